This design comes from an exercise in tuning for small area and a short achievable clock period on the open sky130 flow, not from production work. In this exercise RTL edits were held to simulation tests only and were not proved equivalent to the original. Runs are listed by start time; runs that overlapped did not see each other's results, and the first one shown may already differ from the original design. Some runs may be left out. An edit can pass the tests and still lose a function that they never use. Power figures rest on the tool's default switching activity, not on a simulated workload.

==> design.v <==
module credit_if_else_raw_reg #(
  parameter int unsigned DEPTH    = 128,
  parameter logic [15:0] INIT_VAL = 16'd0
) (
  input  logic        clock,
  input  logic        reset,
  input  logic        req_valid,
  input  logic [15:0] req_bits_index,
  input  logic [15:0] req_bits_data_1,
  input  logic [7:0]  req_bits_opCode_1,
  input  logic [15:0] req_bits_data_0,
  input  logic [7:0]  req_bits_opCode_0,
  input  logic        req_bits_predicate,
  output logic        resp_valid,
  output logic [15:0] resp_bits_new_val,
  output logic        init_done,
  output logic [15:0] err_count
);
  localparam int unsigned AW = (DEPTH > 1) ? $clog2(DEPTH) : 1;
  localparam int unsigned CW = $clog2(DEPTH + 1);
  typedef enum logic [7:0] {
    OP_READ  = 8'd0,
    OP_WRITE = 8'd1,
    OP_ADD   = 8'd2,
    OP_SUB   = 8'd3
  } op_e;
  typedef enum logic {
    ST_SWEEP,
    ST_DONE
  } state_e;
  state_e          state;
  state_e          state_nx;
  logic [CW-1:0]   sweep_cnt;
  logic            sweep_we;
  logic [15:0]     mem [DEPTH];
  logic [15:0]     rd_data;
  logic            mem_we;
  logic [AW-1:0]   mem_waddr;
  logic [15:0]     mem_wdata;
  logic [7:0]      sel_op;
  logic [15:0]     sel_d;
  logic            req_zero;
  logic            req_badop;
  logic            a_valid;
  logic [AW-1:0]   a_addr;
  logic            a_zero;
  logic            a_badop;
  logic [7:0]      a_op;
  logic [15:0]     a_d;
  logic            b_valid;
  logic [AW-1:0]   b_addr;
  logic            b_zero;
  logic            b_badop;
  logic [7:0]      b_op;
  logic [15:0]     b_d;
  logic [15:0]     old_val;
  logic [15:0]     new_val;
  logic            b_we;
  logic [AW-1:0]   c_addr;
  logic            c_fwd;
  always_ff @(posedge clock or negedge reset) begin
    if (!reset) state <= ST_SWEEP;
    else        state <= state_nx;
  end
  always_comb begin
    state_nx = state;
    sweep_we = 1'b0;
    if (state == ST_SWEEP) begin
      if (sweep_cnt == CW'(DEPTH)) state_nx = ST_DONE;
      else                         sweep_we = 1'b1;
    end
  end
  assign init_done = (state == ST_DONE);
  always_ff @(posedge clock or negedge reset) begin
    if (!reset)        sweep_cnt <= '0;
    else if (sweep_we) sweep_cnt <= sweep_cnt + CW'(1);
  end
  always_comb begin
    sel_op    = req_bits_predicate ? req_bits_opCode_1 : req_bits_opCode_0;
    sel_d     = req_bits_predicate ? req_bits_data_1   : req_bits_data_0;
    req_zero  = ({16'd0, req_bits_index} >= DEPTH) || !init_done;
    req_badop = (sel_op > OP_SUB);
  end
  always_ff @(posedge clock or negedge reset) begin
    if (!reset) begin
      a_valid <= 1'b0;
      a_addr  <= '0;
      a_zero  <= 1'b0;
      a_badop <= 1'b0;
      a_op    <= '0;
      a_d     <= '0;
    end else begin
      a_valid <= req_valid;
      a_addr  <= req_bits_index[AW-1:0];
      a_zero  <= req_zero;
      a_badop <= req_badop;
      a_op    <= sel_op;
      a_d     <= sel_d;
    end
  end
  always_comb begin
    mem_we    = sweep_we | (b_valid & b_we);
    mem_waddr = sweep_we ? sweep_cnt[AW-1:0] : b_addr;
    mem_wdata = sweep_we ? INIT_VAL : new_val;
  end
  always_ff @(posedge clock) begin
    if (mem_we) mem[mem_waddr] <= mem_wdata;
    rd_data <= mem[a_addr];
  end
  always_ff @(posedge clock or negedge reset) begin
    if (!reset) begin
      b_valid <= 1'b0;
      b_addr  <= '0;
      b_zero  <= 1'b0;
      b_badop <= 1'b0;
      b_op    <= '0;
      b_d     <= '0;
    end else begin
      b_valid <= a_valid;
      b_addr  <= a_addr;
      b_zero  <= a_zero;
      b_badop <= a_badop;
      b_op    <= a_op;
      b_d     <= a_d;
    end
  end
  always_comb begin
    old_val = (c_fwd && (c_addr == b_addr)) ? resp_bits_new_val : rd_data;
    new_val = old_val;
    b_we    = 1'b0;
    if (b_zero) begin
      new_val = '0;
    end else if (!b_badop) begin
      case (b_op)
        OP_WRITE: begin
          new_val = b_d;
          b_we    = 1'b1;
        end
        OP_ADD: begin
          new_val = old_val + b_d;
          b_we    = 1'b1;
        end
        OP_SUB: begin
          new_val = (old_val >= b_d) ? (old_val - b_d) : '0;
          b_we    = 1'b1;
        end
        default: new_val = old_val;
      endcase
    end
  end
  always_ff @(posedge clock or negedge reset) begin
    if (!reset) begin
      resp_valid        <= 1'b0;
      resp_bits_new_val <= '0;
      c_addr            <= '0;
      c_fwd             <= 1'b0;
      err_count         <= '0;
    end else begin
      resp_valid <= b_valid;
      c_fwd      <= b_valid && !b_zero;
      c_addr     <= b_addr;
      if (b_valid) resp_bits_new_val <= new_val;
      if (b_valid && (b_zero || b_badop) && (err_count != '1))
        err_count <= err_count + 16'd1;
    end
  end
endmodule
==> run.sh <==
#!/bin/bash
# synth_recipe.tcl (not shown) runs the flow's synth.tcl, then flattens the netlist and writes it again
# the make line also repeats each setting of config.mk as NAME=value (left out here)
make -C /OpenROAD-flow-scripts/flow DESIGN_CONFIG=/design/flow/config.mk WORK_HOME=/design/flow/orfs CLKGATE_MAP_FILE= SYNTH_SCRIPT=/design/flow/synth_recipe.tcl finish
==> config.mk <==
export PLATFORM = sky130hd
export DESIGN_NAME = credit_if_else_raw_reg
export DESIGN_NICKNAME = credit_if_else_raw_reg
export VERILOG_FILES = /design/flow/design.v
export SDC_FILE = /design/flow/constraint.sdc
export NUM_CORES = 4
export LEC_CHECK = 0
export CAP_MARGIN = 20
export CORE_MARGIN = 2
export CORE_UTILIZATION = 40
export SLEW_MARGIN = 20
==> constraint.sdc <==
create_clock -name core_clock -period 5.5 [get_ports {clock}]
set_input_delay 1.1000 -clock core_clock [delete_from_list [all_inputs] [get_ports {clock}]]
set_output_delay 1.1000 -clock core_clock [all_outputs]
set_load 0.01 [all_outputs]
==> run summary, run 1 <==
The filler cells instantiated in the layout total 17480. During placement, the flow inserted port buffers numbering 101. TritonCTS built the clock tree. After the last flow step, the layout net total stands at 4204.

The count of hold-fix buffers inserted at cts came out at 0. The die extent in y is 465 µm. The number of synthesis warnings came out at 1. Tracing the worst setup path back leads to its startpoint at b_addr[6]. The clock slew at the register clock pins of the worst setup and hold paths is 60 ps. In this run the critical register-to-register path is launched from b_addr[6]. The share of layout cells above drive strength 1 came out at 29.5%. Clock latency on the worst-skew pair, taken at its later pin, is 840 ps. The number of buffer and inverter stages on the critical path is 2. The reported max-cap violation count came out at 0. The max-slew headroom at the worst pin came out at 35.0%. The setup slack of the worst register-to-register path came out at 310 ps. The floorplan step defined a die boundary enclosing 0.217 mm². The critical path data required time is 6110 ps. The number of antenna violations at the first check in global routing came to 8.

Among all flip-flop cells after synthesis, the most frequent one is sky130_fd_sc_hd__edfxtp_1. The detailed router finished its first iteration with 4556 violations. The cell count after placement came out at 6715.

After the flow finishes, the layout carries non-filler instances totaling 7101. Entering global routing, the biggest net connects 129 pins. The average instance in the mapped netlist occupies 22.7 µm².

The wire length per cell came out at 30.0 µm. The number of iterations in the first detailed-routing pass came out at 6. The number of buffers added by the clock tree synthesis step came out at 204. The fraction of the yosys area taken by sequential cells came out at 76.1%. The unique cell type count in the Yosys netlist came out at 72. The number of vias per cell after detailed routing is 5.75. For this run, the top clock speed supported by timing is 0.193 GHz. Once the clock tree was built, the resizer swapped 0 gates to a different size. The kind of cell with the highest combined delay along the critical path is simple AND/OR/NAND/NOR gates. The total number of vias came out at 40831.

The area overhead of the layout relative to synthesis is 14.6%. The via count of the first global-routing pass is 41203. The number of buffers on the longest clock path is 3. The ratio of total power to cell area came out at 334 mW/mm². STA classifies the critical path startpoint as a flop. The number of instances in the synthesized netlist came out at 3751. The longest individual stage delay on the worst path is 700 ps.

IR analysis of the VDD net gives a maximum drop of 0.287 mV. Global routing finished with a remaining overflow of 0. After clock tree synthesis, the setup repair step added 0 buffers. The worst setup skew after layout came out at 29.1 ps. The final count of negative-setup-slack endpoints is 0. The top fanout value on the critical path is 65. The number of cells on the worst reg-to-reg path is 15. In this run the static leakage power is 25.3 nW.

On the critical path, the stage with the largest delay is an instance of sky130_fd_sc_hd__and3_4. Setup repair after global routing left no endpoint under its margin. The accumulated negative setup slack is 0 ps. The final HPWL from detailed placement came out at 121000 µm. The count of pins on the block boundary is 102. The worst setup path is captured at a flop. The post-detailed-route DRC marker count came out at 0. The placeable core region came out at 0.212 mm². The die extent in x came out at 465 µm. The critical path is of the flop to flop type. The end of the worst register-to-register path is mem[89][11].

The final critical-path share of the clock period came out at 94.3%. The number of nets with antenna violations after detailed routing is 0. The clock period minus final worst setup slack is 5190 ps. The final count of pins violating max slew is 0. The initial utilization of the core area, before any placement, comes to 40.2%.

For the pin with the worst max-slew slack, the measured transition is 971 ps. The total power is 32.6 mW. In this run the number of H-tree levels came out at 4. The post-synthesis instance area is 0.0851 mm². The routability-driven placement congestion ratio is 0.875. The number of hold violations in the final report is 0. The tree is rooted in a sky130_fd_sc_hd__clkbuf_16. The first-pass GRT wire length came out at 305000 µm. The class of the most critical hold timing path is primary input to async pin. The arrival time at the worst endpoint is 5800 ps. The signal on the critical path passes through xnor2_1 > nand4_1 > nor2_4 > buf_4 > mux2_2 > ha_1 > nor3_1 > a21bo_2 > a21oi_1 > nor3_1 > a311o_1 > xnor2_1 > o221ai_1 > and3_4 > buf_12. The post-synthesis net count is 3855. Yosys mapped a number of flops with a built-in enable equal to 2048. The fraction of registers with async set/reset came out at 5.41%. The post-detailed-routing wire length came out at 213000 µm. The number of storage elements in the synthesis netlist is 2182. The floorplan has 169 rows.

The number of clock sinks seen by CTS came out at 2182. The flow ran to the end and the layout has no timing, DRC or antenna violations. The global router's overall resource usage is 19.6%.
placed cells by master (no fill, tap or decap), drive strengths merged, types with 12 or more instances in the layout:
cell type and instances:
a22oi 17, edfxtp 2048, a21oi 30, clkbuf 281, inv 46, clkinv 80
mux4 656, o2bb2ai 13, o21a 20, nand2b 15, nand2 53, mux2 39
nor2 181, xor2 12, buf 238, clkdlybuf4s50 99, nand3 25, ha 34
dfxtp 16, mux2i 36, dfrtp 118, xnor2 31, o21ai 25
worst max-delay path by stage:
| stage | endpoint | slack [ps] | cells past startpoint |
|---|---|---|---|
| after detailed placement | mem[90][11] | 370 | 15 |
| after floorplan | mem[0][13] | -90 | 15 |
| after global placement | mem[90][11] | 480 | 15 |
| after global routing | mem[77][11] | 8 | 15 |
| after CTS | mem[77][11] | 320 | 15 |
| final | mem[89][11] | 310 | 15 |
logic make-up after synthesis:
group                      synth area share (%)
buffers and inverters                      1.21
AOI/OAI and AO/OA                          1.60
and+or+nand+nor                            1.81
xor gates and xnor gates                  0.442
muxes                                      18.3
DFF                                        76.1
adders and majority gates                 0.547
report_power, final:
part           total [mW]  internal (mW)  leakage (nW)  switching (mW)
combinational       0.918          0.432          6.43           0.486
sequential           18.0           17.9          15.7          0.0996
clock                13.7           7.68          3.18            5.98
total                32.6           26.1          25.3            6.57
stage by stage:
step           utilization [%]  worst slack, ps  hold WS (ps)  cell area (µm²)
2_1_floorplan                -            -92.7           331            85200
3_5_place_dp              43.0              370           336            91100
3_3_place_gp              43.0              485           333            91100
4_1_cts                   46.0              318           265            97600
5_1_grt                   46.0             7.94           319            97600
6_report                  46.0              314           284            97600
cells in the mapped netlist (all sizes together) (9+ instances only):
cell type,n,share of area [%]
mux4,656,17
dfxtp,16,0.38
nor3,11,0.065
and3,10,0.073
nand2,53,0.23
mux2,39,0.52
edfxtp,2048,72
xnor2,31,0.32
dfrtp,118,3.5
ha,34,0.50
buf,92,0.60
inv,38,0.17
mux2i,36,0.42
a221o,9,0.11
clkbuf,102,0.45
nand2b,15,0.11
o21a,20,0.18
nand3,25,0.15
a21oi,30,0.18
nor2,181,0.80
xor2,12,0.12
a22oi,17,0.15
o21ai,25,0.15
o2bb2ai,13,0.13
layout make-up:
cell class / count / area, µm² / share of cell area [%]
Antenna cell: 4 / 10.0 / 0.0103
Multi-Input combinational cell: 1337 / 19500 / 20.0
Inverter: 38 / 143 / 0.146
Timing Repair Buffer: 337 / 3180 / 3.26
Clock buffer: 281 / 5680 / 5.83
Clock inverter: 101 / 762 / 0.781
Sequential cell: 2182 / 64800 / 66.4
Tap cell: 2821 / 3530 / 3.62
worst reg2reg max path, stage by stage, from the launching register on:
cell and delay [ps]:
sky130_fd_sc_hd__dfrtp_1 450, sky130_fd_sc_hd__xnor2_1 200, sky130_fd_sc_hd__nand4_1 160, sky130_fd_sc_hd__nor2_4 350, sky130_fd_sc_hd__buf_4 280, sky130_fd_sc_hd__mux2_2 390
sky130_fd_sc_hd__ha_1 400, sky130_fd_sc_hd__nor3_1 330, sky130_fd_sc_hd__a21bo_2 270, sky130_fd_sc_hd__a21oi_1 200, sky130_fd_sc_hd__nor3_1 90, sky130_fd_sc_hd__a311o_1 290
sky130_fd_sc_hd__xnor2_1 130, sky130_fd_sc_hd__o221ai_1 310, sky130_fd_sc_hd__and3_4 700, sky130_fd_sc_hd__buf_12 350
registers in the layout, summed over array words and instances, names as in the netlist:
register / flops
mem: 2048
a_d: 16
b_d: 16
err_count: 16
rd_data: 16
resp_bits_new_val: 16
a_op: 8
b_op: 8
sweep_cnt: 8
a_addr: 7
b_addr: 7
c_addr: 7
a_badop: 1
a_valid: 1
a_zero: 1
b_badop: 1
b_valid: 1
b_zero: 1
c_fwd: 1
resp_valid: 1
state: 1
routing by layer:
| metal | share of wire (%) | track usage [%] | vias up |
|---|---|---|---|
| met5 | 0.022 | 0 | - |
| met4 | 2.1 | 4.76 | 6 |
| met3 | 7.1 | 3.60 | 281 |
| met2 | 48 | 31.3 | 1564 |
| met1 | 43 | 28.1 | 22412 |
| li1 | - | - | 16568 |
==> inputs of run 2 (changes only) <==
==> design.v (replaced) <==
module credit_if_else_raw_reg #(
  parameter int unsigned DEPTH    = 128,
  parameter logic [15:0] INIT_VAL = 16'd0
) (
  input  logic        clock,
  input  logic        reset,
  input  logic        req_valid,
  input  logic [15:0] req_bits_index,
  input  logic [15:0] req_bits_data_1,
  input  logic [7:0]  req_bits_opCode_1,
  input  logic [15:0] req_bits_data_0,
  input  logic [7:0]  req_bits_opCode_0,
  input  logic        req_bits_predicate,
  output logic        resp_valid,
  output logic [15:0] resp_bits_new_val,
  output logic        init_done,
  output logic [15:0] err_count
);
  localparam int unsigned AW = (DEPTH > 1) ? $clog2(DEPTH) : 1;
  localparam int unsigned CW = $clog2(DEPTH + 1);
  logic [CW-1:0]   sweep_cnt;
  logic            sweep_we;
  assign sweep_we  = (sweep_cnt != CW'(DEPTH));
  always_ff @(posedge clock or negedge reset) begin
    if (!reset)        sweep_cnt <= '0;
    else if (sweep_we) sweep_cnt <= sweep_cnt + CW'(1);
  end
  always_ff @(posedge clock or negedge reset) begin
    if (!reset) init_done <= 1'b0;
    else        init_done <= init_done | !sweep_we;
  end
  logic [15:0]     mem [DEPTH];
  logic            a_valid;
  logic [AW-1:0]   a_addr;
  logic            a_zero;
  logic            a_badop;
  logic [1:0]      a_op;
  logic [15:0]     a_d;
  logic            b_valid;
  logic [AW-1:0]   b_addr;
  logic            b_zero;
  logic            b_badop;
  logic [1:0]      b_op;
  logic [15:0]     b_d;
  logic [15:0]     b_rd;
  logic            b_fwd;
  logic [15:0]     old_val;
  logic [15:0]     new_val;
  logic            w_en;
  logic [AW-1:0]   w_addr;
  logic [15:0]     w_data;
  logic [7:0]      sel_op;
  assign sel_op = req_bits_predicate ? req_bits_opCode_1 : req_bits_opCode_0;
  always_ff @(posedge clock or negedge reset) begin
    if (!reset) begin
      a_valid <= 1'b0;
      a_zero  <= 1'b0;
    end else begin
      a_valid <= req_valid;
      a_zero  <= (req_bits_index[15:AW] != '0) || !init_done;
    end
  end
  always_ff @(posedge clock) begin
    a_addr  <= req_bits_index[AW-1:0];
    a_badop <= (sel_op[7:2] != '0);
    a_op    <= sel_op[1:0];
    a_d     <= req_bits_predicate ? req_bits_data_1 : req_bits_data_0;
  end
  always_ff @(posedge clock or negedge reset) begin
    if (!reset) begin
      b_valid <= 1'b0;
      b_zero  <= 1'b0;
      b_fwd   <= 1'b0;
    end else begin
      b_valid <= a_valid;
      b_zero  <= a_zero;
      b_fwd   <= b_valid && !b_zero && (b_addr == a_addr);
    end
  end
  always_ff @(posedge clock) begin
    b_addr  <= a_addr;
    b_badop <= a_badop;
    b_op    <= a_op;
    b_d     <= a_d;
    b_rd    <= (w_en && (w_addr == a_addr)) ? w_data : mem[a_addr];
  end
  always_comb begin
    old_val = b_fwd ? resp_bits_new_val : b_rd;
    new_val = old_val;
    if (b_zero) begin
      new_val = '0;
    end else if (!b_badop) begin
      case (b_op)
        2'd1: new_val = b_d;
        2'd2: new_val = old_val + b_d;
        2'd3: new_val = (old_val >= b_d) ? (old_val - b_d) : '0;
        default: new_val = old_val;
      endcase
    end
  end
  always_ff @(posedge clock or negedge reset) begin
    if (!reset) begin
      resp_valid        <= 1'b0;
      resp_bits_new_val <= '0;
      err_count         <= '0;
      w_en              <= 1'b0;
    end else begin
      resp_valid <= b_valid;
      w_en       <= b_valid && !b_zero;
      if (b_valid) resp_bits_new_val <= new_val;
      if (b_valid && (b_zero || b_badop) && (err_count != '1))
        err_count <= err_count + 16'd1;
    end
  end
  always_ff @(posedge clock) begin
    w_addr <= b_addr;
    w_data <= new_val;
  end
  always_ff @(posedge clock) begin
    if (sweep_we)  mem[sweep_cnt[AW-1:0]] <= INIT_VAL;
    else if (w_en) mem[w_addr] <= w_data;
  end
endmodule
==> run summary, run 2 <==
The number of synthesis warnings is 1 (unchanged). The routability-driven placement congestion ratio is 0.862 (was 0.875). The first-pass GRT wire length is 302000 µm (was 305000 µm). The portion of netlist area occupied by mux cells came to 14.6% (was 18.3%). The die extent in y was 465 µm (about the same). The post-detailed-routing wire length was 207000 µm (was 213000 µm). The slew at the pin closest to its max-slew limit came out at 1100 ps (was 971 ps). The dominant cell type by area after synthesis is sky130_fd_sc_hd__edfxtp_1 (unchanged).

The final cell utilization of the core came out at 45.9% (was 46.0%). The post-synthesis instance area came out at 0.0849 mm² (was 0.0851 mm²). The type of element capturing the critical path was a flop (unchanged). The share of layout cells above drive strength 1 is 25.5% (was 29.5%). The total global routing overflow is 0 (unchanged).

The total area of sequential cells is 0.0645 mm² (was 0.0648 mm²). The final net count came out at 4494 (was 4204). The number of flip-flops in the largest register was 2048 (unchanged). The main combinational cell family by area after synthesis is multiplexers (unchanged). The die area is 0.216 mm² (was 0.217 mm²).

The accumulated negative setup slack is 0 ps (unchanged). The CTS root buffer is sky130_fd_sc_hd__clkbuf_16 (unchanged). The unique cell type count in the Yosys netlist is 71 (was 72).

The number of setup buffers added after CTS came out at 0 (unchanged). The relative contribution of sequential cells to total power is 54.4% (was 55.3%). The area overhead of the layout relative to synthesis is 14.3% (was 14.6%). The reported max-cap violation count is 0 (unchanged).

Most used standard cells in the synthesized netlist: 2048 x sky130_fd_sc_hd__edfxtp_1, 512 x sky130_fd_sc_hd__mux4_2, 178 x sky130_fd_sc_hd__nor2_1, 129 x sky130_fd_sc_hd__a22oi_1, 122 x sky130_fd_sc_hd__clkbuf_1 (was 2048 x sky130_fd_sc_hd__edfxtp_1, 656 x sky130_fd_sc_hd__mux4_2, 181 x sky130_fd_sc_hd__nor2_1, 118 x sky130_fd_sc_hd__dfrtp_1, 102 x sky130_fd_sc_hd__clkbuf_1). The most frequent standard cell in the layout excluding fill and tap cells is sky130_fd_sc_hd__edfxtp_1 (unchanged). The number of buffers on the longest clock path is 3 (unchanged). The register with the highest flop count is mem (unchanged). The area taken by multi-input logic gates is 0.0193 mm² (was 0.0195 mm²).

The max-slew headroom at the worst pin is 26.9% (was 35.0%). The class of the most critical hold timing path is flop to flop (was primary input to async pin). The final critical-path share of the clock period came to 76.6% (was 94.3%). The initial core utilization is 40.1% (was 40.2%).

The CTS tree is built (unchanged). The post-detailed-route DRC marker count came out at 0 (unchanged). The arrival time at the worst endpoint is 4680 ps (was 5800 ps). The post-cts sizing count came out at 0 (unchanged). The share of synthesized cell area in and, or, nand and nor gates was 2.28% (was 1.81%). The layout filler cell count came out at 17568 (was 17480).

The number of vias per cell after detailed routing came out at 5.68 (was 5.75). The adder-cell share of the synthesized area came out at 0.593% (was 0.547%). The share of power burned in the clock network came to 40.8% (was 41.9%). The final count of negative-setup-slack endpoints is 0 (unchanged). The top achievable clock speed is 0.237 GHz (was 0.193 GHz). The total number of vias is 41967 (was 40831). The number of hold violations in the final report was 0 (unchanged). The number of instances in the synthesized netlist came to 4064 (was 3751). Result of the run: no timing/DRC/antenna violations (unchanged).

The post-synthesis net count was 4171 (was 3855). The violation count after the first detailed-routing iteration came out at 4165 (was 4556). The worst setup skew after layout is 37.9 ps (was 29.1 ps). The average cell area after synthesis is 20.9 µm² (was 22.7 µm²). The clock slew at the register clock pins of the worst setup and hold paths came out at 60 ps (about the same). The number of antenna violations at the first check in global routing came out at 4 (was 8). The clock latency on the worst-skew pair is 860 ps (was 840 ps).

The number of clock sinks seen by CTS is 2187 (was 2182). The most instantiated flip-flop cell in the synthesis netlist is sky130_fd_sc_hd__edfxtp_1 (unchanged). The global router's overall resource usage is 19.1% (was 19.6%).

Ranking of synthesized cells by area: sky130_fd_sc_hd__edfxtp_1 72%, sky130_fd_sc_hd__mux4_2 14%, sky130_fd_sc_hd__dfxtp_1 2.1% (was sky130_fd_sc_hd__edfxtp_1 72%, sky130_fd_sc_hd__mux4_2 17%, sky130_fd_sc_hd__dfrtp_1 3.5%). The clock period minus final worst setup slack came to 4220 ps (was 5190 ps). The share of power burned in combinational logic was 4.8% (was 2.8%). The number of synthesized flops with an enable pin came out at 2048 (unchanged).

The count of hold-fix buffers inserted at cts is 0 (unchanged). The number of buffers added by the clock tree synthesis step was 207 (was 204). RSZ-0062 raised after global routing: false (unchanged). The xor-xnor portion of the synthesized cell area was 0.495% (was 0.442%). The number of nets with antenna violations after detailed routing came out at 0 (unchanged).

The ratio of total power to cell area was 342 mW/mm² (was 334 mW/mm²). Leading cell types in the layout, fill and taps excluded: 2048 x sky130_fd_sc_hd__edfxtp_1, 512 x sky130_fd_sc_hd__mux4_2, 225 x sky130_fd_sc_hd__buf_4 (was 2048 x sky130_fd_sc_hd__edfxtp_1, 656 x sky130_fd_sc_hd__mux4_2, 211 x sky130_fd_sc_hd__clkbuf_16). The placeable core region was 0.211 mm² (was 0.212 mm²). The number of iterations in the first detailed-routing pass came out at 5 (was 6). The peak supply drop is 0.265 mV (was 0.287 mV).

The final HPWL from detailed placement is 126000 µm (was 121000 µm). The hold slack was 324 ps (was 284 ps). The most frequently used cell type in the post-synthesis netlist is sky130_fd_sc_hd__edfxtp_1 (unchanged). The wire length per cell came out at 28.1 µm (was 30.0 µm). The area fraction in compound gates after synthesis came to 4.58% (was 1.60%). The total number of placement rows came out at 169 (unchanged). The via count of the first global-routing pass is 42065 (was 41203). The critical path data required time came to 5960 ps (was 6110 ps).

The fraction of registers with async set/reset came to 2.19% (was 5.41%). The total internal power was 26.1 mW (about the same). The switching component of the power is 7.14 mW (was 6.57 mW). The die extent in x was 465 µm (about the same).

The final count of pins violating max slew is 0 (unchanged). The leakage power total is 25.5 nW (was 25.3 nW). The nature of the critical path startpoint is a flop (unchanged). The fraction of the yosys area taken by sequential cells came out at 76.0% (was 76.1%). The number of port buffers came out at 101 (unchanged). The number of levels the H-tree was split into is 4 (unchanged). The largest net degree at the start of global routing is 98 (was 129). The area share of the largest cell type after synthesis was 72.5% (was 72.2%). The switching share of power came out at 21.5% (was 20.1%). The top fanout value on the critical path came to 19 (was 65).

The number of storage elements in the synthesis netlist came out at 2187 (was 2182). The classification of the worst setup path is flop to flop (unchanged). The count of pins on the block boundary is 102 (unchanged).
run 2: cell count changes after synthesis, sizes merged, moves of 14 or more:
cell and delta:
mux2 +16, dfrtp -70, mux4 -144, nor3 +35, a22oi +112, a221oi +65
a22o +64, buf +17, o21a -14, clkbuf +20, mux2i -14, a21oi +74
dfxtp +75, o22ai +32
run 2: layout make-up:
class                           count  share of cell area (%)
Inverter                           43                   0.166
Sequential cell                  2187                    66.5
Clock buffer                      292                    5.81
Clock inverter                     94                   0.805
Multi-Input combinational cell   1603                    19.9
Tap cell                         2821                    3.64
Antenna cell                        1                 0.00258
Timing Repair Buffer              345                    3.18
run 2: worst paths after layout:
check,startpoint,to,slack [ps],cells after the start
setup / recovery,sweep_cnt[5],mem[2][8],1280,9
max in group asynchronous,reset,err_count[9],4610,2
hold / removal,a_d[13],b_d[13],320,0
hold reg to reg,a_d[13],b_d[13],320,0
setup reg to reg,sweep_cnt[5],mem[2][8],1280,9
min in group asynchronous,reset,resp_bits_new_val[3],380,2
run 2: per-layer routing:
layer  vias up  routed length [µm]  GRT usage (%)
met1     22413               90700           28.1
met3       270               14000           3.06
met4         0                5180           5.19
li1      17693                   -              -
met5         -                   0              0
met2      1591               97600           29.7
run 2: critical path, cell delays in order (launching register included):
cell,delay (ps)
sky130_fd_sc_hd__dfrtp_1,440
sky130_fd_sc_hd__nor4_1,410
sky130_fd_sc_hd__and4_1,260
sky130_fd_sc_hd__buf_4,250
sky130_fd_sc_hd__and2_1,510
sky130_fd_sc_hd__mux2i_1,420
sky130_fd_sc_hd__nand3_1,230
sky130_fd_sc_hd__o21bai_2,290
sky130_fd_sc_hd__buf_4,250
sky130_fd_sc_hd__nor2_2,760
run 2: power groups by stage:
| stage | logic, mW | registers [mW] | clock network, mW |
|---|---|---|---|
| after global placement | 1.58 | 18.4 | 0 |
| after detailed placement | 1.58 | 18.4 | 0 |
| final | 1.59 | 18.1 | 13.5 |
| after global routing | 1.70 | 18.1 | 14.4 |
| after CTS | 1.59 | 18.1 | 13.8 |
| after floorplan | 1.03 | 18.4 | 0 |
run 2: logic make-up (layout without fill, tap and decap cells):
group / after synthesis / in the layout
DFF: 2187 / 2187
muxes: 589 / 589
AOI/OAI and AO/OA: 514 / 514
and+or+nand+nor: 413 / 413
buffers and inverters: 274 / 774
xor gates and xnor gates: 48 / 48
adders and majority gates: 39 / 39
other: 0 / 1
run 2: stage by stage:
stage               total power, mW  std cells  instance area, µm²  setup WS (ps)
global placement               20.0       6998               90600           1350
floorplan                      19.4       4064               84900           1890
detailed placement             20.0       6998               90600           1320
finish                         33.2       7386               97000           1280
global route                   34.2       7386               97000            995
CTS                            33.5       7384               97000           1290
==> inputs of run 3 (changes only) <==
==> design.v (replaced) <==
module credit_if_else_raw_reg #(
  parameter int unsigned DEPTH    = 128,
  parameter logic [15:0] INIT_VAL = 16'd0
) (
  input  logic        clock,
  input  logic        reset,
  input  logic        req_valid,
  input  logic [15:0] req_bits_index,
  input  logic [15:0] req_bits_data_1,
  input  logic [7:0]  req_bits_opCode_1,
  input  logic [15:0] req_bits_data_0,
  input  logic [7:0]  req_bits_opCode_0,
  input  logic        req_bits_predicate,
  output logic        resp_valid,
  output logic [15:0] resp_bits_new_val,
  output logic        init_done,
  output logic [15:0] err_count
);
  localparam int unsigned AW = 7;
  localparam int unsigned CW = 8;
  logic [CW-1:0]   sweep_cnt;
  logic            sweep_we;
  assign sweep_we  = !sweep_cnt[7];
  always_ff @(posedge clock or negedge reset) begin
    if (!reset)        sweep_cnt <= '0;
    else if (sweep_we) sweep_cnt <= sweep_cnt + CW'(1);
  end
  always_ff @(posedge clock or negedge reset) begin
    if (!reset) init_done <= 1'b0;
    else        init_done <= sweep_cnt[7];
  end
  logic [15:0]     mem [DEPTH];
  logic            a_valid;
  logic [3:0]      a_p0;       
  logic [3:0]      a_p1;       
  logic [7:0]      a_p2;       
  logic [AW-1:0]   a_addr;
  logic            a_zero;
  logic            a_badop;
  logic [1:0]      a_op;
  logic [15:0]     a_d;
  logic            b_valid;
  logic [AW-1:0]   b_addr;
  logic            b_zero;
  logic            b_err;
  logic            b_keep;
  logic            b_wr;
  logic            b_arith;
  logic            b_sub;
  logic [15:0]     b_d;
  logic [15:0]     b_rd;
  logic            b_fwd;
  logic [15:0]     old_val;
  logic [16:0]     sum;
  logic [15:0]     new_val;
  logic            w_en;
  logic [AW-1:0]   w_addr;
  logic [15:0]     w_data;
  logic [7:0]      sel_op;
  assign sel_op = req_bits_predicate ? req_bits_opCode_1 : req_bits_opCode_0;
  always_ff @(posedge clock or negedge reset) begin
    if (!reset) a_valid <= 1'b0;
    else        a_valid <= req_valid;
  end
  always_ff @(posedge clock) begin
    a_zero  <= (req_bits_index[15:AW] != '0) || !init_done;
    a_p0    <= 4'(1) << req_bits_index[1:0];
    a_p1    <= 4'(1) << req_bits_index[3:2];
    a_p2    <= 8'(1) << req_bits_index[6:4];
    a_badop <= (sel_op[7:2] != '0);
    a_op    <= sel_op[1:0];
    a_d     <= req_bits_predicate ? req_bits_data_1 : req_bits_data_0;
  end
  assign a_addr = {a_p2[7] | a_p2[6] | a_p2[5] | a_p2[4],
                   a_p2[7] | a_p2[6] | a_p2[3] | a_p2[2],
                   a_p2[7] | a_p2[5] | a_p2[3] | a_p2[1],
                   a_p1[3] | a_p1[2],
                   a_p1[3] | a_p1[1],
                   a_p0[3] | a_p0[2],
                   a_p0[3] | a_p0[1]};
  logic [15:0]     rd_mux;
  always_comb begin
    rd_mux = '0;
    for (int i = 0; i < DEPTH; i++)
      rd_mux |= {16{a_p0[i % 4] & a_p1[(i / 4) % 4] & a_p2[i / 16]}} & mem[i];
  end
  always_ff @(posedge clock or negedge reset) begin
    if (!reset) begin
      b_valid <= 1'b0;
      b_fwd   <= 1'b0;
    end else begin
      b_valid <= a_valid;
      b_fwd   <= b_valid && !b_zero && (b_addr == a_addr);
    end
  end
  always_ff @(posedge clock) begin
    b_addr  <= a_addr;
    b_zero  <= a_zero;
    b_err   <= a_zero | a_badop;
    b_keep  <= !a_zero & (a_badop | (a_op == 2'd0));
    b_wr    <= !a_zero & !a_badop & (a_op == 2'd1);
    b_arith <= !a_zero & !a_badop & a_op[1];
    b_sub   <= (a_op == 2'd3);
    b_d     <= (a_op == 2'd3) ? ~a_d : a_d;
    b_rd    <= (w_en && (w_addr == a_addr)) ? w_data : rd_mux;
  end
  assign old_val = b_fwd ? resp_bits_new_val : b_rd;
  assign sum     = {1'b0, old_val} + {1'b0, b_d} + 17'(b_sub);
  assign new_val = ({16{b_keep}} & old_val)
                 | ({16{b_wr}} & b_d)
                 | ({16{b_arith & (sum[16] | !b_sub)}} & sum[15:0]);
  always_ff @(posedge clock or negedge reset) begin
    if (!reset) begin
      resp_valid <= 1'b0;
      err_count  <= '0;
      w_en       <= 1'b0;
    end else begin
      resp_valid <= b_valid;
      w_en       <= b_valid && !b_zero;
      if (b_valid && b_err && (err_count != '1))
        err_count <= err_count + 16'd1;
    end
  end
  always_ff @(posedge clock) begin
    if (b_valid) resp_bits_new_val <= new_val;
    w_addr <= b_addr;
    w_data <= new_val;
  end
  always_ff @(posedge clock) begin
    if (sweep_we)  mem[sweep_cnt[AW-1:0]] <= INIT_VAL;
    else if (w_en) mem[w_addr] <= w_data;
  end
endmodule
==> run summary, run 3 <==
Result of the run: no timing/DRC/antenna violations (unchanged). The via count of the first global-routing pass is 51457 (was 42065). The number of cells on the worst reg-to-reg path came out at 7 (was 9). The initial core utilization is 40.2% (was 40.1%). The most instantiated flip-flop cell in the synthesis netlist is sky130_fd_sc_hd__edfxtp_1 (unchanged). The largest net degree at the start of global routing came to 129 (was 98). The number of setup buffers added after CTS came out at 0 (unchanged). Cell-by-cell listing of the critical path: and3_1 > buf_4 > a22o_1 > a221oi_1 > nand4_1 > nor4_1 > a31oi_1 (was nor4_1 > and4_1 > buf_4 > and2_1 > mux2i_1 > nand3_1 > o21bai_2 > buf_4 > nor2_2). The reported max-cap violation count is 0 (unchanged).

The violation count after the first detailed-routing iteration came out at 13879 (was 4165). The total global routing overflow is 0 (unchanged). The clock slew at the register clock pins of the worst setup and hold paths came out at 60 ps (about the same).

The number of antenna violations at the first check in global routing is 81 (was 4). The share of power burned in the clock network was 44.3% (was 40.8%). The type of element capturing the critical path is a flop (unchanged). The placeable core region came out at 0.200 mm² (was 0.211 mm²). The post-route cell area is 0.0955 mm² (was 0.0970 mm²).

The area share of the largest cell type after synthesis is 77.1% (was 72.5%). The family with the most delay on the worst path is simple AND/OR/NAND/NOR gates (unchanged). The origin of the worst min-delay path was a_valid (was a_d[13]).

The dominant cell type by area after synthesis was sky130_fd_sc_hd__edfxtp_1 (unchanged). The final critical-path share of the clock period is 89.1% (was 76.6%). The critical path's slowest cell is sky130_fd_sc_hd__nor4_1 (was sky130_fd_sc_hd__nor2_2). Most used standard cells in the synthesized netlist: 2064 x sky130_fd_sc_hd__edfxtp_1, 366 x sky130_fd_sc_hd__a22oi_1, 319 x sky130_fd_sc_hd__a22o_1, 312 x sky130_fd_sc_hd__a221oi_1, 312 x sky130_fd_sc_hd__clkbuf_1 (was 2048 x sky130_fd_sc_hd__edfxtp_1, 512 x sky130_fd_sc_hd__mux4_2, 178 x sky130_fd_sc_hd__nor2_1, 129 x sky130_fd_sc_hd__a22oi_1, 122 x sky130_fd_sc_hd__clkbuf_1).

The classification of the worst setup path is flop to flop (unchanged). The unique cell type count in the Yosys netlist is 60 (was 71). The final count of pins violating max slew came out at 0 (unchanged). The number of vias per cell after detailed routing is 7.67 (was 5.68).

The source of the critical timing path is a_p1[2] (was sweep_cnt[5]). The number of instances in the synthesized netlist came out at 4481 (was 4064). The number of nets with antenna violations after detailed routing was 0 (unchanged).

The worst setup skew after layout is 82.8 ps (was 37.9 ps). The number of clock sinks seen by CTS is 2198 (was 2187). The critical path data required time is 6270 ps (was 5960 ps). The first-pass GRT wire length is 573000 µm (was 302000 µm). The top fanout value on the critical path is 30 (was 19). The count of pins on the block boundary is 102 (unchanged).

The share of layout cells above drive strength 1 came out at 20.2% (was 25.5%). The class of the most critical hold timing path is flop to flop (unchanged). The cell area after placement came out at 0.0878 mm² (was 0.0906 mm²). The wire length per cell was 58.7 µm (was 28.1 µm). The most frequently used cell type in the post-synthesis netlist was sky130_fd_sc_hd__edfxtp_1 (unchanged). Leading cell types in the layout, fill and taps excluded: 2064 x sky130_fd_sc_hd__edfxtp_1, 435 x sky130_fd_sc_hd__buf_4, 365 x sky130_fd_sc_hd__a22oi_1 (was 2048 x sky130_fd_sc_hd__edfxtp_1, 512 x sky130_fd_sc_hd__mux4_2, 225 x sky130_fd_sc_hd__buf_4). The CTS tree is built (unchanged). The die extent in y came to 452 µm (was 465 µm). The fraction of registers with async set/reset came to 1.36% (was 2.19%). The beginning of the worst register-to-register path is a_p1[2] (was sweep_cnt[5]). The area overhead of the layout relative to synthesis was 18.9% (was 14.3%).

The switching share of power is 22.5% (was 21.5%). The number of flip-flops in the largest register is 2048 (unchanged). The final HPWL from detailed placement is 298000 µm (was 126000 µm). The clock period minus final worst setup slack is 4900 ps (was 4220 ps).

The final net count came to 5040 (was 4494). The ratio of total power to cell area is 370 mW/mm² (was 342 mW/mm²). The post-cts sizing count came out at 0 (unchanged). The count of hold-fix buffers inserted at cts is 0 (unchanged). The switching component of the power is 7.94 mW (was 7.14 mW). The slew at the pin closest to its max-slew limit was 1420 ps (was 1100 ps).

The peak supply drop came to 0.375 mV (was 0.265 mV). The clock latency on the worst-skew pair came out at 960 ps (was 860 ps). The number of synthesis warnings is 1 (unchanged).

The fraction of the yosys area taken by sequential cells is 80.7% (was 76.0%). The share of power burned in combinational logic is 3.9% (was 4.8%). The most frequent standard cell in the layout excluding fill and tap cells is sky130_fd_sc_hd__edfxtp_1 (unchanged). The CTS root buffer is sky130_fd_sc_hd__clkbuf_16 (unchanged). The post-synthesis instance area is 0.0803 mm² (was 0.0849 mm²). The nature of the critical path startpoint is a flop (unchanged).

Ranking of synthesized cells by area: sky130_fd_sc_hd__edfxtp_1 77%, sky130_fd_sc_hd__a22o_1 3.5%, sky130_fd_sc_hd__a22oi_1 3.4% (was sky130_fd_sc_hd__edfxtp_1 72%, sky130_fd_sc_hd__mux4_2 14%, sky130_fd_sc_hd__dfxtp_1 2.1%). The number of buffers on the longest clock path is 3 (unchanged). The total number of vias was 60276 (was 41967). The final count of negative-setup-slack endpoints is 0 (unchanged). The number of hold violations in the final report is 0 (unchanged). The register with the highest flop count was mem (unchanged).

The longest individual stage delay on the worst path was 1160 ps (was 760 ps). The number of storage elements in the synthesis netlist is 2198 (was 2187). The post-detailed-route DRC marker count is 0 (unchanged).

The relative contribution of sequential cells to total power came out at 51.8% (was 54.4%). The total internal power came out at 27.3 mW (was 26.1 mW). The end of the worst register-to-register path is b_rd[5] (was mem[2][8]). The die area came out at 0.204 mm² (was 0.216 mm²). The critical path endpoint is b_rd[5] (was mem[2][8]). The leakage power total came to 27.1 nW (was 25.5 nW). The accumulated negative setup slack is 0 ps (unchanged). The number of buffers added by the clock tree synthesis step came out at 225 (was 207). The critical path depth in cells is 7 (was 9). The total number of placement rows came to 164 (was 169).

The number of iterations in the first detailed-routing pass is 10 (was 5). The global router's overall resource usage came out at 44.4% (was 19.1%). The number of port buffers is 101 (unchanged). The number of synthesized flops with an enable pin is 2064 (was 2048).

The routability-driven placement congestion ratio came out at 1.11 (was 0.862). The post-detailed-routing wire length is 461000 µm (was 207000 µm). The top achievable clock speed was 0.204 GHz (was 0.237 GHz).

The setup slack of the worst register-to-register path is 600 ps (was 1280 ps). The post-synthesis net count is 4568 (was 4171). The arrival time at the worst endpoint is 5670 ps (was 4680 ps). The die extent in x is 452 µm (was 465 µm).

RSZ-0062 raised after global routing: false (unchanged). The average cell area after synthesis came out at 17.9 µm² (was 20.9 µm²). The number of levels the H-tree was split into is 4 (unchanged).

The number of buffer and inverter stages on the critical path was 1 (was 2). The max-slew headroom at the worst pin is 5.34% (was 26.9%).
[run 3: worst min-delay path by stage]
stage / end / cells past startpoint
2_1_floorplan: b_valid / 0
5_1_grt: w_addr[5] / 0
6_report: b_valid / 0
3_3_place_gp: b_valid / 0
4_1_cts: w_addr[5] / 0
3_5_place_dp: b_valid / 0
[run 3: power by group through the flow]
stage          Clock (mW)  Combinational [mW]  Sequential (mW)
2_1_floorplan           0               0.644             18.5
3_3_place_gp            0                1.29             18.6
3_5_place_dp            0                1.29             18.6
4_1_cts              15.4                1.30             18.3
5_1_grt              16.1                1.41             18.3
6_report             15.6                1.39             18.3
[run 3: metal layers]
| layer | up-vias | track usage [%] | share of wire [%] | routed length [µm] |
|---|---|---|---|---|
| met4 | 44 | 36.8 | 11 | 50200 |
| met1 | 30492 | 50.8 | 32 | 146000 |
| met5 | - | 3.36 | 0.17 | 776 |
| met2 | 7727 | 58.1 | 39 | 178000 |
| li1 | 19795 | - | - | - |
| met3 | 2218 | 26.9 | 19 | 85800 |
[run 3: logic make-up (layout without fill, tap and decap cells)]
family          after synthesis  after routing  share of synthesized area [%]
compound gates             1124           1124                           11.5
xor+xnor                     64             64                          0.698
fa+ha+maj                    19             19                          0.315
buf+inv                     344           1005                           1.66
flops                      2198           2198                           80.7
mux                          40             40                          0.556
other cells                   0             62                              0
simple gates                692            692                           4.62
[run 3: final cells by class]
| class | count | area, µm² |
|---|---|---|
| fill | 16681 | 104000 |
| sequential | 2198 | 64800 |
| multi-input combinational | 1939 | 14800 |
| clock buffer | 291 | 6030 |
| timing repair buffer | 574 | 4960 |
| tap | 2656 | 3320 |
| clock inverter | 125 | 1290 |
| antenna | 62 | 155 |
| inverter | 15 | 56.3 |
[run 3: metrics by stage]
stage	total power, mW	utilization (%)	std cells	hold slack (ps)	setup WS [ps]
2_1_floorplan	19.2	-	4481	331	2000
3_3_place_gp	19.9	43.9	7359	344	1040
3_5_place_dp	19.9	44.0	7371	341	1160
4_1_cts	35.0	47.7	7787	366	1160
5_1_grt	35.8	47.8	7805	373	1060
6_report	35.3	47.8	7860	362	597
==> inputs of run 4 (changes only) <==
==> design.v (replaced) <==
module credit_if_else_raw_reg #(
  parameter int unsigned DEPTH    = 128,
  parameter logic [15:0] INIT_VAL = 16'd0
) (
  input  logic        clock,
  input  logic        reset,
  input  logic        req_valid,
  input  logic [15:0] req_bits_index,
  input  logic [15:0] req_bits_data_1,
  input  logic [7:0]  req_bits_opCode_1,
  input  logic [15:0] req_bits_data_0,
  input  logic [7:0]  req_bits_opCode_0,
  input  logic        req_bits_predicate,
  output logic        resp_valid,
  output logic [15:0] resp_bits_new_val,
  output logic        init_done,
  output logic [15:0] err_count
);
  localparam int unsigned AW = 7;
  localparam int unsigned CW = 8;
  logic [CW-1:0]   sweep_cnt;
  logic            sweep_we;
  assign sweep_we  = !sweep_cnt[7];
  always_ff @(posedge clock or negedge reset) begin
    if (!reset)        sweep_cnt <= '0;
    else if (sweep_we) sweep_cnt <= sweep_cnt + CW'(1);
  end
  always_ff @(posedge clock or negedge reset) begin
    if (!reset) init_done <= 1'b0;
    else        init_done <= sweep_cnt[7];
  end
  logic [15:0]     mem [DEPTH];
  logic            a_valid;
  logic [AW-1:0]   a_addr;
  logic            a_zero;
  logic            a_badop;
  logic [1:0]      a_op;
  logic [15:0]     a_d;
  logic            a_keep;
  logic            a_wr;
  logic            a_arith;
  logic            a_sub;
  logic            b_valid;
  logic [AW-1:0]   b_addr;
  logic            b_zero;
  logic            b_err;
  logic            b_upd;      
  logic            b_sub;
  logic [15:0]     b_d;        
  logic [15:0]     b_rd;
  logic            b_keep_c, b_keep_r, b_wr, b_ar_c, b_ar_r;
  logic [16:0]     sum_c, sum_r;
  logic            en_c, en_r;
  logic [15:0]     upd_val;
  logic [15:0]     new_val;
  logic            w_en;
  logic [AW-1:0]   w_addr;
  logic [15:0]     w_data;
  logic            c_upd;      
  logic [7:0]      sel_op;
  assign sel_op = req_bits_predicate ? req_bits_opCode_1 : req_bits_opCode_0;
  always_ff @(posedge clock or negedge reset) begin
    if (!reset) a_valid <= 1'b0;
    else        a_valid <= req_valid;
  end
  always_ff @(posedge clock) begin
    a_zero  <= (req_bits_index[15:AW] != '0) || !init_done;
    a_addr  <= req_bits_index[AW-1:0];
    a_badop <= (sel_op[7:2] != '0);
    a_op    <= sel_op[1:0];
    a_d     <= req_bits_predicate ? req_bits_data_1 : req_bits_data_0;
  end
  assign a_keep  = !a_zero & (a_badop | (a_op == 2'd0));
  assign a_wr    = !a_zero & !a_badop & (a_op == 2'd1);
  assign a_arith = !a_zero & !a_badop & a_op[1];
  assign a_sub   = (a_op == 2'd3);
  logic [15:0]     rd_mux;
  assign rd_mux = mem[a_addr];
  logic            fwd;
  assign fwd = b_valid & b_upd & (b_addr == a_addr);
  always_ff @(posedge clock or negedge reset) begin
    if (!reset) begin
      b_valid <= 1'b0;
    end else begin
      b_valid <= a_valid;
    end
  end
  always_ff @(posedge clock) begin
    b_addr   <= a_addr;
    b_zero   <= a_zero;
    b_err    <= a_zero | a_badop;
    b_upd    <= a_wr | a_arith;
    b_sub    <= a_sub;
    b_d      <= a_sub ? ~a_d : a_d;
    b_keep_c <= a_keep & fwd;
    b_keep_r <= a_keep & !fwd;
    b_wr     <= a_wr;
    b_ar_c   <= a_arith & fwd;
    b_ar_r   <= a_arith & !fwd;
    b_rd     <= (w_en && (w_addr == a_addr)) ? w_data : rd_mux;
  end
  assign sum_c = {1'b0, resp_bits_new_val} + {1'b0, b_d} + 17'(b_sub);
  assign sum_r = {1'b0, b_rd} + {1'b0, b_d} + 17'(b_sub);
  assign en_c  = b_ar_c & (sum_c[16] | !b_sub);
  assign en_r  = b_ar_r & (sum_r[16] | !b_sub);
  assign upd_val = ({16{b_wr}} & b_d)
                 | ({16{en_c}} & sum_c[15:0])
                 | ({16{en_r}} & sum_r[15:0]);
  assign new_val = upd_val
                 | ({16{b_keep_c}} & resp_bits_new_val)
                 | ({16{b_keep_r}} & b_rd);
  always_ff @(posedge clock or negedge reset) begin
    if (!reset) begin
      resp_valid <= 1'b0;
      err_count  <= '0;
      w_en       <= 1'b0;
    end else begin
      resp_valid <= b_valid;
      w_en       <= b_valid & b_upd;
      if (b_valid && b_err && (err_count != '1))
        err_count <= err_count + 16'd1;
    end
  end
  always_ff @(posedge clock) begin
    resp_bits_new_val <= new_val;
    w_addr <= b_addr;
    w_data <= upd_val;
  end
  always_ff @(posedge clock) begin
    if (sweep_we)  mem[sweep_cnt[AW-1:0]] <= INIT_VAL;
    else if (w_en) mem[w_addr] <= w_data;
  end
endmodule
--- a/config.mk
+++ b/config.mk
@@ -8,4 +8,5 @@
 export CAP_MARGIN = 20
 export CORE_MARGIN = 2
 export CORE_UTILIZATION = 40
+export SETUP_SLACK_MARGIN = 3.0
 export SLEW_MARGIN = 20
==> run summary, run 4 <==
The via count of the first global-routing pass is 42353 (was 51457). RSZ-0062 raised after global routing: true (was false). The top fanout value on the critical path came out at 26 (was 30). The number of cells on the worst hold path is 0 (unchanged). The total number of placement rows is 169 (was 164). The accumulated negative setup slack came to 0 ps (unchanged). The unique cell type count in the Yosys netlist came to 62 (was 60). The number of port buffers came out at 101 (unchanged). The classification of the worst setup path is flop to flop (unchanged). The reported max-cap violation count came out at 0 (unchanged). The top achievable clock speed is 0.322 GHz (was 0.204 GHz). The first-pass GRT wire length is 328000 µm (was 573000 µm). The setup slack of the worst register-to-register path was 2390 ps (was 600 ps). The post-detailed-route DRC marker count came out at 0 (unchanged). The type of element capturing the critical path was a flop (unchanged).

The final HPWL from detailed placement is 130000 µm (was 298000 µm). The arrival time at the worst endpoint came out at 3910 ps (was 5670 ps). The post-synthesis instance area came out at 0.0849 mm² (was 0.0803 mm²).

The number of cells on the worst reg-to-reg path is 10 (was 7). The hold slack came out at 349 ps (was 362 ps). The most frequent standard cell in the layout excluding fill and tap cells is sky130_fd_sc_hd__edfxtp_1 (unchanged).

The initial core utilization was 40.1% (was 40.2%). The register with the highest flop count is mem (unchanged). The final count of negative-setup-slack endpoints is 0 (unchanged). The number of antenna violations at the first check in global routing is 13 (was 81). The die area came out at 0.216 mm² (was 0.204 mm²). The largest net degree at the start of global routing is 91 (was 129). The total global routing overflow is 0 (unchanged). The critical path's slowest cell is sky130_fd_sc_hd__nor3_2 (was sky130_fd_sc_hd__nor4_1).

The dominant cell type by area after synthesis was sky130_fd_sc_hd__edfxtp_1 (unchanged). The number of synthesis warnings came out at 1 (unchanged). The routability-driven placement congestion ratio came out at 0.904 (was 1.11). The max-slew headroom at the worst pin came out at 22.7% (was 5.34%). The number of clock sinks seen by CTS is 2190 (was 2198).

The clock period minus final worst setup slack came to 3110 ps (was 4900 ps). The final worst slack is 2390 ps (was 597 ps). The violation count after the first detailed-routing iteration was 6032 (was 13879).

The CTS tree is built (unchanged). The worst slack at placement is 1370 ps (was 1160 ps). The most frequently used cell type in the post-synthesis netlist was sky130_fd_sc_hd__edfxtp_1 (unchanged). The number of synthesized flops with an enable pin is 2048 (was 2064). The ratio of total power to cell area came out at 329 mW/mm² (was 370 mW/mm²). The share of layout cells above drive strength 1 is 37.4% (was 20.2%). The post-route cell area came out at 0.103 mm² (was 0.0955 mm²).

Cell-by-cell listing of the critical path: buf_6 > clkinv_8 > buf_4 > nand2_1 > nor2_1 > buf_4 > a22oi_1 > o221ai_1 > nor3_2 > a221o_1 (was and3_1 > buf_4 > a22o_1 > a221oi_1 > nand4_1 > nor4_1 > a31oi_1). The die extent in x came out at 465 µm (was 452 µm). Most used standard cells in the synthesized netlist: 2048 x sky130_fd_sc_hd__edfxtp_1, 602 x sky130_fd_sc_hd__mux4_2, 172 x sky130_fd_sc_hd__nor2_1, 113 x sky130_fd_sc_hd__dfxtp_1, 95 x sky130_fd_sc_hd__clkbuf_1 (was 2064 x sky130_fd_sc_hd__edfxtp_1, 366 x sky130_fd_sc_hd__a22oi_1, 319 x sky130_fd_sc_hd__a22o_1, 312 x sky130_fd_sc_hd__a221oi_1, 312 x sky130_fd_sc_hd__clkbuf_1).

The source of the critical timing path is a_addr[5] (was a_p1[2]). The clock slew at the register clock pins of the worst setup and hold paths is 60 ps (about the same). The slew at the pin closest to its max-slew limit is 1160 ps (was 1420 ps). The count of pins on the block boundary came out at 102 (unchanged). The final cell utilization of the core is 48.6% (was 47.8%).

The placeable core region is 0.212 mm² (was 0.200 mm²). The leakage power total came out at 27.4 nW (was 27.1 nW). The origin of the worst min-delay path is a_valid (unchanged). The number of nets with antenna violations after detailed routing came out at 0 (unchanged). The fraction of registers with async set/reset is 1.32% (was 1.36%). The number of instances in the synthesized netlist came out at 3868 (was 4481). The number of buffers added by the clock tree synthesis step came out at 212 (was 225). The final net count came out at 4515 (was 5040). The post-detailed-routing wire length came to 238000 µm (was 461000 µm). The clock latency on the worst-skew pair came out at 860 ps (was 960 ps). The number of flip-flops in the largest register is 2048 (unchanged).

The final count of pins violating max slew is 0 (unchanged). The number of hold violations in the final report came out at 0 (unchanged). The most instantiated flip-flop cell in the synthesis netlist is sky130_fd_sc_hd__edfxtp_1 (unchanged). The most prevalent standard cell on the critical path is sky130_fd_sc_hd__buf_4. The endpoint of the worst hold-timing path is b_valid (unchanged). The wire length per cell came to 32.1 µm (was 58.7 µm). The CTS root buffer was sky130_fd_sc_hd__clkbuf_16 (unchanged). The die extent in y came out at 465 µm (was 452 µm).

The total number of vias is 43403 (was 60276). The longest individual stage delay on the worst path was 430 ps (was 1160 ps). The nature of the critical path startpoint was a flop (unchanged). The post-synthesis net count was 3972 (was 4568). The global router's overall resource usage came to 21.4% (was 44.4%). The end of the worst register-to-register path is b_rd[13] (was b_rd[5]). The number of iterations in the first detailed-routing pass is 5 (was 10). The number of storage elements in the synthesis netlist came out at 2190 (was 2198). The area overhead of the layout relative to synthesis was 21.1% (was 18.9%). The fraction of the yosys area taken by sequential cells was 75.9% (was 80.7%). The class of the most critical hold timing path is flop to flop (unchanged).

The area share of the largest cell type after synthesis came out at 72.4% (was 77.1%). Ranking of synthesized cells by area: sky130_fd_sc_hd__edfxtp_1 72%, sky130_fd_sc_hd__mux4_2 16%, sky130_fd_sc_hd__dfxtp_1 2.7% (was sky130_fd_sc_hd__edfxtp_1 77%, sky130_fd_sc_hd__a22o_1 3.5%, sky130_fd_sc_hd__a22oi_1 3.4%). The cell area after placement was 0.0902 mm² (was 0.0878 mm²). The final critical-path share of the clock period is 56.5% (was 89.1%). The worst setup skew after layout is 38.2 ps (was 82.8 ps). The beginning of the worst register-to-register path is a_addr[5] (was a_p1[2]). The average cell area after synthesis is 22.0 µm² (was 17.9 µm²). The number of buffers on the longest clock path is 3 (unchanged).

The critical path data required time came out at 6300 ps (was 6270 ps). The peak supply drop came out at 0.349 mV (was 0.375 mV). Leading cell types in the layout, fill and taps excluded: 2048 x sky130_fd_sc_hd__edfxtp_1, 602 x sky130_fd_sc_hd__mux4_2, 222 x sky130_fd_sc_hd__clkbuf_16 (was 2064 x sky130_fd_sc_hd__edfxtp_1, 435 x sky130_fd_sc_hd__buf_4, 365 x sky130_fd_sc_hd__a22oi_1). The number of vias per cell after detailed routing is 5.85 (was 7.67). Result of the run: no timing/DRC/antenna violations (unchanged). The number of levels the H-tree was split into is 4 (unchanged).
run 4: cell types whose count changed after synthesis, moves of 105 or more:
cell                       before  now
sky130_fd_sc_hd__clkbuf_1     312   95
sky130_fd_sc_hd__mux4_2         0  602
sky130_fd_sc_hd__a22o_1       319    3
sky130_fd_sc_hd__and3_1       146   41
sky130_fd_sc_hd__a221oi_1     312    4
sky130_fd_sc_hd__a22oi_1      366   35
sky130_fd_sc_hd__nand4_1      152    6
run 4: worst max-delay path, delay by kind of cell (launching register included):
family                 cells  cell delay, ps
AOI/OAI and AO/OA          3             890
DFF                        1             320
and+or+nand+nor            3             670
buffers and inverters      4            1110
run 4: cell families (layout without fill, tap and decap cells):
kind of cell / count (synthesis) / count (layout) / share of synthesized area, %
compound gates: 256 / 256 / 2.18
fa+ha+maj: 36 / 36 / 0.566
buf+inv: 215 / 915 / 1.22
flops: 2190 / 2190 / 75.9
simple gates: 401 / 423 / 2.20
xor+xnor: 67 / 67 / 0.691
other cells: 0 / 7 / 0
mux: 703 / 703 / 17.2
run 4: worst max path at each step:
stage,to,depth (start not counted)
after floorplan,mem[32][0],7
after global placement,mem[58][5],7
after detailed placement,mem[58][3],7
after CTS,b_rd[12],11
after global routing,b_rd[13],11
final,b_rd[13],10
run 4: layer usage:
| metal | wire (µm) | vias up | GRT usage [%] |
|---|---|---|---|
| met1 | 95900 | 23313 | 30.3 |
| met5 | 0 | - | 0 |
| met2 | 114000 | 2225 | 34.2 |
| li1 | - | 17528 | - |
| met3 | 21400 | 337 | 3.97 |
| met4 | 6800 | 0 | 5.32 |
run 4: stage by stage:
stage	instances	power [mW]
5_1_grt	7412	34.7
4_1_cts	7342	33.9
2_1_floorplan	3868	19.2
3_5_place_dp	6745	19.6
6_report	7418	33.8
3_3_place_gp	6744	19.6
run 4: final cells by class:
class	instances	area, µm²
antenna	7	17.5
clock buffer	284	5700
clock inverter	109	995
fill	16811	109000
inverter	20	95.1
multi-input combinational	1485	21600
sequential	2190	64600
tap	2821	3530
timing repair buffer	502	6330
run 4: power by group:
group / switching, mW / internal, mW
registers: 0.0861 / 18.0
logic: 0.816 / 0.720
clock network: 6.25 / 7.94
total: 7.16 / 26.7
run 4: timing repair:
| item | 4_1_cts | 5_1_grt |
|---|---|---|
| hold buffers | 0 | 0 |
| cloned | 51 | 20 |
| setup buffers | 153 | 49 |
| endpoints found under the hold margin | 0 | 0 |
| endpoints found under the setup margin | 2807 | 1684 |
| pin swaps | 89 | 56 |
| resized for setup | 610 | 142 |
==> inputs of run 5 (changes only) <==
==> design.v (replaced) <==
module credit_if_else_raw_reg #(
  parameter int unsigned DEPTH    = 128,
  parameter logic [15:0] INIT_VAL = 16'd0
) (
  input  logic        clock,
  input  logic        reset,
  input  logic        req_valid,
  input  logic [15:0] req_bits_index,
  input  logic [15:0] req_bits_data_1,
  input  logic [7:0]  req_bits_opCode_1,
  input  logic [15:0] req_bits_data_0,
  input  logic [7:0]  req_bits_opCode_0,
  input  logic        req_bits_predicate,
  output logic        resp_valid,
  output logic [15:0] resp_bits_new_val,
  output logic        init_done,
  output logic [15:0] err_count
);
  localparam int unsigned AW = 7;
  localparam int unsigned CW = 8;
  logic [CW-1:0]   sweep_cnt;
  logic            sweep_on;
  assign sweep_on = !sweep_cnt[7];
  always_ff @(posedge clock or negedge reset) begin
    if (!reset)        sweep_cnt <= '0;
    else if (sweep_on) sweep_cnt <= sweep_cnt + CW'(1);
  end
  always_ff @(posedge clock or negedge reset) begin
    if (!reset) init_done <= 1'b0;
    else        init_done <= sweep_cnt[7];
  end
  logic [15:0]     mem [DEPTH];
  logic            a_valid;
  logic [AW-1:0]   a_addr;
  logic            a_zero;
  logic            a_badop;
  logic [1:0]      a_op;
  logic [15:0]     a_d;
  logic            a_keep;
  logic            a_wr;
  logic            a_arith;
  logic            a_sub;
  logic            b_valid;
  logic [AW-1:0]   b_addr;
  logic            b_err;
  logic            b_upd;      
  logic            b_sub;
  logic            b_dz;       
  logic [15:0]     b_d;        
  logic [15:0]     b_rd;
  logic            b_keep_c, b_keep_r, b_wr, b_ar_c, b_ar_r;
  logic [16:0]     sum_c, sum_r;
  logic            en_c, en_r;
  logic [15:0]     upd_val;
  logic [15:0]     new_val;
  logic [3:0]      w_p0;
  logic [3:0]      w_p1;
  logic [7:0]      w_p2;
  logic [15:0]     w_data;
  logic [7:0]      sel_op;
  assign sel_op = req_bits_predicate ? req_bits_opCode_1 : req_bits_opCode_0;
  always_ff @(posedge clock or negedge reset) begin
    if (!reset) begin
      a_valid <= 1'b0;
      a_zero  <= 1'b1;
    end else begin
      a_valid <= req_valid;
      a_zero  <= (req_bits_index[15:AW] != '0) || !init_done;
    end
  end
  always_ff @(posedge clock) begin
    a_addr  <= req_bits_index[AW-1:0];
    a_badop <= (sel_op[7:2] != '0);
    a_op    <= sel_op[1:0];
    a_d     <= req_bits_predicate ? req_bits_data_1 : req_bits_data_0;
  end
  assign a_keep  = !a_zero & (a_badop | (a_op == 2'd0));
  assign a_wr    = !a_zero & !a_badop & (a_op == 2'd1);
  assign a_arith = !a_zero & !a_badop & a_op[1];
  assign a_sub   = (a_op == 2'd3);
  logic [15:0]     rd_t0 [64];
  logic [15:0]     rd_t1 [32];
  logic [15:0]     rd_t2 [16];
  logic [15:0]     rd_t3 [8];
  logic [15:0]     rd_t4 [4];
  logic [15:0]     rd_t5 [2];
  logic [15:0]     rd_mux;
  always_comb begin
    for (int i = 0; i < 64; i++) rd_t0[i] = a_addr[0] ? mem[2*i+1]   : mem[2*i];
    for (int i = 0; i < 32; i++) rd_t1[i] = a_addr[1] ? rd_t0[2*i+1] : rd_t0[2*i];
    for (int i = 0; i < 16; i++) rd_t2[i] = a_addr[2] ? rd_t1[2*i+1] : rd_t1[2*i];
    for (int i = 0; i < 8; i++)  rd_t3[i] = a_addr[3] ? rd_t2[2*i+1] : rd_t2[2*i];
    for (int i = 0; i < 4; i++)  rd_t4[i] = a_addr[4] ? rd_t3[2*i+1] : rd_t3[2*i];
    for (int i = 0; i < 2; i++)  rd_t5[i] = a_addr[5] ? rd_t4[2*i+1] : rd_t4[2*i];
    rd_mux = a_addr[6] ? rd_t5[1] : rd_t5[0];
  end
  logic            w_hit;
  assign w_hit = w_p0[a_addr[1:0]] & w_p1[a_addr[3:2]] & w_p2[a_addr[6:4]];
  logic            fwd;
  assign fwd = b_valid & b_upd & (b_addr == a_addr);
  always_ff @(posedge clock or negedge reset) begin
    if (!reset) begin
      b_valid <= 1'b0;
      b_wr    <= 1'b0;
      b_ar_c  <= 1'b0;
      b_ar_r  <= 1'b0;
    end else begin
      b_valid <= a_valid;
      b_wr    <= a_wr;
      b_ar_c  <= a_arith & fwd;
      b_ar_r  <= a_arith & !fwd;
    end
  end
  always_ff @(posedge clock) begin
    b_addr   <= a_addr;
    b_err    <= a_zero | a_badop;
    b_upd    <= a_wr | a_arith;
    b_sub    <= a_sub;
    b_dz     <= (a_d == '0);
    b_d      <= a_sub ? (~a_d + 16'd1) : a_d;
    b_keep_c <= a_keep & fwd;
    b_keep_r <= a_keep & !fwd;
    b_rd     <= w_hit ? w_data : rd_mux;
  end
  assign sum_c = {1'b0, resp_bits_new_val} + {1'b0, b_d};
  assign sum_r = {1'b0, b_rd} + {1'b0, b_d};
  assign en_c  = b_ar_c & (sum_c[16] | b_dz | !b_sub);
  assign en_r  = b_ar_r & (sum_r[16] | b_dz | !b_sub);
  assign upd_val = ({16{b_wr}} & b_d)
                 | ({16{en_c}} & sum_c[15:0])
                 | ({16{en_r}} & sum_r[15:0]);
  assign new_val = upd_val
                 | ({16{b_keep_c}} & resp_bits_new_val)
                 | ({16{b_keep_r}} & b_rd);
  always_ff @(posedge clock or negedge reset) begin
    if (!reset) begin
      resp_valid <= 1'b0;
      err_count  <= '0;
    end else begin
      resp_valid <= b_valid;
      if (b_valid && b_err && (err_count != '1))
        err_count <= err_count + 16'd1;
    end
  end
  always_ff @(posedge clock) begin
    resp_bits_new_val <= new_val;
  end
  logic [AW-1:0]   w_src;
  logic            w_go;
  assign w_src = sweep_on ? sweep_cnt[AW-1:0] : b_addr;
  assign w_go  = sweep_on | (b_valid & b_upd);
  always_ff @(posedge clock or negedge reset) begin
    if (!reset) begin
      w_p2 <= '0;
    end else begin
      w_p2 <= w_go ? (8'(1) << w_src[6:4]) : 8'd0;
    end
  end
  always_ff @(posedge clock) begin
    w_p0   <= 4'(1) << w_src[1:0];
    w_p1   <= 4'(1) << w_src[3:2];
    w_data <= upd_val;
  end
  always_ff @(posedge clock) begin
    for (int i = 0; i < DEPTH; i++)
      if (w_p0[i % 4] & w_p1[(i / 4) % 4] & w_p2[i / 16]) mem[i] <= w_data;
  end
endmodule
--- a/config.mk
+++ b/config.mk
@@ -7,6 +7,8 @@
 export LEC_CHECK = 0
 export CAP_MARGIN = 20
 export CORE_MARGIN = 2
-export CORE_UTILIZATION = 40
+export CORE_UTILIZATION = 50
+export CTS_CLUSTER_DIAMETER = 80
+export CTS_CLUSTER_SIZE = 24
 export SETUP_SLACK_MARGIN = 3.0
 export SLEW_MARGIN = 20
==> run summary, run 5 <==
The final critical-path share of the clock period was 52.5% (was 56.5%). The worst slack at placement came out at 1240 ps (was 1370 ps). The die area is 0.174 mm² (was 0.216 mm²).

The number of synthesis warnings came out at 8 (was 1). The number of buffer and inverter stages on the critical path is 4 (unchanged). The average cell area after synthesis came out at 21.2 µm² (was 22.0 µm²). The longest individual stage delay on the worst path is 510 ps (was 430 ps). The number of cells on the worst reg-to-reg path is 9 (was 10). The family with the most delay on the worst path is compound AO/OA/AOI/OAI gates (was buffers and inverters).

The post-detailed-route DRC marker count is 0 (unchanged). The share of power burned in the clock network was 33.4% (was 42.0%). The number of vias per cell after detailed routing is 6.41 (was 5.85). The total global routing overflow is 0 (unchanged). The relative contribution of sequential cells to total power is 61.4% (was 53.5%).

The peak supply drop is 0.245 mV (was 0.349 mV). The number of buffers added by the clock tree synthesis step came out at 115 (was 212). The share of power burned in combinational logic is 5.2% (was 4.5%). The cell area after placement is 0.0889 mm² (was 0.0902 mm²). The first-pass GRT wire length is 313000 µm (was 328000 µm). The number of levels the H-tree was split into came out at 3 (was 4). The number of buffers on the longest clock path came out at 3 (unchanged). The die extent in x is 417 µm (was 465 µm). The total power is 29.5 mW (was 33.8 mW).

RSZ-0062 raised after global routing: true (unchanged). The total internal power came to 23.1 mW (was 26.7 mW). The critical path data required time came out at 6180 ps (was 6300 ps). The number of clock sinks seen by CTS was 2199 (was 2190). The dominant cell type by area after synthesis is sky130_fd_sc_hd__edfxtp_1 (unchanged). The area share of the largest cell type after synthesis was 72.1% (was 72.4%). The top fanout value on the critical path came out at 8 (was 26). The unique cell type count in the Yosys netlist is 70 (was 62). The clock latency on the worst-skew pair is 800 ps (was 860 ps). The CTS root buffer was sky130_fd_sc_hd__clkbuf_16 (unchanged). The number of antenna violations at the first check in global routing is 9 (was 13). The post-route cell area is 0.0960 mm² (was 0.103 mm²). The most frequent standard cell in the layout excluding fill and tap cells is sky130_fd_sc_hd__edfxtp_1 (unchanged). The setup slack of the worst register-to-register path came to 2610 ps (was 2390 ps).

The critical path depth in cells is 9 (was 10). The largest net degree at the start of global routing was 91 (unchanged). The via count of the first global-routing pass came out at 40938 (was 42353). The max-slew headroom at the worst pin is 23.7% (was 22.7%). The number of flip-flops in the largest register was 2048 (unchanged).

The final HPWL from detailed placement came to 126000 µm (was 130000 µm). Result of the run: no timing/DRC/antenna violations (unchanged). The critical path's slowest cell is sky130_fd_sc_hd__mux4_2 (was sky130_fd_sc_hd__nor3_2).

The wire length per cell came to 34.2 µm (was 32.1 µm). The register with the highest flop count is mem (unchanged). The final worst slack is 2610 ps (was 2390 ps).

The routability-driven placement congestion ratio came to 0.847 (was 0.904). The total area of sequential cells is 0.0649 mm² (was 0.0646 mm²). The switching component of the power is 6.45 mW (was 7.16 mW). The layout filler cell count is 12461 (was 16811). The number of nets with antenna violations after detailed routing came out at 0 (unchanged). The final net count is 4328 (was 4515). The slew at the pin closest to its max-slew limit is 1140 ps (was 1160 ps).

The violation count after the first detailed-routing iteration is 5113 (was 6032). The area taken by multi-input logic gates was 0.0209 mm² (was 0.0216 mm²). The number of instances in the synthesized netlist came out at 4028 (was 3868). The number of hold violations in the final report came out at 0 (unchanged). The clock period minus final worst setup slack is 2890 ps (was 3110 ps).

The ratio of total power to cell area is 308 mW/mm² (was 329 mW/mm²). The class of the most critical hold timing path is flop to flop (unchanged). The beginning of the worst register-to-register path was a_addr[0] (was a_addr[5]).

Cell-by-cell listing of the critical path: buf_12 > clkbuf_16 > buf_16 > buf_16 > mux4_2 > a221o_1 > a211oi_2 > nor4_4 > a221o_1 (was buf_6 > clkinv_8 > buf_4 > nand2_1 > nor2_1 > buf_4 > a22oi_1 > o221ai_1 > nor3_2 > a221o_1). The reported max-cap violation count came out at 0 (unchanged). The number of synthesized flops with an enable pin came out at 2048 (unchanged). The number of port buffers came out at 101 (unchanged). The fraction of registers with async set/reset was 1.82% (was 1.32%). The clock slew at the register clock pins of the worst setup and hold paths is 100 ps (was 60 ps).

The type of element capturing the critical path is a flop (unchanged). The leakage power total came out at 32.2 nW (was 27.4 nW). The count of hold-fix buffers inserted at cts came to 0 (unchanged). Leading cell types in the layout, fill and taps excluded: 2048 x sky130_fd_sc_hd__edfxtp_1, 530 x sky130_fd_sc_hd__mux4_2, 136 x sky130_fd_sc_hd__and3_1 (was 2048 x sky130_fd_sc_hd__edfxtp_1, 602 x sky130_fd_sc_hd__mux4_2, 222 x sky130_fd_sc_hd__clkbuf_16). The CTS tree is built (unchanged).

The most instantiated flip-flop cell in the synthesis netlist is sky130_fd_sc_hd__edfxtp_1 (unchanged). Ranking of synthesized cells by area: sky130_fd_sc_hd__edfxtp_1 72%, sky130_fd_sc_hd__mux4_2 14%, sky130_fd_sc_hd__dfxtp_1 2.6% (was sky130_fd_sc_hd__edfxtp_1 72%, sky130_fd_sc_hd__mux4_2 16%, sky130_fd_sc_hd__dfxtp_1 2.7%). The total number of vias is 41828 (was 43403). The post-synthesis instance area is 0.0853 mm² (was 0.0849 mm²).

The end of the worst register-to-register path is b_rd[2] (was b_rd[13]). The top achievable clock speed is 0.346 GHz (was 0.322 GHz). The number of iterations in the first detailed-routing pass came out at 8 (was 5).

The area overhead of the layout relative to synthesis is 12.5% (was 21.1%). The critical path endpoint is b_rd[2] (was b_rd[13]). The initial core utilization came out at 50.4% (was 40.1%). The post-synthesis net count came to 4133 (was 3972). The most frequently used cell type in the post-synthesis netlist is sky130_fd_sc_hd__edfxtp_1 (unchanged). The fraction of the yosys area taken by sequential cells came to 75.8% (was 75.9%). The accumulated negative setup slack is 0 ps (unchanged).

The final count of pins violating max slew is 0 (unchanged). The number of storage elements in the synthesis netlist is 2199 (was 2190). The total number of placement rows came out at 151 (was 169). The count of pins on the block boundary is 102 (unchanged).

The worst setup skew after layout was 43.1 ps (was 38.2 ps). The die extent in y is 417 µm (was 465 µm). The classification of the worst setup path is flop to flop (unchanged). The placeable core region is 0.169 mm² (was 0.212 mm²). The share of layout cells above drive strength 1 came out at 29.9% (was 37.4%).

The arrival time at the worst endpoint is 3570 ps (was 3910 ps). The switching share of power is 21.8% (was 21.2%). The source of the critical timing path is a_addr[0] (was a_addr[5]). Most used standard cells in the synthesized netlist: 2048 x sky130_fd_sc_hd__edfxtp_1, 530 x sky130_fd_sc_hd__mux4_2, 136 x sky130_fd_sc_hd__and3_1, 119 x sky130_fd_sc_hd__clkbuf_1, 111 x sky130_fd_sc_hd__dfxtp_1 (was 2048 x sky130_fd_sc_hd__edfxtp_1, 602 x sky130_fd_sc_hd__mux4_2, 172 x sky130_fd_sc_hd__nor2_1, 113 x sky130_fd_sc_hd__dfxtp_1, 95 x sky130_fd_sc_hd__clkbuf_1). The global router's overall resource usage came out at 25.3% (was 21.4%). The post-detailed-routing wire length is 223000 µm (was 238000 µm). The final count of negative-setup-slack endpoints is 0 (unchanged). The nature of the critical path startpoint is a flop (unchanged).
run 5: metrics by stage:
| step | hold slack (ps) | std cells | utilization (%) |
|---|---|---|---|
| finish | 365 | 6527 | 56.7 |
| global route | 370 | 6522 | 56.7 |
| floorplan | 326 | 4028 | - |
| CTS | 361 | 6462 | 55.9 |
| global placement | 333 | 6188 | 52.4 |
| detailed placement | 339 | 6190 | 52.4 |
run 5: layout make-up:
cell class,count,area share (%)
Timing Repair Buffer,308,3.87
Multi-Input combinational cell,1576,21.7
Antenna cell,5,0.0130
Sequential cell,2199,67.5
Inverter,23,0.0899
Clock inverter,60,0.713
Clock buffer,138,3.15
Tap cell,2218,2.89
run 5: logic make-up after synthesis:
| logic type | Yosys count | synth area share, % |
|---|---|---|
| simple gates | 426 | 2.72 |
| flops | 2199 | 75.8 |
| xor+xnor | 60 | 0.616 |
| fa+ha+maj | 37 | 0.560 |
| compound gates | 443 | 3.79 |
| buf+inv | 254 | 1.48 |
| mux | 609 | 15.0 |
run 5: worst min-delay path by stage:
stage	startpoint	to	slack (ps)	cells past startpoint
finish	a_valid	b_valid	360	0
global route	a_valid	b_valid	370	0
floorplan	a_addr[2]	b_addr[2]	330	0
global placement	a_valid	b_valid	330	0
detailed placement	a_valid	b_valid	340	0
CTS	a_valid	b_valid	360	0
run 5: metal layers:
| layer | vias up | track usage [%] | share of wire [%] |
|---|---|---|---|
| met1 | 22571 | 37.3 | 42 |
| met4 | 0 | 6.73 | 2.7 |
| li1 | 17362 | - | - |
| met3 | 260 | 3.26 | 6.9 |
| met2 | 1635 | 40.3 | 48 |
| met5 | - | 0 | 0 |
run 5: repair_timing:
| item | CTS | global route |
|---|---|---|
| setup buffers | 52 | 47 |
| cloned | 22 | 12 |
| setup endpoints to repair | 84 | 41 |
| gates resized for setup | 398 | 150 |
| pin swaps | 17 | 39 |
run 5: power by group through the flow:
stage	Clock, mW	Combinational (mW)	Sequential (mW)
floorplan	0	0.800	18.5
global placement	0	1.19	18.5
detailed placement	0	1.20	18.5
CTS	10.0	1.44	18.1
global route	10.5	1.64	18.1
finish	9.86	1.55	18.1
==> inputs of run 6 (changes only) <==
--- a/design.v
+++ b/design.v
@@ -78,18 +78,20 @@
   assign a_wr    = !a_zero & !a_badop & (a_op == 2'd1);
   assign a_arith = !a_zero & !a_badop & a_op[1];
   assign a_sub   = (a_op == 2'd3);
-  logic [15:0]     rd_t0 [64];
+  logic [1:0]      a_lo [4];
+  logic [1:0]      a_mi [2];
+  always_ff @(posedge clock) begin
+    for (int c = 0; c < 4; c++) a_lo[c] <= req_bits_index[1:0] ^ 2'(c);
+    for (int c = 0; c < 2; c++) a_mi[c] <= req_bits_index[3:2] ^ 2'(3 * c);
+  end
   logic [15:0]     rd_t1 [32];
-  logic [15:0]     rd_t2 [16];
   logic [15:0]     rd_t3 [8];
   logic [15:0]     rd_t4 [4];
   logic [15:0]     rd_t5 [2];
   logic [15:0]     rd_mux;
   always_comb begin
-    for (int i = 0; i < 64; i++) rd_t0[i] = a_addr[0] ? mem[2*i+1]   : mem[2*i];
-    for (int i = 0; i < 32; i++) rd_t1[i] = a_addr[1] ? rd_t0[2*i+1] : rd_t0[2*i];
-    for (int i = 0; i < 16; i++) rd_t2[i] = a_addr[2] ? rd_t1[2*i+1] : rd_t1[2*i];
-    for (int i = 0; i < 8; i++)  rd_t3[i] = a_addr[3] ? rd_t2[2*i+1] : rd_t2[2*i];
+    for (int i = 0; i < 32; i++) rd_t1[i] = mem[4*i + int'(a_lo[i % 4] ^ 2'(i % 4))];
+    for (int i = 0; i < 8; i++)  rd_t3[i] = rd_t1[4*i + int'(a_mi[i % 2] ^ 2'(3 * (i % 2)))];
     for (int i = 0; i < 4; i++)  rd_t4[i] = a_addr[4] ? rd_t3[2*i+1] : rd_t3[2*i];
     for (int i = 0; i < 2; i++)  rd_t5[i] = a_addr[5] ? rd_t4[2*i+1] : rd_t4[2*i];
     rd_mux = a_addr[6] ? rd_t5[1] : rd_t5[0];
==> run summary, run 6 <==
The CTS root buffer is sky130_fd_sc_hd__clkbuf_16 (unchanged). The final cell utilization of the core was 57.4% (was 56.7%). The die extent in y is 418 µm (was 417 µm). The final count of negative-setup-slack endpoints came out at 0 (unchanged). The count of pins on the block boundary came out at 102 (unchanged). The number of nets with antenna violations after detailed routing is 0 (unchanged). The wire length per cell came to 36.6 µm (was 34.2 µm). The final worst slack is 2650 ps (was 2610 ps). The number of port buffers came out at 101 (unchanged). The type of element capturing the critical path is a flop (unchanged). The nature of the critical path startpoint is a flop (unchanged). The peak supply drop is 0.276 mV (was 0.245 mV). The worst setup skew after layout is 51.6 ps (was 43.1 ps). The global router's overall resource usage is 28.5% (was 25.3%).

The most instantiated flip-flop cell in the synthesis netlist was sky130_fd_sc_hd__edfxtp_1 (unchanged). The family with the most delay on the worst path is multiplexers (was compound AO/OA/AOI/OAI gates). The ratio of total power to cell area came to 307 mW/mm² (was 308 mW/mm²).

The number of instances in the synthesized netlist came out at 4173 (was 4028). The accumulated negative setup slack came out at 0 ps (unchanged). The largest net degree at the start of global routing is 93 (was 91). The routability-driven placement congestion ratio was 0.875 (was 0.847). The die extent in x was 418 µm (was 417 µm). RSZ-0062 raised after global routing: true (unchanged). The post-synthesis net count was 4278 (was 4133). The number of storage elements in the synthesis netlist was 2203 (was 2199). The max-slew headroom at the worst pin is 16.6% (was 23.7%).

The clock period minus final worst setup slack came to 2850 ps (was 2890 ps). The number of buffer and inverter stages on the critical path is 4 (unchanged). The clock latency on the worst-skew pair came out at 810 ps (was 800 ps). The share of layout cells above drive strength 1 is 29.8% (was 29.9%). The register with the highest flop count is mem (unchanged). The longest individual stage delay on the worst path is 490 ps (was 510 ps).

The post-detailed-route DRC marker count is 0 (unchanged). The cell count after placement is 6364 (was 6190). The layer carrying the most global-route usage was met2 (unchanged).

The global routing met3 resource utilization is 5.42% (was 3.26%). The first-pass GRT wire length came out at 346000 µm (was 313000 µm). The non-filler instance count after layout is 6786 (was 6527).

The critical path's slowest cell was sky130_fd_sc_hd__mux4_2 (unchanged). The area share of the largest cell type after synthesis came out at 71.9% (was 72.1%). The most frequently used cell type in the post-synthesis netlist is sky130_fd_sc_hd__edfxtp_1 (unchanged). The hold slack came out at 289 ps (was 365 ps). The unique cell type count in the Yosys netlist came out at 72 (was 70). The fraction of registers with async set/reset came out at 1.82% (about the same). The initial core utilization was 50.4% (about the same). The post-detailed-routing wire length is 249000 µm (was 223000 µm). The worst slack at placement is 1250 ps (was 1240 ps).

The dominant cell type by area after synthesis was sky130_fd_sc_hd__edfxtp_1 (unchanged). The number of synthesis warnings came out at 8 (unchanged). The number of flip-flops in the largest register is 2048 (unchanged). The final critical-path share of the clock period is 51.9% (was 52.5%). The via count of the first global-routing pass is 43166 (was 40938). The number of levels the H-tree was split into was 3 (unchanged).

The met2 usage in global routing came out at 44.4% (was 40.3%). The die area is 0.174 mm² (about the same). The total global routing overflow came out at 0 (unchanged). Cell-by-cell listing of the critical path: buf_16 > buf_16 > buf_8 > mux4_2 > mux2_4 > a2111oi_4 > buf_4 > a31oi_4 > a21oi_2 > o31ai_1 (was buf_12 > clkbuf_16 > buf_16 > buf_16 > mux4_2 > a221o_1 > a211oi_2 > nor4_4 > a221o_1). The top fanout value on the critical path is 7 (was 8). The global-route track usage on met1 is 41.3% (was 37.3%).

The number of buffers on the longest clock path came to 3 (unchanged). The number of synthesized flops with an enable pin was 2048 (unchanged). Counting stages on the worst path, the most repeated cell is sky130_fd_sc_hd__buf_16. Ranking of synthesized cells by area: sky130_fd_sc_hd__edfxtp_1 72%, sky130_fd_sc_hd__mux4_2 12%, sky130_fd_sc_hd__dfxtp_1 2.7% (was sky130_fd_sc_hd__edfxtp_1 72%, sky130_fd_sc_hd__mux4_2 14%, sky130_fd_sc_hd__dfxtp_1 2.6%). The reported max-cap violation count is 0 (unchanged). The number of antenna violations at the first check in global routing came out at 19 (was 9). The final net count is 4571 (was 4328). The final HPWL from detailed placement was 147000 µm (was 126000 µm). The critical path data required time came out at 6170 ps (was 6180 ps). The violation count after the first detailed-routing iteration is 6381 (was 5113). The total number of vias came out at 44876 (was 41828). The total number of placement rows came to 151 (unchanged). The number of hold violations in the final report is 0 (unchanged). The number of iterations in the first detailed-routing pass came out at 7 (was 8). The post-synthesis instance area came to 0.0855 mm² (was 0.0853 mm²).

The slew at the pin closest to its max-slew limit is 1250 ps (was 1140 ps). The placeable core region was 0.170 mm² (was 0.169 mm²). The number of buffers added by the clock tree synthesis step came out at 114 (was 115). The class of the most critical hold timing path is primary input to async pin (was flop to flop).

The leakage power total came out at 33.1 nW (was 32.2 nW). The CTS tree is built (unchanged). The cell area after placement is 0.0891 mm² (was 0.0889 mm²). Most used standard cells in the synthesized netlist: 2048 x sky130_fd_sc_hd__edfxtp_1, 449 x sky130_fd_sc_hd__mux4_2, 159 x sky130_fd_sc_hd__mux2i_1, 131 x sky130_fd_sc_hd__and3_1, 116 x sky130_fd_sc_hd__clkbuf_1 (was 2048 x sky130_fd_sc_hd__edfxtp_1, 530 x sky130_fd_sc_hd__mux4_2, 136 x sky130_fd_sc_hd__and3_1, 119 x sky130_fd_sc_hd__clkbuf_1, 111 x sky130_fd_sc_hd__dfxtp_1). The post-route cell area came out at 0.0973 mm² (was 0.0960 mm²).

The total power came out at 29.9 mW (was 29.5 mW). Result of the run: no timing/DRC/antenna violations (unchanged). The number of clock sinks seen by CTS was 2203 (was 2199). The classification of the worst setup path is flop to flop (unchanged).

Leading cell types in the layout, fill and taps excluded: 2048 x sky130_fd_sc_hd__edfxtp_1, 449 x sky130_fd_sc_hd__mux4_2, 206 x sky130_fd_sc_hd__buf_4 (was 2048 x sky130_fd_sc_hd__edfxtp_1, 530 x sky130_fd_sc_hd__mux4_2, 136 x sky130_fd_sc_hd__and3_1). The arrival time at the worst endpoint came to 3520 ps (was 3570 ps). The average cell area after synthesis is 20.5 µm² (was 21.2 µm²). The fraction of the yosys area taken by sequential cells is 75.8% (about the same). The count of hold-fix buffers inserted at cts is 0 (unchanged). The clock slew at the register clock pins of the worst setup and hold paths came out at 100 ps (about the same). The top achievable clock speed is 0.350 GHz (was 0.346 GHz).

The area overhead of the layout relative to synthesis is 13.8% (was 12.5%). The final count of pins violating max slew came out at 0 (unchanged). The number of vias per cell after detailed routing is 6.61 (was 6.41).

The most frequent standard cell in the layout excluding fill and tap cells is sky130_fd_sc_hd__edfxtp_1 (unchanged).
-- run 6: cell count changes in the layout (fill, tap and decap cells not counted), moves of 35 or more --
cell | before | now
sky130_fd_sc_hd__and3_2 | 0 | 51
sky130_fd_sc_hd__nor2b_1 | 41 | 6
sky130_fd_sc_hd__mux4_2 | 530 | 449
sky130_fd_sc_hd__and3_1 | 136 | 80
sky130_fd_sc_hd__mux2i_1 | 13 | 154
sky130_fd_sc_hd__buf_4 | 120 | 206
sky130_fd_sc_hd__a221o_1 | 57 | 3
sky130_fd_sc_hd__a22oi_1 | 14 | 49
-- run 6: where the power goes --
group          total [mW]  switching (mW)  leakage [nW]  internal (mW)
registers            18.2           0.129          21.8           18.1
clock network        9.97            5.54          1.83           4.44
logic                1.69           0.953          9.46          0.742
-- run 6: area by class of cell --
| class | count | area (µm²) |
|---|---|---|
| antenna | 14 | 35.0 |
| clock buffer | 149 | 3120 |
| clock inverter | 55 | 627 |
| fill | 12431 | 72300 |
| inverter | 37 | 143 |
| multi-input combinational | 1693 | 21000 |
| sequential | 2203 | 65000 |
| tap | 2218 | 2780 |
| timing repair buffer | 417 | 4630 |
-- run 6: worst register-to-register path, stage by stage, from the launching register on --
cell and delay, ps:
sky130_fd_sc_hd__dfxtp_4 450, sky130_fd_sc_hd__buf_16 190, sky130_fd_sc_hd__buf_16 180, sky130_fd_sc_hd__buf_8 140
sky130_fd_sc_hd__mux4_2 490, sky130_fd_sc_hd__mux2_4 310, sky130_fd_sc_hd__a2111oi_4 430, sky130_fd_sc_hd__buf_4 230
sky130_fd_sc_hd__a31oi_4 60, sky130_fd_sc_hd__a21oi_2 160, sky130_fd_sc_hd__o31ai_1 70
-- run 6: worst paths after layout --
path                             from      endpoint  slack (ps)  cells past startpoint
min in group core_clock       a_valid       b_valid         360                      0
hold reg to reg               a_valid       b_valid         360                      0
setup / recovery           a_lo[3][0]       b_rd[8]        2650                     10
setup reg to reg           a_lo[3][0]       b_rd[8]        2650                     10
hold / removal                  reset       w_p2[5]         290                      1
max in group asynchronous       reset  err_count[8]        4820                      1
-- run 6: cells by family (layout without fill, tap and decap cells) --
kind of cell | Yosys count | count (layout) | share of synthesized area [%]
compound gates | 540 | 540 | 4.62
xor+xnor | 63 | 63 | 0.645
fa+ha+maj | 37 | 37 | 0.559
buf+inv | 280 | 658 | 1.77
flops | 2203 | 2203 | 75.8
mux | 637 | 637 | 14.1
other cells | 0 | 14 | 0
simple gates | 413 | 416 | 2.54
-- run 6: what timing repair did --
item | in CTS | in global routing
setup buffers | 122 | 55
cloned | 22 | 2
pin swaps | 54 | 61
resized for setup | 544 | 108
setup endpoints to repair | 1012 | 70
-- run 6: layer usage --
| metal | routed length, µm | vias up |
|---|---|---|
| li1 | - | 18069 |
| met1 | 98800 | 24002 |
| met2 | 117000 | 2432 |
| met3 | 24000 | 369 |
| met4 | 8620 | 4 |
| met5 | 26 | - |
==> inputs of run 7 (changes only) <==
--- a/design.v
+++ b/design.v
@@ -78,20 +78,22 @@
   assign a_wr    = !a_zero & !a_badop & (a_op == 2'd1);
   assign a_arith = !a_zero & !a_badop & a_op[1];
   assign a_sub   = (a_op == 2'd3);
-  logic [1:0]      a_lo [4];
-  logic [1:0]      a_mi [2];
-  always_ff @(posedge clock) begin
-    for (int c = 0; c < 4; c++) a_lo[c] <= req_bits_index[1:0] ^ 2'(c);
-    for (int c = 0; c < 2; c++) a_mi[c] <= req_bits_index[3:2] ^ 2'(3 * c);
-  end
+  logic [3:0]      a_oh;
   logic [15:0]     rd_t1 [32];
+  logic [15:0]     rd_t2 [16];
   logic [15:0]     rd_t3 [8];
   logic [15:0]     rd_t4 [4];
   logic [15:0]     rd_t5 [2];
   logic [15:0]     rd_mux;
+  always_ff @(posedge clock) begin
+    a_oh <= 4'(1) << req_bits_index[1:0];
+  end
   always_comb begin
-    for (int i = 0; i < 32; i++) rd_t1[i] = mem[4*i + int'(a_lo[i % 4] ^ 2'(i % 4))];
-    for (int i = 0; i < 8; i++)  rd_t3[i] = rd_t1[4*i + int'(a_mi[i % 2] ^ 2'(3 * (i % 2)))];
+    for (int i = 0; i < 32; i++)
+      rd_t1[i] = ({16{a_oh[0]}} & mem[4*i])     | ({16{a_oh[1]}} & mem[4*i + 1])
+               | ({16{a_oh[2]}} & mem[4*i + 2]) | ({16{a_oh[3]}} & mem[4*i + 3]);
+    for (int i = 0; i < 16; i++) rd_t2[i] = a_addr[2] ? rd_t1[2*i+1] : rd_t1[2*i];
+    for (int i = 0; i < 8; i++)  rd_t3[i] = a_addr[3] ? rd_t2[2*i+1] : rd_t2[2*i];
     for (int i = 0; i < 4; i++)  rd_t4[i] = a_addr[4] ? rd_t3[2*i+1] : rd_t3[2*i];
     for (int i = 0; i < 2; i++)  rd_t5[i] = a_addr[5] ? rd_t4[2*i+1] : rd_t4[2*i];
     rd_mux = a_addr[6] ? rd_t5[1] : rd_t5[0];
==> run summary, run 7 <==
The number of hold violations in the final report came to 0 (unchanged). The antenna diode count is 0 (was 14). The total number of placement rows came out at 150 (was 151).

The CTS root buffer is sky130_fd_sc_hd__clkbuf_16 (unchanged). The classification of the worst setup path is flop to flop (unchanged). The source of the critical timing path is a_oh[2] (was a_lo[3][0]).

The fraction of registers with async set/reset is 1.82% (unchanged). The violation count after the first detailed-routing iteration is 7945 (was 6381). The family with the most delay on the worst path is compound AO/OA/AOI/OAI gates (was multiplexers). The beginning of the worst register-to-register path is a_oh[2] (was a_lo[3][0]).

The register with the highest flop count is mem (unchanged). The number of antenna violations at the first check in global routing is 7 (was 19). The share of layout cells above drive strength 1 is 16.1% (was 29.8%). The number of synthesis warnings is 7 (was 8).

The final count of negative-setup-slack endpoints came out at 0 (unchanged). Leading cell types in the layout, fill and taps excluded: 2048 x sky130_fd_sc_hd__edfxtp_1, 555 x sky130_fd_sc_hd__a22oi_1, 217 x sky130_fd_sc_hd__nand3_1 (was 2048 x sky130_fd_sc_hd__edfxtp_1, 449 x sky130_fd_sc_hd__mux4_2, 206 x sky130_fd_sc_hd__buf_4). The accumulated negative setup slack came out at 0 ps (unchanged).

The post-detailed-route DRC marker count came out at 0 (unchanged). The initial core utilization is 50.2% (was 50.4%). The critical path data required time is 6180 ps (was 6170 ps).

The switching share of power was 22.8% (was 22.2%). The critical path depth in cells is 9 (was 10). The top fanout value on the critical path came out at 8 (was 7).

The post-synthesis instance area is 0.0837 mm² (was 0.0855 mm²). RSZ-0062 raised after global routing: true (unchanged). The final critical-path share of the clock period is 52.0% (was 51.9%).

The number of buffer and inverter stages on the critical path is 3 (was 4). The number of flip-flops in the largest register is 2048 (unchanged). The number of buffers on the longest clock path came to 3 (unchanged).

The largest net degree at the start of global routing is 94 (was 93). The clock latency on the worst-skew pair came out at 800 ps (was 810 ps). The average cell area after synthesis came out at 17.0 µm² (was 20.5 µm²). The final HPWL from detailed placement came out at 137000 µm (was 147000 µm).

The nature of the critical path startpoint is a flop (unchanged). The routability-driven placement congestion ratio came out at 0.849 (was 0.875). The most frequent standard cell in the layout excluding fill and tap cells was sky130_fd_sc_hd__edfxtp_1 (unchanged). The area share of the largest cell type after synthesis is 73.5% (was 71.9%). The number of buffers added by the clock tree synthesis step came out at 112 (was 114). The number of cells on the worst hold path is 0. The final net count is 5190 (was 4571). Most used standard cells in the synthesized netlist: 2048 x sky130_fd_sc_hd__edfxtp_1, 559 x sky130_fd_sc_hd__a22oi_1, 231 x sky130_fd_sc_hd__buf_2, 225 x sky130_fd_sc_hd__nand3_1, 211 x sky130_fd_sc_hd__nand2_1 (was 2048 x sky130_fd_sc_hd__edfxtp_1, 449 x sky130_fd_sc_hd__mux4_2, 159 x sky130_fd_sc_hd__mux2i_1, 131 x sky130_fd_sc_hd__and3_1, 116 x sky130_fd_sc_hd__clkbuf_1). The longest individual stage delay on the worst path is 830 ps (was 490 ps).

The area overhead of the layout relative to synthesis came out at 13.3% (was 13.8%). The critical path's slowest cell is sky130_fd_sc_hd__a222oi_1 (was sky130_fd_sc_hd__mux4_2). The arrival time at the worst endpoint is 3540 ps (was 3520 ps). The count of pins on the block boundary came out at 102 (unchanged). The number of clock sinks seen by CTS came out at 2203 (unchanged). The number of instances in the synthesized netlist is 4935 (was 4173). The slew at the pin closest to its max-slew limit is 1210 ps (was 1250 ps). Ranking of synthesized cells by area: sky130_fd_sc_hd__edfxtp_1 73%, sky130_fd_sc_hd__a22oi_1 5.0%, sky130_fd_sc_hd__dfxtp_1 2.8% (was sky130_fd_sc_hd__edfxtp_1 72%, sky130_fd_sc_hd__mux4_2 12%, sky130_fd_sc_hd__dfxtp_1 2.7%). The clock period minus final worst setup slack is 2860 ps (was 2850 ps). The number of levels the H-tree was split into was 3 (unchanged). The fraction of the yosys area taken by sequential cells is 77.4% (was 75.8%).

The max-slew headroom at the worst pin is 19.1% (was 16.6%). The die extent in y came out at 413 µm (was 418 µm). The peak supply drop is 0.257 mV (was 0.276 mV). The number of cells on the worst reg-to-reg path was 9 (was 10).

The met2 usage in global routing came to 46.6% (was 44.4%). The clock slew at the register clock pins of the worst setup and hold paths is 100 ps (about the same). The number of port buffers is 101 (unchanged). The die area was 0.171 mm² (was 0.174 mm²). The number of nets with antenna violations after detailed routing came out at 0 (unchanged). The total number of vias is 50662 (was 44876). The unique cell type count in the Yosys netlist came out at 97 (was 72). The class of the most critical hold timing path was flop to flop (was primary input to async pin). The top achievable clock speed came to 0.350 GHz (about the same). Cell-by-cell listing of the critical path: buf_4 > buf_12 > buf_16 > a222oi_1 > a31oi_1 > a21oi_2 > nor3_2 > a311oi_1 > nor3_1 (was buf_16 > buf_16 > buf_8 > mux4_2 > mux2_4 > a2111oi_4 > buf_4 > a31oi_4 > a21oi_2 > o31ai_1). The leakage power total is 32.1 nW (was 33.1 nW). The via count of the first global-routing pass is 47090 (was 43166). The setup slack of the worst register-to-register path is 2640 ps (was 2650 ps). The number of vias per cell after detailed routing is 6.88 (was 6.61). The non-filler instance count after layout is 7369 (was 6786). The number of storage elements in the synthesis netlist is 2203 (unchanged). The share of power burned in combinational logic was 7.2% (was 5.7%). The relative contribution of sequential cells to total power is 60.4% (was 60.9%). The wire length per cell came out at 35.7 µm (was 36.6 µm).

The total global routing overflow came to 0 (unchanged). The post-detailed-routing wire length is 263000 µm (was 249000 µm). The number of iterations in the first detailed-routing pass came out at 8 (was 7). The most frequently used cell type in the post-synthesis netlist was sky130_fd_sc_hd__edfxtp_1 (unchanged). The first-pass GRT wire length came out at 366000 µm (was 346000 µm). The worst hold path begins at a_valid.

The number of synthesized flops with an enable pin is 2048 (unchanged). The share of power burned in the clock network is 32.4% (was 33.4%). The CTS tree is built (unchanged). The dominant cell type by area after synthesis is sky130_fd_sc_hd__edfxtp_1 (unchanged).

The total internal power is 23.2 mW (about the same). The layer carrying the most global-route usage is met2 (unchanged). The die extent in x is 413 µm (was 418 µm). The global router's overall resource usage is 30.1% (was 28.5%). The global routing met3 resource utilization is 5.44% (was 5.42%). The placeable core region was 0.167 mm² (was 0.170 mm²). Result of the run: no timing/DRC/antenna violations (unchanged). The post-synthesis net count came out at 5040 (was 4278). The ratio of total power to cell area is 317 mW/mm² (was 307 mW/mm²). The global-route track usage on met1 is 43.7% (was 41.3%). The reported max-cap violation count came out at 0 (unchanged).

The most instantiated flip-flop cell in the synthesis netlist is sky130_fd_sc_hd__edfxtp_1 (unchanged). The cell count after placement came out at 6983 (was 6364). The type of element capturing the critical path is a flop (unchanged).

The switching component of the power came out at 6.85 mW (was 6.62 mW). The worst setup skew after layout came out at 45.8 ps (was 51.6 ps). The final count of pins violating max slew came out at 0 (unchanged).
==> run 7: cell types whose count changed after synthesis, sizes merged, moves of 107 or more <==
cell    delta
a22oi    +483
mux4     -418
nand3    +198
mux2i    -152
buf      +140
nand2    +113
a221oi   +110
a22o     +107
==> run 7: kinds of logic (layout without fill, tap and decap cells) <==
logic type	Yosys count	count (layout)	synth area share (%)
AOI/OAI and AO/OA	1424	1424	13.3
muxes	61	61	1.23
xor gates and xnor gates	62	62	0.649
DFF	2203	2203	77.4
adders and majority gates	37	37	0.571
buffers and inverters	385	615	2.25
and+or+nand+nor	763	763	4.57
==> run 7: layout make-up <==
cell class	instances	area, µm²
Timing Repair Buffer	394	4940
Tap cell	2204	2760
Clock inverter	49	617
Inverter	27	128
Sequential cell	2203	65000
Clock buffer	145	2990
Multi-Input combinational cell	2347	18400
Fill cell	12674	71800
==> run 7: timing repair <==
action | CTS | global route
setup endpoints to repair | 82 | 48
pin swaps | 83 | 73
cloned | 34 | 9
gates resized for setup | 435 | 104
hold buffers | 0 | 0
setup buffers | 103 | 45
==> run 7: metal layers <==
layer  wire (µm)  up-vias
li1            -    20743
met1      105000    26377
met2      121000     3066
met3       27600      468
met4        9220        8
met5          99        -
==> run 7: worst reg2reg max path: stages (launching register included) <==
cell	delay, ps
sky130_fd_sc_hd__dfxtp_4	400
sky130_fd_sc_hd__buf_4	160
sky130_fd_sc_hd__buf_12	130
sky130_fd_sc_hd__buf_16	150
sky130_fd_sc_hd__a222oi_1	840
sky130_fd_sc_hd__a31oi_1	230
sky130_fd_sc_hd__a21oi_2	420
sky130_fd_sc_hd__nor3_2	90
sky130_fd_sc_hd__a311oi_1	240
sky130_fd_sc_hd__nor3_1	100
==> run 7: path summary, 6_finish.rpt <==
check | to
setup / recovery | b_rd[10]
hold / removal | b_valid
setup reg to reg | b_rd[10]
hold reg to reg | b_valid
max in group asynchronous | w_p2[5]
min in group asynchronous | b_ar_c
==> run 7: power by group through the flow <==
stage          Combinational (mW)  Sequential [mW]  Clock, mW
2_1_floorplan               0.983             18.5          0
3_3_place_gp                 1.54             18.6          0
3_5_place_dp                 1.55             18.6          0
4_1_cts                      2.00             18.2       9.80
5_1_grt                      2.24             18.2       10.3
6_report                     2.16             18.2       9.75
==> run 7: through the flow <==
stage / power (mW) / setup WS, ps / hold slack, ps / area [µm²] / util (%)
floorplan: 19.5 / 3080 / 326 / 83700 / -
global placement: 20.2 / 1630 / 343 / 86700 / 52.0
finish: 30.1 / 2640 / 364 / 94800 / 56.9
global route: 30.7 / 2720 / 371 / 94800 / 56.9
CTS: 30.0 / 2810 / 367 / 93800 / 56.3
detailed placement: 20.2 / 1590 / 336 / 86800 / 52.1
==> inputs of run 8 (changes only) <==
--- a/design.v
+++ b/design.v
@@ -78,20 +78,16 @@
   assign a_wr    = !a_zero & !a_badop & (a_op == 2'd1);
   assign a_arith = !a_zero & !a_badop & a_op[1];
   assign a_sub   = (a_op == 2'd3);
-  logic [3:0]      a_oh;
+  logic [15:0]     rd_t0 [64];
   logic [15:0]     rd_t1 [32];
   logic [15:0]     rd_t2 [16];
   logic [15:0]     rd_t3 [8];
   logic [15:0]     rd_t4 [4];
   logic [15:0]     rd_t5 [2];
   logic [15:0]     rd_mux;
-  always_ff @(posedge clock) begin
-    a_oh <= 4'(1) << req_bits_index[1:0];
-  end
   always_comb begin
-    for (int i = 0; i < 32; i++)
-      rd_t1[i] = ({16{a_oh[0]}} & mem[4*i])     | ({16{a_oh[1]}} & mem[4*i + 1])
-               | ({16{a_oh[2]}} & mem[4*i + 2]) | ({16{a_oh[3]}} & mem[4*i + 3]);
+    for (int i = 0; i < 64; i++) rd_t0[i] = a_addr[0] ? mem[2*i+1]   : mem[2*i];
+    for (int i = 0; i < 32; i++) rd_t1[i] = a_addr[1] ? rd_t0[2*i+1] : rd_t0[2*i];
     for (int i = 0; i < 16; i++) rd_t2[i] = a_addr[2] ? rd_t1[2*i+1] : rd_t1[2*i];
     for (int i = 0; i < 8; i++)  rd_t3[i] = a_addr[3] ? rd_t2[2*i+1] : rd_t2[2*i];
     for (int i = 0; i < 4; i++)  rd_t4[i] = a_addr[4] ? rd_t3[2*i+1] : rd_t3[2*i];
--- a/config.mk
+++ b/config.mk
@@ -7,8 +7,8 @@
 export LEC_CHECK = 0
 export CAP_MARGIN = 20
 export CORE_MARGIN = 2
-export CORE_UTILIZATION = 50
+export CORE_UTILIZATION = 58
 export CTS_CLUSTER_DIAMETER = 80
 export CTS_CLUSTER_SIZE = 24
-export SETUP_SLACK_MARGIN = 3.0
+export SETUP_SLACK_MARGIN = 3.2
 export SLEW_MARGIN = 20
==> run summary, run 8 <==
The accumulated negative setup slack came out at 0 ps (unchanged). The clock latency on the worst-skew pair came out at 770 ps (was 800 ps). The area share of the largest cell type after synthesis was 72.1% (was 73.5%). The placeable core region is 0.146 mm² (was 0.167 mm²).

The via count of the first global-routing pass is 41779 (was 47090). The total power is 29.1 mW (was 30.1 mW). The most frequent standard cell in the layout excluding fill and tap cells is sky130_fd_sc_hd__edfxtp_1 (unchanged). The die extent in x came out at 388 µm (was 413 µm).

The first-pass GRT wire length is 311000 µm (was 366000 µm). The worst slack at placement came out at 1300 ps (was 1590 ps). The violation count after the first detailed-routing iteration came to 5159 (was 7945).

The slew at the pin closest to its max-slew limit came out at 1120 ps (was 1210 ps). Leading cell types in the layout, fill and taps excluded: 2048 x sky130_fd_sc_hd__edfxtp_1, 530 x sky130_fd_sc_hd__mux4_2, 121 x sky130_fd_sc_hd__clkbuf_16 (was 2048 x sky130_fd_sc_hd__edfxtp_1, 555 x sky130_fd_sc_hd__a22oi_1, 217 x sky130_fd_sc_hd__nand3_1). The ratio of total power to cell area came out at 305 mW/mm² (was 317 mW/mm²). The total global routing overflow is 0 (unchanged). The average cell area after synthesis is 21.2 µm² (was 17.0 µm²).

Most used standard cells in the synthesized netlist: 2048 x sky130_fd_sc_hd__edfxtp_1, 530 x sky130_fd_sc_hd__mux4_2, 136 x sky130_fd_sc_hd__and3_1, 119 x sky130_fd_sc_hd__clkbuf_1, 111 x sky130_fd_sc_hd__dfxtp_1 (was 2048 x sky130_fd_sc_hd__edfxtp_1, 559 x sky130_fd_sc_hd__a22oi_1, 231 x sky130_fd_sc_hd__buf_2, 225 x sky130_fd_sc_hd__nand3_1, 211 x sky130_fd_sc_hd__nand2_1). The post-detailed-routing wire length is 220000 µm (was 263000 µm). The number of hold violations in the final report came out at 0 (unchanged). The global router's overall resource usage is 29.2% (was 30.1%). The layout filler cell count is 9493 (was 12674). The nature of the critical path startpoint is a flop (unchanged). The initial core utilization came out at 58.5% (was 50.2%). The number of buffers added by the clock tree synthesis step is 109 (was 112). The number of flip-flops in the largest register is 2048 (unchanged).

Cell-by-cell listing of the critical path: mux2_2 > o22ai_1 > nor3_4 > nor2_4 > buf_4 > o21ai_2 > nor4_4 > a221o_1 (was buf_4 > buf_12 > buf_16 > a222oi_1 > a31oi_1 > a21oi_2 > nor3_2 > a311oi_1 > nor3_1). Result of the run: no timing/DRC/antenna violations (unchanged). The count of pins on the block boundary is 102 (unchanged). The reported max-cap violation count came out at 0 (unchanged). The final count of pins violating max slew came out at 0 (unchanged). The number of synthesized flops with an enable pin was 2048 (unchanged). The setup slack of the worst register-to-register path is 2600 ps (was 2640 ps). The number of buffers on the longest clock path is 3 (unchanged). RSZ-0062 raised after global routing: true (unchanged).

The fraction of registers with async set/reset came out at 1.82% (about the same). The number of levels the H-tree was split into is 3 (unchanged). The post-detailed-route DRC marker count is 0 (unchanged).

The most instantiated flip-flop cell in the synthesis netlist is sky130_fd_sc_hd__edfxtp_1 (unchanged). The arrival time at the worst endpoint is 3590 ps (was 3540 ps). The final net count is 4314 (was 5190).

The largest net degree at the start of global routing is 91 (was 94). The final worst slack is 2600 ps (was 2640 ps). Ranking of synthesized cells by area: sky130_fd_sc_hd__edfxtp_1 72%, sky130_fd_sc_hd__mux4_2 14%, sky130_fd_sc_hd__dfxtp_1 2.6% (was sky130_fd_sc_hd__edfxtp_1 73%, sky130_fd_sc_hd__a22oi_1 5.0%, sky130_fd_sc_hd__dfxtp_1 2.8%).

The non-filler instance count after layout came out at 6206 (was 7369). The critical path data required time came out at 6200 ps (was 6180 ps). The max-slew headroom at the worst pin came out at 25.1% (was 19.1%).

The die extent in y is 388 µm (was 413 µm). The CTS root buffer is sky130_fd_sc_hd__clkbuf_16 (unchanged). The unique cell type count in the Yosys netlist was 70 (was 97). The number of synthesis warnings came out at 8 (was 7).

The routability-driven placement congestion ratio came to 0.879 (was 0.849). The area taken by multi-input logic gates is 0.0208 mm² (was 0.0184 mm²). The top fanout value on the critical path came to 17 (was 8).

The number of antenna violations at the first check in global routing came out at 12 (was 7). The total number of vias was 42414 (was 50662). The peak supply drop came out at 0.329 mV (was 0.257 mV). The classification of the worst setup path is flop to flop (unchanged).

The class of the most critical hold timing path is primary input to async pin (was flop to flop). The final HPWL from detailed placement was 126000 µm (was 137000 µm). The number of iterations in the first detailed-routing pass came out at 5 (was 8). The final critical-path share of the clock period was 52.7% (was 52.0%). The die area is 0.150 mm² (was 0.171 mm²). The worst setup skew after layout was 31.3 ps (was 45.8 ps). The type of element capturing the critical path was a flop (unchanged).

The register with the highest flop count is mem (unchanged). The area overhead of the layout relative to synthesis was 11.7% (was 13.3%). The number of instances in the synthesized netlist was 4028 (was 4935). The number of nets with antenna violations after detailed routing is 0 (unchanged). The dominant cell type by area after synthesis is sky130_fd_sc_hd__edfxtp_1 (unchanged). The longest individual stage delay on the worst path is 730 ps (was 830 ps). The cell count after placement came out at 5873 (was 6983). The critical path's slowest cell is sky130_fd_sc_hd__dfrtp_1 (was sky130_fd_sc_hd__a222oi_1).

The post-synthesis net count is 4133 (was 5040). The hold slack is 338 ps (was 364 ps). The number of storage elements in the synthesis netlist came to 2199 (was 2203). The count of hold-fix buffers inserted at cts came out at 0 (unchanged).

The clock slew at the register clock pins of the worst setup and hold paths is 90 ps (was 100 ps). The number of port buffers is 101 (unchanged). The most frequently used cell type in the post-synthesis netlist is sky130_fd_sc_hd__edfxtp_1 (unchanged). The wire length per cell is 35.5 µm (was 35.7 µm). The number of clock sinks seen by CTS was 2199 (was 2203).

The final count of negative-setup-slack endpoints is 0 (unchanged). The total number of placement rows is 140 (was 150). The number of vias per cell after detailed routing was 6.83 (was 6.88). The fraction of the yosys area taken by sequential cells was 75.8% (was 77.4%).

The total area of sequential cells came to 0.0649 mm² (was 0.0650 mm²). The CTS tree is built (unchanged). The post-synthesis instance area came out at 0.0853 mm² (was 0.0837 mm²). The top achievable clock speed was 0.345 GHz (was 0.350 GHz). The share of layout cells above drive strength 1 is 30.8% (was 16.1%). The leakage power total came to 31.9 nW (was 32.1 nW).

The clock period minus final worst setup slack came out at 2900 ps (was 2860 ps).
run 8: path summary, 6_finish.rpt:
check                           depth (start not counted)    start           end
max in group asynchronous                               1    reset       w_p2[7]
worst min register to register                          0  a_valid       b_valid
worst max-delay path                                    8  w_p2[5]       b_rd[7]
min in group core_clock                                 0  a_valid       b_valid
worst min-delay path                                    1    reset  err_count[6]
worst max register to register                          8  w_p2[5]       b_rd[7]
run 8: cell families after synthesis:
group | share of synthesized area, %
compound gates | 3.79
xor+xnor | 0.616
fa+ha+maj | 0.560
buf+inv | 1.48
flops | 75.8
mux | 15.0
simple gates | 2.72
run 8: timing repair:
action,in CTS,in global routing
endpoints found under the setup margin,908,412
setup buffers,71,46
gates resized for setup,482,137
hold endpoints to repair,0,0
gates cloned,20,5
pin swaps,18,36
run 8: power breakdown:
group | leakage [nW] | switching, mW | internal (mW)
Sequential | 21.7 | 0.106 | 18.0
Combinational | 8.49 | 0.874 | 0.687
Clock | 1.66 | 5.21 | 4.16
run 8: stage by stage:
stage	area [µm²]	utilization [%]
after floorplan	85400	-
after global placement	88300	60.5
after detailed placement	88400	60.6
after CTS	94200	64.6
after global routing	95300	65.3
final	95300	65.3
run 8: critical path, delay by kind of cell, from the launching register on:
family                 cells  cell delay (ps)
buffers and inverters      1              220
muxes                      1              440
DFF                        1              730
AOI/OAI and AO/OA          3              520
and+or+nand+nor            3              910
run 8: metal layers:
layer	track usage (%)	share of wire, %	wire [µm]	vias up
met5	0	0.0055	12	-
met2	46.4	49	107000	2097
met4	7.79	3.0	6560	2
met3	4.96	8.5	18800	282
met1	42.9	40	87800	22723
li1	-	-	-	17310
run 8: cell type report:
| cell class | count | share of cell area (%) |
|---|---|---|
| Timing Repair Buffer | 300 | 3.82 |
| Clock buffer | 152 | 3.21 |
| Antenna cell | 7 | 0.0184 |
| Clock inverter | 32 | 0.395 |
| Sequential cell | 2199 | 68.1 |
| Inverter | 23 | 0.0906 |
| Multi-Input combinational cell | 1576 | 21.8 |
| Tap cell | 1917 | 2.52 |
==> inputs of run 9 (changes only) <==
--- a/design.v
+++ b/design.v
@@ -57,6 +57,7 @@
   logic [3:0]      w_p1;
   logic [7:0]      w_p2;
   logic [15:0]     w_data;
+  assign w_data = resp_bits_new_val;
   logic [7:0]      sel_op;
   assign sel_op = req_bits_predicate ? req_bits_opCode_1 : req_bits_opCode_0;
   always_ff @(posedge clock or negedge reset) begin
@@ -78,16 +79,20 @@
   assign a_wr    = !a_zero & !a_badop & (a_op == 2'd1);
   assign a_arith = !a_zero & !a_badop & a_op[1];
   assign a_sub   = (a_op == 2'd3);
-  logic [15:0]     rd_t0 [64];
+  logic [3:0]      a_oh;
   logic [15:0]     rd_t1 [32];
   logic [15:0]     rd_t2 [16];
   logic [15:0]     rd_t3 [8];
   logic [15:0]     rd_t4 [4];
   logic [15:0]     rd_t5 [2];
   logic [15:0]     rd_mux;
+  always_ff @(posedge clock) begin
+    a_oh <= 4'(1) << req_bits_index[1:0];
+  end
   always_comb begin
-    for (int i = 0; i < 64; i++) rd_t0[i] = a_addr[0] ? mem[2*i+1]   : mem[2*i];
-    for (int i = 0; i < 32; i++) rd_t1[i] = a_addr[1] ? rd_t0[2*i+1] : rd_t0[2*i];
+    for (int i = 0; i < 32; i++)
+      rd_t1[i] = ({16{a_oh[0]}} & mem[4*i])     | ({16{a_oh[1]}} & mem[4*i + 1])
+               | ({16{a_oh[2]}} & mem[4*i + 2]) | ({16{a_oh[3]}} & mem[4*i + 3]);
     for (int i = 0; i < 16; i++) rd_t2[i] = a_addr[2] ? rd_t1[2*i+1] : rd_t1[2*i];
     for (int i = 0; i < 8; i++)  rd_t3[i] = a_addr[3] ? rd_t2[2*i+1] : rd_t2[2*i];
     for (int i = 0; i < 4; i++)  rd_t4[i] = a_addr[4] ? rd_t3[2*i+1] : rd_t3[2*i];
@@ -100,12 +105,16 @@
   assign fwd = b_valid & b_upd & (b_addr == a_addr);
   always_ff @(posedge clock or negedge reset) begin
     if (!reset) begin
-      b_valid <= 1'b0;
+      b_valid  <= 1'b0;
+      b_keep_c <= 1'b0;
+      b_keep_r <= 1'b0;
       b_wr    <= 1'b0;
       b_ar_c  <= 1'b0;
       b_ar_r  <= 1'b0;
     end else begin
-      b_valid <= a_valid;
+      b_valid  <= a_valid;
+      b_keep_c <= a_keep & fwd;
+      b_keep_r <= a_keep & !fwd;
       b_wr    <= a_wr;
       b_ar_c  <= a_arith & fwd;
       b_ar_r  <= a_arith & !fwd;
@@ -118,8 +127,6 @@
     b_sub    <= a_sub;
     b_dz     <= (a_d == '0);
     b_d      <= a_sub ? (~a_d + 16'd1) : a_d;
-    b_keep_c <= a_keep & fwd;
-    b_keep_r <= a_keep & !fwd;
     b_rd     <= w_hit ? w_data : rd_mux;
   end
   assign sum_c = {1'b0, resp_bits_new_val} + {1'b0, b_d};
@@ -159,7 +166,6 @@
   always_ff @(posedge clock) begin
     w_p0   <= 4'(1) << w_src[1:0];
     w_p1   <= 4'(1) << w_src[3:2];
-    w_data <= upd_val;
   end
   always_ff @(posedge clock) begin
     for (int i = 0; i < DEPTH; i++)
--- a/config.mk
+++ b/config.mk
@@ -7,8 +7,8 @@
 export LEC_CHECK = 0
 export CAP_MARGIN = 20
 export CORE_MARGIN = 2
-export CORE_UTILIZATION = 58
+export CORE_UTILIZATION = 50
 export CTS_CLUSTER_DIAMETER = 80
 export CTS_CLUSTER_SIZE = 24
-export SETUP_SLACK_MARGIN = 3.2
+export SETUP_SLACK_MARGIN = 3.0
 export SLEW_MARGIN = 20
==> run summary, run 9 <==
The number of synthesis warnings is 7 (was 8). The CTS tree is built (unchanged). The number of iterations in the first detailed-routing pass is 6 (was 5).

The most frequently used cell type in the post-synthesis netlist was sky130_fd_sc_hd__edfxtp_1 (unchanged). The peak supply drop came out at 0.327 mV (was 0.329 mV). The nature of the critical path startpoint is a flop (unchanged). Most used standard cells in the synthesized netlist: 2048 x sky130_fd_sc_hd__edfxtp_1, 357 x sky130_fd_sc_hd__a22oi_1, 286 x sky130_fd_sc_hd__a22o_1, 244 x sky130_fd_sc_hd__a221oi_1, 171 x sky130_fd_sc_hd__buf_2 (was 2048 x sky130_fd_sc_hd__edfxtp_1, 530 x sky130_fd_sc_hd__mux4_2, 136 x sky130_fd_sc_hd__and3_1, 119 x sky130_fd_sc_hd__clkbuf_1, 111 x sky130_fd_sc_hd__dfxtp_1). The number of flip-flops in the largest register was 2048 (unchanged). The die extent in y came out at 412 µm (was 388 µm). The path with the worst hold slack has its endpoint at b_valid. The die area is 0.170 mm² (was 0.150 mm²).

The post-synthesis net count was 4845 (was 4133). The die extent in x came to 412 µm (was 388 µm). RSZ-0062 raised after global routing: true (unchanged).

The number of instances in the synthesized netlist is 4740 (was 4028). The setup slack of the worst register-to-register path came out at 2610 ps (was 2600 ps). The most instantiated flip-flop cell in the synthesis netlist is sky130_fd_sc_hd__edfxtp_1 (unchanged).

The largest net degree at the start of global routing came to 94 (was 91). The area share of the largest cell type after synthesis came out at 73.7% (was 72.1%). The clock latency on the worst-skew pair came out at 800 ps (was 770 ps). The initial core utilization came to 50.4% (was 58.5%). The max-slew headroom at the worst pin came out at 23.8% (was 25.1%). The worst setup skew after layout is 39.6 ps (was 31.3 ps). The accumulated negative setup slack came out at 0 ps (unchanged).

The unique cell type count in the Yosys netlist is 72 (was 70). The number of cells on the worst hold path is 0. The total number of vias came out at 49256 (was 42414). The violation count after the first detailed-routing iteration is 7448 (was 5159).

The top fanout value on the critical path came to 8 (was 17). The number of cells on the worst reg-to-reg path came out at 11 (was 8). The leakage power total is 31.8 nW (was 31.9 nW). The non-filler instance count after layout is 7184 (was 6206).

The class of the most critical hold timing path is flop to flop (was primary input to async pin). The number of port buffers came out at 101 (unchanged). The final count of negative-setup-slack endpoints is 0 (unchanged).

The final net count came out at 5014 (was 4314). Leading cell types in the layout, fill and taps excluded: 2048 x sky130_fd_sc_hd__edfxtp_1, 356 x sky130_fd_sc_hd__a22oi_1, 285 x sky130_fd_sc_hd__a22o_1 (was 2048 x sky130_fd_sc_hd__edfxtp_1, 530 x sky130_fd_sc_hd__mux4_2, 121 x sky130_fd_sc_hd__clkbuf_16). The number of clock sinks seen by CTS is 2187 (was 2199). The end of the worst register-to-register path is b_rd[2] (was b_rd[7]).

The number of levels the H-tree was split into came out at 3 (unchanged). The final critical-path share of the clock period is 52.5% (was 52.7%). The number of synthesized flops with an enable pin came to 2048 (unchanged). The classification of the worst setup path is flop to flop (unchanged).

The most frequent standard cell in the layout excluding fill and tap cells was sky130_fd_sc_hd__edfxtp_1 (unchanged). The cell count after placement came out at 6810 (was 5873). The global router's overall resource usage is 30.4% (was 29.2%).

The number of buffers on the longest clock path is 3 (unchanged). The clock slew at the register clock pins of the worst setup and hold paths came to 100 ps (was 90 ps). Result of the run: no timing/DRC/antenna violations (unchanged). The clock period minus final worst setup slack came to 2890 ps (was 2900 ps). The slew at the pin closest to its max-slew limit is 1140 ps (was 1120 ps).

The ratio of total power to cell area came out at 314 mW/mm² (was 305 mW/mm²). The share of layout cells above drive strength 1 came to 15.3% (was 30.8%). The number of storage elements in the synthesis netlist came out at 2187 (was 2199).

The reported max-cap violation count is 0 (unchanged). The fraction of the yosys area taken by sequential cells came out at 77.3% (was 75.8%). The number of buffers added by the clock tree synthesis step is 111 (was 109). The via count of the first global-routing pass came to 46097 (was 41779). The wire length per cell came out at 36.4 µm (was 35.5 µm). The register with the highest flop count is mem (unchanged). The total global routing overflow came out at 0 (unchanged). The count of pins on the block boundary came out at 102 (unchanged). Ranking of synthesized cells by area: sky130_fd_sc_hd__edfxtp_1 74%, sky130_fd_sc_hd__a22oi_1 3.2%, sky130_fd_sc_hd__a22o_1 3.0% (was sky130_fd_sc_hd__edfxtp_1 72%, sky130_fd_sc_hd__mux4_2 14%, sky130_fd_sc_hd__dfxtp_1 2.6%). The average cell area after synthesis came out at 17.6 µm² (was 21.2 µm²). The beginning of the worst register-to-register path is a_oh[0] (was w_p2[5]). The number of antenna violations at the first check in global routing came out at 18 (was 12). The final HPWL from detailed placement is 134000 µm (was 126000 µm). The first-pass GRT wire length is 365000 µm (was 311000 µm). The area overhead of the layout relative to synthesis is 12.6% (was 11.7%).

The post-synthesis instance area is 0.0834 mm² (was 0.0853 mm²). The placeable core region came out at 0.165 mm² (was 0.146 mm²). The number of hold violations in the final report is 0 (unchanged). The number of vias per cell after detailed routing came out at 6.86 (was 6.83). The total number of placement rows came out at 149 (was 140). The critical path data required time was 6150 ps (was 6200 ps). The routability-driven placement congestion ratio is 0.834 (was 0.879). The type of element capturing the critical path was a flop (unchanged). The post-detailed-routing wire length is 261000 µm (was 220000 µm). The top achievable clock speed is 0.346 GHz (was 0.345 GHz).

The post-detailed-route DRC marker count came out at 0 (unchanged). The fraction of registers with async set/reset came to 1.92% (was 1.82%). The CTS root buffer was sky130_fd_sc_hd__clkbuf_16 (unchanged). The dominant cell type by area after synthesis was sky130_fd_sc_hd__edfxtp_1 (unchanged). The number of nets with antenna violations after detailed routing is 0 (unchanged). In this run the most critical hold path is launched from a_valid. The arrival time at the worst endpoint is 3540 ps (was 3590 ps).

The final count of pins violating max slew is 0 (unchanged).
run 9: cell count changes in the layout (fill, tap and decap cells not counted), sizes merged, moves of 31 or more:
cell,delta
nand3,+129
a22oi,+332
a221o,-59
a21oi,+87
a22o,+254
nand2,+67
a222oi,+84
a221oi,+198
buf,+100
o21ai,-51
nor2b,-36
mux2,-31
mux4,-464
run 9: cells by family (layout without fill, tap and decap cells):
kind of cell	count (synthesis)	count (layout)	synth area share, %
simple gates	588	588	3.63
flops	2187	2187	77.3
other cells	0	6	0
fa+ha+maj	37	37	0.573
xor+xnor	63	63	0.661
compound gates	1378	1378	13.1
mux	104	104	2.27
buf+inv	383	632	2.48
run 9: what timing repair did:
item	4_1_cts	5_1_grt
gates cloned	22	5
endpoints found under the setup margin	66	129
setup buffers	134	13
hold buffers	0	0
hold endpoints to repair	0	0
pin swaps	32	19
gates resized for setup	371	62
run 9: cell type report:
type,instances,area [µm²]
Fill cell,12396,71500
Sequential cell,2187,64600
Multi-Input combinational cell,2170,17700
Timing Repair Buffer,408,5200
Clock buffer,150,3000
Tap cell,2189,2740
Clock inverter,43,489
Inverter,30,130
Antenna cell,6,15.0
Timing Repair inverter,1,8.76
run 9: layer usage:
metal	vias up	global-route usage, %	routed length, µm
met4	10	12.2	10300
met3	390	6.30	28700
met1	25745	44.1	104000
met5	-	0	62
met2	2934	45.3	118000
li1	20177	-	-
run 9: worst max path at each step:
stage / cells past startpoint / startpoint / to / slack [ps]
after floorplan: 11 / resp_bits_new_val[0] / resp_bits_new_val[10] / 2620
after global placement: 9 / a_oh[0] / b_rd[15] / 1190
after detailed placement: 7 / a_oh[1] / b_rd[0] / 1410
after CTS: 8 / a_oh[2] / b_rd[0] / 2650
after global routing: 10 / a_oh[0] / b_rd[15] / 2540
final: 11 / a_oh[0] / b_rd[2] / 2610
run 9: through the flow:
stage / utilization, % / setup WS, ps / power [mW] / hold slack (ps) / area, µm²
floorplan: - / 2620 / 19.4 / 326 / 83500
global placement: 52.4 / 1190 / 20.0 / 334 / 86600
detailed placement: 52.4 / 1410 / 20.0 / 337 / 86700
CTS: 56.4 / 2650 / 29.4 / 368 / 93200
global route: 56.8 / 2540 / 30.1 / 401 / 93900
finish: 56.8 / 2610 / 29.4 / 363 / 93900
run 9: where the power goes:
group          switching (mW)  internal [mW]  total, mW
clock network            5.42           4.09       9.50
logic                    1.12          0.752       1.87
registers               0.124           18.0       18.1
total                    6.66           22.8       29.4
run 9: critical path, stage by stage (launching register included):
cell                        delay, ps
sky130_fd_sc_hd__dfxtp_4          420
sky130_fd_sc_hd__buf_12           170
sky130_fd_sc_hd__buf_16           150
sky130_fd_sc_hd__buf_12           140
sky130_fd_sc_hd__buf_4            140
sky130_fd_sc_hd__a222oi_1         320
sky130_fd_sc_hd__nand3_1          260
sky130_fd_sc_hd__a2111oi_1        540
sky130_fd_sc_hd__buf_4            210
sky130_fd_sc_hd__o21ai_2          100
sky130_fd_sc_hd__o22ai_1          180
sky130_fd_sc_hd__o31ai_1           90
==> inputs of run 10 (changes only) <==
--- a/design.v
+++ b/design.v
@@ -57,7 +57,6 @@
   logic [3:0]      w_p1;
   logic [7:0]      w_p2;
   logic [15:0]     w_data;
-  assign w_data = resp_bits_new_val;
   logic [7:0]      sel_op;
   assign sel_op = req_bits_predicate ? req_bits_opCode_1 : req_bits_opCode_0;
   always_ff @(posedge clock or negedge reset) begin
@@ -105,16 +104,12 @@
   assign fwd = b_valid & b_upd & (b_addr == a_addr);
   always_ff @(posedge clock or negedge reset) begin
     if (!reset) begin
-      b_valid  <= 1'b0;
-      b_keep_c <= 1'b0;
-      b_keep_r <= 1'b0;
+      b_valid <= 1'b0;
       b_wr    <= 1'b0;
       b_ar_c  <= 1'b0;
       b_ar_r  <= 1'b0;
     end else begin
-      b_valid  <= a_valid;
-      b_keep_c <= a_keep & fwd;
-      b_keep_r <= a_keep & !fwd;
+      b_valid <= a_valid;
       b_wr    <= a_wr;
       b_ar_c  <= a_arith & fwd;
       b_ar_r  <= a_arith & !fwd;
@@ -127,6 +122,8 @@
     b_sub    <= a_sub;
     b_dz     <= (a_d == '0);
     b_d      <= a_sub ? (~a_d + 16'd1) : a_d;
+    b_keep_c <= a_keep & fwd;
+    b_keep_r <= a_keep & !fwd;
     b_rd     <= w_hit ? w_data : rd_mux;
   end
   assign sum_c = {1'b0, resp_bits_new_val} + {1'b0, b_d};
@@ -166,6 +163,7 @@
   always_ff @(posedge clock) begin
     w_p0   <= 4'(1) << w_src[1:0];
     w_p1   <= 4'(1) << w_src[3:2];
+    w_data <= upd_val;
   end
   always_ff @(posedge clock) begin
     for (int i = 0; i < DEPTH; i++)
--- a/config.mk
+++ b/config.mk
@@ -10,5 +10,5 @@
 export CORE_UTILIZATION = 50
 export CTS_CLUSTER_DIAMETER = 80
 export CTS_CLUSTER_SIZE = 24
-export SETUP_SLACK_MARGIN = 3.0
+export SETUP_SLACK_MARGIN = 3.4
 export SLEW_MARGIN = 20
==> run summary, run 10 <==
The routability-driven placement congestion ratio came out at 0.855 (was 0.834). The total number of placement rows came to 150 (was 149). The share of power burned in the clock network is 32.4% (was 32.3%).

The classification of the worst setup path is flop to flop (unchanged). The post-route cell area came out at 0.0965 mm² (was 0.0939 mm²). The final critical-path share of the clock period came out at 48.9% (was 52.5%). The top achievable clock speed is 0.372 GHz (was 0.346 GHz). The number of port buffers came out at 101 (unchanged). The longest individual stage delay on the worst path is 630 ps (was 540 ps).

The max-slew headroom at the worst pin was 20.4% (was 23.8%). The count of hold-fix buffers inserted at cts came out at 0 (unchanged). The reported max-cap violation count came out at 0 (unchanged). The arrival time at the worst endpoint came out at 3360 ps (was 3540 ps).

Result of the run: no timing/DRC/antenna violations (unchanged). The most frequently used cell type in the post-synthesis netlist is sky130_fd_sc_hd__edfxtp_1 (unchanged). The global router's overall resource usage is 30.0% (was 30.4%).

The number of synthesized flops with an enable pin is 2048 (unchanged). The hold slack came to 369 ps (was 363 ps). RSZ-0062 raised after global routing: true (unchanged). The number of buffers on the longest clock path came out at 3 (unchanged). The clock slew at the register clock pins of the worst setup and hold paths came out at 90 ps (was 100 ps).

The initial core utilization was 50.2% (was 50.4%). The number of buffer and inverter stages on the critical path is 4 (was 5). The count of pins on the block boundary came out at 102 (unchanged).

The number of vias per cell after detailed routing is 6.93 (was 6.86). The critical path's slowest cell is sky130_fd_sc_hd__a2111oi_4 (was sky130_fd_sc_hd__a2111oi_1). The number of synthesis warnings came out at 7 (unchanged). The average cell area after synthesis is 17.0 µm² (was 17.6 µm²). The fraction of the yosys area taken by sequential cells came out at 77.4% (was 77.3%). The number of storage elements in the synthesis netlist is 2203 (was 2187). The placeable core region is 0.167 mm² (was 0.165 mm²). The peak supply drop is 0.322 mV (was 0.327 mV). The slew at the pin closest to its max-slew limit came to 1190 ps (was 1140 ps). The clock period minus final worst setup slack is 2690 ps (was 2890 ps). The switching component of the power came to 6.97 mW (was 6.66 mW). The critical path data required time is 6170 ps (was 6150 ps). The leakage power total was 32.5 nW (was 31.8 nW).

The number of buffers added by the clock tree synthesis step came out at 112 (was 111). The number of hold violations in the final report came to 0 (unchanged). The switching share of power came out at 23.0% (was 22.6%). The most instantiated flip-flop cell in the synthesis netlist is sky130_fd_sc_hd__edfxtp_1 (unchanged). The nature of the critical path startpoint is a flop (unchanged). The final count of negative-setup-slack endpoints is 0 (unchanged).

The number of instances in the synthesized netlist came out at 4935 (was 4740). The share of power burned in combinational logic came to 7.6% (was 6.3%). The number of flip-flops in the largest register is 2048 (unchanged). The final count of pins violating max slew is 0 (unchanged). The post-detailed-route DRC marker count was 0 (unchanged). The die extent in x came out at 413 µm (was 412 µm). The type of element capturing the critical path is a flop (unchanged). The total internal power came out at 23.3 mW (was 22.8 mW). The cell area after placement is 0.0868 mm² (was 0.0867 mm²). The relative contribution of sequential cells to total power came out at 60.0% (was 61.4%). The final net count is 5214 (was 5014). The die extent in y came to 413 µm (was 412 µm). The dominant cell type by area after synthesis is sky130_fd_sc_hd__edfxtp_1 (unchanged). The number of iterations in the first detailed-routing pass was 7 (was 6). The post-synthesis net count is 5040 (was 4845). The number of nets with antenna violations after detailed routing is 0 (unchanged).

The share of layout cells above drive strength 1 came out at 19.9% (was 15.3%). The register with the highest flop count is mem (unchanged). Leading cell types in the layout, fill and taps excluded: 2048 x sky130_fd_sc_hd__edfxtp_1, 544 x sky130_fd_sc_hd__a22oi_1, 219 x sky130_fd_sc_hd__nand3_1 (was 2048 x sky130_fd_sc_hd__edfxtp_1, 356 x sky130_fd_sc_hd__a22oi_1, 285 x sky130_fd_sc_hd__a22o_1). The ratio of total power to cell area came out at 314 mW/mm² (about the same).

The top fanout value on the critical path came out at 6 (was 8). Most used standard cells in the synthesized netlist: 2048 x sky130_fd_sc_hd__edfxtp_1, 559 x sky130_fd_sc_hd__a22oi_1, 231 x sky130_fd_sc_hd__buf_2, 225 x sky130_fd_sc_hd__nand3_1, 211 x sky130_fd_sc_hd__nand2_1 (was 2048 x sky130_fd_sc_hd__edfxtp_1, 357 x sky130_fd_sc_hd__a22oi_1, 286 x sky130_fd_sc_hd__a22o_1, 244 x sky130_fd_sc_hd__a221oi_1, 171 x sky130_fd_sc_hd__buf_2). The post-detailed-routing wire length is 267000 µm (was 261000 µm). The CTS root buffer is sky130_fd_sc_hd__clkbuf_16 (unchanged). Cell-by-cell listing of the critical path: buf_16 > buf_16 > buf_12 > buf_16 > a222oi_1 > nand2_2 > a2111oi_4 > a311oi_2 > o32ai_2 > nor2_1 (was buf_12 > buf_16 > buf_12 > buf_4 > a222oi_1 > nand3_1 > a2111oi_1 > buf_4 > o21ai_2 > o22ai_1 > o31ai_1). The number of antenna violations at the first check in global routing is 17 (was 18). The family with the most delay on the worst path is compound AO/OA/AOI/OAI gates (unchanged). The clock latency on the worst-skew pair is 800 ps (about the same). The via count of the first global-routing pass came out at 47394 (was 46097). The final cell utilization of the core came to 57.9% (was 56.8%). The number of levels the H-tree was split into came out at 3 (unchanged). The number of clock sinks seen by CTS is 2203 (was 2187). The total global routing overflow was 0 (unchanged). Ranking of synthesized cells by area: sky130_fd_sc_hd__edfxtp_1 73%, sky130_fd_sc_hd__a22oi_1 5.0%, sky130_fd_sc_hd__dfxtp_1 2.8% (was sky130_fd_sc_hd__edfxtp_1 74%, sky130_fd_sc_hd__a22oi_1 3.2%, sky130_fd_sc_hd__a22o_1 3.0%). The die area came out at 0.171 mm² (was 0.170 mm²). The worst setup skew after layout came out at 47.3 ps (was 39.6 ps). The unique cell type count in the Yosys netlist is 97 (was 72). The wire length per cell came out at 36.1 µm (was 36.4 µm). The total number of vias is 51223 (was 49256). The fraction of registers with async set/reset came out at 1.82% (was 1.92%).

The area share of the largest cell type after synthesis came out at 73.5% (was 73.7%). The accumulated negative setup slack is 0 ps (unchanged). The class of the most critical hold timing path is flop to flop (unchanged).

The area overhead of the layout relative to synthesis came to 15.3% (was 12.6%). The most numerous cell type found on the critical path is sky130_fd_sc_hd__buf_16. The first-pass GRT wire length came out at 364000 µm (was 365000 µm). The largest net degree at the start of global routing came out at 89 (was 94).

The total power came out at 30.3 mW (was 29.4 mW). The violation count after the first detailed-routing iteration came out at 8264 (was 7448). The post-synthesis instance area came to 0.0837 mm² (was 0.0834 mm²). The CTS tree is built (unchanged).

The most frequent standard cell in the layout excluding fill and tap cells is sky130_fd_sc_hd__edfxtp_1 (unchanged). The final HPWL from detailed placement is 135000 µm (was 134000 µm).
run 10: logic make-up (layout without fill, tap and decap cells):
family | after synthesis | count (layout) | share of synthesized area, %
DFF | 2203 | 2203 | 77.4
AOI/OAI and AO/OA | 1424 | 1424 | 13.3
and+or+nand+nor | 763 | 763 | 4.57
buffers and inverters | 385 | 632 | 2.25
xor gates and xnor gates | 62 | 62 | 0.649
muxes | 61 | 61 | 1.23
adders and majority gates | 37 | 37 | 0.571
other | 0 | 3 | 0
run 10: final cells by class:
type                            count  area, µm²
Tap cell                         2204       2760
Fill cell                       12467      70200
Clock buffer                      139       3040
Antenna cell                        3       7.51
Sequential cell                  2203      65000
Clock inverter                     48        587
Multi-Input combinational cell   2347      19200
Inverter                           27        118
Timing Repair Buffer              418       5810
run 10: worst paths after layout:
path,start,depth (start not counted),slack [ps],endpoint
setup / recovery,a_oh[3],10,2810,b_rd[5]
min in group asynchronous,reset,1,450,resp_valid
setup reg to reg,a_oh[3],10,2810,b_rd[5]
hold / removal,a_valid,0,370,b_valid
max in group asynchronous,reset,1,4370,w_p2[5]
hold reg to reg,a_valid,0,370,b_valid
run 10: routing by layer:
metal | global-route usage, % | up-vias | wire (µm)
li1 | - | 20828 | -
met1 | 43.4 | 26621 | 104000
met2 | 46.3 | 3274 | 124000
met3 | 5.18 | 484 | 29200
met4 | 9.82 | 16 | 9670
met5 | 0 | - | 99
run 10: power groups by stage:
stage	combinational [mW]	clock (mW)	sequential, mW
after detailed placement	1.54	0	18.6
after CTS	2.07	9.83	18.2
final	2.30	9.80	18.2
after global routing	2.39	10.4	18.2
after floorplan	0.994	0	18.5
after global placement	1.53	0	18.6
run 10: repair_timing:
| item | in CTS | in global routing |
|---|---|---|
| hold endpoints to repair | 0 | 0 |
| setup endpoints to repair | 1934 | 663 |
| setup buffers | 127 | 42 |
| cloned | 32 | 20 |
| resized for setup | 660 | 196 |
| pin swaps | 114 | 98 |
run 10: metrics by stage:
step | cells | setup slack, ps
after floorplan | 4935 | 3230
after global placement | 6978 | 1240
after detailed placement | 6978 | 1460
after CTS | 7324 | 2880
after global routing | 7386 | 2790
final | 7389 | 2810
==> inputs of run 11 (changes only) <==
--- a/design.v
+++ b/design.v
@@ -57,6 +57,7 @@
   logic [3:0]      w_p1;
   logic [7:0]      w_p2;
   logic [15:0]     w_data;
+  assign w_data = resp_bits_new_val;
   logic [7:0]      sel_op;
   assign sel_op = req_bits_predicate ? req_bits_opCode_1 : req_bits_opCode_0;
   always_ff @(posedge clock or negedge reset) begin
@@ -104,12 +105,16 @@
   assign fwd = b_valid & b_upd & (b_addr == a_addr);
   always_ff @(posedge clock or negedge reset) begin
     if (!reset) begin
-      b_valid <= 1'b0;
+      b_valid  <= 1'b0;
+      b_keep_c <= 1'b0;
+      b_keep_r <= 1'b0;
       b_wr    <= 1'b0;
       b_ar_c  <= 1'b0;
       b_ar_r  <= 1'b0;
     end else begin
-      b_valid <= a_valid;
+      b_valid  <= a_valid;
+      b_keep_c <= a_keep & fwd;
+      b_keep_r <= a_keep & !fwd;
       b_wr    <= a_wr;
       b_ar_c  <= a_arith & fwd;
       b_ar_r  <= a_arith & !fwd;
@@ -122,8 +127,6 @@
     b_sub    <= a_sub;
     b_dz     <= (a_d == '0);
     b_d      <= a_sub ? (~a_d + 16'd1) : a_d;
-    b_keep_c <= a_keep & fwd;
-    b_keep_r <= a_keep & !fwd;
     b_rd     <= w_hit ? w_data : rd_mux;
   end
   assign sum_c = {1'b0, resp_bits_new_val} + {1'b0, b_d};
@@ -163,7 +166,6 @@
   always_ff @(posedge clock) begin
     w_p0   <= 4'(1) << w_src[1:0];
     w_p1   <= 4'(1) << w_src[3:2];
-    w_data <= upd_val;
   end
   always_ff @(posedge clock) begin
     for (int i = 0; i < DEPTH; i++)
==> run summary, run 11 <==
Result of the run: no timing/DRC/antenna violations (unchanged). The final worst slack came out at 2650 ps (was 2810 ps). The final HPWL from detailed placement is 135000 µm (about the same). The final count of negative-setup-slack endpoints came out at 0 (unchanged).

The clock slew at the register clock pins of the worst setup and hold paths is 90 ps (about the same). The total number of vias came to 49675 (was 51223). The via count of the first global-routing pass came out at 46861 (was 47394). The number of flip-flops in the largest register is 2048 (unchanged). The number of clock sinks seen by CTS came out at 2187 (was 2203).

The number of storage elements in the synthesis netlist came out at 2187 (was 2203). The top fanout value on the critical path came out at 15 (was 6). The beginning of the worst register-to-register path was a_oh[3] (unchanged). The number of iterations in the first detailed-routing pass came out at 8 (was 7).

Leading cell types in the layout, fill and taps excluded: 2048 x sky130_fd_sc_hd__edfxtp_1, 354 x sky130_fd_sc_hd__a22oi_1, 286 x sky130_fd_sc_hd__a22o_1 (was 2048 x sky130_fd_sc_hd__edfxtp_1, 544 x sky130_fd_sc_hd__a22oi_1, 219 x sky130_fd_sc_hd__nand3_1). The accumulated negative setup slack came to 0 ps (unchanged). The cell area after placement came out at 0.0866 mm² (was 0.0868 mm²). The arrival time at the worst endpoint came out at 3510 ps (was 3360 ps). The total global routing overflow is 0 (unchanged). The critical path data required time came out at 6160 ps (was 6170 ps). The number of hold violations in the final report is 0 (unchanged). The peak supply drop is 0.294 mV (was 0.322 mV). The post-detailed-route DRC marker count is 0 (unchanged). The fraction of the yosys area taken by sequential cells came out at 77.3% (was 77.4%). The wire length the detailed router placed on met1 was 104000 µm (about the same).

The layout filler cell count came out at 12289 (was 12467). The die area is 0.170 mm² (was 0.171 mm²). The total power is 30.0 mW (was 30.3 mW). RSZ-0062 raised after global routing: true (unchanged). The most frequently used cell type in the post-synthesis netlist is sky130_fd_sc_hd__edfxtp_1 (unchanged).

The max-slew headroom at the worst pin came to 29.7% (was 20.4%). The placeable core region came out at 0.165 mm² (was 0.167 mm²). The die extent in y came out at 412 µm (was 413 µm). The initial core utilization was 50.4% (was 50.2%).

The routability-driven placement congestion ratio is 0.833 (was 0.855). Ranking of synthesized cells by area: sky130_fd_sc_hd__edfxtp_1 74%, sky130_fd_sc_hd__a22oi_1 3.2%, sky130_fd_sc_hd__a22o_1 3.0% (was sky130_fd_sc_hd__edfxtp_1 73%, sky130_fd_sc_hd__a22oi_1 5.0%, sky130_fd_sc_hd__dfxtp_1 2.8%). The most instantiated flip-flop cell in the synthesis netlist is sky130_fd_sc_hd__edfxtp_1 (unchanged). The type of element capturing the critical path is a flop (unchanged). The met2 layer wire length in the routed design came to 124000 µm (about the same). The hold slack came out at 364 ps (was 369 ps). The critical path endpoint is b_rd[7] (was b_rd[5]). The clock period minus final worst setup slack came to 2850 ps (was 2690 ps). The largest net degree at the start of global routing is 130 (was 89). The area overhead of the layout relative to synthesis came out at 14.8% (was 15.3%). The number of antenna violations at the first check in global routing was 14 (was 17).

The unique cell type count in the Yosys netlist is 72 (was 97). The post-detailed-routing wire length is 265000 µm (was 267000 µm). The met3 layer wire length in the routed design is 28800 µm (was 29200 µm). The dominant cell type by area after synthesis is sky130_fd_sc_hd__edfxtp_1 (unchanged). The top achievable clock speed came out at 0.351 GHz (was 0.372 GHz).

The global router's overall resource usage came out at 30.7% (was 30.0%). The clock latency on the worst-skew pair is 790 ps (was 800 ps). The final cell utilization of the core is 57.9% (about the same). The number of port buffers is 101 (unchanged). The worst setup skew after layout came to 40.2 ps (was 47.3 ps). The number of buffers on the longest clock path is 3 (unchanged). The cell count after placement is 6794 (was 6978). The post-route cell area is 0.0957 mm² (was 0.0965 mm²). The number of levels the H-tree was split into came out at 3 (unchanged). The worst slack at placement came out at 1610 ps (was 1460 ps). The end of the worst register-to-register path was b_rd[7] (was b_rd[5]).

The reported max-cap violation count was 0 (unchanged). The classification of the worst setup path is flop to flop (unchanged). The leakage power total is 32.4 nW (was 32.5 nW).

The share of layout cells above drive strength 1 is 19.2% (was 19.9%). The number of vias per cell after detailed routing came out at 6.87 (was 6.93). The number of buffers added by the clock tree synthesis step came out at 113 (was 112). The die extent in x is 412 µm (was 413 µm). The final net count came to 5065 (was 5214).

The fraction of registers with async set/reset was 1.92% (was 1.82%). The highest metal layer with signal wires is met5 (unchanged). The final critical-path share of the clock period was 51.7% (was 48.9%).

The source of the critical timing path is a_oh[3] (unchanged). The violation count after the first detailed-routing iteration was 7975 (was 8264). The count of hold-fix buffers inserted at cts is 0 (unchanged). The total number of placement rows was 149 (was 150). Most used standard cells in the synthesized netlist: 2048 x sky130_fd_sc_hd__edfxtp_1, 357 x sky130_fd_sc_hd__a22oi_1, 286 x sky130_fd_sc_hd__a22o_1, 244 x sky130_fd_sc_hd__a221oi_1, 171 x sky130_fd_sc_hd__buf_2 (was 2048 x sky130_fd_sc_hd__edfxtp_1, 559 x sky130_fd_sc_hd__a22oi_1, 231 x sky130_fd_sc_hd__buf_2, 225 x sky130_fd_sc_hd__nand3_1, 211 x sky130_fd_sc_hd__nand2_1). The most frequent standard cell in the layout excluding fill and tap cells is sky130_fd_sc_hd__edfxtp_1 (unchanged). The setup slack of the worst register-to-register path came to 2650 ps (was 2810 ps).

The first-pass GRT wire length came out at 369000 µm (was 364000 µm). The CTS tree is built (unchanged). The number of synthesis warnings came out at 7 (unchanged). The nature of the critical path startpoint was a flop (unchanged). The ratio of total power to cell area is 314 mW/mm² (about the same). The number of synthesized flops with an enable pin is 2048 (unchanged). The post-synthesis net count was 4845 (was 5040). The origin of the worst min-delay path is a_valid (unchanged).

The final count of pins violating max slew is 0 (unchanged). The area share of the largest cell type after synthesis came out at 73.7% (was 73.5%). The number of instances in the synthesized netlist came out at 4740 (was 4935). The register with the highest flop count is mem (unchanged). The CTS root buffer was sky130_fd_sc_hd__clkbuf_16 (unchanged). The non-filler instance count after layout is 7232 (was 7389). The number of cells on the worst reg-to-reg path came out at 10 (unchanged). The wire length per cell came out at 36.6 µm (was 36.1 µm). The class of the most critical hold timing path is flop to flop (unchanged). The average cell area after synthesis is 17.6 µm² (was 17.0 µm²). The count of pins on the block boundary is 102 (unchanged). The post-synthesis instance area was 0.0834 mm² (was 0.0837 mm²).

The slew at the pin closest to its max-slew limit came out at 1060 ps (was 1190 ps). The number of nets with antenna violations after detailed routing is 0 (unchanged).
## run 11: worst min-delay path by stage
stage,end,slack [ps],depth (start not counted)
6_report,b_valid,360,0
5_1_grt,b_valid,370,0
4_1_cts,b_valid,370,0
3_5_place_dp,b_valid,340,0
3_3_place_gp,b_valid,340,0
2_1_floorplan,b_addr[4],330,0
## run 11: where the power goes
group,total (mW),internal (mW),switching (mW)
combinational,2.07,0.875,1.19
clock,9.90,4.41,5.49
sequential,18.1,18.0,0.117
## run 11: metal layers
metal / global-route usage, % / up-vias
met3: 5.99 / 361
met2: 47.5 / 2846
met5: 0 / -
met4: 9.82 / 16
li1: - / 20274
met1: 44.2 / 26178
## run 11: critical path: stages (launching register included)
cell	delay, ps
sky130_fd_sc_hd__dfxtp_4	390
sky130_fd_sc_hd__buf_16	170
sky130_fd_sc_hd__buf_6	170
sky130_fd_sc_hd__buf_4	180
sky130_fd_sc_hd__bufbuf_16	300
sky130_fd_sc_hd__a222oi_1	300
sky130_fd_sc_hd__nand2_1	180
sky130_fd_sc_hd__a2111oi_4	440
sky130_fd_sc_hd__a211oi_4	100
sky130_fd_sc_hd__a211oi_4	380
sky130_fd_sc_hd__o41ai_2	90
## run 11: logic make-up after synthesis
family	share of synthesized area [%]
fa+ha+maj	0.573
flops	77.3
mux	2.27
simple gates	3.63
buf+inv	2.48
xor+xnor	0.661
compound gates	13.1
## run 11: what timing repair did
action,CTS,global route
pin swaps,58,54
resized for setup,569,125
cloned,33,10
setup endpoints to repair,2421,639
setup buffers,151,46
## run 11: final cells by class
| type | count | area [µm²] | area share [%] |
|---|---|---|---|
| timing repair inverter | 1 | 8.76 | 0.00915 |
| clock inverter | 44 | 614 | 0.642 |
| timing repair buffer | 456 | 6260 | 6.54 |
| antenna | 2 | 5.00 | 0.00523 |
| tap | 2189 | 2740 | 2.86 |
| clock buffer | 152 | 3070 | 3.21 |
| multi-input combinational | 2171 | 18300 | 19.1 |
| inverter | 30 | 130 | 0.136 |
| sequential | 2187 | 64600 | 67.5 |
==> inputs of run 12 (changes only) <==
--- a/design.v
+++ b/design.v
@@ -57,7 +57,6 @@
   logic [3:0]      w_p1;
   logic [7:0]      w_p2;
   logic [15:0]     w_data;
-  assign w_data = resp_bits_new_val;
   logic [7:0]      sel_op;
   assign sel_op = req_bits_predicate ? req_bits_opCode_1 : req_bits_opCode_0;
   always_ff @(posedge clock or negedge reset) begin
@@ -105,16 +104,12 @@
   assign fwd = b_valid & b_upd & (b_addr == a_addr);
   always_ff @(posedge clock or negedge reset) begin
     if (!reset) begin
-      b_valid  <= 1'b0;
-      b_keep_c <= 1'b0;
-      b_keep_r <= 1'b0;
+      b_valid <= 1'b0;
       b_wr    <= 1'b0;
       b_ar_c  <= 1'b0;
       b_ar_r  <= 1'b0;
     end else begin
-      b_valid  <= a_valid;
-      b_keep_c <= a_keep & fwd;
-      b_keep_r <= a_keep & !fwd;
+      b_valid <= a_valid;
       b_wr    <= a_wr;
       b_ar_c  <= a_arith & fwd;
       b_ar_r  <= a_arith & !fwd;
@@ -127,6 +122,8 @@
     b_sub    <= a_sub;
     b_dz     <= (a_d == '0);
     b_d      <= a_sub ? (~a_d + 16'd1) : a_d;
+    b_keep_c <= a_keep & fwd;
+    b_keep_r <= a_keep & !fwd;
     b_rd     <= w_hit ? w_data : rd_mux;
   end
   assign sum_c = {1'b0, resp_bits_new_val} + {1'b0, b_d};
@@ -166,6 +163,7 @@
   always_ff @(posedge clock) begin
     w_p0   <= 4'(1) << w_src[1:0];
     w_p1   <= 4'(1) << w_src[3:2];
+    w_data <= upd_val;
   end
   always_ff @(posedge clock) begin
     for (int i = 0; i < DEPTH; i++)
--- a/config.mk
+++ b/config.mk
@@ -10,5 +10,5 @@
 export CORE_UTILIZATION = 50
 export CTS_CLUSTER_DIAMETER = 80
 export CTS_CLUSTER_SIZE = 24
-export SETUP_SLACK_MARGIN = 3.4
+export SETUP_SLACK_MARGIN = 3.8
 export SLEW_MARGIN = 20
==> run summary, run 12 <==
The number of hold violations in the final report is 0 (unchanged). The clock period minus final worst setup slack came out at 2660 ps (was 2850 ps). The die area is 0.171 mm² (was 0.170 mm²).

The class of the most critical hold timing path is flop to flop (unchanged). The unique cell type count in the Yosys netlist came out at 97 (was 72). The die extent in x is 413 µm (was 412 µm). The number of flip-flops in the largest register is 2048 (unchanged). The total number of placement rows is 150 (was 149). The number of synthesis warnings is 7 (unchanged).

The number of port buffers came out at 101 (unchanged). The fraction of the yosys area taken by sequential cells came to 77.4% (was 77.3%). The total internal power came out at 23.4 mW (was 23.2 mW). The average cell area after synthesis is 17.0 µm² (was 17.6 µm²). The CTS tree is built (unchanged). The number of buffers added by the clock tree synthesis step came out at 112 (was 113). The most instantiated flip-flop cell in the synthesis netlist is sky130_fd_sc_hd__edfxtp_1 (unchanged). The number of levels the H-tree was split into is 3 (unchanged). The final count of negative-setup-slack endpoints came out at 0 (unchanged).

The clock latency on the worst-skew pair came out at 810 ps (was 790 ps). Ranking of synthesized cells by area: sky130_fd_sc_hd__edfxtp_1 73%, sky130_fd_sc_hd__a22oi_1 5.0%, sky130_fd_sc_hd__dfxtp_1 2.8% (was sky130_fd_sc_hd__edfxtp_1 74%, sky130_fd_sc_hd__a22oi_1 3.2%, sky130_fd_sc_hd__a22o_1 3.0%). RSZ-0062 raised after global routing: true (unchanged). The top achievable clock speed was 0.376 GHz (was 0.351 GHz). The number of buffers on the longest clock path came out at 3 (unchanged). The nature of the critical path startpoint was a flop (unchanged). The peak supply drop came to 0.312 mV (was 0.294 mV). The fraction of registers with async set/reset came to 1.82% (was 1.92%).

The reported max-cap violation count came to 0 (unchanged). The final net count is 5215 (was 5065). Most used standard cells in the synthesized netlist: 2048 x sky130_fd_sc_hd__edfxtp_1, 559 x sky130_fd_sc_hd__a22oi_1, 231 x sky130_fd_sc_hd__buf_2, 225 x sky130_fd_sc_hd__nand3_1, 211 x sky130_fd_sc_hd__nand2_1 (was 2048 x sky130_fd_sc_hd__edfxtp_1, 357 x sky130_fd_sc_hd__a22oi_1, 286 x sky130_fd_sc_hd__a22o_1, 244 x sky130_fd_sc_hd__a221oi_1, 171 x sky130_fd_sc_hd__buf_2). The number of synthesized flops with an enable pin was 2048 (unchanged).

The max-slew headroom at the worst pin was 39.3% (was 29.7%). The total power is 30.3 mW (was 30.0 mW). The arrival time at the worst endpoint came out at 3360 ps (was 3510 ps). The wire length per cell came to 35.5 µm (was 36.6 µm).

The final cell utilization of the core came out at 57.9% (about the same). The worst slack at placement is 2010 ps (was 1610 ps). Result of the run: no timing/DRC/antenna violations (unchanged). The top fanout value on the critical path is 13 (was 15). The post-synthesis instance area came out at 0.0837 mm² (was 0.0834 mm²).

The count of pins on the block boundary was 102 (unchanged). The most frequently used cell type in the post-synthesis netlist is sky130_fd_sc_hd__edfxtp_1 (unchanged). The switching component of the power is 6.91 mW (was 6.80 mW).

The type of element capturing the critical path is a flop (unchanged). The final count of pins violating max slew is 0 (unchanged). The accumulated negative setup slack came to 0 ps (unchanged). The routability-driven placement congestion ratio came to 0.884 (was 0.833). The relative contribution of sequential cells to total power was 60.1% (was 60.2%). The total global routing overflow is 0 (unchanged).

The dominant cell type by area after synthesis is sky130_fd_sc_hd__edfxtp_1 (unchanged). The most frequent standard cell in the layout excluding fill and tap cells is sky130_fd_sc_hd__edfxtp_1 (unchanged). The number of nets with antenna violations after detailed routing was 0 (unchanged).

The share of layout cells above drive strength 1 came to 20.2% (was 19.2%). The violation count after the first detailed-routing iteration is 7776 (was 7975). Leading cell types in the layout, fill and taps excluded: 2048 x sky130_fd_sc_hd__edfxtp_1, 548 x sky130_fd_sc_hd__a22oi_1, 218 x sky130_fd_sc_hd__nand3_1 (was 2048 x sky130_fd_sc_hd__edfxtp_1, 354 x sky130_fd_sc_hd__a22oi_1, 286 x sky130_fd_sc_hd__a22o_1). The global router's overall resource usage came out at 29.8% (was 30.7%). The number of clock sinks seen by CTS is 2203 (was 2187).

The layout filler cell count came out at 12466 (was 12289). The worst setup skew after layout is 51.2 ps (was 40.2 ps). The number of instances in the synthesized netlist came out at 4935 (was 4740). The final worst slack is 2840 ps (was 2650 ps). The die extent in y is 413 µm (was 412 µm). The share of power burned in combinational logic came to 7.3% (was 6.9%). The placeable core region is 0.167 mm² (was 0.165 mm²). The area overhead of the layout relative to synthesis came out at 15.4% (was 14.8%).

The post-detailed-route DRC marker count is 0 (unchanged). The initial core utilization came out at 50.2% (was 50.4%). The number of vias per cell after detailed routing is 6.84 (was 6.87). The CTS root buffer is sky130_fd_sc_hd__clkbuf_16 (unchanged). The first-pass GRT wire length is 361000 µm (was 369000 µm).

The largest net degree at the start of global routing was 86 (was 130). The critical path data required time came out at 6200 ps (was 6160 ps). The slew at the pin closest to its max-slew limit came to 911 ps (was 1060 ps). The ratio of total power to cell area is 313 mW/mm² (was 314 mW/mm²). The post-detailed-routing wire length is 262000 µm (was 265000 µm). The leakage power total came out at 32.2 nW (was 32.4 nW). The share of power burned in the clock network is 32.5% (was 33.0%).

The number of storage elements in the synthesis netlist came out at 2203 (was 2187). The post-synthesis net count came out at 5040 (was 4845). The register with the highest flop count is mem (unchanged). The classification of the worst setup path was flop to flop (unchanged). The via count of the first global-routing pass came out at 46883 (was 46861). The final HPWL from detailed placement was 139000 µm (was 135000 µm). The clock slew at the register clock pins of the worst setup and hold paths came out at 90 ps (about the same). The number of iterations in the first detailed-routing pass is 6 (was 8). The final critical-path share of the clock period came out at 48.3% (was 51.7%). The total number of vias came out at 50512 (was 49675). The area share of the largest cell type after synthesis is 73.5% (was 73.7%). The number of antenna violations at the first check in global routing came out at 12 (was 14). The count of hold-fix buffers inserted at cts came out at 0 (unchanged). The switching share of power is 22.8% (was 22.6%).
## run 12: cell type report
cell class	count	area (µm²)	share of cell area, %
clock buffer	135	2950	3.06
inverter	27	121	0.126
multi-input combinational	2347	19500	20.2
sequential	2203	65000	67.3
clock inverter	50	684	0.709
antenna	3	7.51	0.00777
tap	2204	2760	2.86
timing repair buffer	419	5550	5.75
## run 12: cell families after synthesis
kind of cell / Yosys count / share of synthesized area [%]
flip-flops: 2203 / 77.4
AO/OA/AOI/OAI: 1424 / 13.3
AND/OR/NAND/NOR: 763 / 4.57
buffers and inverters: 385 / 2.25
XOR/XNOR: 62 / 0.649
multiplexers: 61 / 1.23
adder cells (fa/ha/maj): 37 / 0.571
## run 12: path summary, 6_finish.rpt
path	startpoint	end	slack (ps)	cells past startpoint
min in group asynchronous	reset	w_p2[4]	420	1
worst min-delay path	a_valid	b_valid	360	0
worst max register to register	a_oh[2]	b_rd[15]	2840	10
max in group asynchronous	reset	w_p2[5]	4420	1
worst min register to register	a_valid	b_valid	360	0
worst max-delay path	a_oh[2]	b_rd[15]	2840	10
## run 12: what timing repair did
item	in CTS	in global routing
setup endpoints to repair	3151	741
gates resized for setup	745	149
pin swaps	71	97
setup buffers	137	46
cloned	17	14
## run 12: per-stage QoR
stage	cell area, µm²	std cells	hold slack (ps)
5_1_grt	96600	7386	373
4_1_cts	95000	7325	365
6_report	96600	7388	359
3_5_place_dp	87200	6986	345
2_1_floorplan	84600	4935	326
3_3_place_gp	87200	6986	343
## run 12: metal layers
layer / GRT usage (%) / part of all wire [%]
met2: 45.6 / 46
met3: 5.65 / 11
met4: 9.18 / 3.5
met1: 43.6 / 40
met5: 0 / 0.018
## run 12: worst max-delay path, stage by stage (launching register included)
cell	delay [ps]
sky130_fd_sc_hd__dfxtp_4	370
sky130_fd_sc_hd__buf_12	150
sky130_fd_sc_hd__buf_12	160
sky130_fd_sc_hd__buf_4	210
sky130_fd_sc_hd__a22o_1	220
sky130_fd_sc_hd__a221oi_1	350
sky130_fd_sc_hd__o221ai_1	210
sky130_fd_sc_hd__a31oi_1	400
sky130_fd_sc_hd__a221oi_1	160
sky130_fd_sc_hd__nor3_2	240
sky130_fd_sc_hd__nor3_2	70
## run 12: power by group through the flow
| stage | clock network, mW | logic (mW) | registers (mW) |
|---|---|---|---|
| after global placement | 0 | 1.56 | 18.6 |
| after detailed placement | 0 | 1.57 | 18.6 |
| after floorplan | 0 | 1.06 | 18.5 |
| final | 9.84 | 2.22 | 18.2 |
| after global routing | 10.4 | 2.31 | 18.2 |
| after CTS | 9.89 | 2.00 | 18.2 |

-- static timing again, ports no longer ideal --
In the flow no input, the clock included, has a driving cell. The finished layouts below were timed again as built, in two steps.
Step 1 sets driving cells, clkbuf_16 on the clock port and buf_2 on the other inputs (assumed; they add their load-dependent delay and slew).
Step 2 moves the port delays by t, midway between the first and last clock arrival at a register: inputs arrive t later, outputs are due t later. That takes back most of the time a late clock gives input paths.
Slacks: no drivers / after step 1 / after step 2; pairs: no drivers / after step 1.
run | t, ns | setup slack, ns | worst setup path after step 2 | latest minus earliest clock arrival (ns) | cell pins on the clock port's net
run 1 | 0.917 | 0.314 / 0.314 / 0.314 | register to register | 0.029 / 0.029 | 1
run 2 | 0.942 | 1.285 / 1.285 / 1.285 | register to register | 0.043 / 0.043 | 1
run 3 | 1.011 | 0.597 / 0.597 / 0.597 | register to register | 0.091 / 0.090 | 1
run 4 | 0.931 | 2.390 / 2.390 / 2.390 | register to register | 0.042 / 0.041 | 1
run 5 | 0.871 | 2.612 / 2.612 / 2.612 | register to register | 0.047 / 0.047 | 1
run 6 | 0.867 | 2.646 / 2.646 / 2.646 | register to register | 0.053 / 0.053 | 1
run 7 | 0.874 | 2.641 / 2.641 / 2.641 | register to register | 0.060 / 0.060 | 1
run 8 | 0.835 | 2.604 / 2.604 / 2.604 | register to register | 0.033 / 0.033 | 1
run 9 | 0.863 | 2.611 / 2.611 / 2.611 | register to register | 0.047 / 0.047 | 1
run 10 | 0.865 | 2.813 / 2.813 / 2.813 | input to register | 0.052 / 0.052 | 1
run 11 | 0.855 | 2.654 / 2.654 / 2.654 | register to register | 0.048 / 0.049 | 1
run 12 | 0.873 | 2.841 / 2.841 / 2.841 | register to register | 0.059 / 0.059 | 1
After both steps every run listed still meets setup and hold.
